What follows belongs to an exercise in optimizing a design on an open flow for small area and a short achievable clock period; a production flow would make more cautious choices. Only simulation tests tie the RTL to the original design; equivalence was not proved. The runs stand in the order in which they began. Some may have run side by side, so a run need not build on the results above it, and the first need not be the original design. Some runs may be left out. An edit can pass the tests and still lose a function that they never use. The clock port is modelled as an ideal driver; clocking choices that lean on that would not hold on a real chip.

==> flow/design.v <==
module fpu_8097_stack_ctl #(
    parameter int DEPTH = 8,
    parameter int WIDTH = 80,
    localparam int TOPW = $clog2(DEPTH)
) (
    input  logic             clk,
    input  logic             rst,
    input  logic             op_valid,
    output logic             op_ready,
    input  logic [2:0]       op_code,
    input  logic [TOPW-1:0]  op_idx,
    input  logic [WIDTH-1:0] op_wdata,
    output logic             rsp_valid,
    input  logic             rsp_ready,
    output logic [WIDTH-1:0] rsp_data,
    output logic [7:0]       rsp_fault,
    input  logic             sw_clr,
    output logic [15:0]      sw,
    output logic [TOPW-1:0]  top,
    output logic [DEPTH-1:0] tag
);
    logic [DEPTH-1:0][WIDTH-1:0] mem;      
    logic [DEPTH-1:0][TOPW-1:0]  rmap;     
    logic [DEPTH-1:0]            rtag;     
    logic [DEPTH-1:0]            sel;      
    logic                        f_unf, f_ovf, f_ill;
    logic                        ie, c1;
    logic             acc, is_push, is_pop, is_read, is_wr, is_xch, is_free;
    logic             t_i, ovf, unf, ok_push, ok_pop, ok_xch, rd_ok;
    logic [TOPW-1:0]  s_i, wslot, rslot;
    logic [DEPTH-1:0] wen, sel_n, rtag_n;
    logic [DEPTH-1:0][TOPW-1:0] rmap_n;
    assign op_ready = !rsp_valid || rsp_ready;
    assign acc      = op_valid && op_ready;
    assign is_push = op_code == 3'd1;
    assign is_pop  = op_code == 3'd2;
    assign is_read = op_code == 3'd3;
    assign is_wr   = op_code == 3'd4;
    assign is_xch  = op_code == 3'd5;
    assign is_free = op_code == 3'd6;
    assign t_i = rtag[op_idx];
    assign s_i = rmap[op_idx];
    assign ok_push = is_push && !rtag[DEPTH-1];
    assign ok_pop  = is_pop && rtag[0];
    assign ok_xch  = is_xch && rtag[0] && t_i;
    assign ovf     = is_push && rtag[DEPTH-1];
    assign unf     = (is_pop && !rtag[0]) || (is_read && !t_i) || (is_xch && !(rtag[0] && t_i));
    assign rd_ok   = ok_pop || ok_xch || (is_read && t_i);
    assign wslot = is_push ? rmap[DEPTH-1] : s_i;
    always_comb
        for (int s = 0; s < DEPTH; s++)
            wen[s] = acc && (ok_push || is_wr) && (wslot == s);
    always_ff @(posedge clk)
        for (int s = 0; s < DEPTH; s++)
            if (wen[s]) mem[s] <= op_wdata;
    assign rslot = is_read ? s_i : rmap[0];
    always_comb
        for (int s = 0; s < DEPTH; s++)
            sel_n[s] = rd_ok && (rslot == s);
    always_comb begin
        rsp_data = '0;
        for (int s = 0; s < DEPTH; s++)
            rsp_data = rsp_data | (mem[s] & {WIDTH{sel[s]}});
    end
    always_comb begin
        rmap_n = rmap;
        rtag_n = rtag;
        if (ok_push) begin
            for (int i = 0; i < DEPTH; i++) begin
                rmap_n[i] = rmap[(i + DEPTH - 1) % DEPTH];
                rtag_n[i] = (i == 0) ? 1'b1 : rtag[i - 1];
            end
        end else if (ok_pop) begin
            for (int i = 0; i < DEPTH; i++) begin
                rmap_n[i] = rmap[(i + 1) % DEPTH];
                rtag_n[i] = (i == DEPTH - 1) ? 1'b0 : rtag[i + 1];
            end
        end else if (ok_xch) begin
            rmap_n[0]      = s_i;
            rmap_n[op_idx] = rmap[0];
        end else if (is_wr) begin
            rtag_n[op_idx] = 1'b1;
        end else if (is_free) begin
            rtag_n[op_idx] = 1'b0;
        end
    end
    always_comb
        for (int k = 0; k < DEPTH; k++)
            tag[k] = rtag[TOPW'(k - top)];
    assign rsp_fault = {3'b000, f_unf | f_ovf | f_ill, 2'b00, f_ill, f_ovf};
    assign sw        = {2'b00, top, 1'b0, c1, 1'b0, ie, ie, 5'b00000, ie};
    always_ff @(posedge clk or posedge rst) begin
        if (rst) begin
            top       <= '0;
            rtag      <= '0;
            for (int i = 0; i < DEPTH; i++) rmap[i] <= TOPW'(i);
            sel       <= '0;
            f_unf     <= 1'b0;
            f_ovf     <= 1'b0;
            f_ill     <= 1'b0;
            ie        <= 1'b0;
            c1        <= 1'b0;
            rsp_valid <= 1'b0;
        end else begin
            if (acc) begin
                if (ok_push) top <= top - 1'b1;
                else if (ok_pop) top <= top + 1'b1;
                rtag  <= rtag_n;
                rmap  <= rmap_n;
                sel   <= sel_n;
                f_unf <= unf;
                f_ovf <= ovf;
                f_ill <= op_code == 3'd7;
            end
            rsp_valid <= acc || (rsp_valid && !rsp_ready);
            ie <= (acc && (ovf || unf)) || (ie && !sw_clr);
            c1 <= (acc && (ovf || unf)) ? ovf : (c1 && !sw_clr);
        end
    end
endmodule
==> flow/run.sh <==
#!/bin/bash
# synth_recipe.tcl (not shown) runs the flow's synth.tcl, then flattens the netlist and writes it again
# the make line also repeats each setting of config.mk as NAME=value (left out here)
make -C /OpenROAD-flow-scripts/flow DESIGN_CONFIG=/design/flow/config.mk WORK_HOME=/design/flow/orfs CLKGATE_MAP_FILE= SYNTH_SCRIPT=/design/flow/synth_recipe.tcl finish
==> flow/config.mk <==
export PLATFORM = sky130hd
export DESIGN_NAME = fpu_8097_stack_ctl
export DESIGN_NICKNAME = fpu_8097_stack_ctl
export VERILOG_FILES = /design/flow/design.v
export SDC_FILE = /design/flow/constraint.sdc
export NUM_CORES = 4
export LEC_CHECK = 0
export CAP_MARGIN = 20
export CORE_MARGIN = 2
export CORE_UTILIZATION = 40
export SLEW_MARGIN = 20
==> flow/constraint.sdc <==
create_clock -name core_clock -period 5.0 [get_ports {clk}]
set_input_delay 1.0000 -clock core_clock [delete_from_list [all_inputs] [get_ports {clk}]]
set_output_delay 1.0000 -clock core_clock [all_outputs]
set_load 0.01 [all_outputs]
==> flow_summary.yaml, run 1 <==
run_status:
  status: "no timing/DRC/antenna violations"
clock_network:
  cts_buffers: 72
  cts.repair.resized: 0
  cts_tree: "done"
  clock_latency_ns: 0.60
  cts_setup_buffers: 0
  holdBufCountCts: 0
  cts_sinks: 689
  path_clk_slew_ns: 0.06
  cts-root-buf: "clkbuf_16"
  htreeDepth: 3
  cts_max_path_buffers: 3
die:
  ios: 208
  core_area_um2: 65700
  row_count: 94
  dieArea_um2: 68400
  start_util: 0.403
  chipHeight_um: 262
  die_x_um: 262
critical_path:
  r2r-end: "mem[498]"
  cp_max_fo: 12
  worst_ep_required_time_ns: 4.00
  arrival_ns: 3.11
  r2r_slack_ns: 2.05
  worst_r2r_path_depth: 5
  worst_setup_path_start_kind: "flop"
  rr_startpoint: "rtag[7]"
  crit_path_end_kind: "output port"
  crit_type: "flop to output port"
synth:
  synthMuxAreaShare: 0.0253
  synth-seq-area-share: 0.771
  syn_area_um2: 26500
  synth_fa_ha_area_frac: 0.00359
  yosysWarnings: 1
  async_reset_ff_frac: 0.0711
  synth-edff-count: 640
  synthCells: 1546
  synthDistinctLibCells: 79
  synth_xor_area_frac: 0.00396
  synth_comb_area_leader: "compound AO/OA/AOI/OAI gates"
  synth_compound_area_frac: 0.127
  ys_top_cells_by_area: "edfxtp_1 72%, a22oi_1 9.2%, dfrtp_1 3.5%"
  ys.flop_type: "edfxtp_1"
  yosys_register_bits: 689
  synth-simple-area-share: 0.0439
  synth_top_area_frac: 0.725
  synth_top_area_cell: "edfxtp_1"
  syn_area_per_cell_um2: 17.2
timing:
  max_freq_ghz: 0.244
  period_minus_slack_ns: 4.11
  slew_headroom: 0.304
  period_share: 0.821
  fin_hold_ws_ns: 0.501
  hold_viol_final: 0
  rsz0062_at_grt: "false"
  worst_slew_pin_slew_ns: 1.04
  finClkSkew_ns: 0.0308
  slew_viol_final: 0
  setup_viol: 0
routing:
  via_per_inst: 5.76
  avgRoutedWirePerCell_um: 24.9
  drt-met1-wl_mm: 28.9
  antenna_left: 0
  routed_wl_mm: 66.2
  dr_wl_met3_mm: 3.90
  drc_errors: 0
  drtIter0Drc: 1487
  wl_met2_mm: 32.2
  highest_layer: "met5"
  drtPass1Iterations: 5
  vias: 15298
global_route:
  grt.total_usage: 0.193
  grt_pass1_vias: 15593
  grt_pass1_wl_mm: 98.7
  overflow: 0
  grt_max_degree: 81
  antenna_found_initial: 8
place:
  numPortBuffers: 193
  dp_hpwl_mm: 36.6
  gp_congestion: 0.890
layout:
  final_common_cell: "edfxtp_1"
  multi_input_area_um2: 5510
  final_cell_mix: "640 x edfxtp_1, 326 x a22oi_1, 193 x clkdlybuf4s50_1"
  layout.area.seq_um2: 20500
  area_delta_synth_final_pct: 19.6
  nFillCells: 5465
  drive_gt1_frac: 0.129
  nNetsFinal: 1838
min_path:
  hold_end: "f_ovf"
  hp-class: "flop to flop"
  min_from: "f_ovf"
  holdPathStages: 2
job:
  maxCapViolCount: 0
[logic make-up (layout without fill, tap and decap cells)]
family	Yosys count	in the layout
other cells	1	15
compound gates	449	449
buf+inv	136	370
xor+xnor	9	9
fa+ha+maj	7	7
simple gates	203	203
flops	689	689
mux	52	52
[routing by layer]
layer  up-vias  GRT usage
met3        96     0.0340
met4        14     0.0552
met2       516      0.310
li1       6763          -
met5         -          0
met1      7909      0.269
[worst max-delay path by stage]
stage,slack (ns),endpoint,from
after floorplan,-0.76,mem[240],op_idx[0]
after global placement,0.74,mem[25],op_idx[2]
after detailed placement,0.66,mem[0],op_idx[2]
after CTS,0.77,tag[2],top[0]
after global routing,0.68,tag[4],top[0]
final,0.89,tag[2],top[0]
[final cells by class]
type / instances / area share
flip-flops and latches: 689 / 0.646
multi-input cells: 734 / 0.174
repair buffers: 232 / 0.0745
clock buffers: 88 / 0.0607
well taps: 864 / 0.0341
clock inverters: 39 / 0.00955
inverters: 11 / 0.00134
diodes: 1 / 0.0000789
[synth_stat cells, types with 6 or more instances]
cell type	count
a21oi_1	14
a221oi_1	6
a22o_1	7
a22oi_1	326
and2_1	9
buf_2	6
buf_4	31
clkbuf_1	84
dfrtp_1	37
dfstp_2	12
edfxtp_1	640
ha_1	6
inv_1	10
mux2_2	26
mux2i_1	16
mux4_2	9
nand2_1	49
nand2b_1	14
nand3_1	11
nand4_1	80
nor2_1	11
o21ai_0	36
o22ai_1	7
[critical path, stage by stage, from the launching register on]
cell and delay, ns:
dfrtp_1 0.72, inv_1 0.24, ha_1 0.43, mux4_2 0.34, mux2_2 0.28, clkdlybuf4s50_1 0.50
[registers in the layout (all words and copies together) (netlist names), named ones only]
signal	flops
sel	8
top	3
f_unf	1
f_ill	1
rsp_valid	1
rmap	24
rtag	2
c1	1
f_ovf	1
ie	1
mem	640
[metrics by stage]
stage / util / instances / instance area [um^2] / setup slack, ns / TNS [ns]
5_1_grt: 0.482 / 2658 / 31700 / 0.683 / 0
4_1_cts: 0.482 / 2657 / 31700 / 0.767 / 0
2_1_floorplan: - / 1559 / 26600 / -0.762 / -171.50
6_report: 0.482 / 2658 / 31700 / 0.894 / 0
3_5_place_dp: 0.448 / 2530 / 29500 / 0.663 / 0
3_3_place_gp: 0.448 / 2530 / 29500 / 0.743 / 0
Power of run 1 is not shown: the default activity estimate is doubtful for this run.
==> run 2: changes to the inputs <==
--- a/flow/config.mk
+++ b/flow/config.mk
@@ -8,4 +8,5 @@
 export CAP_MARGIN = 20
 export CORE_MARGIN = 2
 export CORE_UTILIZATION = 40
+export SETUP_SLACK_MARGIN = 2.7
 export SLEW_MARGIN = 20
==> run 2 against run 1 <==
Against the previous run:
- cell area is 25% higher
- global-route usage is 8.2 points higher
- sequential share of layout area is 13 points lower
- still clean on timing, DRC and antenna
- count of clock-buffer cells in the layout is 2 higher
- register-to-register slack better by 0.32 ns
- clock skew is 0.0016 ns lower
- first-iteration DRC count is 85% higher
==> flow_summary.yaml, run 2 <==
layout:
  drive_gt1_frac: 0.437
  top_regs: "mem x640, rmap x24, sel x8"
  area_delta_synth_final_pct: 49.7
  top_register: "mem"
  final_cell_mix: "640 x edfxtp_1, 201 x a22oi_2, 125 x a22oi_1"
  final_common_cell: "edfxtp_1"
  largest_reg_flops: 640
  nNetsFinal: 2210
  fin_cells: 3037
critical_path:
  worst_ep_required_time_ns: 4.00
  arrival_ns: 2.31
  crit_buf_inv: 2
  slowest_stage: "dfrtp_4"
  cp_max_fo: 37
  crit_chain: "buf_16, a22oi_1, nand4_1, buf_2"
  crit_path_end_kind: "output port"
  crit_family: "flip-flops"
  worst_path_largest_cell_delay_ns: 0.57
  crit_type: "flop to output port"
  worst_setup_path_start_kind: "flop"
synth:
  netlist_top_cells_count: "640 x edfxtp_1, 326 x a22oi_1, 84 x clkbuf_1, 80 x nand4_1, 49 x nand2_1"
  syn_area_um2: 26500
  synth_xor_area_frac: 0.00396
  synth-edff-count: 640
  synth_fa_ha_area_frac: 0.00359
  ys_top_cells_by_area: "edfxtp_1 72%, a22oi_1 9.2%, dfrtp_1 3.5%"
  syn_area_per_cell_um2: 17.2
  synth-seq-area-share: 0.771
  synth_comb_area_leader: "compound AO/OA/AOI/OAI gates"
  synth-simple-area-share: 0.0439
  synthCells: 1546
  yosysWarnings: 1
  synth_compound_area_frac: 0.127
  yosys_register_bits: 689
  async_reset_ff_frac: 0.0711
  synth_top_area_frac: 0.725
  synthMostInstantiatedCell: "edfxtp_1"
  ys.flop_type: "edfxtp_1"
  synth_top_area_cell: "edfxtp_1"
  synthMuxAreaShare: 0.0253
  synthDistinctLibCells: 79
die:
  core_area_um2: 65700
  chipHeight_um: 262
  row_count: 94
  die_x_um: 262
  ios: 208
  dieArea_um2: 68400
  start_util: 0.403
min_path:
  hp-class: "flop to flop"
timing:
  max_freq_ghz: 0.302
  rsz0062_at_grt: "true"
  slew_headroom: 0.383
  finClkSkew_ns: 0.0292
  setup_viol: 0
  hold_viol_final: 0
  period_minus_slack_ns: 3.31
  setup_tns_ns: 0
  worst_slew_pin_slew_ns: 0.924
  fin_hold_ws_ns: 0.537
  slew_viol_final: 0
  period_share: 0.663
  fin_ws_ns: 1.69
routing:
  vias: 19101
  routed_wl_mm: 103
  drc_errors: 0
  drtIter0Drc: 2755
  avgRoutedWirePerCell_um: 34.0
  via_per_inst: 6.29
  antenna_left: 0
  drtPass1Iterations: 5
place:
  dp_hpwl_mm: 37.7
  gp_congestion: 0.854
  post-place-cells: 2533
  pre_cts_slack_ns: 0.621
  numPortBuffers: 193
global_route:
  overflow: 0
  antenna_found_initial: 10
  grt_max_degree: 50
  grt_pass1_wl_mm: 132
  grt_pass1_vias: 18214
  grt.total_usage: 0.274
clock_network:
  holdBufCountCts: 0
  clock_latency_ns: 0.62
  path_clk_slew_ns: 0.07
  cts_max_path_buffers: 3
  cts_buffers: 72
  cts_sinks: 689
  cts-root-buf: "clkbuf_16"
  htreeDepth: 3
  cts_tree: "done"
job:
  maxCapViolCount: 0
run_status:
  status: "no timing/DRC/antenna violations"
## run 2: cell counts after synthesis
No cell type changed its count.
## run 2: through the flow
step	util	instance area, um^2
5_1_grt	0.604	39700
3_3_place_gp	0.450	29600
4_1_cts	0.572	37600
2_1_floorplan	-	26700
3_5_place_dp	0.450	29600
6_report	0.604	39700
## run 2: per-layer routing
layer / global-route usage / up-vias / routed length [um]
li1: - / 7582 / -
met2: 0.434 / 1418 / 48400
met5: 0 / - / 38
met4: 0.127 / 8 / 5960
met3: 0.0664 / 301 / 11500
met1: 0.358 / 9792 / 37400
## run 2: worst paths after layout
kind | slack, ns | to | cells after the start | startpoint
worst max-delay path | 1.69 | rsp_data[47] | 4 | sel[3]
worst min-delay path | 0.54 | rmap[14] | 1 | rmap[14]
worst max register to register | 2.37 | mem[303] | 9 | rmap[9]
worst min register to register | 0.54 | rmap[14] | 1 | rmap[14]
max in group asynchronous | 3.48 | sel[2] | 2 | rst
min in group asynchronous | 0.89 | sel[0] | 2 | rst
## run 2: cell type report
type | count | area (um^2)
tap | 864 | 1080
multi-input combinational | 735 | 6910
clock buffer | 90 | 1910
inverter | 11 | 45.0
clock inverter | 38 | 313
timing repair buffer | 603 | 8910
antenna | 7 | 17.5
sequential | 689 | 20500
fill | 4460 | 26100
## run 2: kinds of logic after synthesis
| kind of cell | count (synthesis) |
|---|---|
| AOI/OAI and AO/OA | 449 |
| xor gates and xnor gates | 9 |
| adders and majority gates | 7 |
| buffers and inverters | 136 |
| DFF | 689 |
| muxes | 52 |
| other | 1 |
| and+or+nand+nor | 203 |
## run 2: repair_timing
| action | CTS | global route |
|---|---|---|
| cloned | 83 | 36 |
| gates resized for setup | 849 | 190 |
| pin swaps | 99 | 128 |
| setup buffers | 203 | 47 |
| setup endpoints to repair | 789 | 762 |
| endpoints found under the hold margin | 0 | 0 |
Power of run 2 is not shown: the default activity estimate is doubtful for this run.
==> run 3: changes to the inputs <==
--- a/flow/config.mk
+++ b/flow/config.mk
@@ -8,5 +8,5 @@
 export CAP_MARGIN = 20
 export CORE_MARGIN = 2
 export CORE_UTILIZATION = 40
-export SETUP_SLACK_MARGIN = 2.7
+export SETUP_SLACK_MARGIN = 2.0
 export SLEW_MARGIN = 20
==> run 3 against run 2 <==
Against the previous run:
- setup slack improved by 0.16 ns
- flip-flop and latch count is the same
- utilization decreased by 7.4 points
- critical endpoint is now tag[3]
==> flow_summary.yaml, run 3 <==
critical_path:
  crit_path_end_kind: "output port"
  crit_type: "flop to output port"
  worst_path_largest_cell_delay_ns: 0.49
  cp_max_fo: 4
  crit_chain: "buf_12, buf_16, mux4_2, mux2_2, buf_6"
  crit_family: "multiplexers"
  slowest_stage: "mux4_2"
  worst_ep_required_time_ns: 4.00
  worst_setup_path_start_kind: "flop"
  arrival_ns: 2.16
  crit_buf_inv: 3
place:
  numPortBuffers: 193
  post-place-cells: 2533
  dp_hpwl_mm: 37.7
  gp_congestion: 0.854
  pre_cts_slack_ns: 0.621
synth:
  yosys_register_bits: 689
  synth-seq-area-share: 0.771
  netlist_top_cells_count: "640 x edfxtp_1, 326 x a22oi_1, 84 x clkbuf_1, 80 x nand4_1, 49 x nand2_1"
  synthMostInstantiatedCell: "edfxtp_1"
  synthDistinctLibCells: 79
  synth_top_area_cell: "edfxtp_1"
  ys.flop_type: "edfxtp_1"
  syn_area_um2: 26500
  synthCells: 1546
  ys_top_cells_by_area: "edfxtp_1 72%, a22oi_1 9.2%, dfrtp_1 3.5%"
  syn_area_per_cell_um2: 17.2
  synth_top_area_frac: 0.725
  yosysWarnings: 1
  async_reset_ff_frac: 0.0711
  synth-edff-count: 640
clock_network:
  clock_latency_ns: 0.61
  cts_tree: "done"
  cts_buffers: 72
  cts-root-buf: "clkbuf_16"
  cts_max_path_buffers: 3
  holdBufCountCts: 0
  path_clk_slew_ns: 0.06
  cts_sinks: 689
  htreeDepth: 3
global_route:
  grt_pass1_vias: 16385
  grt_max_degree: 81
  grt.total_usage: 0.232
  antenna_found_initial: 13
  overflow: 0
  grt_pass1_wl_mm: 114
layout:
  top_regs: "mem x640, rmap x24, sel x8"
  fin_cells: 2799
  nNetsFinal: 1975
  final_cell_mix: "640 x edfxtp_1, 197 x a22oi_2, 129 x a22oi_1"
  area_delta_synth_final_pct: 31.2
  top_register: "mem"
  fin_util: 0.529
  final_common_cell: "edfxtp_1"
  drive_gt1_frac: 0.344
  largest_reg_flops: 640
routing:
  via_per_inst: 5.94
  vias: 16624
  drc_errors: 0
  drtPass1Iterations: 5
  drtIter0Drc: 1770
  antenna_left: 0
  routed_wl_mm: 80.7
  avgRoutedWirePerCell_um: 28.8
timing:
  rsz0062_at_grt: "true"
  period_share: 0.631
  max_freq_ghz: 0.317
  fin_ws_ns: 1.84
  slew_headroom: 0.366
  slew_viol_final: 0
  setup_tns_ns: 0
  finClkSkew_ns: 0.0207
  hold_viol_final: 0
  worst_slew_pin_slew_ns: 0.951
  period_minus_slack_ns: 3.16
  setup_viol: 0
min_path:
  hp-class: "flop to flop"
run_status:
  status: "no timing/DRC/antenna violations"
job:
  maxCapViolCount: 0
die:
  chipHeight_um: 262
  start_util: 0.403
  die_x_um: 262
  core_area_um2: 65700
  ios: 208
  row_count: 94
  dieArea_um2: 68400
run 3: logic make-up (layout without fill, tap and decap cells):
kind of cell | count (synthesis) | count (layout) | share of synthesized area
flip-flops | 689 | 689 | 0.771
AO/OA/AOI/OAI | 449 | 449 | 0.127
AND/OR/NAND/NOR | 203 | 204 | 0.0439
buffers and inverters | 136 | 507 | 0.0252
multiplexers | 52 | 52 | 0.0253
XOR/XNOR | 9 | 9 | 0.00396
adder cells (fa/ha/maj) | 7 | 7 | 0.00359
other | 1 | 18 | 0.000141
run 3: layer usage:
metal	vias up	wire (um)	part of all wire	global-route usage
met3	137	6730	0.083	0.0403
met5	-	56	0.00069	0
met4	8	2470	0.031	0.0767
li1	7073	-	-	-
met2	769	38400	0.48	0.374
met1	8637	33000	0.41	0.320
run 3: final timing paths:
check / slack [ns] / endpoint / depth (start not counted) / from
setup / recovery: 1.84 / tag[3] / 5 / top[0]
hold / removal: 0.49 / f_unf / 1 / f_unf
setup reg to reg: 2.32 / mem[96] / 6 / rmap[0]
hold reg to reg: 0.49 / f_unf / 1 / f_unf
max in group asynchronous: 3.48 / sel[2] / 2 / rst
min in group asynchronous: 0.90 / sel[0] / 2 / rst
run 3: per-stage QoR:
stage / hold WS (ns) / instance area (um^2)
global route: 0.521 / 34800
CTS: 0.491 / 33900
floorplan: 0.443 / 26700
global placement: 0.474 / 29600
finish: 0.492 / 34800
detailed placement: 0.478 / 29600
run 3: cell type report:
type,count,area (um^2)
Timing Repair Buffer,368,4300
Clock inverter,38,313
Tap cell,864,1080
Inverter,11,45.0
Multi-Input combinational cell,735,6650
Fill cell,5127,30900
Sequential cell,689,20500
Clock buffer,90,1910
Antenna cell,4,10.0
run 3: repair_timing:
action | 4_1_cts | 5_1_grt
pin swaps | 67 | 98
endpoints found under the setup margin | 759 | 559
cloned | 20 | 6
setup buffers | 91 | 17
resized for setup | 569 | 152
Power of run 3 is not shown: the default activity estimate is doubtful for this run.
==> run 4: changes to the inputs <==
==> flow/design.v (replaced) <==
module fpu_8097_stack_ctl #(
    parameter int DEPTH = 8,
    parameter int WIDTH = 80,
    localparam int TOPW = $clog2(DEPTH)
) (
    input  logic             clk,
    input  logic             rst,
    input  logic             op_valid,
    output logic             op_ready,
    input  logic [2:0]       op_code,
    input  logic [TOPW-1:0]  op_idx,
    input  logic [WIDTH-1:0] op_wdata,
    output logic             rsp_valid,
    input  logic             rsp_ready,
    output logic [WIDTH-1:0] rsp_data,
    output logic [7:0]       rsp_fault,
    input  logic             sw_clr,
    output logic [15:0]      sw,
    output logic [TOPW-1:0]  top,
    output logic [DEPTH-1:0] tag
);
    logic [DEPTH-1:0][WIDTH-1:0] mem;      
    logic [DEPTH-1:0][TOPW-1:0]  rel;      
    logic                        f_unf, f_ovf, f_ill;
    logic                        ie, c1;
    logic             acc, is_push, is_pop, is_read, is_wr, is_xch, is_free;
    logic             t0, t7, t_i, ovf, unf, ok_push, ok_pop, ok_xch, rd_ok;
    logic [TOPW-1:0]  ridx;
    logic [DEPTH-1:0] rtag, wen, hit_i, hit_0, hit_7, rsel, pdec, tag_n;
    logic [WIDTH-1:0] rd;
    assign op_ready = !rsp_valid || rsp_ready;
    assign acc      = op_valid && op_ready;
    assign is_push = op_code == 3'd1;
    assign is_pop  = op_code == 3'd2;
    assign is_read = op_code == 3'd3;
    assign is_wr   = op_code == 3'd4;
    assign is_xch  = op_code == 3'd5;
    assign is_free = op_code == 3'd6;
    always_comb
        for (int i = 0; i < DEPTH; i++)
            rtag[i] = tag[TOPW'(top + TOPW'(i))];
    assign t0  = rtag[0];
    assign t7  = rtag[DEPTH-1];
    assign t_i = rtag[op_idx];
    assign ok_push = is_push && !t7;
    assign ok_pop  = is_pop && t0;
    assign ok_xch  = is_xch && t0 && t_i;
    assign ovf     = is_push && t7;
    assign unf     = (is_pop && !t0) || (is_read && !t_i) || (is_xch && !(t0 && t_i));
    assign rd_ok   = ok_pop || ok_xch || (is_read && t_i);
    always_comb
        for (int s = 0; s < DEPTH; s++) begin
            hit_i[s] = rel[s] == op_idx;
            hit_0[s] = rel[s] == '0;
            hit_7[s] = rel[s] == TOPW'(DEPTH - 1);
        end
    assign wen = {DEPTH{acc}} & (({DEPTH{ok_push}} & hit_7) | ({DEPTH{is_wr}} & hit_i));
    always_ff @(posedge clk)
        for (int s = 0; s < DEPTH; s++)
            if (wen[s]) mem[s] <= op_wdata;
    assign rsel = is_read ? hit_i : hit_0;
    always_comb begin
        rd = '0;
        for (int s = 0; s < DEPTH; s++)
            rd = rd | (mem[s] & {WIDTH{rsel[s]}});
    end
    always_comb
        for (int k = 0; k < DEPTH; k++)
            pdec[k] = TOPW'(TOPW'(k) - top) == op_idx;
    always_comb begin
        tag_n = tag;
        if (ok_push) tag_n[TOPW'(top - 1'b1)] = 1'b1;
        if (ok_pop)  tag_n[top] = 1'b0;
        if (is_wr)   tag_n = tag_n | pdec;
        if (is_free) tag_n = tag_n & ~pdec;
    end
    assign rsp_fault = {3'b000, f_unf | f_ovf | f_ill, 2'b00, f_ill, f_ovf};
    assign sw        = {2'b00, top, 1'b0, c1, 1'b0, ie, ie, 5'b00000, ie};
    always_ff @(posedge clk or posedge rst) begin
        if (rst) begin
            top       <= '0;
            tag       <= '0;
            for (int s = 0; s < DEPTH; s++) rel[s] <= TOPW'(s);
            rsp_data  <= '0;
            f_unf     <= 1'b0;
            f_ovf     <= 1'b0;
            f_ill     <= 1'b0;
            ie        <= 1'b0;
            c1        <= 1'b0;
            rsp_valid <= 1'b0;
        end else begin
            if (acc) begin
                if (ok_push) top <= top - 1'b1;
                else if (ok_pop) top <= top + 1'b1;
                tag <= tag_n;
                for (int s = 0; s < DEPTH; s++) begin
                    if (ok_push) rel[s] <= rel[s] + 1'b1;
                    else if (ok_pop) rel[s] <= rel[s] - 1'b1;
                    else if (ok_xch && hit_0[s]) rel[s] <= op_idx;
                    else if (ok_xch && hit_i[s]) rel[s] <= '0;
                end
                rsp_data <= rd_ok ? rd : '0;
                f_unf    <= unf;
                f_ovf    <= ovf;
                f_ill    <= op_code == 3'd7;
            end
            rsp_valid <= acc || (rsp_valid && !rsp_ready);
            ie <= (acc && (ovf || unf)) || (ie && !sw_clr);
            c1 <= (acc && (ovf || unf)) ? ovf : (c1 && !sw_clr);
        end
    end
endmodule
==> run 4 against run 3 <==
Against the previous run:
- flip-flop and latch count is 72 higher
- clock skew is 0.00055 ns lower
- via count is 14% higher
- die area is 13% higher
- hold slack better by 0.025 ns
- highest routed layer unchanged
==> flow_summary.yaml, run 4 <==
die:
  core_area_um2: 74200
  die_x_um: 278
  row_count: 100
  start_util: 0.403
  ios: 208
  dieArea_um2: 77000
  chipHeight_um: 278
critical_path:
  crit_path_end_kind: "output port"
  crit_type: "input port to output port"
  crit_cells: 3
  rr_startpoint: "top[0]"
  r2r-end: "rsp_data[37]"
  arrival_ns: 2.04
  crit_chain: "clkdlybuf4s50_1, nand2b_2, dlygate4sd2_1"
  worst_path_largest_cell_delay_ns: 0.38
  crit_buf_inv: 2
  r2r_slack_ns: 2.02
  cp_max_fo: 5
  worst_ep_required_time_ns: 4.00
  worst_setup_path_start_kind: "input port"
  cp-endpoint: "op_ready"
  crit_start: "rsp_ready"
  crit_family: "buffers and inverters"
  worst_r2r_path_depth: 11
  slowest_stage: "clkdlybuf4s50_1"
timing:
  slew_viol_final: 0
  slew_headroom: 0.500
  setup_viol: 0
  period_share: 0.607
  finClkSkew_ns: 0.0202
  period_minus_slack_ns: 3.04
  setup_tns_ns: 0
  rsz0062_at_grt: "true"
  hold_viol_final: 0
  fin_hold_ws_ns: 0.517
  worst_slew_pin_slew_ns: 0.750
  max_freq_ghz: 0.329
synth:
  synth-edff-count: 640
  yosysWarnings: 1
  synthMostInstantiatedCell: "edfxtp_1"
  synthCells: 1890
  syn_area_um2: 29900
  synth-seq-area-share: 0.744
  netlist_top_cells_count: "640 x edfxtp_1, 337 x a22oi_1, 116 x nor2_1, 109 x dfrtp_1, 103 x clkbuf_1"
  synthDistinctLibCells: 64
  synth_top_area_frac: 0.642
  async_reset_ff_frac: 0.159
  yosys_register_bits: 761
  ys_top_cells_by_area: "edfxtp_1 64%, dfrtp_1 9.1%, a22oi_1 8.5%"
  synth_top_area_cell: "edfxtp_1"
  syn_area_per_cell_um2: 15.8
  ys.flop_type: "edfxtp_1"
routing:
  antenna_left: 0
  drtPass1Iterations: 6
  drtIter0Drc: 2100
  vias: 18914
  avgRoutedWirePerCell_um: 27.1
  routed_wl_mm: 87.5
  via_per_inst: 5.86
  drc_errors: 0
layout:
  final_common_cell: "edfxtp_1"
  largest_reg_flops: 640
  top_register: "mem"
  nNetsFinal: 2320
  top_regs: "mem x640, rsp_data x80, rel x24"
  area_delta_synth_final_pct: 25.5
  fin_cells: 3227
  final_cell_mix: "640 x edfxtp_1, 336 x a22oi_1, 186 x clkdlybuf4s50_1"
  drive_gt1_frac: 0.175
global_route:
  overflow: 0
  antenna_found_initial: 12
  grt_pass1_vias: 18973
  grt_max_degree: 93
  grt.total_usage: 0.217
  grt_pass1_wl_mm: 126
clock_network:
  cts_buffers: 80
  htreeDepth: 3
  cts_max_path_buffers: 3
  clock_latency_ns: 0.62
  path_clk_slew_ns: 0.06
  cts-root-buf: "clkbuf_16"
  cts_tree: "done"
  cts_sinks: 761
job:
  maxCapViolCount: 0
place:
  post-place-cells: 3008
  dp_hpwl_mm: 47.7
  numPortBuffers: 193
  gp_congestion: 0.898
run_status:
  status: "no timing/DRC/antenna violations"
min_path:
  min_from: "rsp_data[71]"
  hp-class: "flop to flop"
run 4: cell count changes after synthesis, moves of 19 or more:
cell | previous run | this run
xor2_1 | 4 | 30
a41oi_1 | 0 | 80
a21oi_1 | 14 | 96
dfrtp_1 | 37 | 109
nand4_1 | 80 | 1
ha_1 | 6 | 39
nor2_1 | 11 | 116
clkbuf_1 | 84 | 103
run 4: what timing repair did:
item                                    CTS  global route
setup buffers                            42            11
hold buffers                              0             0
endpoints found under the setup margin  752           266
endpoints found under the hold margin     0             0
cloned                                    6            10
pin swaps                                10             8
gates resized for setup                  41            43
run 4: cell type report:
class,count,area [um^2]
clock buffers,113,2290
flip-flops and latches,761,22300
clock inverters,34,297
fillers,5998,36600
well taps,969,1210
multi-input cells,974,7320
inverters,25,108
repair buffers,348,4050
diodes,3,7.51
run 4: how the worst min path moves through the flow:
stage	endpoint	slack [ns]	cells after the start
finish	rsp_data[71]	0.52	2
global route	f_unf	0.54	1
CTS	rsp_data[71]	0.53	2
detailed placement	rsp_data[71]	0.51	2
global placement	f_ill	0.50	2
floorplan	f_unf	0.44	1
run 4: cells by family (layout without fill, tap and decap cells):
| logic type | after synthesis | count (layout) | share of synthesized area |
|---|---|---|---|
| fa+ha+maj | 39 | 39 | 0.0163 |
| simple gates | 219 | 220 | 0.0327 |
| flops | 761 | 761 | 0.744 |
| other cells | 1 | 17 | 0.000125 |
| compound gates | 604 | 604 | 0.145 |
| buf+inv | 172 | 520 | 0.0272 |
| xor+xnor | 44 | 44 | 0.0138 |
| mux | 50 | 53 | 0.0210 |
run 4: tightest hold or removal path, cell delays in order (launching register included):
cell and delay (ns):
dfrtp_1 0.34, a21oi_1 0.06, nor2_1 0.07
run 4: per-layer routing:
metal	vias to the layer above	wire, um	global-route usage
met1	9836	37300	0.304
met3	123	6490	0.0422
met4	18	1690	0.0538
li1	8149	-	-
met2	788	41900	0.350
met5	-	119	0
run 4: stage by stage:
stage	area, um^2	worst slack (ns)	utilization
CTS	37100	1.95	0.500
global route	37600	1.92	0.506
floorplan	30100	1.25	-
detailed placement	33700	0.910	0.454
finish	37600	1.96	0.506
global placement	33700	0.998	0.454
Power of run 4 is not shown: the default activity estimate is doubtful for this run.
==> run 5: changes to the inputs <==
==> flow/flow/run.sh (new file) <==
#!/bin/bash
# Standard ORFS layout; ports buffered with plain buffers instead of delay cells,
# and the resizer allowed to change a cell's footprint when it resizes.
set -euo pipefail
bash standard.sh BUFFER_PORTS_ARGS="-buffer_cell sky130_fd_sc_hd__buf_2" MATCH_CELL_FOOTPRINT=0 finish > standard_flow.log 2>&1
==> flow/standard.sh (new file) <==
#!/bin/bash
# synth_recipe.tcl (not shown) runs the flow's synth.tcl, then flattens the netlist and writes it again
# the make line also repeats each setting of config.mk as NAME=value (left out here)
make -C /OpenROAD-flow-scripts/flow DESIGN_CONFIG=/design/flow/config.mk WORK_HOME=/design/flow/orfs CLKGATE_MAP_FILE= SYNTH_SCRIPT=/design/flow/synth_recipe.tcl "${@:-finish}"
removed: flow/run.sh
==> run 5 against run 4 <==
Against the previous run:
- still clean
- setup slack better by 0.044 ns
- synthesized cell count stayed put
- global-route usage grew 0.27 points
- wire length decreased by 1.2%
- critical path depth increased by 8
- sequential share of layout area up 2.6 points
- largest cell class unchanged
==> flow_summary.yaml, run 5 <==
timing:
  finClkSkew_ns: 0.0191
  worst_slew_pin_slew_ns: 0.943
  period_minus_slack_ns: 2.99
  rsz0062_at_grt: "true"
  setup_tns_ns: 0
  slew_viol_final: 0
  max_freq_ghz: 0.334
  hold_viol_final: 0
  slew_headroom: 0.371
  period_share: 0.598
  setup_viol: 0
critical_path:
  r2r-end: "rsp_data[51]"
  worst_ep_required_time_ns: 5.49
  worst_setup_path_start_kind: "flop"
  crit_family: "compound AO/OA/AOI/OAI gates"
  crit_chain: "buf_4, buf_8, mux4_2, o22ai_1, a311oi_2, o21ai_4, a31oi_4, a211oi_4, buf_8, buf_12, nor2_1"
  worst_r2r_path_depth: 11
  crit_type: "flop to flop"
  crit_path_end_kind: "flop"
  cp_max_fo: 15
  rr_startpoint: "top[1]"
  crit_buf_inv: 4
  slowest_stage: "mux4_2"
  cpMostUsedCell: "buf_8"
  arrival_ns: 3.49
  r2r_slack_ns: 2.01
  worst_path_largest_cell_delay_ns: 0.53
die:
  ios: 208
  core_area_um2: 74200
  start_util: 0.403
  dieArea_um2: 77000
  die_x_um: 278
  row_count: 100
  chipHeight_um: 278
min_path:
  hp-class: "input port to asynchronous set/reset pin"
layout:
  fin_cells: 3178
  final_cell_mix: "640 x edfxtp_1, 336 x a22oi_1, 192 x buf_2"
  top_register: "mem"
  nNetsFinal: 2266
  drive_gt1_frac: 0.237
  nFillCells: 6211
  area_delta_synth_final_pct: 20.2
  top_regs: "mem x640, rsp_data x80, rel x24"
  final_common_cell: "edfxtp_1"
  largest_reg_flops: 640
synth:
  synth_top_area_frac: 0.642
  syn_area_um2: 29900
  syn_area_per_cell_um2: 15.8
  synth_top_area_cell: "edfxtp_1"
  synth-edff-count: 640
  synthMostInstantiatedCell: "edfxtp_1"
  async_reset_ff_frac: 0.159
  synth-seq-area-share: 0.744
  synthCells: 1890
  synthDistinctLibCells: 64
  yosysWarnings: 1
  yosys_register_bits: 761
  ys_top_cells_by_area: "edfxtp_1 64%, dfrtp_1 9.1%, a22oi_1 8.5%"
  netlist_top_cells_count: "640 x edfxtp_1, 337 x a22oi_1, 116 x nor2_1, 109 x dfrtp_1, 103 x clkbuf_1"
  ys.flop_type: "edfxtp_1"
routing:
  via_per_inst: 5.84
  drtIter0Drc: 1829
  antenna_left: 0
  avgRoutedWirePerCell_um: 27.2
  routed_wl_mm: 86.4
  drc_errors: 0
  vias: 18571
  drtPass1Iterations: 5
clock_network:
  cts_max_path_buffers: 3
  cts_tree: "done"
  cts-root-buf: "clkbuf_16"
  cts_sinks: 761
  clock_latency_ns: 0.63
  htreeDepth: 3
  cts_buffers: 79
  path_clk_slew_ns: 0.06
global_route:
  grt_max_degree: 73
  met3_usage: 0.0528
  met2_usage: 0.365
  grt.met1_usage: 0.287
  overflow: 0
  grt.total_usage: 0.220
  grt_pass1_wl_mm: 125
  top_usage_layer: "met2"
  antenna_found_initial: 21
  grt_pass1_vias: 18497
run_status:
  status: "no timing/DRC/antenna violations"
place:
  numPortBuffers: 193
  dp_hpwl_mm: 40.3
  gp_congestion: 0.829
  post-place-cells: 2960
job:
  maxCapViolCount: 0
-- run 5: how the worst max path moves through the flow --
stage / startpoint / end / slack, ns / cells after the start
2_1_floorplan: op_idx[1] / mem[0] / 1.26 / 7
3_3_place_gp: op_code[2] / rsp_data[49] / 1.22 / 8
3_5_place_dp: op_code[2] / rsp_data[49] / 1.22 / 8
4_1_cts: top[1] / rel[2] / 1.98 / 8
5_1_grt: top[1] / rsp_data[75] / 1.97 / 11
6_report: top[1] / rsp_data[51] / 2.01 / 11
-- run 5: layout make-up --
type                       count  area, um^2  area share
clock buffer                 108        2140      0.0594
sequential                   761       22300       0.619
clock inverter                38         394      0.0110
tap                          969        1210      0.0337
inverter                      25         108     0.00299
antenna                        8        20.0    0.000557
timing repair buffer         298        2530      0.0705
multi-input combinational    971        7280       0.202
-- run 5: what timing repair did --
| action | in CTS | in global routing |
|---|---|---|
| hold buffers | 0 | 0 |
| pin swaps | 15 | 9 |
| cloned | 25 | 3 |
| setup buffers | 29 | 7 |
| resized for setup | 74 | 29 |
| endpoints found under the setup margin | 751 | 482 |
-- run 5: metrics by stage --
stage	setup WS, ns	hold slack, ns	area, um^2	utilization
floorplan	1.26	0.444	30100	-
global placement	1.22	0.485	32200	0.434
global route	1.97	0.392	35900	0.484
CTS	1.98	0.364	35700	0.481
detailed placement	1.22	0.486	32200	0.434
finish	2.01	0.377	36000	0.485
-- run 5: kinds of logic (layout without fill, tap and decap cells) --
group           count (synthesis)  in the layout  share of synthesized area
compound gates                604            604                      0.145
xor+xnor                       44             44                     0.0138
fa+ha+maj                      39             39                     0.0163
buf+inv                       172            469                     0.0272
flops                         761            761                      0.744
mux                            50             51                     0.0210
other cells                     1             22                   0.000125
simple gates                  219            219                     0.0327
-- run 5: metal layers --
metal / vias up / wire length, um
met1: 9547 / 34300
met5: - / 135
met2: 818 / 42200
li1: 8038 / -
met4: 24 / 2100
met3: 144 / 7710
Power of run 5 is not shown: the default activity estimate is doubtful for this run.
==> run 6: changes to the inputs <==
--- a/flow/design.v
+++ b/flow/design.v
@@ -21,12 +21,14 @@
 );
     logic [DEPTH-1:0][WIDTH-1:0] mem;      
     logic [DEPTH-1:0][TOPW-1:0]  rel;      
+    logic [DEPTH-1:0]            rtag;     
+    logic [DEPTH-1:0]            sel;      
     logic                        f_unf, f_ovf, f_ill;
     logic                        ie, c1;
     logic             acc, is_push, is_pop, is_read, is_wr, is_xch, is_free;
     logic             t0, t7, t_i, ovf, unf, ok_push, ok_pop, ok_xch, rd_ok;
     logic [TOPW-1:0]  ridx;
-    logic [DEPTH-1:0] rtag, wen, hit_i, hit_0, hit_7, rsel, pdec, tag_n;
+    logic [DEPTH-1:0] rtag_n, nsel, wen, hit_i, hit_0, hit_7, rsel, pdec, tag_n;
     logic [WIDTH-1:0] rd;
     assign op_ready = !rsp_valid || rsp_ready;
     assign acc      = op_valid && op_ready;
@@ -36,9 +38,6 @@
     assign is_wr   = op_code == 3'd4;
     assign is_xch  = op_code == 3'd5;
     assign is_free = op_code == 3'd6;
-    always_comb
-        for (int i = 0; i < DEPTH; i++)
-            rtag[i] = tag[TOPW'(top + TOPW'(i))];
     assign t0  = rtag[0];
     assign t7  = rtag[DEPTH-1];
     assign t_i = rtag[op_idx];
@@ -59,11 +58,10 @@
         for (int s = 0; s < DEPTH; s++)
             if (wen[s]) mem[s] <= op_wdata;
     assign rsel = is_read ? hit_i : hit_0;
-    always_comb begin
-        rd = '0;
-        for (int s = 0; s < DEPTH; s++)
-            rd = rd | (mem[s] & {WIDTH{rsel[s]}});
-    end
+    assign nsel = acc ? (rsel & {DEPTH{rd_ok}}) : sel;
+    fpu_8097_stack_rdmux #(.DEPTH(DEPTH), .WIDTH(WIDTH)) u_rdmux (
+        .mem(mem), .sel(nsel), .rd(rd)
+    );
     always_comb
         for (int k = 0; k < DEPTH; k++)
             pdec[k] = TOPW'(TOPW'(k) - top) == op_idx;
@@ -74,12 +72,21 @@
         if (is_wr)   tag_n = tag_n | pdec;
         if (is_free) tag_n = tag_n & ~pdec;
     end
+    always_comb begin
+        rtag_n = rtag;
+        if (ok_push) rtag_n = {rtag[DEPTH-2:0], 1'b1};
+        if (ok_pop)  rtag_n = {1'b0, rtag[DEPTH-1:1]};
+        if (is_wr)   rtag_n[op_idx] = 1'b1;
+        if (is_free) rtag_n[op_idx] = 1'b0;
+    end
     assign rsp_fault = {3'b000, f_unf | f_ovf | f_ill, 2'b00, f_ill, f_ovf};
     assign sw        = {2'b00, top, 1'b0, c1, 1'b0, ie, ie, 5'b00000, ie};
     always_ff @(posedge clk or posedge rst) begin
         if (rst) begin
             top       <= '0;
             tag       <= '0;
+            rtag      <= '0;
+            sel       <= '0;
             for (int s = 0; s < DEPTH; s++) rel[s] <= TOPW'(s);
             rsp_data  <= '0;
             f_unf     <= 1'b0;
@@ -92,21 +99,37 @@
             if (acc) begin
                 if (ok_push) top <= top - 1'b1;
                 else if (ok_pop) top <= top + 1'b1;
-                tag <= tag_n;
+                tag  <= tag_n;
+                rtag <= rtag_n;
                 for (int s = 0; s < DEPTH; s++) begin
                     if (ok_push) rel[s] <= rel[s] + 1'b1;
                     else if (ok_pop) rel[s] <= rel[s] - 1'b1;
                     else if (ok_xch && hit_0[s]) rel[s] <= op_idx;
                     else if (ok_xch && hit_i[s]) rel[s] <= '0;
                 end
-                rsp_data <= rd_ok ? rd : '0;
                 f_unf    <= unf;
                 f_ovf    <= ovf;
                 f_ill    <= op_code == 3'd7;
             end
+            sel       <= nsel;
+            rsp_data  <= rd;
             rsp_valid <= acc || (rsp_valid && !rsp_ready);
             ie <= (acc && (ovf || unf)) || (ie && !sw_clr);
             c1 <= (acc && (ovf || unf)) ? ovf : (c1 && !sw_clr);
         end
     end
 endmodule
+module fpu_8097_stack_rdmux #(
+    parameter int DEPTH = 8,
+    parameter int WIDTH = 80
+) (
+    input  logic [DEPTH-1:0][WIDTH-1:0] mem,
+    input  logic [DEPTH-1:0]            sel,
+    output logic [WIDTH-1:0]            rd
+);
+    always_comb begin
+        rd = '0;
+        for (int s = 0; s < DEPTH; s++)
+            rd = rd | (mem[s] & {WIDTH{sel[s]}});
+    end
+endmodule
--- a/flow/config.mk
+++ b/flow/config.mk
@@ -8,5 +8,6 @@
 export CAP_MARGIN = 20
 export CORE_MARGIN = 2
 export CORE_UTILIZATION = 40
-export SETUP_SLACK_MARGIN = 2.0
+export SETUP_SLACK_MARGIN = 2.5
 export SLEW_MARGIN = 20
+export SYNTH_HIERARCHICAL = 1
==> run 6 against run 5 <==
Against the previous run:
- wire length fell by 5.3%
- largest cell class unchanged
- hold slack improved by 0.092 ns
- critical path depth fell by 1
- register-to-register slack improved by 0.48 ns
- via count fell by 4.4%
- non-clock buffer count rose by 16
- clock skew rose by 0.0064 ns
- global-route usage fell by 1.2 points
==> flow_summary.yaml, run 6 <==
run_status:
  status: "no timing/DRC/antenna violations"
synth:
  ys_top_cells_by_area: "edfxtp_1 64%, dfrtp_1 10%, a22oi_1 8.2%"
  ys.flop_type: "edfxtp_1"
  synthCells: 1793
  synth_top_area_frac: 0.636
  synth-seq-area-share: 0.750
  async_reset_ff_frac: 0.176
  syn_area_um2: 30200
  syn_area_per_cell_um2: 16.8
  synthDistinctLibCells: 70
  synth_top_area_cell: "edfxtp_1"
  yosys_register_bits: 777
  synthMostInstantiatedCell: "edfxtp_1"
  synth-edff-count: 640
  yosysWarnings: 8
  netlist_top_cells_count: "640 x edfxtp_1, 331 x a22oi_1, 125 x dfrtp_1, 81 x nand4_1, 67 x buf_6"
timing:
  hold_viol_final: 0
  setup_tns_ns: 0
  worst_slew_pin_slew_ns: 0.986
  period_share: 0.514
  period_minus_slack_ns: 2.57
  slew_headroom: 0.342
  setup_viol: 0
  rsz0062_at_grt: "true"
  max_freq_ghz: 0.389
  finClkSkew_ns: 0.0255
  slew_viol_final: 0
clock_network:
  htreeDepth: 3
  cts_sinks: 777
  cts_max_path_buffers: 3
  clock_latency_ns: 0.63
  path_clk_slew_ns: 0.06
  cts_buffers: 80
  cts-root-buf: "clkbuf_16"
  cts_tree: "done"
routing:
  antenna_left: 0
  vias: 17750
  avgRoutedWirePerCell_um: 26.2
  routed_wl_mm: 81.8
  drtPass1Iterations: 5
  via_per_inst: 5.69
  drtIter0Drc: 1656
  drc_errors: 0
die:
  die_x_um: 279
  chipHeight_um: 279
  ios: 208
  core_area_um2: 74600
  start_util: 0.405
  row_count: 100
  dieArea_um2: 77700
critical_path:
  worst_ep_required_time_ns: 5.36
  worst_setup_path_start_kind: "input port"
  crit_path_end_kind: "flop"
  crit_buf_inv: 3
  cp_max_fo: 8
  arrival_ns: 2.92
  crit_chain: "buf_12, mux2i_4, o22ai_4, o21ai_2, a21oi_4, buf_12, buf_8, a22o_4, a22oi_2, nand4_1"
  crit_type: "input port to flop"
  slowest_stage: "nand4_1"
  worst_path_largest_cell_delay_ns: 0.35
  crit_family: "compound AO/OA/AOI/OAI gates"
  cpMostUsedCell: "buf_12"
job:
  maxCapViolCount: 0
global_route:
  overflow: 0
  antenna_found_initial: 17
  grt_pass1_vias: 17973
  grt_max_degree: 138
  grt.total_usage: 0.208
  grt_pass1_wl_mm: 120
place:
  gp_congestion: 0.784
  numPortBuffers: 193
  dp_hpwl_mm: 40.9
layout:
  final_common_cell: "edfxtp_1"
  largest_reg_flops: 640
  nNetsFinal: 2212
  top_regs: "mem x640, rsp_data x80, rel x24"
  final_cell_mix: "640 x edfxtp_1, 217 x a22oi_1, 187 x buf_2"
  area_delta_synth_final_pct: 21.3
  drive_gt1_frac: 0.309
  top_register: "mem"
min_path:
  hp-class: "flop to flop"
[run 6: cell count changes after synthesis, sizes merged, moves of 10 or more]
cell / before / now
o2111ai: 0 / 11
a21oi: 97 / 41
clkbuf: 103 / 21
nand4: 1 / 81
buf: 44 / 117
nor2: 117 / 51
nand2: 37 / 47
o21ai: 42 / 16
dfrtp: 109 / 125
a41oi: 80 / 0
a22o: 5 / 17
[run 6: per-stage QoR]
stage / setup slack (ns) / hold WS (ns) / area, um^2 / instances / util
after floorplan: 1.53 / 0.440 / 31000 / 1806 / -
after global placement: 1.12 / 0.453 / 32600 / 2886 / 0.437
after detailed placement: 1.09 / 0.458 / 32600 / 2886 / 0.437
after CTS: 2.47 / 0.463 / 36200 / 3100 / 0.486
after global routing: 2.44 / 0.478 / 36700 / 3115 / 0.491
final: 2.43 / 0.469 / 36700 / 3117 / 0.492
[run 6: area by class of cell]
type / instances / area, um^2
Inverter: 23 / 90.1
Clock buffer: 107 / 2170
Tap cell: 969 / 1210
Sequential cell: 777 / 22700
Antenna cell: 4 / 10.0
Clock inverter: 42 / 467
Multi-Input combinational cell: 881 / 7490
Fill cell: 6208 / 37900
Timing Repair Buffer: 314 / 2550
[run 6: tightest hold or removal path: stages (launching register included)]
cell,delay (ns)
edfxtp_1,0.32
a22oi_1,0.06
nand4_1,0.07
[run 6: final timing paths]
path | from | endpoint | cells past startpoint | slack [ns]
hold reg to reg | mem[262] | rsp_data[22] | 2 | 0.47
min in group asynchronous | rst | rsp_data[17] | 3 | 0.61
hold / removal | mem[262] | rsp_data[22] | 2 | 0.47
setup reg to reg | rtag[0] | rsp_data[42] | 10 | 2.49
setup / recovery | op_idx[0] | rsp_data[42] | 10 | 2.43
max in group asynchronous | rst | top[0] | 3 | 3.58
[run 6: cells by family (layout without fill, tap and decap cells)]
family	after synthesis	count (layout)	synth area share
DFF	777	777	0.750
AOI/OAI and AO/OA	485	497	0.121
and+or+nand+nor	243	244	0.0435
buffers and inverters	161	486	0.0407
xor gates and xnor gates	52	52	0.0156
adders and majority gates	44	44	0.0182
muxes	30	30	0.0109
other	1	18	0.000124
[run 6: what timing repair did]
| item | in CTS | in global routing |
|---|---|---|
| resized for setup | 67 | 63 |
| endpoints found under the setup margin | 742 | 281 |
| gates cloned | 19 | 4 |
| hold buffers | 0 | 0 |
| setup buffers | 46 | 9 |
| pin swaps | 24 | 24 |
[run 6: layer usage]
metal	vias to the layer above	track usage	part of all wire
met3	117	0.0450	0.071
met2	616	0.334	0.48
li1	7795	-	-
met1	9200	0.289	0.43
met5	-	0	0.0017
met4	22	0.0531	0.018
Power of run 6 is not shown: the default activity estimate is doubtful for this run.
==> run 7: changes to the inputs <==
--- a/flow/design.v
+++ b/flow/design.v
@@ -23,7 +23,7 @@
     logic [DEPTH-1:0][TOPW-1:0]  rel;      
     logic [DEPTH-1:0]            rtag;     
     logic [DEPTH-1:0]            sel;      
-    logic                        f_unf, f_ovf, f_ill;
+    logic                        f_any, f_ovf, f_ill;
     logic                        ie, c1;
     logic             acc, is_push, is_pop, is_read, is_wr, is_xch, is_free;
     logic             t0, t7, t_i, ovf, unf, ok_push, ok_pop, ok_xch, rd_ok;
@@ -79,7 +79,7 @@
         if (is_wr)   rtag_n[op_idx] = 1'b1;
         if (is_free) rtag_n[op_idx] = 1'b0;
     end
-    assign rsp_fault = {3'b000, f_unf | f_ovf | f_ill, 2'b00, f_ill, f_ovf};
+    assign rsp_fault = {3'b000, f_any, 2'b00, f_ill, f_ovf};
     assign sw        = {2'b00, top, 1'b0, c1, 1'b0, ie, ie, 5'b00000, ie};
     always_ff @(posedge clk or posedge rst) begin
         if (rst) begin
@@ -89,7 +89,7 @@
             sel       <= '0;
             for (int s = 0; s < DEPTH; s++) rel[s] <= TOPW'(s);
             rsp_data  <= '0;
-            f_unf     <= 1'b0;
+            f_any     <= 1'b0;
             f_ovf     <= 1'b0;
             f_ill     <= 1'b0;
             ie        <= 1'b0;
@@ -107,7 +107,7 @@
                     else if (ok_xch && hit_0[s]) rel[s] <= op_idx;
                     else if (ok_xch && hit_i[s]) rel[s] <= '0;
                 end
-                f_unf    <= unf;
+                f_any    <= unf || ovf || op_code == 3'd7;
                 f_ovf    <= ovf;
                 f_ill    <= op_code == 3'd7;
             end
==> flow/flow/run.sh (replaced) <==
#!/bin/bash
# Standard ORFS layout with three changes: ports buffered with plain buffers
# instead of delay cells, the resizer allowed to change a cell's footprint when
# it resizes, and a clock tree of smaller buffers without dummy loads.
set -euo pipefail
bash standard.sh BUFFER_PORTS_ARGS="-buffer_cell sky130_fd_sc_hd__buf_1" MATCH_CELL_FOOTPRINT=0 \
  CTS_ARGS="-sink_clustering_enable -repair_clock_nets -buf_list sky130_fd_sc_hd__clkbuf_4 -sink_clustering_size 9 -sink_clustering_max_diameter 45 -dont_use_dummy_load" \
  finish > standard_flow.log 2>&1
--- a/flow/config.mk
+++ b/flow/config.mk
@@ -7,7 +7,7 @@
 export LEC_CHECK = 0
 export CAP_MARGIN = 20
 export CORE_MARGIN = 2
-export CORE_UTILIZATION = 40
+export CORE_UTILIZATION = 55
 export SETUP_SLACK_MARGIN = 2.5
 export SLEW_MARGIN = 20
 export SYNTH_HIERARCHICAL = 1
==> run 7 against run 6 <==
Against the previous run:
- still clean
- sequential share of layout area grew 5.2 points
- area after synthesis shrank 0.77%
- critical path depth is the same
- clock skew grew 0.11 ns
- flip-flop and latch count is the same
- wire length grew 2.4%
- cell count shrank 11%
- maximum frequency shrank 6.1%
- first-iteration DRC count grew 19%
- count of clock-buffer cells in the layout shrank 5
- largest cell class unchanged
==> flow_summary.yaml, run 7 <==
die:
  start_util: 0.557
  core_area_um2: 53800
  dieArea_um2: 56400
  die_x_um: 237
  chipHeight_um: 237
  ios: 208
  row_count: 85
timing:
  setup_tns_ns: 0
  max_freq_ghz: 0.366
  period_share: 0.547
  rsz0062_at_grt: "true"
  worst_slew_pin_slew_ns: 0.954
  finClkSkew_ns: 0.132
  period_minus_slack_ns: 2.73
  hold_viol_final: 0
  slew_headroom: 0.364
  slew_viol_final: 0
  setup_viol: 0
clock_network:
  htreeDepth: 3
  path_clk_slew_ns: 0.09
  cts-root-buf: "clkbuf_4"
  cts_tree: "done"
  cts_buffers: 102
  cts_max_path_buffers: 3
  cts_sinks: 777
  clock_latency_ns: 0.92
synth:
  syn_area_um2: 30000
  ys_top_cells_by_area: "edfxtp_1 64%, dfrtp_1 10%, a22oi_1 8.5%"
  synthCells: 1778
  synthDistinctLibCells: 66
  synth_top_area_frac: 0.641
  synthMostInstantiatedCell: "edfxtp_1"
  syn_area_per_cell_um2: 16.9
  ys.flop_type: "edfxtp_1"
  yosys_register_bits: 777
  netlist_top_cells_count: "640 x edfxtp_1, 338 x a22oi_1, 125 x dfrtp_1, 81 x nand4_1, 66 x buf_6"
  yosysWarnings: 8
  synth-edff-count: 640
  synth-seq-area-share: 0.756
  synth_top_area_cell: "edfxtp_1"
  async_reset_ff_frac: 0.176
critical_path:
  worst_ep_required_time_ns: 5.74
  crit_start: "op_idx[0]"
  worst_r2r_path_depth: 9
  rr_startpoint: "rtag[6]"
  cp-endpoint: "rsp_data[17]"
  crit_path_end_kind: "flop"
  crit_type: "input port to flop"
  worst_setup_path_start_kind: "input port"
  arrival_ns: 3.48
  cp_max_fo: 20
  r2r_slack_ns: 2.30
  r2r-end: "rsp_data[17]"
run_status:
  status: "no timing/DRC/antenna violations"
place:
  dp_hpwl_mm: 36.3
  gp_congestion: 0.793
  numPortBuffers: 193
layout:
  area_delta_synth_final_pct: 12.9
  top_regs: "mem x640, rsp_data x80, rel x24"
  drive_gt1_frac: 0.192
  largest_reg_flops: 640
  top_register: "mem"
  final_cell_mix: "640 x edfxtp_1, 286 x a22oi_1, 157 x buf_1"
  nNetsFinal: 2217
  final_common_cell: "edfxtp_1"
global_route:
  grt_pass1_wl_mm: 116
  grt_max_degree: 138
  grt.total_usage: 0.284
  grt_pass1_vias: 17440
  antenna_found_initial: 9
  overflow: 0
routing:
  drtPass1Iterations: 6
  antenna_left: 0
  drtIter0Drc: 1968
  drc_errors: 0
  avgRoutedWirePerCell_um: 30.1
  routed_wl_mm: 83.8
  vias: 17803
  via_per_inst: 6.40
min_path:
  hp-class: "input port to asynchronous set/reset pin"
job:
  maxCapViolCount: 0
## run 7: layer usage
metal  part of all wire  GRT usage
met5            0.00062          0
met4              0.032     0.0839
met3              0.077     0.0510
met2               0.49      0.466
met1               0.40      0.393
## run 7: per-stage QoR
stage | instance area (um^2) | hold WS (ns) | utilization | setup slack, ns | instances
6_report | 33800 | 0.395 | 0.629 | 2.27 | 2782
5_1_grt | 33800 | 0.363 | 0.629 | 2.22 | 2781
4_1_cts | 32900 | 0.330 | 0.612 | 2.35 | 2745
3_5_place_dp | 31400 | 0.461 | 0.583 | 0.700 | 2593
3_3_place_gp | 31400 | 0.453 | 0.583 | 0.740 | 2593
2_1_floorplan | 30200 | 0.447 | - | 1.58 | 1791
## run 7: repair_timing
| action | CTS | global route |
|---|---|---|
| setup buffers | 23 | 8 |
| gates cloned | 27 | 23 |
| hold buffers | 0 | 0 |
| setup endpoints to repair | 778 | 401 |
| gates resized for setup | 116 | 86 |
| pin swaps | 7 | 12 |
## run 7: critical path: stages
cell       delay [ns]
clkbuf_2         0.22
mux2_1           0.34
mux4_2           0.52
o21a_1           0.16
o21ai_4          0.23
buf_12           0.20
o21ai_4          0.17
clkbuf_16        0.26
a22oi_1          0.20
nand4_1          0.15
## run 7: area by class of cell
class | instances | area [um^2]
flip-flops and latches | 777 | 22700
fillers | 3944 | 20000
multi-input cells | 861 | 6750
repair buffers | 315 | 2670
well taps | 696 | 871
clock buffers | 102 | 766
inverters | 25 | 97.6
diodes | 6 | 15.0
## run 7: cells by family (layout without fill, tap and decap cells)
| group | after synthesis | count (layout) | share of synthesized area |
|---|---|---|---|
| xor+xnor | 48 | 48 | 0.0149 |
| simple gates | 235 | 235 | 0.0428 |
| fa+ha+maj | 44 | 44 | 0.0184 |
| flops | 777 | 777 | 0.756 |
| buf+inv | 157 | 442 | 0.0401 |
| mux | 27 | 27 | 0.0104 |
| compound gates | 489 | 493 | 0.117 |
| other cells | 1 | 20 | 0.000125 |
## run 7: worst min-delay path by stage
stage,start,end,slack (ns),cells after the start
floorplan,mem[240],rsp_data[0],0.45,2
global placement,mem[276],rsp_data[36],0.45,2
detailed placement,mem[271],rsp_data[31],0.46,2
CTS,rst,rsp_data[37],0.33,3
global route,op_wdata[73],mem[73],0.36,1
finish,rst,rsp_data[67],0.39,3
Power of run 7 is not shown: the default activity estimate is doubtful for this run.
==> run 8: changes to the inputs <==
==> flow/flow/run.sh (replaced) <==
#!/bin/bash
# Standard ORFS layout with three changes: ports buffered with plain buffers
# instead of delay cells, the resizer allowed to change a cell's footprint when
# it resizes, and a clock tree of smaller buffers without dummy loads.
set -euo pipefail
bash standard.sh BUFFER_PORTS_ARGS="-buffer_cell sky130_fd_sc_hd__buf_2" MATCH_CELL_FOOTPRINT=0 \
  CTS_ARGS="-sink_clustering_enable -repair_clock_nets -buf_list sky130_fd_sc_hd__clkbuf_4 -sink_clustering_size 9 -sink_clustering_max_diameter 45 -dont_use_dummy_load" \
  finish > standard_flow.log 2>&1
--- a/flow/config.mk
+++ b/flow/config.mk
@@ -7,7 +7,7 @@
 export LEC_CHECK = 0
 export CAP_MARGIN = 20
 export CORE_MARGIN = 2
-export CORE_UTILIZATION = 55
+export CORE_UTILIZATION = 40
 export SETUP_SLACK_MARGIN = 2.5
 export SLEW_MARGIN = 20
 export SYNTH_HIERARCHICAL = 1
==> run 8 against run 7 <==
Against the previous run:
- still clean
- hold slack worse by 0.19 ns
- area after synthesis unchanged
- synthesized cell count unchanged
- non-clock buffer count up 25
- cell area up 3.6%
- cell count up 11%
- highest routed layer unchanged
==> flow_summary.yaml, run 8 <==
min_path:
  hp-class: "input port to asynchronous set/reset pin"
clock_network:
  clock_latency_ns: 0.94
  cts_max_path_buffers: 3
  htreeDepth: 3
  path_clk_slew_ns: 0.10
  cts-root-buf: "clkbuf_4"
  cts_tree: "done"
  cts_buffers: 106
  cts_sinks: 777
  holdBufCountCts: 0
global_route:
  grt.met1_usage: 0.281
  met3_usage: 0.0442
  grt_pass1_vias: 17785
  antenna_found_initial: 11
  grt.total_usage: 0.211
  grt_pass1_wl_mm: 120
  grt_max_degree: 88
  top_usage_layer: "met2"
  met2_usage: 0.349
  overflow: 0
die:
  core_area_um2: 74300
  die_x_um: 278
  start_util: 0.403
  dieArea_um2: 77100
  row_count: 100
  chipHeight_um: 278
  ios: 208
layout:
  final_cell_mix: "640 x edfxtp_1, 209 x a22oi_1, 179 x buf_2"
  top_regs: "mem x640, rsp_data x80, rel x24"
  final_common_cell: "edfxtp_1"
  area_delta_synth_final_pct: 17.0
  nFillCells: 6348
  fin_cells: 3083
  nNetsFinal: 2245
  top_register: "mem"
  drive_gt1_frac: 0.314
  largest_reg_flops: 640
synth:
  synthDistinctLibCells: 66
  netlist_top_cells_count: "640 x edfxtp_1, 338 x a22oi_1, 125 x dfrtp_1, 81 x nand4_1, 66 x buf_6"
  async_reset_ff_frac: 0.176
  synthMostInstantiatedCell: "edfxtp_1"
  synth_top_area_cell: "edfxtp_1"
  synthCells: 1778
  synth-edff-count: 640
  yosysWarnings: 8
  syn_area_um2: 30000
  syn_area_per_cell_um2: 16.9
  yosys_register_bits: 777
  ys.flop_type: "edfxtp_1"
  synth_top_area_frac: 0.641
  ys_top_cells_by_area: "edfxtp_1 64%, dfrtp_1 10%, a22oi_1 8.5%"
  synth-seq-area-share: 0.756
routing:
  drc_errors: 0
  via_per_inst: 5.78
  drtPass1Iterations: 7
  drtIter0Drc: 1809
  antenna_left: 0
  routed_wl_mm: 87.4
  avgRoutedWirePerCell_um: 28.3
  vias: 17824
timing:
  rsz0062_at_grt: "true"
  hold_viol_final: 0
  fin_ws_ns: 2.30
  period_share: 0.539
  setup_viol: 0
  slew_viol_final: 0
  max_freq_ghz: 0.371
  finClkSkew_ns: 0.171
  worst_slew_pin_slew_ns: 0.941
  slew_headroom: 0.369
  setup_tns_ns: 0
  period_minus_slack_ns: 2.70
place:
  numPortBuffers: 193
  dp_hpwl_mm: 39.7
  pre_cts_slack_ns: 0.824
  post-place-cells: 2870
  gp_congestion: 0.799
critical_path:
  rr_startpoint: "rtag[7]"
  worst_setup_path_start_kind: "input port"
  worst_ep_required_time_ns: 5.83
  crit_family: "buffers and inverters"
  crit_chain: "buf_2, nor2b_2, and2_4, o21a_1, o21ai_4, buf_12, buf_12, buf_12, o21ai_4, clkbuf_16, a22oi_1, nand4_1"
  crit_buf_inv: 5
  r2r-end: "rsp_data[20]"
  r2r_slack_ns: 2.32
  arrival_ns: 3.53
  worst_path_largest_cell_delay_ns: 0.52
  crit_path_end_kind: "flop"
  worst_r2r_path_depth: 11
  slowest_stage: "o21ai_4"
  cpMostUsedCell: "buf_12"
  crit_type: "input port to flop"
  cp_max_fo: 17
job:
  maxCapViolCount: 0
run_status:
  status: "no timing/DRC/antenna violations"
[run 8: cell counts after synthesis]
No cell type changed its count.
[run 8: timing repair]
| item | in CTS | in global routing |
|---|---|---|
| setup buffers | 40 | 13 |
| gates cloned | 28 | 20 |
| pin swaps | 59 | 49 |
| resized for setup | 111 | 129 |
| endpoints found under the setup margin | 746 | 318 |
[run 8: cells by family (layout without fill, tap and decap cells)]
| kind of cell | Yosys count | count (layout) | synth area share |
|---|---|---|---|
| DFF | 777 | 777 | 0.756 |
| AOI/OAI and AO/OA | 489 | 492 | 0.117 |
| and+or+nand+nor | 235 | 235 | 0.0428 |
| buffers and inverters | 157 | 471 | 0.0401 |
| xor gates and xnor gates | 48 | 48 | 0.0149 |
| adders and majority gates | 44 | 44 | 0.0184 |
| muxes | 27 | 27 | 0.0104 |
| other | 1 | 20 | 0.000125 |
[run 8: worst register-to-register path: cells and delay by family (launching register included)]
kind / cells / cell delay [ns]
muxes: 2 / 0.79
DFF: 1 / 0.42
buffers and inverters: 4 / 0.65
and+or+nand+nor: 1 / 0.12
AOI/OAI and AO/OA: 4 / 0.72
[run 8: layer usage]
| layer | vias to the layer above | wire length [um] |
|---|---|---|
| li1 | 7745 | - |
| met1 | 9190 | 36100 |
| met2 | 731 | 42700 |
| met3 | 144 | 6360 |
| met4 | 14 | 2130 |
| met5 | - | 85 |
[run 8: stage by stage]
| step | utilization | hold slack (ns) | area (um^2) |
|---|---|---|---|
| 6_report | 0.472 | 0.205 | 35100 |
| 4_1_cts | 0.459 | 0.153 | 34100 |
| 3_3_place_gp | 0.430 | 0.453 | 32000 |
| 2_1_floorplan | - | 0.447 | 30200 |
| 3_5_place_dp | 0.431 | 0.459 | 32000 |
| 5_1_grt | 0.472 | 0.175 | 35100 |
[run 8: cell type report]
| type | count | area, um^2 | share of cell area |
|---|---|---|---|
| Sequential cell | 777 | 22700 | 0.646 |
| Multi-Input combinational cell | 860 | 7110 | 0.203 |
| Timing Repair Buffer | 340 | 3170 | 0.0905 |
| Tap cell | 969 | 1210 | 0.0346 |
| Clock buffer | 106 | 796 | 0.0227 |
| Inverter | 25 | 97.6 | 0.00278 |
| Antenna cell | 6 | 15.0 | 0.000428 |
[run 8: how the worst max path moves through the flow]
stage	from	to	slack, ns	cells after the start
2_1_floorplan	op_idx[0]	mem[160]	1.58	6
3_3_place_gp	op_code[1]	rsp_data[77]	0.96	9
3_5_place_dp	op_code[1]	rsp_data[79]	0.82	9
4_1_cts	rtag[6]	rsp_data[42]	2.28	10
5_1_grt	rtag[7]	rsp_data[2]	2.22	11
6_report	op_code[1]	rsp_data[68]	2.30	12
Power of run 8 is not shown: the default activity estimate is doubtful for this run.
==> run 9: changes to the inputs <==
==> flow/flow/run.sh (replaced) <==
#!/bin/bash
# Standard ORFS layout with these changes: ports buffered with plain buffers
# instead of delay cells, the buffers of timing-critical inputs sized for their
# load before CTS (flow/size_ports.tcl), the resizer allowed to change a cell's
# footprint, and a clock tree of smaller buffers without dummy loads.
set -euo pipefail
here=$(pwd)
bash standard.sh BUFFER_PORTS_ARGS="-buffer_cell sky130_fd_sc_hd__buf_2" MATCH_CELL_FOOTPRINT=0 \
  PRE_CTS_TCL="$here/flow/size_ports.tcl" \
  CTS_ARGS="-sink_clustering_enable -repair_clock_nets -buf_list sky130_fd_sc_hd__clkbuf_4 -sink_clustering_size 9 -sink_clustering_max_diameter 45 -dont_use_dummy_load" \
  finish > standard_flow.log 2>&1
==> flow/flow/size_ports.tcl (new file) <==
# Size the buffers of timing-critical input ports for the load they drive:
# repair_timing leaves the buffers that buffer_ports inserted at their first size.
estimate_parasitics -placement
foreach inst [get_cells input*] {
  set out [get_pins -of_objects $inst -filter "direction==output"]
  if {[get_property $out slack_max] > 2.5} { continue }
  set fo [llength [get_pins -of_objects [get_nets -of_objects $out] -filter "direction==input"]]
  if {$fo >= 12} {
    set cell sky130_fd_sc_hd__buf_8
  } elseif {$fo >= 6} {
    set cell sky130_fd_sc_hd__buf_6
  } elseif {$fo >= 3} {
    set cell sky130_fd_sc_hd__buf_4
  } else {
    continue
  }
  puts "size_ports: [get_full_name $inst] fanout $fo slack [get_property $out slack_max] -> $cell"
  replace_cell $inst [get_lib_cells $cell]
}
--- a/flow/config.mk
+++ b/flow/config.mk
@@ -11,3 +11,4 @@
 export SETUP_SLACK_MARGIN = 2.5
 export SLEW_MARGIN = 20
 export SYNTH_HIERARCHICAL = 1
+export TNS_END_PERCENT = 5
==> run 9 against run 8 <==
Against the previous run:
- still clean
- utilization down 1.7 points
- hold slack better by 0.14 ns
- cell area down 3.7%
- maximum frequency down 2.1%
- global-route usage down 1.3 points
- via count down 2.4%
- area after synthesis unchanged
- die area unchanged
- setup slack worse by 0.057 ns
- register-to-register slack worse by 0.07 ns
- synthesized cell count unchanged
- highest routed layer unchanged
==> flow_summary.yaml, run 9 <==
synth:
  netlist_top_cells_count: "640 x edfxtp_1, 338 x a22oi_1, 125 x dfrtp_1, 81 x nand4_1, 66 x buf_6"
  synth_top_area_cell: "edfxtp_1"
  async_reset_ff_frac: 0.176
  synth_compound_area_frac: 0.117
  synthCells: 1778
  synth_xor_area_frac: 0.0149
  synthMuxAreaShare: 0.0104
  synth-edff-count: 640
  syn_area_per_cell_um2: 16.9
  synth_fa_ha_area_frac: 0.0184
  synthMostInstantiatedCell: "edfxtp_1"
  synth_top_area_frac: 0.641
  synth-seq-area-share: 0.756
  synth_comb_area_leader: "compound AO/OA/AOI/OAI gates"
  synth-simple-area-share: 0.0428
  ys_top_cells_by_area: "edfxtp_1 64%, dfrtp_1 10%, a22oi_1 8.5%"
  synthDistinctLibCells: 66
  syn_area_um2: 30000
  ys.flop_type: "edfxtp_1"
  yosys_register_bits: 777
  yosysWarnings: 8
place:
  dp_hpwl_mm: 41.3
  gp_congestion: 0.820
  numPortBuffers: 193
  pre_cts_slack_ns: 0.836
die:
  ios: 208
  chipHeight_um: 278
  start_util: 0.403
  dieArea_um2: 77100
  die_x_um: 278
  row_count: 100
  core_area_um2: 74300
timing:
  period_minus_slack_ns: 2.75
  setup_viol: 0
  slew_headroom: 0.267
  rsz0062_at_grt: "true"
  worst_slew_pin_slew_ns: 1.10
  setup_tns_ns: 0
  period_share: 0.550
  fin_ws_ns: 2.25
  max_freq_ghz: 0.363
  hold_viol_final: 0
  slew_viol_final: 0
  finClkSkew_ns: 0.152
critical_path:
  worst_ep_required_time_ns: 5.54
  cp_max_fo: 5
  arrival_ns: 3.29
  crit_type: "flop to flop"
  worst_setup_path_start_kind: "flop"
  crit_path_end_kind: "flop"
  worst_r2r_path_depth: 9
clock_network:
  clock_latency_ns: 0.92
  cts_buffers: 108
  cts_tree: "done"
  cts_sinks: 777
  holdBufCountCts: 0
  path_clk_slew_ns: 0.06
routing:
  antenna_left: 0
  vias: 17399
  drc_errors: 0
  drtIter0Drc: 1596
  routed_wl_mm: 77.8
  avgRoutedWirePerCell_um: 25.5
  drtPass1Iterations: 5
  via_per_inst: 5.70
global_route:
  grt_max_degree: 138
  grt.met1_usage: 0.267
  grt_pass1_vias: 17757
  grt.total_usage: 0.197
  grt_pass1_wl_mm: 114
  top_usage_layer: "met2"
  antenna_found_initial: 17
  met3_usage: 0.0468
  overflow: 0
  met2_usage: 0.318
layout:
  final_common_cell: "edfxtp_1"
  nFillCells: 6462
  top_regs: "mem x640, rsp_data x80, rel x24"
  area_delta_synth_final_pct: 12.7
  nNetsFinal: 2205
  drive_gt1_frac: 0.248
  final_cell_mix: "640 x edfxtp_1, 312 x a22oi_1, 187 x buf_2"
  largest_reg_flops: 640
  top_register: "mem"
job:
  maxCapViolCount: 0
min_path:
  hp-class: "input port to asynchronous set/reset pin"
run_status:
  status: "no timing/DRC/antenna violations"
## run 9: final timing paths
| path | startpoint | endpoint | slack, ns |
|---|---|---|---|
| worst max-delay path | rtag[7] | rsp_data[27] | 2.25 |
| worst min-delay path | rst | ie | 0.35 |
| worst max register to register | rtag[7] | rsp_data[27] | 2.25 |
| worst min register to register | mem[196] | rsp_data[36] | 0.41 |
| max in group asynchronous | rst | rsp_data[35] | 3.79 |
| min in group core_clock | op_wdata[20] | mem[500] | 0.35 |
## run 9: cell type report
class | instances | area, um^2 | share of cell area
repair buffers | 293 | 2310 | 0.0684
diodes | 14 | 35.0 | 0.00104
clock buffers | 108 | 811 | 0.0240
inverters | 25 | 97.6 | 0.00289
well taps | 969 | 1210 | 0.0359
flip-flops and latches | 777 | 22700 | 0.671
multi-input cells | 865 | 6650 | 0.197
## run 9: through the flow
step / area [um^2] / hold WS [ns] / instances / utilization
finish: 33800 / 0.347 / 3051 / 0.455
global route: 33800 / 0.252 / 3047 / 0.454
CTS: 33400 / 0.263 / 3030 / 0.450
detailed placement: 32000 / 0.462 / 2879 / 0.430
global placement: 32000 / 0.455 / 2879 / 0.430
floorplan: 30200 / 0.447 / 1791 / -
## run 9: logic make-up after synthesis
| kind of cell | Yosys count |
|---|---|
| adder cells (fa/ha/maj) | 44 |
| other | 1 |
| XOR/XNOR | 48 |
| multiplexers | 27 |
| AO/OA/AOI/OAI | 489 |
| flip-flops | 777 |
| buffers and inverters | 157 |
| AND/OR/NAND/NOR | 235 |
## run 9: critical path, cell delays in order, from the launching register on
cell and delay, ns:
dfrtp_2 0.42, mux2_4 0.26, mux4_2 0.50, o21a_1 0.15, o21ai_4 0.24, buf_12 0.17
buf_4 0.12, o21ai_4 0.11, a22oi_1 0.21, nand4_1 0.32
## run 9: per-layer routing
| metal | share of wire | up-vias |
|---|---|---|
| met2 | 0.48 | 671 |
| li1 | - | 7677 |
| met1 | 0.42 | 8892 |
| met4 | 0.023 | 16 |
| met3 | 0.077 | 143 |
| met5 | 0.0012 | - |
## run 9: what timing repair did
action | 4_1_cts | 5_1_grt
cloned | 11 | 5
pin swaps | 17 | 19
setup buffers | 32 | 2
setup endpoints to repair | 751 | 457
resized for setup | 37 | 48
Power of run 9 is not shown: the default activity estimate is doubtful for this run.
==> run 10: changes to the inputs <==
--- a/flow/design.v
+++ b/flow/design.v
@@ -21,14 +21,13 @@
 );
     logic [DEPTH-1:0][WIDTH-1:0] mem;      
     logic [DEPTH-1:0][TOPW-1:0]  rel;      
-    logic [DEPTH-1:0]            rtag;     
+    logic [DEPTH-1:0]            vs;       
     logic [DEPTH-1:0]            sel;      
     logic                        f_any, f_ovf, f_ill;
     logic                        ie, c1;
-    logic             acc, is_push, is_pop, is_read, is_wr, is_xch, is_free;
-    logic             t0, t7, t_i, ovf, unf, ok_push, ok_pop, ok_xch, rd_ok;
-    logic [TOPW-1:0]  ridx;
-    logic [DEPTH-1:0] rtag_n, nsel, wen, hit_i, hit_0, hit_7, rsel, pdec, tag_n;
+    logic             acc, is_push, is_pop, is_read, is_wr, is_xch, is_free, is_ill;
+    logic             t0, t7, t_i, ovf, unf, ok_push, ok_pop, ok_xch;
+    logic [DEPTH-1:0] hit_i, hit_0, hit_7, wen, nsel, pdec, tag_n, vs_n;
     logic [WIDTH-1:0] rd;
     assign op_ready = !rsp_valid || rsp_ready;
     assign acc      = op_valid && op_ready;
@@ -38,27 +37,30 @@
     assign is_wr   = op_code == 3'd4;
     assign is_xch  = op_code == 3'd5;
     assign is_free = op_code == 3'd6;
-    assign t0  = rtag[0];
-    assign t7  = rtag[DEPTH-1];
-    assign t_i = rtag[op_idx];
-    assign ok_push = is_push && !t7;
-    assign ok_pop  = is_pop && t0;
-    assign ok_xch  = is_xch && t0 && t_i;
-    assign ovf     = is_push && t7;
-    assign unf     = (is_pop && !t0) || (is_read && !t_i) || (is_xch && !(t0 && t_i));
-    assign rd_ok   = ok_pop || ok_xch || (is_read && t_i);
+    assign is_ill  = op_code == 3'd7;
     always_comb
         for (int s = 0; s < DEPTH; s++) begin
             hit_i[s] = rel[s] == op_idx;
             hit_0[s] = rel[s] == '0;
             hit_7[s] = rel[s] == TOPW'(DEPTH - 1);
         end
-    assign wen = {DEPTH{acc}} & (({DEPTH{ok_push}} & hit_7) | ({DEPTH{is_wr}} & hit_i));
+    assign t0  = |(hit_0 & vs);
+    assign t7  = |(hit_7 & vs);
+    assign t_i = |(hit_i & vs);
+    assign ok_push = is_push && !t7;
+    assign ok_pop  = is_pop && t0;
+    assign ok_xch  = is_xch && t0 && t_i;
+    assign ovf     = is_push && t7;
+    assign unf     = (is_pop && !t0) || (is_read && !t_i) || (is_xch && !(t0 && t_i));
+    assign wen = {DEPTH{acc}} & (({DEPTH{is_push}} & hit_7 & ~vs) | ({DEPTH{is_wr}} & hit_i));
     always_ff @(posedge clk)
         for (int s = 0; s < DEPTH; s++)
             if (wen[s]) mem[s] <= op_wdata;
-    assign rsel = is_read ? hit_i : hit_0;
-    assign nsel = acc ? (rsel & {DEPTH{rd_ok}}) : sel;
+    always_comb
+        for (int s = 0; s < DEPTH; s++)
+            nsel[s] = acc ? ((is_read && hit_i[s] && vs[s]) || (is_pop && hit_0[s] && vs[s]) ||
+                             (ok_xch && hit_0[s]))
+                          : sel[s];
     fpu_8097_stack_rdmux #(.DEPTH(DEPTH), .WIDTH(WIDTH)) u_rdmux (
         .mem(mem), .sel(nsel), .rd(rd)
     );
@@ -73,11 +75,11 @@
         if (is_free) tag_n = tag_n & ~pdec;
     end
     always_comb begin
-        rtag_n = rtag;
-        if (ok_push) rtag_n = {rtag[DEPTH-2:0], 1'b1};
-        if (ok_pop)  rtag_n = {1'b0, rtag[DEPTH-1:1]};
-        if (is_wr)   rtag_n[op_idx] = 1'b1;
-        if (is_free) rtag_n[op_idx] = 1'b0;
+        vs_n = vs;
+        if (is_push) vs_n = vs_n | hit_7;
+        if (is_pop)  vs_n = vs_n & ~hit_0;
+        if (is_wr)   vs_n = vs_n | hit_i;
+        if (is_free) vs_n = vs_n & ~hit_i;
     end
     assign rsp_fault = {3'b000, f_any, 2'b00, f_ill, f_ovf};
     assign sw        = {2'b00, top, 1'b0, c1, 1'b0, ie, ie, 5'b00000, ie};
@@ -85,9 +87,9 @@
         if (rst) begin
             top       <= '0;
             tag       <= '0;
-            rtag      <= '0;
+            vs        <= '0;
+            for (int s = 0; s < DEPTH; s++) rel[s] <= TOPW'(s);
             sel       <= '0;
-            for (int s = 0; s < DEPTH; s++) rel[s] <= TOPW'(s);
             rsp_data  <= '0;
             f_any     <= 1'b0;
             f_ovf     <= 1'b0;
@@ -99,17 +101,17 @@
             if (acc) begin
                 if (ok_push) top <= top - 1'b1;
                 else if (ok_pop) top <= top + 1'b1;
-                tag  <= tag_n;
-                rtag <= rtag_n;
+                tag <= tag_n;
+                vs  <= vs_n;
                 for (int s = 0; s < DEPTH; s++) begin
                     if (ok_push) rel[s] <= rel[s] + 1'b1;
                     else if (ok_pop) rel[s] <= rel[s] - 1'b1;
                     else if (ok_xch && hit_0[s]) rel[s] <= op_idx;
                     else if (ok_xch && hit_i[s]) rel[s] <= '0;
                 end
-                f_any    <= unf || ovf || op_code == 3'd7;
-                f_ovf    <= ovf;
-                f_ill    <= op_code == 3'd7;
+                f_any <= unf || ovf || is_ill;
+                f_ovf <= ovf;
+                f_ill <= is_ill;
             end
             sel       <= nsel;
             rsp_data  <= rd;
==> run 10 against run 9 <==
Against the previous run:
- maximum frequency fell by 5.5%
- setup slack got worse by 0.16 ns
- global-route usage increased by 2.2 points
- critical path depth shrank 3
- cell count fell by 0.26%
- non-clock buffer count is 27 higher
- synthesized cell count shrank 1.4%
- sequential share of layout area shrank 1.7 points
- flip-flop and latch count stayed put
==> flow_summary.yaml, run 10 <==
run_status:
  status: "no timing/DRC/antenna violations"
synth:
  ys.flop_type: "edfxtp_1"
  synthDistinctLibCells: 59
  synthCells: 1753
  synth_top_area_cell: "edfxtp_1"
  ys_top_cells_by_area: "edfxtp_1 65%, dfrtp_1 11%, a22oi_1 8.6%"
  yosysWarnings: 8
  yosys_register_bits: 777
  synthMostInstantiatedCell: "edfxtp_1"
  synth_top_area_frac: 0.646
  netlist_top_cells_count: "640 x edfxtp_1, 340 x a22oi_1, 125 x dfrtp_1, 83 x nand4_1, 66 x buf_6"
  synth-edff-count: 640
  syn_area_per_cell_um2: 17.0
  async_reset_ff_frac: 0.176
  synth-seq-area-share: 0.761
  syn_area_um2: 29800
place:
  dp_hpwl_mm: 39.7
  gp_congestion: 0.831
  numPortBuffers: 193
  post-place-cells: 2843
clock_network:
  cts_sinks: 777
  clock_latency_ns: 0.91
  cts_tree: "done"
  path_clk_slew_ns: 0.09
  holdBufCountCts: 0
  cts_buffers: 105
die:
  row_count: 100
  die_x_um: 277
  chipHeight_um: 277
  dieArea_um2: 76600
  ios: 208
  start_util: 0.402
  core_area_um2: 74100
global_route:
  grt_pass1_vias: 17791
  grt_max_degree: 110
  grt_pass1_wl_mm: 123
  antenna_found_initial: 21
  overflow: 0
  grt.total_usage: 0.220
layout:
  final_cell_mix: "640 x edfxtp_1, 263 x a22oi_1, 186 x buf_2"
  final_common_cell: "edfxtp_1"
  top_register: "mem"
  drive_gt1_frac: 0.291
  fin_cells: 3043
  top_regs: "mem x640, rsp_data x80, rel x24"
  area_delta_synth_final_pct: 16.4
  nNetsFinal: 2201
  largest_reg_flops: 640
  nFillCells: 6346
routing:
  drc_errors: 0
  drtPass1Iterations: 5
  drtIter0Drc: 1822
  avgRoutedWirePerCell_um: 28.6
  routed_wl_mm: 87.1
  via_per_inst: 5.90
  antenna_left: 0
  vias: 17946
timing:
  setup_tns_ns: 0
  hold_viol_final: 0
  period_share: 0.582
  finClkSkew_ns: 0.101
  max_freq_ghz: 0.344
  slew_headroom: 0.380
  slew_viol_final: 0
  rsz0062_at_grt: "true"
  period_minus_slack_ns: 2.91
  setup_viol: 0
  worst_slew_pin_slew_ns: 0.925
critical_path:
  worst_ep_required_time_ns: 5.53
  crit_path_end_kind: "flop"
  crit_family: "simple AND/OR/NAND/NOR gates"
  crit_buf_inv: 2
  crit_type: "input port to flop"
  arrival_ns: 3.44
  crit_chain: "buf_8, nor3b_2, nand2_1, or2_4, a21oi_4, buf_4"
  cp_max_fo: 25
  worst_setup_path_start_kind: "input port"
  worst_path_largest_cell_delay_ns: 0.78
  slowest_stage: "nor3b_2"
min_path:
  hp-class: "input port to asynchronous set/reset pin"
job:
  maxCapViolCount: 0
-- run 10: changes by cell type after synthesis, moves of 6 or more --
cell and change:
a31oi_1 -6, o22a_1 +8, nor3b_1 +6, xor2_1 -13, xnor2_1 +12, nand2_1 +11, clkbuf_1 -6, nor2_1 -27
mux2_1 -8, a21oi_1 +9, buf_2 -7, o21a_1 +16
-- run 10: area by class of cell --
cell class	instances	area, um^2	area share
sequential	777	22700	0.654
multi-input combinational	845	6910	0.199
timing repair buffer	320	2980	0.0861
tap	969	1210	0.0350
clock buffer	105	788	0.0227
inverter	22	86.3	0.00249
antenna	5	12.5	0.000361
-- run 10: cell families after synthesis --
family | synth area share
AOI/OAI and AO/OA | 0.121
xor gates and xnor gates | 0.0132
adders and majority gates | 0.0164
buffers and inverters | 0.0388
DFF | 0.761
muxes | 0.00597
other | 0.000126
and+or+nand+nor | 0.0430
-- run 10: per-stage QoR --
stage | worst slack [ns] | utilization | hold WS [ns] | cell area [um^2]
floorplan | 1.51 | - | 0.447 | 30000
global placement | 1.03 | 0.428 | 0.454 | 31700
detailed placement | 1.04 | 0.428 | 0.464 | 31700
CTS | 2.17 | 0.460 | 0.200 | 34000
global route | 2.04 | 0.468 | 0.232 | 34700
finish | 2.09 | 0.468 | 0.239 | 34700
-- run 10: timing repair --
action	CTS	global route
pin swaps	25	23
gates resized for setup	126	76
gates cloned	33	11
setup endpoints to repair	520	697
setup buffers	37	9
-- run 10: worst paths after layout --
kind | startpoint | cells past startpoint | endpoint | slack (ns)
worst max-delay path | op_code[0] | 6 | mem[254] | 2.09
worst min-delay path | rst | 2 | rsp_data[30] | 0.24
worst max register to register | rel[7] | 14 | rsp_data[59] | 2.14
worst min register to register | mem[590] | 2 | rsp_data[30] | 0.42
max in group asynchronous | rst | 3 | rsp_data[64] | 3.47
min in group core_clock | sw_clr | 2 | ie | 0.32
-- run 10: metal layers --
metal / vias to the layer above / share of wire / wire length (um) / global-route usage
met2: 911 / 0.48 / 41700 / 0.356
met4: 20 / 0.030 / 2600 / 0.0651
met5: - / 0.0013 / 111 / 0
met3: 175 / 0.090 / 7800 / 0.0482
li1: 7633 / - / - / -
met1: 9207 / 0.40 / 34900 / 0.298
Power of run 10 is not shown: the default activity estimate is doubtful for this run.
==> run 11: changes to the inputs <==
--- a/flow/design.v
+++ b/flow/design.v
@@ -21,13 +21,14 @@
 );
     logic [DEPTH-1:0][WIDTH-1:0] mem;      
     logic [DEPTH-1:0][TOPW-1:0]  rel;      
-    logic [DEPTH-1:0]            vs;       
+    logic [DEPTH-1:0]            rtag;     
     logic [DEPTH-1:0]            sel;      
     logic                        f_any, f_ovf, f_ill;
     logic                        ie, c1;
-    logic             acc, is_push, is_pop, is_read, is_wr, is_xch, is_free, is_ill;
-    logic             t0, t7, t_i, ovf, unf, ok_push, ok_pop, ok_xch;
-    logic [DEPTH-1:0] hit_i, hit_0, hit_7, wen, nsel, pdec, tag_n, vs_n;
+    logic             acc, is_push, is_pop, is_read, is_wr, is_xch, is_free;
+    logic             t0, t7, t_i, ovf, unf, ok_push, ok_pop, ok_xch, rd_ok;
+    logic [TOPW-1:0]  ridx;
+    logic [DEPTH-1:0] didx, rtag_n, nsel, wen, hit_i, hit_0, hit_7, rsel, pdec, tag_n;
     logic [WIDTH-1:0] rd;
     assign op_ready = !rsp_valid || rsp_ready;
     assign acc      = op_valid && op_ready;
@@ -37,30 +38,28 @@
     assign is_wr   = op_code == 3'd4;
     assign is_xch  = op_code == 3'd5;
     assign is_free = op_code == 3'd6;
-    assign is_ill  = op_code == 3'd7;
+    assign t0  = rtag[0];
+    assign t7  = rtag[DEPTH-1];
+    fpu_8097_stack_dec u_dec (.a(op_idx), .y(didx));
+    assign t_i = |(didx & rtag);
+    assign ok_push = is_push && !t7;
+    assign ok_pop  = is_pop && t0;
+    assign ok_xch  = is_xch && t0 && t_i;
+    assign ovf     = is_push && t7;
+    assign unf     = (is_pop && !t0) || (is_read && !t_i) || (is_xch && !(t0 && t_i));
+    assign rd_ok   = ok_pop || ok_xch || (is_read && t_i);
     always_comb
         for (int s = 0; s < DEPTH; s++) begin
             hit_i[s] = rel[s] == op_idx;
             hit_0[s] = rel[s] == '0;
             hit_7[s] = rel[s] == TOPW'(DEPTH - 1);
         end
-    assign t0  = |(hit_0 & vs);
-    assign t7  = |(hit_7 & vs);
-    assign t_i = |(hit_i & vs);
-    assign ok_push = is_push && !t7;
-    assign ok_pop  = is_pop && t0;
-    assign ok_xch  = is_xch && t0 && t_i;
-    assign ovf     = is_push && t7;
-    assign unf     = (is_pop && !t0) || (is_read && !t_i) || (is_xch && !(t0 && t_i));
-    assign wen = {DEPTH{acc}} & (({DEPTH{is_push}} & hit_7 & ~vs) | ({DEPTH{is_wr}} & hit_i));
+    assign wen = {DEPTH{acc}} & (({DEPTH{ok_push}} & hit_7) | ({DEPTH{is_wr}} & hit_i));
     always_ff @(posedge clk)
         for (int s = 0; s < DEPTH; s++)
             if (wen[s]) mem[s] <= op_wdata;
-    always_comb
-        for (int s = 0; s < DEPTH; s++)
-            nsel[s] = acc ? ((is_read && hit_i[s] && vs[s]) || (is_pop && hit_0[s] && vs[s]) ||
-                             (ok_xch && hit_0[s]))
-                          : sel[s];
+    assign rsel = is_read ? hit_i : hit_0;
+    assign nsel = acc ? (rsel & {DEPTH{rd_ok}}) : sel;
     fpu_8097_stack_rdmux #(.DEPTH(DEPTH), .WIDTH(WIDTH)) u_rdmux (
         .mem(mem), .sel(nsel), .rd(rd)
     );
@@ -75,11 +74,11 @@
         if (is_free) tag_n = tag_n & ~pdec;
     end
     always_comb begin
-        vs_n = vs;
-        if (is_push) vs_n = vs_n | hit_7;
-        if (is_pop)  vs_n = vs_n & ~hit_0;
-        if (is_wr)   vs_n = vs_n | hit_i;
-        if (is_free) vs_n = vs_n & ~hit_i;
+        rtag_n = rtag;
+        if (ok_push) rtag_n = {rtag[DEPTH-2:0], 1'b1};
+        if (ok_pop)  rtag_n = {1'b0, rtag[DEPTH-1:1]};
+        if (is_wr)   rtag_n = rtag_n | didx;
+        if (is_free) rtag_n = rtag_n & ~didx;
     end
     assign rsp_fault = {3'b000, f_any, 2'b00, f_ill, f_ovf};
     assign sw        = {2'b00, top, 1'b0, c1, 1'b0, ie, ie, 5'b00000, ie};
@@ -87,9 +86,9 @@
         if (rst) begin
             top       <= '0;
             tag       <= '0;
-            vs        <= '0;
+            rtag      <= '0;
+            sel       <= '0;
             for (int s = 0; s < DEPTH; s++) rel[s] <= TOPW'(s);
-            sel       <= '0;
             rsp_data  <= '0;
             f_any     <= 1'b0;
             f_ovf     <= 1'b0;
@@ -101,17 +100,17 @@
             if (acc) begin
                 if (ok_push) top <= top - 1'b1;
                 else if (ok_pop) top <= top + 1'b1;
-                tag <= tag_n;
-                vs  <= vs_n;
+                tag  <= tag_n;
+                rtag <= rtag_n;
                 for (int s = 0; s < DEPTH; s++) begin
                     if (ok_push) rel[s] <= rel[s] + 1'b1;
                     else if (ok_pop) rel[s] <= rel[s] - 1'b1;
                     else if (ok_xch && hit_0[s]) rel[s] <= op_idx;
                     else if (ok_xch && hit_i[s]) rel[s] <= '0;
                 end
-                f_any <= unf || ovf || is_ill;
-                f_ovf <= ovf;
-                f_ill <= is_ill;
+                f_any    <= unf || ovf || op_code == 3'd7;
+                f_ovf    <= ovf;
+                f_ill    <= op_code == 3'd7;
             end
             sel       <= nsel;
             rsp_data  <= rd;
@@ -135,3 +134,11 @@
             rd = rd | (mem[s] & {WIDTH{sel[s]}});
     end
 endmodule
+module fpu_8097_stack_dec (
+    input  logic [2:0] a,
+    output logic [7:0] y
+);
+    always_comb
+        for (int k = 0; k < 8; k++)
+            y[k] = a == 3'(k);
+endmodule
--- a/flow/flow/run.sh
+++ b/flow/flow/run.sh
@@ -7,5 +7,5 @@
 here=$(pwd)
 bash standard.sh BUFFER_PORTS_ARGS="-buffer_cell sky130_fd_sc_hd__buf_2" MATCH_CELL_FOOTPRINT=0 \
   PRE_CTS_TCL="$here/flow/size_ports.tcl" \
-  CTS_ARGS="-sink_clustering_enable -repair_clock_nets -buf_list sky130_fd_sc_hd__clkbuf_4 -sink_clustering_size 9 -sink_clustering_max_diameter 45 -dont_use_dummy_load" \
+  CTS_ARGS="-sink_clustering_enable -repair_clock_nets -buf_list sky130_fd_sc_hd__clkbuf_8 -sink_clustering_size 16 -sink_clustering_max_diameter 60 -dont_use_dummy_load" \
   finish > standard_flow.log 2>&1
==> run 11 against run 10 <==
Against the previous run:
- utilization grew 1.7 points
- clock skew grew 0.0042 ns
- first-iteration DRC count grew 18%
- critical path type unchanged
==> flow_summary.yaml, run 11 <==
place:
  dpl_cell_area_um2: 31800
  dp_hpwl_mm: 41.4
  numPortBuffers: 193
  gp_congestion: 0.822
routing:
  routed_wl_mm: 90.0
  avgRoutedWirePerCell_um: 29.6
  via_per_inst: 6.05
  drtIter0Drc: 2148
  vias: 18400
  antenna_left: 0
  drtPass1Iterations: 5
  drc_errors: 0
clock_network:
  clock_latency_ns: 0.73
  holdBufCountCts: 0
  cts_tree: "done"
  cts_sinks: 777
  path_clk_slew_ns: 0.10
  cts_buffers: 59
layout:
  top_register: "mem"
  final_common_cell: "edfxtp_1"
  top_regs: "mem x640, rsp_data x80, rel x24"
  final_cell_mix: "640 x edfxtp_1, 239 x a22oi_1, 186 x buf_2"
  stdcell_area_um2: 35500
  nNetsFinal: 2211
  largest_reg_flops: 640
  drive_gt1_frac: 0.307
  area_delta_synth_final_pct: 19.4
  nFillCells: 6089
critical_path:
  worst_setup_path_start_kind: "input port"
  cp_max_fo: 8
  arrival_ns: 3.29
  crit_path_end_kind: "flop"
  worst_r2r_path_depth: 9
  cpMostUsedCell: "nand4_1"
  worst_ep_required_time_ns: 5.40
  crit_buf_inv: 3
  crit_family: "compound AO/OA/AOI/OAI gates"
  crit_chain: "buf_16, and3b_2, a22oi_2, nand4_1, a21oi_4, nor2_4, buf_6, buf_8, a22o_4, a22oi_1, nand4_1"
  slowest_stage: "nand4_1"
  crit_cells: 11
  worst_path_largest_cell_delay_ns: 0.32
  crit_type: "input port to flop"
synth:
  netlist_top_cells_count: "640 x edfxtp_1, 341 x a22oi_1, 125 x dfrtp_1, 83 x nand4_1, 65 x buf_6"
  async_reset_ff_frac: 0.176
  syn_area_um2: 29700
  synthDistinctLibCells: 59
  synth-edff-count: 640
  synthCells: 1738
  synth_top_area_frac: 0.646
  yosys_register_bits: 777
  synth_top_area_cell: "edfxtp_1"
  syn_area_per_cell_um2: 17.1
  synth-seq-area-share: 0.762
  yosysWarnings: 9
  synthMostInstantiatedCell: "edfxtp_1"
  ys_top_cells_by_area: "edfxtp_1 65%, dfrtp_1 11%, a22oi_1 8.6%"
  ys.flop_type: "edfxtp_1"
timing:
  hold_viol_final: 0
  slew_headroom: 0.417
  setup_tns_ns: 0
  finClkSkew_ns: 0.105
  rsz0062_at_grt: "true"
  max_freq_ghz: 0.347
  period_share: 0.577
  setup_viol: 0
  period_minus_slack_ns: 2.89
  slew_viol_final: 0
  worst_slew_pin_slew_ns: 0.875
global_route:
  grt_pass1_vias: 17855
  grt.total_usage: 0.221
  antenna_found_initial: 19
  grt_pass1_wl_mm: 126
  grt_max_degree: 87
  overflow: 0
die:
  row_count: 99
  dieArea_um2: 76600
  core_area_um2: 73300
  start_util: 0.406
  die_x_um: 277
  ios: 208
  chipHeight_um: 277
min_path:
  holdPathStages: 2
  hp-class: "flop to flop"
run_status:
  status: "no timing/DRC/antenna violations"
job:
  maxCapViolCount: 0
run 11: layout make-up:
| class | instances | area, um^2 | share of cell area |
|---|---|---|---|
| antenna | 6 | 15.0 | 0.000423 |
| clock buffer | 59 | 812 | 0.0229 |
| inverter | 25 | 97.6 | 0.00275 |
| multi-input combinational | 863 | 7460 | 0.210 |
| sequential | 777 | 22700 | 0.638 |
| tap | 959 | 1200 | 0.0338 |
| timing repair buffer | 352 | 3280 | 0.0923 |
run 11: path summary, 6_finish.rpt:
path	start	endpoint	slack [ns]
hold / removal	mem[205]	rsp_data[45]	0.43
hold reg to reg	mem[205]	rsp_data[45]	0.43
min in group asynchronous	rst	rsp_data[52]	0.47
setup reg to reg	rtag[0]	rsp_data[51]	2.19
setup / recovery	op_idx[2]	rsp_data[51]	2.11
max in group asynchronous	rst	rsp_data[24]	3.72
run 11: logic make-up (layout without fill, tap and decap cells):
group | count (synthesis) | in the layout | share of synthesized area
buf+inv | 157 | 436 | 0.0404
flops | 777 | 777 | 0.762
simple gates | 212 | 212 | 0.0396
other cells | 1 | 20 | 0.000126
compound gates | 478 | 524 | 0.118
mux | 24 | 24 | 0.00879
fa+ha+maj | 42 | 42 | 0.0177
xor+xnor | 47 | 47 | 0.0138
run 11: per-module statistics from Yosys, one instance, submodules excluded, excerpt:
module              cell area, um^2  times used  cells  flip-flops and latches
fpu_8097_stack_ctl            26000           1   1258                     777
fpu_8097_stack_dec             65.1           1      8                       0
run 11: layer usage:
layer  GRT usage  up-vias  routed length, um
met5           0        -                173
met1       0.299     9494              36000
met4      0.0630       24               2960
li1            -     7762                  -
met2       0.361      909              43100
met3      0.0484      211               7850
run 11: stage by stage:
stage | cells | hold WS (ns) | worst slack, ns | util
after global routing | 3038 | 0.469 | 2.13 | 0.484
final | 3041 | 0.434 | 2.11 | 0.484
after global placement | 2830 | 0.455 | 0.940 | 0.434
after CTS | 2989 | 0.430 | 2.25 | 0.469
after detailed placement | 2830 | 0.460 | 0.859 | 0.434
after floorplan | 1751 | 0.447 | 1.52 | -
run 11: what timing repair did:
action | CTS | global route
setup endpoints to repair | 726 | 546
setup buffers | 46 | 31
resized for setup | 102 | 124
pin swaps | 35 | 57
cloned | 54 | 15
run 11: worst min-delay path: cells and delay by family (launching register included):
| family | cells | cell delay, ns |
|---|---|---|
| AND/OR/NAND/NOR | 1 | 0.07 |
| AO/OA/AOI/OAI | 1 | 0.08 |
| flip-flops | 1 | 0.34 |
Power of run 11 is not shown: the default activity estimate is doubtful for this run.
==> run 12: changes to the inputs <==
--- a/flow/flow/run.sh
+++ b/flow/flow/run.sh
@@ -7,5 +7,5 @@
 here=$(pwd)
 bash standard.sh BUFFER_PORTS_ARGS="-buffer_cell sky130_fd_sc_hd__buf_2" MATCH_CELL_FOOTPRINT=0 \
   PRE_CTS_TCL="$here/flow/size_ports.tcl" \
-  CTS_ARGS="-sink_clustering_enable -repair_clock_nets -buf_list sky130_fd_sc_hd__clkbuf_8 -sink_clustering_size 16 -sink_clustering_max_diameter 60 -dont_use_dummy_load" \
+  CTS_ARGS="-sink_clustering_enable -repair_clock_nets -buf_list sky130_fd_sc_hd__clkbuf_4 -sink_clustering_size 9 -sink_clustering_max_diameter 45 -dont_use_dummy_load" \
   finish > standard_flow.log 2>&1
==> run 12 against run 11 <==
Against the previous run:
- still clean on timing, DRC and antenna
- flip-flop and latch count unchanged
- cell area down 4.4%
- cell count down 0.56%
- first-iteration DRC count down 20%
- area after synthesis unchanged
- setup slack better by 0.19 ns
- hold slack worse by 0.15 ns
- critical path type unchanged
- largest cell class unchanged
==> flow_summary.yaml, run 12 <==
run_status:
  status: "no timing/DRC/antenna violations"
timing:
  fin_hold_ws_ns: 0.282
  period_minus_slack_ns: 2.70
  finClkSkew_ns: 0.154
  rsz0062_at_grt: "true"
  worst_slew_pin_slew_ns: 1.03
  slew_headroom: 0.312
  period_share: 0.540
  setup_tns_ns: 0
  hold_viol_final: 0
  slew_viol_final: 0
  setup_viol: 0
  max_freq_ghz: 0.370
die:
  start_util: 0.406
  chipHeight_um: 277
  dieArea_um2: 76600
  die_x_um: 277
  row_count: 99
  core_area_um2: 73300
  ios: 208
place:
  gp_congestion: 0.822
  numPortBuffers: 193
  dp_hpwl_mm: 41.4
clock_network:
  holdBufCountCts: 0
  path_clk_slew_ns: 0.10
  cts_sinks: 777
  clock_latency_ns: 0.94
  cts_buffers: 105
  cts_tree: "done"
synth:
  yosys_register_bits: 777
  ys.flop_type: "edfxtp_1"
  synth-seq-area-share: 0.762
  yosysWarnings: 9
  syn_area_um2: 29700
  ys_top_cells_by_area: "edfxtp_1 65%, dfrtp_1 11%, a22oi_1 8.6%"
  synth-edff-count: 640
  async_reset_ff_frac: 0.176
  syn_area_per_cell_um2: 17.1
  netlist_top_cells_count: "640 x edfxtp_1, 341 x a22oi_1, 125 x dfrtp_1, 83 x nand4_1, 65 x buf_6"
  synthMostInstantiatedCell: "edfxtp_1"
  synth_top_area_frac: 0.646
  synthCells: 1738
  synth_top_area_cell: "edfxtp_1"
  synthDistinctLibCells: 59
global_route:
  antenna_found_initial: 20
  grt_max_degree: 87
  grt_pass1_vias: 17718
  grt.total_usage: 0.212
  overflow: 0
  grt_pass1_wl_mm: 120
critical_path:
  cp_max_fo: 11
  slowest_stage: "a22o_4"
  crit_path_end_kind: "flop"
  crit_chain: "buf_16, and3b_2, a22oi_2, nand4_1, a21oi_4, nor2_4, buf_4, buf_6, a22o_4, buf_4, a22oi_1, nand4_1"
  arrival_ns: 3.41
  r2r-end: "rsp_data[54]"
  worst_ep_required_time_ns: 5.71
  crit_type: "input port to flop"
  worst_r2r_path_depth: 10
  worst_path_largest_cell_delay_ns: 0.31
  r2r_slack_ns: 2.36
  worst_setup_path_start_kind: "input port"
  rr_startpoint: "rtag[0]"
layout:
  top_register: "mem"
  largest_reg_flops: 640
  final_cell_mix: "640 x edfxtp_1, 311 x a22oi_1, 186 x buf_2"
  area_delta_synth_final_pct: 14.2
  top_regs: "mem x640, rsp_data x80, rel x24"
  drive_gt1_frac: 0.265
  nNetsFinal: 2191
  final_common_cell: "edfxtp_1"
routing:
  drtPass1Iterations: 6
  drc_errors: 0
  antenna_left: 0
  vias: 17796
  via_per_inst: 5.88
  drtIter0Drc: 1724
  avgRoutedWirePerCell_um: 27.1
  routed_wl_mm: 82.0
min_path:
  hp-class: "input port to asynchronous set/reset pin"
job:
  maxCapViolCount: 0
==> run 12: cell counts after synthesis <==
No cell type changed its count.
==> run 12: how the worst max path moves through the flow <==
| stage | start | to | slack, ns | depth (start not counted) |
|---|---|---|---|---|
| 2_1_floorplan | op_code[2] | mem[560] | 1.52 | 6 |
| 3_3_place_gp | op_idx[1] | rsp_data[52] | 0.94 | 11 |
| 3_5_place_dp | op_idx[1] | rsp_data[12] | 0.86 | 11 |
| 4_1_cts | op_code[2] | mem[185] | 2.17 | 6 |
| 5_1_grt | rtag[0] | rsp_data[51] | 2.30 | 10 |
| 6_report | op_idx[1] | rsp_data[54] | 2.30 | 12 |
==> run 12: worst max-delay path, delay by kind of cell <==
kind            cells  cell delay, ns
simple gates        4            0.79
buf+inv             4            0.67
compound gates      4            0.94
==> run 12: timing repair <==
item / 4_1_cts / 5_1_grt
cloned: 28 / 0
resized for setup: 67 / 9
pin swaps: 32 / 11
setup buffers: 39 / 13
setup endpoints to repair: 642 / 719
==> run 12: per-layer routing <==
metal / wire length [um] / up-vias / track usage
met5: 162 / - / 0
met1: 32900 / 9073 / 0.280
li1: - / 7653 / -
met4: 2240 / 24 / 0.0627
met3: 7230 / 185 / 0.0580
met2: 39400 / 861 / 0.343
==> run 12: layout make-up <==
cell class | count | area, um^2
Clock buffer | 105 | 788
Tap cell | 959 | 1200
Fill cell | 6318 | 39400
Sequential cell | 777 | 22700
Multi-Input combinational cell | 835 | 6570
Antenna cell | 9 | 22.5
Timing Repair Buffer | 314 | 2610
Inverter | 25 | 97.6
==> run 12: logic make-up (layout without fill, tap and decap cells) <==
family	count (synthesis)	count (layout)	synth area share
xor+xnor	47	47	0.0138
flops	777	777	0.762
compound gates	478	496	0.118
simple gates	212	212	0.0396
other cells	1	23	0.000126
buf+inv	157	444	0.0404
fa+ha+maj	42	42	0.0177
mux	24	24	0.00879
==> run 12: per-module statistics from Yosys (local to each module, per instance), a selection <==
module / cells / area [um^2]
fpu_8097_stack_ctl: 1258 / 26000
fpu_8097_stack_dec: 8 / 65.1
==> run 12: through the flow <==
stage	area, um^2	instances	util	setup WS, ns
after global placement	31800	2830	0.434	0.940
after floorplan	30000	1751	-	1.52
after global routing	34000	3023	0.463	2.30
after detailed placement	31800	2830	0.434	0.859
after CTS	33700	3002	0.460	2.17
final	34000	3024	0.463	2.30
Power of run 12 is not shown: the default activity estimate is doubtful for this run.
==> run 13: changes to the inputs <==
--- a/flow/design.v
+++ b/flow/design.v
@@ -60,9 +60,22 @@
             if (wen[s]) mem[s] <= op_wdata;
     assign rsel = is_read ? hit_i : hit_0;
     assign nsel = acc ? (rsel & {DEPTH{rd_ok}}) : sel;
-    fpu_8097_stack_rdmux #(.DEPTH(DEPTH), .WIDTH(WIDTH)) u_rdmux (
-        .mem(mem), .sel(nsel), .rd(rd)
-    );
+    logic [3:0][DEPTH-1:0] nsel_q;
+    for (genvar q = 0; q < 4; q++) begin : g_nsel
+        fpu_8097_stack_nsel u_nsel (
+            .acc(acc), .ok(rd_ok), .rsel(rsel), .sel(sel), .nsel(nsel_q[q])
+        );
+    end
+    logic [3:0][DEPTH-1:0][WIDTH/4-1:0] mq;
+    always_comb
+        for (int q = 0; q < 4; q++)
+            for (int s = 0; s < DEPTH; s++)
+                mq[q][s] = mem[s][q*(WIDTH/4) +: WIDTH/4];
+    for (genvar q = 0; q < 4; q++) begin : g_rd
+        fpu_8097_stack_rdmux #(.DEPTH(DEPTH), .WIDTH(WIDTH/4)) u_rdmux (
+            .mem(mq[q]), .sel(nsel_q[q]), .rd(rd[q*(WIDTH/4) +: WIDTH/4])
+        );
+    end
     always_comb
         for (int k = 0; k < DEPTH; k++)
             pdec[k] = TOPW'(TOPW'(k) - top) == op_idx;
@@ -142,3 +155,12 @@
         for (int k = 0; k < 8; k++)
             y[k] = a == 3'(k);
 endmodule
+module fpu_8097_stack_nsel (
+    input  logic       acc,
+    input  logic       ok,
+    input  logic [7:0] rsel,
+    input  logic [7:0] sel,
+    output logic [7:0] nsel
+);
+    assign nsel = acc ? (rsel & {8{ok}}) : sel;
+endmodule
--- a/flow/config.mk
+++ b/flow/config.mk
@@ -7,7 +7,7 @@
 export LEC_CHECK = 0
 export CAP_MARGIN = 20
 export CORE_MARGIN = 2
-export CORE_UTILIZATION = 40
+export CORE_UTILIZATION = 60
 export SETUP_SLACK_MARGIN = 2.5
 export SLEW_MARGIN = 20
 export SYNTH_HIERARCHICAL = 1
==> run 13 against run 12 <==
Against the previous run:
- critical path depth down 11
- largest cell class unchanged
- register-to-register slack better by 0.02 ns
- utilization up 20 points
- maximum frequency down 0.40%
- wire length down 12%
==> flow_summary.yaml, run 13 <==
run_status:
  status: "no timing/DRC/antenna violations"
layout:
  largest_reg_flops: 640
  nNetsFinal: 2233
  area_delta_synth_final_pct: 10.1
  top_register: "mem"
  fin_cells: 2774
  final_cell_mix: "640 x edfxtp_1, 322 x a22oi_1, 187 x buf_2"
  final_common_cell: "edfxtp_1"
  drive_gt1_frac: 0.218
  top_regs: "mem x640, rsp_data x80, rel x24"
  fin_util: 0.665
synth:
  synth-seq-area-share: 0.754
  synthCells: 1846
  syn_area_per_cell_um2: 16.3
  yosys_register_bits: 777
  synth_top_area_frac: 0.639
  netlist_top_cells_count: "640 x edfxtp_1, 333 x a22oi_1, 125 x dfrtp_1, 86 x nand4_1, 77 x nand2_1"
  synthDistinctLibCells: 67
  syn_area_um2: 30100
  synth_top_area_cell: "edfxtp_1"
  synthMostInstantiatedCell: "edfxtp_1"
  synth-edff-count: 640
  ys.flop_type: "edfxtp_1"
  yosysWarnings: 9
  async_reset_ff_frac: 0.176
  ys_top_cells_by_area: "edfxtp_1 64%, dfrtp_1 10%, a22oi_1 8.3%"
die:
  row_count: 82
  core_area_um2: 49800
  start_util: 0.604
  die_x_um: 228
  dieArea_um2: 51900
  chipHeight_um: 228
  ios: 208
min_path:
  hp-class: "input port to asynchronous set/reset pin"
global_route:
  grt.total_usage: 0.280
  grt_max_degree: 105
  grt_pass1_vias: 17667
  grt_pass1_wl_mm: 109
  overflow: 0
  antenna_found_initial: 7
clock_network:
  cts_sinks: 777
  holdBufCountCts: 0
  clock_latency_ns: 0.88
  cts_buffers: 102
  cts_tree: "done"
  path_clk_slew_ns: 0.10
timing:
  finClkSkew_ns: 0.0892
  rsz0062_at_grt: "true"
  setup_tns_ns: 0
  slew_headroom: 0.418
  setup_viol: 0
  slew_viol_final: 0
  hold_viol_final: 0
  period_share: 0.542
  period_minus_slack_ns: 2.71
  fin_hold_ws_ns: 0.311
  worst_slew_pin_slew_ns: 0.869
  max_freq_ghz: 0.369
critical_path:
  worst_setup_path_start_kind: "flop"
  rr_startpoint: "rel[0]"
  r2r_slack_ns: 2.38
  slowest_stage: "dfrtp_1"
  crit_path_end_kind: "output port"
  arrival_ns: 1.71
  worst_path_largest_cell_delay_ns: 0.64
  crit_buf_inv: 1
  worst_r2r_path_depth: 9
  cp_max_fo: 12
  crit_chain: "buf_2"
  worst_ep_required_time_ns: 4.00
  crit_family: "flip-flops"
  r2r-end: "rsp_data[69]"
  crit_type: "flop to output port"
job:
  maxCapViolCount: 0
place:
  dp_hpwl_mm: 39.2
  numPortBuffers: 193
  post-place-cells: 2648
  gp_congestion: 0.831
routing:
  avgRoutedWirePerCell_um: 25.9
  via_per_inst: 6.35
  drc_errors: 0
  antenna_left: 0
  vias: 17602
  drtPass1Iterations: 6
  routed_wl_mm: 71.9
  drtIter0Drc: 1632
## run 13: cell types whose count changed after synthesis, sizes merged, moves of 6 or more
cell | before | now
nand2 | 35 | 78
a22oi | 341 | 333
nor2b | 5 | 12
a21boi | 0 | 8
o31ai | 3 | 15
inv | 25 | 43
o31a | 0 | 6
mux2 | 17 | 1
o21ai | 32 | 52
a31o | 7 | 1
a21oi | 32 | 18
a22o | 12 | 24
a221oi | 6 | 14
## run 13: cell families after synthesis
family / share of synthesized area
flip-flops: 0.754
adder cells (fa/ha/maj): 0.0162
other: 0.000125
multiplexers: 0.00104
XOR/XNOR: 0.0154
AND/OR/NAND/NOR: 0.0485
AO/OA/AOI/OAI: 0.130
buffers and inverters: 0.0346
## run 13: layer usage
metal | up-vias | share of wire | wire length [um] | GRT usage
li1 | 7853 | - | - | -
met1 | 9005 | 0.42 | 30500 | 0.400
met2 | 623 | 0.49 | 35100 | 0.451
met3 | 111 | 0.069 | 4970 | 0.0466
met4 | 10 | 0.018 | 1270 | 0.0785
met5 | - | 0.00093 | 67 | 0
## run 13: cell type report
class / instances / area, um^2
well taps: 672 / 841
multi-input cells: 906 / 6710
repair buffers: 273 / 1950
flip-flops and latches: 777 / 22700
inverters: 43 / 173
diodes: 1 / 2.50
fillers: 3564 / 16700
clock buffers: 102 / 766
## run 13: worst max path at each step
| stage | startpoint | endpoint | slack, ns | depth (start not counted) |
|---|---|---|---|---|
| after CTS | top[0] | sw[11] | 2.20 | 1 |
| after global placement | op_idx[0] | rsp_data[50] | 0.75 | 11 |
| after global routing | rel[0] | rsp_data[67] | 2.14 | 9 |
| final | top[0] | sw[11] | 2.29 | 1 |
| after detailed placement | op_idx[0] | rsp_data[50] | 0.69 | 11 |
| after floorplan | op_idx[2] | mem[480] | 1.58 | 6 |
## run 13: per-stage QoR
step | cell area (um^2) | setup WS [ns]
floorplan | 30300 | 1.58
global placement | 31900 | 0.753
detailed placement | 31900 | 0.691
CTS | 33000 | 2.20
global route | 33100 | 2.14
finish | 33100 | 2.29
## run 13: what timing repair did
item	4_1_cts	5_1_grt
endpoints found under the hold margin	0	0
setup buffers	12	10
pin swaps	7	3
endpoints found under the setup margin	664	659
resized for setup	43	1
## run 13: tightest hold or removal path: stages
cell and delay [ns]:
buf_2 0.11, clkinvlp_4 0.08, buf_12 0.44
## run 13: Yosys stat by module (local to each module, per instance), a selection
module	cells inside	area, um^2	times used	flip-flops and latches
fpu_8097_stack_ctl	1314	26200	1	777
fpu_8097_stack_nsel	15	104	4	0
fpu_8097_stack_dec	8	65.1	1	0
Power of run 13 is not shown: the default activity estimate is doubtful for this run.
==> run 14: changes to the inputs <==
--- a/flow/design.v
+++ b/flow/design.v
@@ -60,22 +60,9 @@
             if (wen[s]) mem[s] <= op_wdata;
     assign rsel = is_read ? hit_i : hit_0;
     assign nsel = acc ? (rsel & {DEPTH{rd_ok}}) : sel;
-    logic [3:0][DEPTH-1:0] nsel_q;
-    for (genvar q = 0; q < 4; q++) begin : g_nsel
-        fpu_8097_stack_nsel u_nsel (
-            .acc(acc), .ok(rd_ok), .rsel(rsel), .sel(sel), .nsel(nsel_q[q])
-        );
-    end
-    logic [3:0][DEPTH-1:0][WIDTH/4-1:0] mq;
-    always_comb
-        for (int q = 0; q < 4; q++)
-            for (int s = 0; s < DEPTH; s++)
-                mq[q][s] = mem[s][q*(WIDTH/4) +: WIDTH/4];
-    for (genvar q = 0; q < 4; q++) begin : g_rd
-        fpu_8097_stack_rdmux #(.DEPTH(DEPTH), .WIDTH(WIDTH/4)) u_rdmux (
-            .mem(mq[q]), .sel(nsel_q[q]), .rd(rd[q*(WIDTH/4) +: WIDTH/4])
-        );
-    end
+    fpu_8097_stack_rdmux #(.DEPTH(DEPTH), .WIDTH(WIDTH)) u_rdmux (
+        .mem(mem), .sel(nsel), .rd(rd)
+    );
     always_comb
         for (int k = 0; k < DEPTH; k++)
             pdec[k] = TOPW'(TOPW'(k) - top) == op_idx;
@@ -155,12 +142,3 @@
         for (int k = 0; k < 8; k++)
             y[k] = a == 3'(k);
 endmodule
-module fpu_8097_stack_nsel (
-    input  logic       acc,
-    input  logic       ok,
-    input  logic [7:0] rsel,
-    input  logic [7:0] sel,
-    output logic [7:0] nsel
-);
-    assign nsel = acc ? (rsel & {8{ok}}) : sel;
-endmodule
==> run 14 against run 13 <==
Against the previous run:
- cell area shrank 1.1%
- clock skew shrank 0.011 ns
- maximum frequency grew 3.3%
- utilization grew 0.34 points
==> flow_summary.yaml, run 14 <==
layout:
  final_common_cell: "edfxtp_1"
  drive_gt1_frac: 0.238
  fin_util: 0.669
  top_register: "mem"
  top_regs: "mem x640, rsp_data x80, rel x24"
  multi_input_area_um2: 6310
  nNetsFinal: 2141
  stdcell_area_um2: 32700
  final_cell_mix: "640 x edfxtp_1, 332 x a22oi_1, 186 x buf_2"
  nFillCells: 3430
  area_delta_synth_final_pct: 10.0
  largest_reg_flops: 640
  layout.area.seq_um2: 22700
  fin_cells: 2677
place:
  post-place-cells: 2522
  gp_congestion: 0.833
  dpl_cell_area_um2: 31300
  dp_hpwl_mm: 36.2
  numPortBuffers: 193
run_status:
  status: "no timing/DRC/antenna violations"
job:
  maxCapViolCount: 0
timing:
  max_freq_ghz: 0.381
  slew_viol_final: 0
  hold_viol_final: 0
  period_minus_slack_ns: 2.62
  rsz0062_at_grt: "true"
  finClkSkew_ns: 0.0784
  setup_viol: 0
  period_share: 0.525
  setup_tns_ns: 0
  slew_headroom: 0.384
  worst_slew_pin_slew_ns: 0.923
critical_path:
  crit_type: "input port to flop"
  worst_ep_required_time_ns: 5.47
  cp_max_fo: 32
  worst_setup_path_start_kind: "input port"
  crit_path_end_kind: "flop"
  arrival_ns: 3.09
synth:
  async_reset_ff_frac: 0.176
  synth-edff-count: 640
  yosys_register_bits: 777
  synthMostInstantiatedCell: "edfxtp_1"
  netlist_top_cells_count: "640 x edfxtp_1, 341 x a22oi_1, 125 x dfrtp_1, 83 x nand4_1, 65 x buf_6"
  yosysWarnings: 9
  synth_top_area_frac: 0.646
  synth_top_area_cell: "edfxtp_1"
  syn_area_per_cell_um2: 17.1
  syn_area_um2: 29700
  synth_xor_area_frac: 0.0138
  ys.flop_type: "edfxtp_1"
  synth-simple-area-share: 0.0396
  synthCells: 1738
  synth_fa_ha_area_frac: 0.0177
  synth_compound_area_frac: 0.118
  synthMuxAreaShare: 0.00879
  ys_top_cells_by_area: "edfxtp_1 65%, dfrtp_1 11%, a22oi_1 8.6%"
  synth_comb_area_leader: "compound AO/OA/AOI/OAI gates"
  synthDistinctLibCells: 59
  synth-seq-area-share: 0.762
global_route:
  grt.total_usage: 0.282
  overflow: 0
  grt_pass1_vias: 17079
  antenna_found_initial: 10
  grt_pass1_wl_mm: 106
  grt_max_degree: 138
routing:
  antenna_left: 0
  drtIter0Drc: 1523
  avgRoutedWirePerCell_um: 27.3
  via_per_inst: 6.44
  vias: 17244
  drc_errors: 0
  drtPass1Iterations: 6
  routed_wl_mm: 73.0
clock_network:
  cts_sinks: 777
  holdBufCountCts: 0
  path_clk_slew_ns: 0.09
  clock_latency_ns: 0.89
  cts_tree: "done"
  cts_buffers: 104
die:
  dieArea_um2: 51400
  start_util: 0.608
  die_x_um: 227
  chipHeight_um: 227
  row_count: 81
  ios: 208
  core_area_um2: 49000
min_path:
  hp-class: "input port to flop"
run 14: per-module statistics from Yosys, one instance, submodules excluded, a selection:
module	cells inside	cell area (um^2)	flip-flops and latches	times used
fpu_8097_stack_dec	8	65.1	0	1
fpu_8097_stack_ctl	1258	26000	777	1
run 14: final cells by class:
class                      count  area share
antenna                        7    0.000535
clock buffer                 104      0.0239
inverter                      25     0.00298
multi-input combinational    828       0.193
sequential                   777       0.693
tap                          664      0.0254
timing repair buffer         272      0.0617
run 14: kinds of logic after synthesis:
logic type / Yosys count
and+or+nand+nor: 212
DFF: 777
muxes: 24
xor gates and xnor gates: 47
adders and majority gates: 42
buffers and inverters: 157
AOI/OAI and AO/OA: 478
other: 1
run 14: worst max-delay path, cell delays in order:
cell and delay, ns:
buf_8 0.13, nor2b_4 0.38, and2_1 0.42, buf_4 0.30, a22oi_2 0.14, nor2_4 0.18
buf_4 0.51
run 14: worst paths after layout:
kind / from / endpoint / slack, ns / depth (start not counted)
min in group asynchronous: rst / rsp_data[48] / 0.39 / 3
max: op_code[2] / mem[5] / 2.38 / 7
max in group asynchronous: rst / top[1] / 3.88 / 3
min: sw_clr / ie / 0.34 / 2
max reg2reg: rtag[7] / mem[639] / 2.52 / 5
min reg2reg: mem[248] / rsp_data[8] / 0.44 / 2
run 14: through the flow:
step / hold slack (ns) / setup slack [ns]
final: 0.344 / 2.38
after global routing: 0.261 / 2.37
after CTS: 0.257 / 2.39
after detailed placement: 0.458 / 0.808
after global placement: 0.454 / 0.884
after floorplan: 0.447 / 1.52
run 14: what timing repair did:
| action | in CTS | in global routing |
|---|---|---|
| setup endpoints to repair | 174 | 529 |
| gates cloned | 6 | 7 |
| setup buffers | 9 | 22 |
| resized for setup | 7 | 17 |
| pin swaps | 7 | 9 |
| hold endpoints to repair | 0 | 0 |
run 14: per-layer routing:
| metal | up-vias | routed length [um] | GRT usage |
|---|---|---|---|
| li1 | 7543 | - | - |
| met1 | 8777 | 29200 | 0.381 |
| met2 | 773 | 36200 | 0.468 |
| met3 | 139 | 5720 | 0.0556 |
| met4 | 12 | 1820 | 0.0836 |
| met5 | - | 72 | 0 |
Power of run 14 is not shown: the default activity estimate is doubtful for this run.
==> run 15: changes to the inputs <==
--- a/flow/config.mk
+++ b/flow/config.mk
@@ -8,7 +8,7 @@
 export CAP_MARGIN = 20
 export CORE_MARGIN = 2
 export CORE_UTILIZATION = 60
-export SETUP_SLACK_MARGIN = 2.5
+export SETUP_SLACK_MARGIN = 2.6
 export SLEW_MARGIN = 20
 export SYNTH_HIERARCHICAL = 1
-export TNS_END_PERCENT = 5
+export TNS_END_PERCENT = 10
==> run 15 against run 14 <==
Against the previous run:
- clock skew increased by 0.049 ns
- area after synthesis unchanged
- cell count increased by 0.52%
- cell area increased by 0.70%
- setup slack improved by 0.076 ns
- largest cell class unchanged
- highest routed layer unchanged
==> flow_summary.yaml, run 15 <==
timing:
  setup_tns_ns: 0
  period_share: 0.509
  hold_viol_final: 0
  rsz0062_at_grt: "true"
  fin_ws_ns: 2.45
  slew_headroom: 0.334
  finClkSkew_ns: 0.127
  slew_viol_final: 0
  max_freq_ghz: 0.393
  setup_viol: 0
  worst_slew_pin_slew_ns: 0.999
  period_minus_slack_ns: 2.55
place:
  gp_congestion: 0.829
  numPortBuffers: 193
  post-place-cells: 2531
  pre_cts_slack_ns: 1.07
  dp_hpwl_mm: 36.7
synth:
  synthCells: 1738
  synth_top_area_frac: 0.646
  yosysWarnings: 9
  ys_top_cells_by_area: "edfxtp_1 65%, dfrtp_1 11%, a22oi_1 8.6%"
  async_reset_ff_frac: 0.176
  synth_top_area_cell: "edfxtp_1"
  synthMostInstantiatedCell: "edfxtp_1"
  synthDistinctLibCells: 59
  netlist_top_cells_count: "640 x edfxtp_1, 341 x a22oi_1, 125 x dfrtp_1, 83 x nand4_1, 65 x buf_6"
  synth-edff-count: 640
  ys.flop_type: "edfxtp_1"
  syn_area_um2: 29700
  syn_area_per_cell_um2: 17.1
  yosys_register_bits: 777
  synth-seq-area-share: 0.762
critical_path:
  crit_path_end_kind: "flop"
  cp_max_fo: 20
  crit_type: "input port to flop"
  worst_setup_path_start_kind: "input port"
  worst_ep_required_time_ns: 5.74
  arrival_ns: 3.28
job:
  maxCapViolCount: 0
routing:
  via_per_inst: 6.40
  drtPass1Iterations: 5
  routed_wl_mm: 72.4
  antenna_left: 0
  vias: 17224
  drtIter0Drc: 1581
  avgRoutedWirePerCell_um: 26.9
  drc_errors: 0
layout:
  fin_cells: 2691
  fin_util: 0.673
  layout.area.seq_um2: 22700
  final_common_cell: "edfxtp_1"
  area_delta_synth_final_pct: 10.8
  top_regs: "mem x640, rsp_data x80, rel x24"
  drive_gt1_frac: 0.245
  multi_input_area_um2: 6360
  largest_reg_flops: 640
  nNetsFinal: 2155
  nFillCells: 3410
  final_cell_mix: "640 x edfxtp_1, 327 x a22oi_1, 180 x buf_2"
  top_register: "mem"
clock_network:
  cts_tree: "done"
  cts_sinks: 777
  cts_buffers: 102
  clock_latency_ns: 0.89
  holdBufCountCts: 0
  path_clk_slew_ns: 0.10
global_route:
  antenna_found_initial: 12
  grt_max_degree: 138
  grt_pass1_wl_mm: 106
  grt.total_usage: 0.283
  grt_pass1_vias: 16984
  overflow: 0
die:
  dieArea_um2: 51400
  core_area_um2: 49000
  start_util: 0.608
  chipHeight_um: 227
  die_x_um: 227
  ios: 208
  row_count: 81
run_status:
  status: "no timing/DRC/antenna violations"
min_path:
  hp-class: "input port to flop"
[run 15: changes by cell type in the layout (fill, tap and decap cells not counted), sizes merged]
cell	previous run	this run
buf	270	287
clkbuf	106	104
a22o	23	22
[run 15: layout make-up]
class	instances	area share
flip-flops and latches	777	0.688
clock buffers	102	0.0232
inverters	25	0.00296
diodes	7	0.000532
repair buffers	289	0.0672
well taps	664	0.0252
multi-input cells	827	0.193
[run 15: timing repair]
action	in CTS	in global routing
setup buffers	33	7
pin swaps	13	1
setup endpoints to repair	764	262
gates cloned	8	3
resized for setup	17	21
[run 15: metrics by stage]
step                hold slack, ns  cell area (um^2)
detailed placement           0.463             31400
global placement             0.458             31400
global route                 0.268             32900
finish                       0.335             33000
floorplan                    0.447             30000
CTS                          0.238             32700
[run 15: per-module statistics from Yosys (local to each module, per instance), a selection]
module	flip-flops and latches	cells	copies in the design	cell area, um^2
fpu_8097_stack_ctl	777	1258	1	26000
fpu_8097_stack_dec	0	8	1	65.1
[run 15: per-layer routing]
layer / up-vias / track usage / wire (um)
li1: 7574 / - / -
met1: 8810 / 0.392 / 29700
met5: - / 0 / 70
met4: 12 / 0.0910 / 1850
met3: 128 / 0.0631 / 5630
met2: 700 / 0.451 / 35100
[run 15: final timing paths]
path                            from  slack, ns      endpoint  depth (start not counted)
min reg2reg                 mem[600]       0.46  rsp_data[40]                          2
min in group asynchronous        rst       0.35  rsp_data[39]                          3
max in group asynchronous        rst       3.79       rel[18]                          3
min                           sw_clr       0.34            ie                          2
max                        op_idx[0]       2.45  rsp_data[28]                         12
max reg2reg                rsp_valid       2.51  rsp_data[28]                          9
[run 15: kinds of logic (layout without fill, tap and decap cells)]
| family | count (synthesis) | count (layout) | synth area share |
|---|---|---|---|
| AOI/OAI and AO/OA | 478 | 488 | 0.118 |
| DFF | 777 | 777 | 0.762 |
| other | 1 | 21 | 0.000126 |
| buffers and inverters | 157 | 416 | 0.0404 |
| xor gates and xnor gates | 47 | 47 | 0.0138 |
| and+or+nand+nor | 212 | 212 | 0.0396 |
| muxes | 24 | 24 | 0.00879 |
| adders and majority gates | 42 | 42 | 0.0177 |
[run 15: critical path: stages]
cell,delay (ns)
buf_12,0.15
and3b_2,0.25
a22oi_2,0.21
nand4_1,0.16
a21oi_2,0.18
nor2_1,0.09
buf_6,0.22
buf_4,0.15
buf_12,0.14
a22o_2,0.37
a22oi_1,0.20
nand4_1,0.13
Power of run 15 is not shown: the default activity estimate is doubtful for this run.
==> run 16: changes to the inputs <==
--- a/flow/config.mk
+++ b/flow/config.mk
@@ -8,7 +8,7 @@
 export CAP_MARGIN = 20
 export CORE_MARGIN = 2
 export CORE_UTILIZATION = 60
-export SETUP_SLACK_MARGIN = 2.6
+export SETUP_SLACK_MARGIN = 2.4
 export SLEW_MARGIN = 20
 export SYNTH_HIERARCHICAL = 1
-export TNS_END_PERCENT = 10
+export TNS_END_PERCENT = 20
==> run 16 against run 15 <==
Against the previous run:
- hold slack got worse by 0.015 ns
- utilization fell by 1.3 points
- via count fell by 1.7%
- wire length fell by 2.0%
- sequential share of layout area rose by 1.3 points
- cell area fell by 1.9%
- critical endpoint is now rsp_data[49]
==> flow_summary.yaml, run 16 <==
timing:
  worst_slew_pin_slew_ns: 0.866
  max_freq_ghz: 0.383
  slew_viol_final: 0
  slew_headroom: 0.423
  period_share: 0.523
  finClkSkew_ns: 0.0991
  setup_viol: 0
  period_minus_slack_ns: 2.61
  hold_viol_final: 0
  rsz0062_at_grt: "true"
  fin_hold_ws_ns: 0.320
  fin_ws_ns: 2.39
  setup_tns_ns: 0
synth:
  ys.flop_type: "edfxtp_1"
  netlist_top_cells_count: "640 x edfxtp_1, 341 x a22oi_1, 125 x dfrtp_1, 83 x nand4_1, 65 x buf_6"
  synthMostInstantiatedCell: "edfxtp_1"
  async_reset_ff_frac: 0.176
  synth-edff-count: 640
  syn_area_um2: 29700
  ys_top_cells_by_area: "edfxtp_1 65%, dfrtp_1 11%, a22oi_1 8.6%"
  synthDistinctLibCells: 59
  synth_top_area_cell: "edfxtp_1"
  synthCells: 1738
  synth_top_area_frac: 0.646
  yosysWarnings: 9
  synth-seq-area-share: 0.762
  yosys_register_bits: 777
  syn_area_per_cell_um2: 17.1
clock_network:
  clock_latency_ns: 0.90
  cts_tree: "done"
  holdBufCountCts: 0
  path_clk_slew_ns: 0.09
  cts_sinks: 777
  cts_buffers: 101
layout:
  nFillCells: 3444
  drive_gt1_frac: 0.225
  layout.area.seq_um2: 22700
  area_delta_synth_final_pct: 8.70
  largest_reg_flops: 640
  nNetsFinal: 2109
  stdcell_area_um2: 32300
  top_register: "mem"
  multi_input_area_um2: 6290
  final_cell_mix: "640 x edfxtp_1, 331 x a22oi_1, 186 x buf_2"
  final_common_cell: "edfxtp_1"
  top_regs: "mem x640, rsp_data x80, rel x24"
die:
  dieArea_um2: 51400
  core_area_um2: 49000
  start_util: 0.608
  chipHeight_um: 227
  die_x_um: 227
  ios: 208
  row_count: 81
routing:
  drtIter0Drc: 1690
  drtPass1Iterations: 5
  vias: 16937
  antenna_left: 0
  routed_wl_mm: 70.9
  avgRoutedWirePerCell_um: 26.9
  via_per_inst: 6.41
  drc_errors: 0
min_path:
  hp-class: "input port to asynchronous set/reset pin"
critical_path:
  arrival_ns: 3.38
  crit_path_end_kind: "flop"
  crit_type: "input port to flop"
  worst_setup_path_start_kind: "input port"
  worst_ep_required_time_ns: 5.76
  cp_max_fo: 20
global_route:
  grt_max_degree: 93
  grt_pass1_vias: 17034
  overflow: 0
  grt.total_usage: 0.281
  antenna_found_initial: 13
  grt_pass1_wl_mm: 105
place:
  gp_congestion: 0.818
  pre_cts_slack_ns: 1.14
  numPortBuffers: 193
  dpl_cell_area_um2: 31300
  dp_hpwl_mm: 35.3
job:
  maxCapViolCount: 0
run_status:
  status: "no timing/DRC/antenna violations"
-- run 16: cell counts after synthesis --
No cell type changed its count.
-- run 16: timing repair --
| action | 4_1_cts | 5_1_grt |
|---|---|---|
| gates resized for setup | 5 | 14 |
| setup buffers | 5 | 4 |
| setup endpoints to repair | 112 | 354 |
| pin swaps | 7 | 1 |
| gates cloned | 9 | 0 |
-- run 16: through the flow --
stage                util  std cells
global placement    0.639       2519
finish              0.660       2642
CTS                 0.658       2634
floorplan               -       1751
global route        0.660       2641
detailed placement  0.639       2519
-- run 16: cell families (layout without fill, tap and decap cells) --
group	Yosys count	after routing	share of synthesized area
adders and majority gates	42	42	0.0177
AOI/OAI and AO/OA	478	487	0.118
buffers and inverters	157	371	0.0404
other	1	18	0.000126
and+or+nand+nor	212	212	0.0396
xor gates and xnor gates	47	47	0.0138
DFF	777	777	0.762
muxes	24	24	0.00879
-- run 16: worst max-delay path: stages --
cell	delay, ns
buf_8	0.19
nor3b_1	0.43
a22oi_2	0.18
nand4_1	0.15
a21oi_1	0.09
nor2_1	0.14
buf_6	0.28
a22o_4	0.33
buf_4	0.33
a22oi_1	0.12
nand4_1	0.11
-- run 16: metal layers --
layer | global-route usage | wire (um) | up-vias | part of all wire
li1 | - | - | 7453 | -
met5 | 0 | 122 | - | 0.0017
met2 | 0.446 | 33900 | 686 | 0.48
met4 | 0.0940 | 2070 | 18 | 0.029
met1 | 0.389 | 29500 | 8629 | 0.42
met3 | 0.0623 | 5370 | 151 | 0.076
-- run 16: layout make-up --
type,instances,area share
diodes,4,0.000310
clock buffers,101,0.0235
inverters,25,0.00302
multi-input cells,826,0.195
flip-flops and latches,777,0.701
well taps,664,0.0257
repair buffers,245,0.0518
-- run 16: path summary, 6_finish.rpt --
kind                            from           end  slack, ns  cells past startpoint
max                        op_idx[2]  rsp_data[49]       2.39                     11
min                              rst            c1       0.32                      3
max in group asynchronous        rst  rsp_data[72]       4.04                      3
min in group core_clock       sw_clr            ie       0.34                      2
min reg2reg                 mem[240]   rsp_data[0]       0.46                      2
max reg2reg                  rtag[0]  rsp_data[49]       2.49                      9
-- run 16: per-module statistics from Yosys (local to each module, per instance), a selection --
| module | flip-flops and latches | area (um^2) | cells inside |
|---|---|---|---|
| fpu_8097_stack_dec | 0 | 65.1 | 8 |
| fpu_8097_stack_ctl | 777 | 26000 | 1258 |
Power of run 16 is not shown: the default activity estimate is doubtful for this run.
==> run 17: changes to the inputs <==
--- a/flow/config.mk
+++ b/flow/config.mk
@@ -8,7 +8,7 @@
 export CAP_MARGIN = 20
 export CORE_MARGIN = 2
 export CORE_UTILIZATION = 60
-export SETUP_SLACK_MARGIN = 2.4
+export SETUP_SLACK_MARGIN = 2.8
 export SLEW_MARGIN = 20
 export SYNTH_HIERARCHICAL = 1
-export TNS_END_PERCENT = 20
+export TNS_END_PERCENT = 10
==> run 17 against run 16 <==
Against the previous run:
- critical path depth shrank 10
- area after synthesis is the same
- sequential share of layout area shrank 4.0 points
- first-iteration DRC count grew 16%
==> flow_summary.yaml, run 17 <==
synth:
  synth_top_area_frac: 0.646
  synthCells: 1738
  syn_area_um2: 29700
  synthMostInstantiatedCell: "edfxtp_1"
  yosysWarnings: 9
  netlist_top_cells_count: "640 x edfxtp_1, 341 x a22oi_1, 125 x dfrtp_1, 83 x nand4_1, 65 x buf_6"
  ys.flop_type: "edfxtp_1"
  yosys_register_bits: 777
  synthDistinctLibCells: 59
  synth-seq-area-share: 0.762
  async_reset_ff_frac: 0.176
  synth-edff-count: 640
  synth_top_area_cell: "edfxtp_1"
  ys_top_cells_by_area: "edfxtp_1 65%, dfrtp_1 11%, a22oi_1 8.6%"
  syn_area_per_cell_um2: 17.1
clock_network:
  holdBufCountCts: 0
  cts_buffers: 102
  path_clk_slew_ns: 0.10
  clock_latency_ns: 0.90
  cts_tree: "done"
  cts_sinks: 777
critical_path:
  arrival_ns: 1.49
  crit_chain: "buf_2"
  worst_setup_path_start_kind: "flop"
  rr_startpoint: "rsp_valid"
  slowest_stage: "dfrtp_1"
  r2r-end: "mem[400]"
  worst_r2r_path_depth: 5
  cp_max_fo: 1
  crit_path_end_kind: "output port"
  crit_family: "flip-flops"
  r2r_slack_ns: 2.56
  crit_type: "flop to output port"
  worst_path_largest_cell_delay_ns: 0.43
  crit_buf_inv: 1
  worst_ep_required_time_ns: 4.00
routing:
  vias: 17873
  antenna_left: 0
  drtPass1Iterations: 5
  routed_wl_mm: 79.2
  avgRoutedWirePerCell_um: 28.8
  drtIter0Drc: 1967
  drc_errors: 0
  via_per_inst: 6.50
timing:
  setup_viol: 0
  max_freq_ghz: 0.402
  finClkSkew_ns: 0.112
  period_minus_slack_ns: 2.49
  slew_viol_final: 0
  hold_viol_final: 0
  rsz0062_at_grt: "true"
  slew_headroom: 0.330
  worst_slew_pin_slew_ns: 1.01
  period_share: 0.498
  setup_tns_ns: 0
die:
  chipHeight_um: 227
  die_x_um: 227
  start_util: 0.608
  dieArea_um2: 51400
  row_count: 81
  ios: 208
  core_area_um2: 49000
run_status:
  status: "no timing/DRC/antenna violations"
job:
  maxCapViolCount: 0
layout:
  area_delta_synth_final_pct: 15.2
  nNetsFinal: 2214
  top_register: "mem"
  top_regs: "mem x640, rsp_data x80, rel x24"
  final_cell_mix: "640 x edfxtp_1, 311 x a22oi_1, 169 x buf_2"
  final_common_cell: "edfxtp_1"
  drive_gt1_frac: 0.280
  largest_reg_flops: 640
  fin_util: 0.700
min_path:
  holdPathStages: 2
  hp-class: "input port to flop"
  min_from: "sw_clr"
  hold_end: "ie"
global_route:
  grt_pass1_vias: 17454
  grt.total_usage: 0.311
  antenna_found_initial: 9
  grt_pass1_wl_mm: 114
  grt_max_degree: 138
  overflow: 0
place:
  gp_congestion: 0.829
  numPortBuffers: 193
  dp_hpwl_mm: 36.7
run 17: cell counts after synthesis:
No cell type changed its count.
run 17: logic make-up after synthesis:
| logic type | share of synthesized area |
|---|---|
| DFF | 0.762 |
| AOI/OAI and AO/OA | 0.118 |
| and+or+nand+nor | 0.0396 |
| buffers and inverters | 0.0404 |
| xor gates and xnor gates | 0.0138 |
| adders and majority gates | 0.0177 |
| muxes | 0.00879 |
| other | 0.000126 |
run 17: Yosys stat by module (local to each module, per instance), a selection:
module	cell area [um^2]	cells
fpu_8097_stack_dec	65.1	8
fpu_8097_stack_ctl	26000	1258
run 17: area by class of cell:
| type | count | area (um^2) |
|---|---|---|
| multi-input cells | 830 | 6510 |
| well taps | 664 | 831 |
| fillers | 3277 | 14700 |
| clock buffers | 102 | 766 |
| repair buffers | 345 | 3380 |
| inverters | 25 | 97.6 |
| flip-flops and latches | 777 | 22700 |
| diodes | 5 | 12.5 |
run 17: per-stage QoR:
step           cell area, um^2  hold WS (ns)  instances  setup WS, ns
4_1_cts                  33800         0.238       2727          2.45
3_5_place_dp             31400         0.463       2531          1.07
5_1_grt                  34300         0.251       2746          2.46
6_report                 34300         0.291       2748          2.51
3_3_place_gp             31400         0.458       2531          1.08
2_1_floorplan            30000         0.447       1751          1.52
run 17: metal layers:
metal | routed length, um | global-route usage | share of wire | up-vias
li1 | - | - | - | 7700
met1 | 32000 | 0.435 | 0.40 | 9177
met2 | 38200 | 0.496 | 0.48 | 828
met3 | 6690 | 0.0683 | 0.084 | 158
met4 | 2170 | 0.0936 | 0.027 | 10
met5 | 69 | 0 | 0.00087 | -
run 17: worst max path at each step:
stage                      start            to  slack [ns]  cells after the start
finish              rsp_data[19]  rsp_data[19]        2.51                      1
global route        rsp_data[34]  rsp_data[34]        2.46                      1
CTS                 rsp_data[34]  rsp_data[34]        2.45                      1
detailed placement     op_idx[1]   rsp_data[7]        1.07                     11
global placement       op_idx[1]  rsp_data[59]        1.08                     11
floorplan             op_code[2]      mem[560]        1.52                      6
run 17: what timing repair did:
item / 4_1_cts / 5_1_grt
gates resized for setup: 79 / 53
pin swaps: 22 / 11
gates cloned: 39 / 3
setup buffers: 55 / 13
setup endpoints to repair: 861 / 696
Power of run 17 is not shown: the default activity estimate is doubtful for this run.
==> run 18: changes to the inputs <==
--- a/flow/config.mk
+++ b/flow/config.mk
@@ -7,8 +7,8 @@
 export LEC_CHECK = 0
 export CAP_MARGIN = 20
 export CORE_MARGIN = 2
-export CORE_UTILIZATION = 60
-export SETUP_SLACK_MARGIN = 2.8
+export CORE_UTILIZATION = 65
+export SETUP_SLACK_MARGIN = 2.7
 export SLEW_MARGIN = 20
 export SYNTH_HIERARCHICAL = 1
 export TNS_END_PERCENT = 10
==> run 18 against run 17 <==
Against the previous run:
- clock skew fell by 0.0052 ns
- non-clock buffer count fell by 14
- wire length rose by 1.3%
- hold slack got worse by 0.093 ns
- still clean
- die area fell by 7.6%
- synthesized cell count did not move
==> flow_summary.yaml, run 18 <==
synth:
  synthDistinctLibCells: 59
  synthMuxAreaShare: 0.00879
  synthCells: 1738
  synth-simple-area-share: 0.0396
  ys.flop_type: "edfxtp_1"
  synth_top_area_cell: "edfxtp_1"
  synth-seq-area-share: 0.762
  async_reset_ff_frac: 0.176
  synth_top_area_frac: 0.646
  synth_comb_area_leader: "compound AO/OA/AOI/OAI gates"
  yosysWarnings: 9
  syn_area_um2: 29700
  synth_xor_area_frac: 0.0138
  synth_fa_ha_area_frac: 0.0177
  synth-edff-count: 640
  netlist_top_cells_count: "640 x edfxtp_1, 341 x a22oi_1, 125 x dfrtp_1, 83 x nand4_1, 65 x buf_6"
  ys_top_cells_by_area: "edfxtp_1 65%, dfrtp_1 11%, a22oi_1 8.6%"
  yosys_register_bits: 777
  synth_compound_area_frac: 0.118
  syn_area_per_cell_um2: 17.1
  synthMostInstantiatedCell: "edfxtp_1"
critical_path:
  arrival_ns: 1.51
  crit_type: "flop to output port"
  worst_setup_path_start_kind: "flop"
  slowest_stage: "dfrtp_1"
  crit_chain: "buf_2"
  cp_max_fo: 1
  worst_path_largest_cell_delay_ns: 0.44
  crit_path_end_kind: "output port"
  worst_ep_required_time_ns: 4.00
  crit_buf_inv: 1
  crit_family: "flip-flops"
place:
  gp_congestion: 0.850
  numPortBuffers: 193
  post-place-cells: 2459
  dp_hpwl_mm: 35.5
routing:
  avgRoutedWirePerCell_um: 30.0
  vias: 18123
  via_per_inst: 6.77
  antenna_left: 0
  drtIter0Drc: 2372
  routed_wl_mm: 80.2
  drc_errors: 0
  drtPass1Iterations: 6
global_route:
  met3_usage: 0.0582
  grt_pass1_vias: 17115
  grt_pass1_wl_mm: 108
  overflow: 0
  met2_usage: 0.498
  grt.total_usage: 0.311
  grt.met1_usage: 0.443
  top_usage_layer: "met2"
  antenna_found_initial: 11
  grt_max_degree: 81
timing:
  fin_hold_ws_ns: 0.198
  period_share: 0.501
  worst_slew_pin_slew_ns: 0.769
  max_freq_ghz: 0.399
  rsz0062_at_grt: "true"
  setup_tns_ns: 0
  slew_viol_final: 0
  hold_viol_final: 0
  finClkSkew_ns: 0.107
  slew_headroom: 0.487
  period_minus_slack_ns: 2.51
  setup_viol: 0
layout:
  area_delta_synth_final_pct: 13.9
  drive_gt1_frac: 0.279
  top_regs: "mem x640, rsp_data x80, rel x24"
  top_register: "mem"
  fin_util: 0.748
  final_cell_mix: "640 x edfxtp_1, 305 x a22oi_1, 178 x buf_2"
  final_common_cell: "edfxtp_1"
  largest_reg_flops: 640
  fin_cells: 2678
  nNetsFinal: 2198
die:
  ios: 208
  start_util: 0.657
  die_x_um: 218
  dieArea_um2: 47500
  chipHeight_um: 218
  row_count: 78
  core_area_um2: 45300
min_path:
  hp-class: "input port to asynchronous set/reset pin"
job:
  maxCapViolCount: 0
clock_network:
  cts_tree: "done"
  holdBufCountCts: 0
  path_clk_slew_ns: 0.10
  cts_sinks: 777
  cts_buffers: 100
  clock_latency_ns: 0.91
run_status:
  status: "no timing/DRC/antenna violations"
==> run 18: cell count changes in the layout (fill, tap and decap cells not counted), moves of 3 or more <==
cell | before | now
buf_12 | 34 | 22
buf_6 | 31 | 22
buf_4 | 67 | 73
clkbuf_16 | 25 | 18
diode_2 | 5 | 15
buf_2 | 169 | 178
a22oi_2 | 30 | 36
a22oi_1 | 311 | 305
a22o_4 | 14 | 17
a22o_2 | 7 | 4
==> run 18: metrics by stage <==
stage | area (um^2) | setup WS, ns
4_1_cts | 32700 | 2.45
2_1_floorplan | 30000 | 1.52
6_report | 33900 | 2.49
5_1_grt | 33900 | 2.43
3_5_place_dp | 31200 | 1.18
3_3_place_gp | 31200 | 1.18
==> run 18: path summary, 6_finish.rpt <==
kind                              from           end  slack (ns)  depth (start not counted)
max in group asynchronous          rst  rsp_data[46]        3.72                          3
hold reg to reg               mem[308]  rsp_data[68]        0.44                          2
setup reg to reg               rel[22]      mem[613]        2.57                          5
hold / removal                     rst  rsp_data[63]        0.20                          2
min in group core_clock         sw_clr            ie        0.32                          2
setup / recovery           rsp_data[9]   rsp_data[9]        2.49                          1
==> run 18: layout make-up <==
cell class                      count  area [um^2]
Sequential cell                   777        22700
Antenna cell                       15         37.5
Inverter                           25         97.6
Tap cell                          600          751
Timing Repair Buffer              331         2950
Multi-Input combinational cell    830         6620
Fill cell                        2731        11400
Clock buffer                      100          751
==> run 18: cell families after synthesis <==
logic type	after synthesis
DFF	777
AOI/OAI and AO/OA	478
and+or+nand+nor	212
buffers and inverters	157
xor gates and xnor gates	47
adders and majority gates	42
muxes	24
other	1
==> run 18: modules after synthesis (local to each module, per instance), a selection <==
module / flip-flops and latches / times used / cells / area [um^2]
fpu_8097_stack_ctl: 777 / 1 / 1258 / 26000
fpu_8097_stack_dec: 0 / 1 / 8 / 65.1
==> run 18: per-layer routing <==
metal | routed length, um | up-vias
met5 | 39 | -
met4 | 2290 | 6
met3 | 7880 | 169
met2 | 38400 | 1054
met1 | 31600 | 9226
li1 | - | 7668
==> run 18: repair_timing <==
action / CTS / global route
pin swaps: 8 / 19
cloned: 13 / 34
hold endpoints to repair: 0 / 0
endpoints found under the setup margin: 746 / 623
setup buffers: 35 / 22
gates resized for setup: 50 / 78
Power of run 18 is not shown: the default activity estimate is doubtful for this run.
==> run 19: changes to the inputs <==
--- a/flow/design.v
+++ b/flow/design.v
@@ -22,13 +22,14 @@
     logic [DEPTH-1:0][WIDTH-1:0] mem;      
     logic [DEPTH-1:0][TOPW-1:0]  rel;      
     logic [DEPTH-1:0]            rtag;     
+    logic [DEPTH-1:0]            vs;       
     logic [DEPTH-1:0]            sel;      
     logic                        f_any, f_ovf, f_ill;
     logic                        ie, c1;
     logic             acc, is_push, is_pop, is_read, is_wr, is_xch, is_free;
-    logic             t0, t7, t_i, ovf, unf, ok_push, ok_pop, ok_xch, rd_ok;
+    logic             t0, t7, t_i, ovf, unf, ok_push, ok_pop, ok_xch;
     logic [TOPW-1:0]  ridx;
-    logic [DEPTH-1:0] didx, rtag_n, nsel, wen, hit_i, hit_0, hit_7, rsel, pdec, tag_n;
+    logic [DEPTH-1:0] didx, vs_n, rtag_n, nsel, wen, hit_i, hit_0, hit_7, rsel, pdec, tag_n;
     logic [WIDTH-1:0] rd;
     assign op_ready = !rsp_valid || rsp_ready;
     assign acc      = op_valid && op_ready;
@@ -47,7 +48,6 @@
     assign ok_xch  = is_xch && t0 && t_i;
     assign ovf     = is_push && t7;
     assign unf     = (is_pop && !t0) || (is_read && !t_i) || (is_xch && !(t0 && t_i));
-    assign rd_ok   = ok_pop || ok_xch || (is_read && t_i);
     always_comb
         for (int s = 0; s < DEPTH; s++) begin
             hit_i[s] = rel[s] == op_idx;
@@ -58,8 +58,9 @@
     always_ff @(posedge clk)
         for (int s = 0; s < DEPTH; s++)
             if (wen[s]) mem[s] <= op_wdata;
-    assign rsel = is_read ? hit_i : hit_0;
-    assign nsel = acc ? (rsel & {DEPTH{rd_ok}}) : sel;
+    assign rsel = ({DEPTH{is_read}} & hit_i & vs) | ({DEPTH{ok_pop}} & hit_0) |
+                  ({DEPTH{ok_xch}} & hit_0);
+    assign nsel = acc ? rsel : sel;
     fpu_8097_stack_rdmux #(.DEPTH(DEPTH), .WIDTH(WIDTH)) u_rdmux (
         .mem(mem), .sel(nsel), .rd(rd)
     );
@@ -72,6 +73,13 @@
         if (ok_pop)  tag_n[top] = 1'b0;
         if (is_wr)   tag_n = tag_n | pdec;
         if (is_free) tag_n = tag_n & ~pdec;
+    end
+    always_comb begin
+        vs_n = vs;
+        if (is_push) vs_n = vs_n | hit_7;
+        if (is_pop)  vs_n = vs_n & ~hit_0;
+        if (is_wr)   vs_n = vs_n | hit_i;
+        if (is_free) vs_n = vs_n & ~hit_i;
     end
     always_comb begin
         rtag_n = rtag;
@@ -87,6 +95,7 @@
             top       <= '0;
             tag       <= '0;
             rtag      <= '0;
+            vs        <= '0;
             sel       <= '0;
             for (int s = 0; s < DEPTH; s++) rel[s] <= TOPW'(s);
             rsp_data  <= '0;
@@ -102,6 +111,7 @@
                 else if (ok_pop) top <= top + 1'b1;
                 tag  <= tag_n;
                 rtag <= rtag_n;
+                vs   <= vs_n;
                 for (int s = 0; s < DEPTH; s++) begin
                     if (ok_push) rel[s] <= rel[s] + 1'b1;
                     else if (ok_pop) rel[s] <= rel[s] - 1'b1;
--- a/flow/config.mk
+++ b/flow/config.mk
@@ -7,8 +7,8 @@
 export LEC_CHECK = 0
 export CAP_MARGIN = 20
 export CORE_MARGIN = 2
-export CORE_UTILIZATION = 65
-export SETUP_SLACK_MARGIN = 2.7
+export CORE_UTILIZATION = 60
+export SETUP_SLACK_MARGIN = 2.6
 export SLEW_MARGIN = 20
 export SYNTH_HIERARCHICAL = 1
 export TNS_END_PERCENT = 10
==> run 19 against run 18 <==
Against the previous run:
- first-iteration DRC count is 28% lower
- synthesized cell count is 3.7% higher
- die area grew 10%
- maximum frequency down 3.5%
- cell count is 3.8% higher
- global-route usage shrank 3.8 points
- cell area increased by 2.4%
- critical path type is now input port to flop
- critical endpoint is now rsp_data[42]
- highest routed layer unchanged
==> flow_summary.yaml, run 19 <==
global_route:
  overflow: 0
  antenna_found_initial: 12
  grt_max_degree: 146
  grt_pass1_wl_mm: 107
  grt.total_usage: 0.273
  grt_pass1_vias: 17542
synth:
  yosysWarnings: 9
  netlist_top_cells_count: "640 x edfxtp_1, 337 x a22oi_1, 133 x dfrtp_1, 94 x nand2_1, 82 x nand4_1"
  synth_top_area_frac: 0.634
  yosys_register_bits: 785
  synth_top_area_cell: "edfxtp_1"
  ys_top_cells_by_area: "edfxtp_1 63%, dfrtp_1 11%, a22oi_1 8.4%"
  synth-simple-area-share: 0.0493
  synth-seq-area-share: 0.755
  synthCells: 1803
  synthMostInstantiatedCell: "edfxtp_1"
  synthDistinctLibCells: 75
  synth-edff-count: 640
  async_reset_ff_frac: 0.185
  ys.flop_type: "edfxtp_1"
  syn_area_um2: 30300
  synth_xor_area_frac: 0.0136
  synth_fa_ha_area_frac: 0.0161
  syn_area_per_cell_um2: 16.8
  synth_comb_area_leader: "compound AO/OA/AOI/OAI gates"
  synth_compound_area_frac: 0.121
  synthMuxAreaShare: 0.00380
clock_network:
  path_clk_slew_ns: 0.10
  cts_tree: "done"
  holdBufCountCts: 0
  cts_buffers: 103
  clock_latency_ns: 0.92
  cts_sinks: 785
die:
  die_x_um: 229
  start_util: 0.606
  dieArea_um2: 52300
  ios: 208
  core_area_um2: 50000
  row_count: 82
  chipHeight_um: 229
timing:
  hold_viol_final: 0
  fin_ws_ns: 2.40
  period_share: 0.519
  setup_viol: 0
  slew_viol_final: 0
  setup_tns_ns: 0
  worst_slew_pin_slew_ns: 1.05
  finClkSkew_ns: 0.117
  max_freq_ghz: 0.385
  rsz0062_at_grt: "true"
  slew_headroom: 0.296
  period_minus_slack_ns: 2.60
routing:
  wl_met2_mm: 39.3
  drt-met1-wl_mm: 32.8
  drc_errors: 0
  via_per_inst: 6.49
  routed_wl_mm: 80.0
  antenna_left: 0
  highest_layer: "met5"
  drtPass1Iterations: 6
  avgRoutedWirePerCell_um: 28.8
  dr_wl_met3_mm: 6.17
  drtIter0Drc: 1714
  vias: 18049
place:
  numPortBuffers: 193
  gp_congestion: 0.816
  dp_hpwl_mm: 35.4
  pre_cts_slack_ns: 1.18
critical_path:
  worst_path_largest_cell_delay_ns: 0.35
  rr_startpoint: "rtag[3]"
  crit_chain: "buf_16, and3b_2, a22oi_2, a41oi_4, or2_4, buf_6, a32oi_4, o21ai_4, buf_12, buf_6, buf_12, a22oi_1, nand4_1"
  worst_ep_required_time_ns: 5.77
  slowest_stage: "or2_4"
  crit_start: "op_idx[0]"
  arrival_ns: 3.37
  crit_type: "input port to flop"
  worst_setup_path_start_kind: "input port"
  cp_max_fo: 11
  crit_path_end_kind: "flop"
run_status:
  status: "no timing/DRC/antenna violations"
layout:
  top_regs: "mem x640, rsp_data x80, rel x24"
  largest_reg_flops: 640
  area_delta_synth_final_pct: 14.5
  drive_gt1_frac: 0.289
  nNetsFinal: 2234
  final_common_cell: "edfxtp_1"
  final_cell_mix: "640 x edfxtp_1, 249 x a22oi_1, 180 x buf_2"
  top_register: "mem"
min_path:
  min_from: "op_wdata[19]"
  hp-class: "input port to flop"
job:
  maxCapViolCount: 0
## run 19: critical path: cells and delay by family
family / cells / cell delay [ns]
buf+inv: 5 / 0.70
compound gates: 5 / 0.93
simple gates: 3 / 0.71
## run 19: layout make-up
| type | count | area, um^2 |
|---|---|---|
| fillers | 3354 | 15300 |
| flip-flops and latches | 785 | 22900 |
| well taps | 672 | 841 |
| repair buffers | 317 | 2950 |
| clock buffers | 103 | 773 |
| diodes | 5 | 12.5 |
| inverters | 23 | 90.1 |
| multi-input cells | 874 | 7160 |
## run 19: cell families after synthesis
family                   after synthesis
AO/OA/AOI/OAI                        495
other                                  1
XOR/XNOR                              47
flip-flops                           785
buffers and inverters                157
AND/OR/NAND/NOR                      269
multiplexers                          10
adder cells (fa/ha/maj)               39
## run 19: modules after synthesis (local to each module, per instance), excerpt
module	copies in the design	area, um^2
fpu_8097_stack_dec	1	65.1
fpu_8097_stack_ctl	1	26600
## run 19: routing by layer
layer	vias to the layer above	global-route usage
met4	14	0.0715
met3	136	0.0533
met1	9321	0.386
met5	-	0
li1	7775	-
met2	803	0.443
## run 19: final timing paths
check | endpoint | slack [ns] | cells after the start
worst max register to register | rsp_data[42] | 2.48 | 11
max in group asynchronous | rtag[6] | 3.72 | 3
worst max-delay path | rsp_data[42] | 2.40 | 13
min in group asynchronous | rsp_data[67] | 0.36 | 3
worst min register to register | f_ill | 0.48 | 1
worst min-delay path | mem[259] | 0.34 | 1
## run 19: what timing repair did
item | in CTS | in global routing
setup buffers | 8 | 39
pin swaps | 1 | 79
resized for setup | 28 | 177
gates cloned | 2 | 37
setup endpoints to repair | 517 | 698
## run 19: through the flow
step / hold slack [ns] / util / cell area (um^2) / cells
final: 0.340 / 0.694 / 34700 / 2779
after global routing: 0.278 / 0.694 / 34700 / 2777
after CTS: 0.255 / 0.657 / 32900 / 2698
after detailed placement: 0.461 / 0.636 / 31800 / 2585
after global placement: 0.451 / 0.636 / 31800 / 2585
after floorplan: 0.447 / - / 30500 / 1816
Power of run 19 is not shown: the default activity estimate is doubtful for this run.
==> run 20: changes to the inputs <==
--- a/flow/config.mk
+++ b/flow/config.mk
@@ -7,8 +7,8 @@
 export LEC_CHECK = 0
 export CAP_MARGIN = 20
 export CORE_MARGIN = 2
-export CORE_UTILIZATION = 60
-export SETUP_SLACK_MARGIN = 2.6
+export CORE_UTILIZATION = 65
+export SETUP_SLACK_MARGIN = 2.7
 export SLEW_MARGIN = 20
 export SYNTH_HIERARCHICAL = 1
 export TNS_END_PERCENT = 10
==> run 20 against run 19 <==
Against the previous run:
- critical path type unchanged
- cell area is 1.4% higher
- synthesized cell count did not move
- utilization grew 6.6 points
- register-to-register slack barely moved
- area after synthesis unchanged
- non-clock buffer count is 16 higher
- cell count shrank 1.7%
- maximum frequency rose by 1.7%
- still clean on timing, DRC and antenna
- largest cell class unchanged
- die area fell by 7.6%
==> flow_summary.yaml, run 20 <==
synth:
  synthMostInstantiatedCell: "edfxtp_1"
  ys_top_cells_by_area: "edfxtp_1 63%, dfrtp_1 11%, a22oi_1 8.4%"
  async_reset_ff_frac: 0.185
  syn_area_per_cell_um2: 16.8
  synthCells: 1803
  yosys_register_bits: 785
  synth_top_area_cell: "edfxtp_1"
  synth-edff-count: 640
  yosysWarnings: 9
  synth-seq-area-share: 0.755
  synth_top_area_frac: 0.634
  synthDistinctLibCells: 75
  netlist_top_cells_count: "640 x edfxtp_1, 337 x a22oi_1, 133 x dfrtp_1, 94 x nand2_1, 82 x nand4_1"
  syn_area_um2: 30300
  ys.flop_type: "edfxtp_1"
global_route:
  grt_pass1_vias: 17543
  grt_pass1_wl_mm: 105
  grt_max_degree: 82
  grt.total_usage: 0.294
  antenna_found_initial: 9
  overflow: 0
clock_network:
  cts_tree: "done"
  path_clk_slew_ns: 0.09
  cts_buffers: 101
  cts_sinks: 785
  clock_latency_ns: 0.91
layout:
  nNetsFinal: 2249
  final_common_cell: "edfxtp_1"
  drive_gt1_frac: 0.320
  top_regs: "mem x640, rsp_data x80, rel x24"
  final_cell_mix: "640 x edfxtp_1, 192 x a22oi_1, 186 x buf_2"
  largest_reg_flops: 640
  area_delta_synth_final_pct: 16.1
  top_register: "mem"
timing:
  max_freq_ghz: 0.392
  finClkSkew_ns: 0.0981
  setup_tns_ns: 0
  slew_headroom: 0.344
  hold_viol_final: 0
  rsz0062_at_grt: "true"
  slew_viol_final: 0
  setup_viol: 0
  worst_slew_pin_slew_ns: 0.979
  period_share: 0.511
  period_minus_slack_ns: 2.55
die:
  ios: 208
  die_x_um: 220
  core_area_um2: 46300
  dieArea_um2: 48300
  start_util: 0.655
  chipHeight_um: 220
  row_count: 79
critical_path:
  worst_ep_required_time_ns: 5.71
  rr_startpoint: "rtag[7]"
  crit_type: "input port to flop"
  cp_max_fo: 11
  arrival_ns: 3.27
  worst_setup_path_start_kind: "input port"
  crit_path_end_kind: "flop"
  crit_start: "op_idx[1]"
routing:
  drt-met1-wl_mm: 31.5
  vias: 18379
  drtIter0Drc: 1942
  drtPass1Iterations: 6
  highest_layer: "met5"
  via_per_inst: 6.72
  routed_wl_mm: 80.9
  antenna_left: 0
  drc_errors: 0
  dr_wl_met3_mm: 7.53
  avgRoutedWirePerCell_um: 29.6
  wl_met2_mm: 39.2
job:
  maxCapViolCount: 0
place:
  dp_hpwl_mm: 36.6
  gp_congestion: 0.813
  numPortBuffers: 193
run_status:
  status: "no timing/DRC/antenna violations"
min_path:
  hp-class: "input port to asynchronous set/reset pin"
## run 20: changes by cell type in the layout (fill, tap and decap cells not counted), sizes merged
cell,before,now
o21ai,45,46
clkbuf,125,126
buf,295,308
diode,5,9
## run 20: final cells by class
| type | count | area [um^2] |
|---|---|---|
| Multi-Input combinational cell | 875 | 7440 |
| Clock buffer | 101 | 758 |
| Antenna cell | 9 | 22.5 |
| Tap cell | 607 | 759 |
| Timing Repair Buffer | 333 | 3220 |
| Fill cell | 2721 | 11100 |
| Sequential cell | 785 | 22900 |
| Inverter | 23 | 90.1 |
## run 20: cell families after synthesis
group	after synthesis	share of synthesized area
DFF	785	0.755
AOI/OAI and AO/OA	495	0.121
and+or+nand+nor	269	0.0493
buffers and inverters	157	0.0415
xor gates and xnor gates	47	0.0136
adders and majority gates	39	0.0161
muxes	10	0.00380
other	1	0.000124
## run 20: timing repair
item                                    4_1_cts  5_1_grt
endpoints found under the setup margin      856      692
pin swaps                                     5       55
hold buffers                                  0        0
setup buffers                                12       36
resized for setup                             8      253
cloned                                        2       39
## run 20: through the flow
step / setup WS [ns] / area, um^2 / hold slack [ns] / util / instances
detailed placement: 0.989 / 31900 / 0.460 / 0.689 / 2534
CTS: 2.27 / 32900 / 0.206 / 0.711 / 2649
global route: 2.38 / 35200 / 0.205 / 0.760 / 2729
finish: 2.45 / 35200 / 0.255 / 0.760 / 2733
global placement: 1.06 / 31900 / 0.451 / 0.689 / 2534
floorplan: 1.31 / 30500 / 0.447 / - / 1816
## run 20: worst max-delay path, stage by stage
cell     delay (ns)
buf_16         0.13
and3b_2        0.22
a22oi_2        0.24
a41oi_4        0.15
or2_4          0.36
a32oi_2        0.23
o21ai_4        0.13
buf_12         0.19
buf_4          0.14
buf_12         0.15
a22oi_1        0.18
nand4_1        0.11
## run 20: layer usage
metal | global-route usage | vias to the layer above
met2 | 0.478 | 977
met3 | 0.0638 | 190
met5 | 0 | -
li1 | - | 7830
met4 | 0.0888 | 8
met1 | 0.406 | 9374
## run 20: path summary, 6_finish.rpt
kind / depth (start not counted) / endpoint / slack [ns]
worst max-delay path: 12 / rsp_data[66] / 2.45
worst min-delay path: 2 / rsp_data[31] / 0.25
worst max register to register: 10 / rsp_data[66] / 2.48
worst min register to register: 2 / rsp_data[21] / 0.46
max in group asynchronous: 3 / rtag[3] / 3.69
min in group core_clock: 2 / ie / 0.34
## run 20: Yosys stat by module (local to each module, per instance), excerpt
module	times used	area [um^2]	cells inside
fpu_8097_stack_ctl	1	26600	1323
fpu_8097_stack_dec	1	65.1	8
Power of run 20 is not shown: the default activity estimate is doubtful for this run.
==> run 21: changes to the inputs <==
==> flow/design.v: back to that of run 11 <==
--- a/flow/flow/size_ports.tcl
+++ b/flow/flow/size_ports.tcl
@@ -17,3 +17,10 @@
   puts "size_ports: [get_full_name $inst] fanout $fo slack [get_property $out slack_max] -> $cell"
   replace_cell $inst [get_lib_cells $cell]
 }
+# Split the high-fanout nets (the per-slot write enables and read selects, 80
+# loads each) into buffer trees before the clock tree and timing repair.
+set_max_fanout 20 [current_design]
+estimate_parasitics -placement
+repair_design -slew_margin $::env(SLEW_MARGIN) -cap_margin $::env(CAP_MARGIN)
+estimate_parasitics -placement
+detailed_placement
==> run 21 against run 20 <==
Against the previous run:
- still clean on timing, DRC and antenna
- sequential share of layout area is 2.4 points lower
- cell count is 1.8% higher
- register-to-register slack worse by 0.10 ns
- wire length is 4.7% higher
- count of clock-buffer cells in the layout is 1 lower
- critical path type unchanged
- highest routed layer unchanged
==> flow_summary.yaml, run 21 <==
die:
  dieArea_um2: 47500
  die_x_um: 218
  row_count: 78
  ios: 208
  chipHeight_um: 218
  start_util: 0.657
  core_area_um2: 45300
synth:
  ys.flop_type: "edfxtp_1"
  yosysWarnings: 9
  netlist_top_cells_count: "640 x edfxtp_1, 341 x a22oi_1, 125 x dfrtp_1, 83 x nand4_1, 65 x buf_6"
  synth-edff-count: 640
  synth_top_area_cell: "edfxtp_1"
  synthDistinctLibCells: 59
  syn_area_per_cell_um2: 17.1
  synth_top_area_frac: 0.646
  yosys_register_bits: 777
  syn_area_um2: 29700
  async_reset_ff_frac: 0.176
  synthMostInstantiatedCell: "edfxtp_1"
  synthCells: 1738
  ys_top_cells_by_area: "edfxtp_1 65%, dfrtp_1 11%, a22oi_1 8.6%"
  synth-seq-area-share: 0.762
timing:
  hold_viol_final: 0
  period_share: 0.529
  rsz0062_at_grt: "true"
  setup_tns_ns: 0
  slew_viol_final: 0
  finClkSkew_ns: 0.0690
  setup_viol: 0
  max_freq_ghz: 0.378
  slew_headroom: 0.391
  period_minus_slack_ns: 2.65
  worst_slew_pin_slew_ns: 0.911
critical_path:
  arrival_ns: 3.37
  worst_ep_required_time_ns: 5.72
  cp_max_fo: 8
  worst_setup_path_start_kind: "input port"
  crit_path_end_kind: "flop"
  crit_type: "input port to flop"
layout:
  final_common_cell: "edfxtp_1"
  largest_reg_flops: 640
  drive_gt1_frac: 0.380
  top_register: "mem"
  top_regs: "mem x640, rsp_data x80, rel x24"
  nNetsFinal: 2305
  area_delta_synth_final_pct: 21.7
  final_cell_mix: "640 x edfxtp_1, 190 x buf_2, 178 x a22oi_2"
  fin_cells: 2783
clock_network:
  clock_latency_ns: 0.90
  cts_buffers: 100
  cts_sinks: 777
  cts_tree: "done"
  path_clk_slew_ns: 0.10
routing:
  antenna_left: 0
  avgRoutedWirePerCell_um: 30.4
  drtPass1Iterations: 5
  drtIter0Drc: 2632
  drc_errors: 0
  via_per_inst: 6.81
  routed_wl_mm: 84.7
  vias: 18954
place:
  gp_congestion: 0.850
  post-place-cells: 2459
  dp_hpwl_mm: 35.5
  numPortBuffers: 193
global_route:
  grt_max_degree: 21
  antenna_found_initial: 11
  grt.total_usage: 0.328
  grt_pass1_vias: 17779
  overflow: 0
  grt_pass1_wl_mm: 113
job:
  maxCapViolCount: 0
run_status:
  status: "no timing/DRC/antenna violations"
min_path:
  hp-class: "input port to flop"
## run 21: final timing paths
kind / startpoint / endpoint / slack, ns / cells past startpoint
min in group asynchronous: rst / rsp_data[52] / 0.29 / 3
worst min register to register: mem[254] / rsp_data[14] / 0.44 / 2
worst max register to register: rtag[1] / rsp_data[73] / 2.38 / 12
worst max-delay path: op_idx[1] / rsp_data[73] / 2.35 / 15
max in group asynchronous: rst / rsp_data[77] / 2.93 / 5
worst min-delay path: sw_clr / ie / 0.27 / 2
## run 21: layout make-up
class | count | area [um^2]
diodes | 13 | 32.5
clock buffers | 100 | 751
fillers | 2410 | 9100
inverters | 25 | 97.6
multi-input cells | 817 | 7130
flip-flops and latches | 777 | 22700
well taps | 600 | 751
repair buffers | 451 | 4760
## run 21: cells by family after synthesis
logic type               Yosys count  share of synthesized area
adder cells (fa/ha/maj)           42                     0.0177
XOR/XNOR                          47                     0.0138
buffers and inverters            157                     0.0404
multiplexers                      24                    0.00879
other                              1                   0.000126
AND/OR/NAND/NOR                  212                     0.0396
flip-flops                       777                      0.762
AO/OA/AOI/OAI                    478                      0.118
## run 21: per-stage QoR
step | hold WS [ns] | worst slack, ns | cell area (um^2) | utilization
floorplan | 0.447 | 1.52 | 30000 | -
global placement | 0.455 | 1.18 | 31200 | 0.689
detailed placement | 0.462 | 1.18 | 31200 | 0.689
CTS | 0.257 | 2.41 | 34000 | 0.750
global route | 0.217 | 2.33 | 36200 | 0.799
finish | 0.274 | 2.35 | 36200 | 0.799
## run 21: Yosys stat by module (local to each module, per instance), excerpt
module | copies in the design | flops+latches
fpu_8097_stack_ctl | 1 | 777
fpu_8097_stack_dec | 1 | 0
## run 21: metal layers
metal	up-vias	GRT usage	routed length, um
li1	7856	-	-
met1	9585	0.460	31900
met2	1279	0.522	41100
met3	230	0.0711	8710
met4	4	0.100	2980
met5	-	0	24
## run 21: critical path, cell delays in order
cell and delay, ns:
buf_12 0.11, buf_12 0.12, and3b_2 0.20, a22oi_2 0.20, nand4_1 0.17, a21oi_1 0.18
nor2_1 0.07, buf_6 0.17, a22o_4 0.25, buf_12 0.13, buf_12 0.12, buf_16 0.15
buf_12 0.15, a22oi_2 0.18, nand4_1 0.15
## run 21: repair_timing
item | CTS | global route
cloned | 15 | 33
hold buffers | 1 | 0
setup buffers | 55 | 36
resized for setup | 371 | 247
pin swaps | 41 | 80
endpoints found under the hold margin | 1 | 0
endpoints found under the setup margin | 927 | 712
Power of run 21 is not shown: the default activity estimate is doubtful for this run.
==> run 22: changes to the inputs <==
--- a/flow/config.mk
+++ b/flow/config.mk
@@ -7,8 +7,8 @@
 export LEC_CHECK = 0
 export CAP_MARGIN = 20
 export CORE_MARGIN = 2
-export CORE_UTILIZATION = 65
-export SETUP_SLACK_MARGIN = 2.7
+export CORE_UTILIZATION = 60
+export SETUP_SLACK_MARGIN = 2.6
 export SLEW_MARGIN = 20
 export SYNTH_HIERARCHICAL = 1
 export TNS_END_PERCENT = 10
==> run 22 against run 21 <==
Against the previous run:
- utilization fell by 9.5 points
- clock skew rose by 0.0021 ns
- hold slack got worse by 0.17 ns
- critical path depth fell by 5
- wire length fell by 8.9%
- flip-flop and latch count did not move
- die area rose by 8.2%
- setup slack got worse by 0.014 ns
- via count fell by 6.2%
- synthesized cell count did not move
- first-iteration DRC count fell by 32%
==> flow_summary.yaml, run 22 <==
run_status:
  status: "no timing/DRC/antenna violations"
routing:
  routed_wl_mm: 77.2
  antenna_left: 0
  avgRoutedWirePerCell_um: 27.8
  drtIter0Drc: 1794
  drc_errors: 0
  vias: 17771
  via_per_inst: 6.41
  drtPass1Iterations: 5
synth:
  async_reset_ff_frac: 0.176
  synthDistinctLibCells: 59
  synthCells: 1738
  yosysWarnings: 9
  synth-seq-area-share: 0.762
  synthMostInstantiatedCell: "edfxtp_1"
  ys.flop_type: "edfxtp_1"
  synth_top_area_cell: "edfxtp_1"
  synth_top_area_frac: 0.646
  syn_area_per_cell_um2: 17.1
  netlist_top_cells_count: "640 x edfxtp_1, 341 x a22oi_1, 125 x dfrtp_1, 83 x nand4_1, 65 x buf_6"
  synth-edff-count: 640
  ys_top_cells_by_area: "edfxtp_1 65%, dfrtp_1 11%, a22oi_1 8.6%"
  yosys_register_bits: 777
  syn_area_um2: 29700
place:
  dp_hpwl_mm: 36.7
  numPortBuffers: 193
  gp_congestion: 0.829
  post-place-cells: 2531
clock_network:
  cts_tree: "done"
  cts_buffers: 101
  holdBufCountCts: 0
  cts_sinks: 777
  clock_latency_ns: 0.88
  path_clk_slew_ns: 0.09
layout:
  nFillCells: 3227
  fin_util: 0.704
  nNetsFinal: 2235
  layout.area.seq_um2: 22700
  final_cell_mix: "640 x edfxtp_1, 261 x a22oi_1, 201 x buf_2"
  fin_cells: 2772
  largest_reg_flops: 640
  top_register: "mem"
  multi_input_area_um2: 6560
  drive_gt1_frac: 0.305
  final_common_cell: "edfxtp_1"
  area_delta_synth_final_pct: 15.8
  top_regs: "mem x640, rsp_data x80, rel x24"
global_route:
  grt_pass1_vias: 17357
  grt.total_usage: 0.300
  antenna_found_initial: 12
  grt_max_degree: 21
  overflow: 0
  grt_pass1_wl_mm: 111
timing:
  rsz0062_at_grt: "true"
  fin_hold_ws_ns: 0.103
  slew_headroom: 0.507
  finClkSkew_ns: 0.0711
  period_minus_slack_ns: 2.66
  slew_viol_final: 0
  worst_slew_pin_slew_ns: 0.739
  setup_viol: 0
  max_freq_ghz: 0.376
  period_share: 0.532
  setup_tns_ns: 0
  hold_viol_final: 0
critical_path:
  worst_path_largest_cell_delay_ns: 0.44
  cp_max_fo: 20
  r2r_slack_ns: 2.36
  r2r-end: "mem[399]"
  slowest_stage: "buf_2"
  worst_setup_path_start_kind: "input port"
  cpMostUsedCell: "buf_12"
  crit_path_end_kind: "flop"
  worst_ep_required_time_ns: 5.52
  crit_chain: "buf_12, buf_4, clkbuf_16, xor2_1, nor3_1, a22oi_2, nor2_4, buf_12, buf_2, buf_6"
  crit_type: "input port to flop"
  worst_r2r_path_depth: 7
  rr_startpoint: "rel[14]"
  arrival_ns: 3.18
min_path:
  hp-class: "input port to asynchronous set/reset pin"
die:
  die_x_um: 227
  chipHeight_um: 227
  core_area_um2: 49000
  row_count: 81
  ios: 208
  dieArea_um2: 51400
  start_util: 0.608
job:
  maxCapViolCount: 0
## run 22: cell counts after synthesis
Identical to the previous run, type by type.
## run 22: how the worst max path moves through the flow
| stage | from | endpoint |
|---|---|---|
| 3_3_place_gp | op_idx[1] | rsp_data[59] |
| 2_1_floorplan | op_code[2] | mem[560] |
| 5_1_grt | rsp_valid | op_ready |
| 6_report | op_idx[1] | mem[132] |
| 4_1_cts | rel[0] | mem[23] |
| 3_5_place_dp | op_idx[1] | rsp_data[7] |
## run 22: metrics by stage
| step | setup slack, ns | cell area, um^2 |
|---|---|---|
| after floorplan | 1.52 | 30000 |
| after global placement | 1.08 | 31400 |
| after detailed placement | 1.07 | 31400 |
| after CTS | 2.23 | 33800 |
| after global routing | 2.30 | 34400 |
| final | 2.34 | 34400 |
## run 22: layout make-up
class,instances,area share
antenna,8,0.000581
clock buffer,101,0.0220
inverter,25,0.00283
multi-input combinational,818,0.191
sequential,777,0.658
tap,664,0.0241
timing repair buffer,379,0.102
## run 22: critical path, delay by kind of cell
family	cells	cell delay, ns
XOR/XNOR	1	0.17
AO/OA/AOI/OAI	1	0.14
buffers and inverters	6	1.31
AND/OR/NAND/NOR	2	0.53
## run 22: modules after synthesis (local to each module, per instance), a selection
module	cells	copies in the design
fpu_8097_stack_ctl	1258	1
fpu_8097_stack_dec	8	1
## run 22: routing by layer
layer  wire length [um]  track usage  up-vias
li1                   -            -     7693
met5                 68            0        -
met1              31300        0.427     9059
met4               2060       0.0934       10
met3               6680       0.0612      152
met2              37100        0.474      857
## run 22: kinds of logic after synthesis
logic type	count (synthesis)	share of synthesized area
AO/OA/AOI/OAI	478	0.118
AND/OR/NAND/NOR	212	0.0396
multiplexers	24	0.00879
other	1	0.000126
XOR/XNOR	47	0.0138
adder cells (fa/ha/maj)	42	0.0177
buffers and inverters	157	0.0404
flip-flops	777	0.762
## run 22: what timing repair did
| item | in CTS | in global routing |
|---|---|---|
| cloned | 10 | 9 |
| pin swaps | 14 | 21 |
| endpoints found under the setup margin | 918 | 681 |
| resized for setup | 291 | 103 |
| setup buffers | 35 | 11 |
Power of run 22 is not shown: the default activity estimate is doubtful for this run.
==> run 23: changes to the inputs <==
==> flow/flow/run.sh (replaced) <==
#!/bin/bash
# Standard ORFS layout with these changes: ports buffered with plain buffers (buf_1,
# outputs then buf_2)
# instead of delay cells, the buffers of timing-critical inputs sized for their
# load before CTS (flow/size_ports.tcl), the resizer allowed to change a cell's
# footprint, and a clock tree of smaller buffers without dummy loads.
set -euo pipefail
here=$(pwd)
bash standard.sh BUFFER_PORTS_ARGS="-buffer_cell sky130_fd_sc_hd__buf_1" MATCH_CELL_FOOTPRINT=0 \
  PRE_CTS_TCL="$here/flow/size_ports.tcl" \
  CTS_ARGS="-sink_clustering_enable -repair_clock_nets -buf_list sky130_fd_sc_hd__clkbuf_4 -sink_clustering_size 9 -sink_clustering_max_diameter 45 -dont_use_dummy_load" \
  finish > standard_flow.log 2>&1
==> flow/flow/size_ports.tcl (replaced) <==
# Port buffers are inserted as buf_1. Size the buffers of timing-critical
# input ports for the load they drive (repair_timing leaves the buffers that
# buffer_ports inserted at their first size), and give every output port a buf_2.
estimate_parasitics -placement
foreach inst [get_cells input*] {
  set out [get_pins -of_objects $inst -filter "direction==output"]
  if {[get_property $out slack_max] > 2.5} { continue }
  set fo [llength [get_pins -of_objects [get_nets -of_objects $out] -filter "direction==input"]]
  if {$fo >= 12} {
    set cell sky130_fd_sc_hd__buf_8
  } elseif {$fo >= 6} {
    set cell sky130_fd_sc_hd__buf_6
  } elseif {$fo >= 3} {
    set cell sky130_fd_sc_hd__buf_4
  } else {
    set cell sky130_fd_sc_hd__buf_2
  }
  puts "size_ports: [get_full_name $inst] fanout $fo slack [get_property $out slack_max] -> $cell"
  replace_cell $inst [get_lib_cells $cell]
}
foreach inst [get_cells output*] {
  replace_cell $inst [get_lib_cells sky130_fd_sc_hd__buf_2]
}
==> run 23 against run 22 <==
Against the previous run:
- area after synthesis is the same
- register-to-register slack gained 0.19 ns
- largest cell class unchanged
- sequential share of layout area is 3.5 points higher
- global-route usage decreased by 2.1 points
- wire length is 5.7% lower
==> flow_summary.yaml, run 23 <==
run_status:
  status: "no timing/DRC/antenna violations"
critical_path:
  arrival_ns: 1.52
  worst_setup_path_start_kind: "flop"
  slowest_stage: "dfrtp_1"
  cp_max_fo: 5
  crit_path_end_kind: "output port"
  crit_type: "flop to output port"
  rr_startpoint: "rsp_valid"
  crit_buf_inv: 1
  crit_family: "flip-flops"
  crit_chain: "buf_2"
  worst_ep_required_time_ns: 4.00
  crit_start: "top[2]"
  worst_path_largest_cell_delay_ns: 0.47
place:
  numPortBuffers: 193
  dp_hpwl_mm: 36.6
  gp_congestion: 0.812
synth:
  ys_top_cells_by_area: "edfxtp_1 65%, dfrtp_1 11%, a22oi_1 8.6%"
  synth_top_area_frac: 0.646
  synth-seq-area-share: 0.762
  synthDistinctLibCells: 59
  syn_area_um2: 29700
  ys.flop_type: "edfxtp_1"
  synthMostInstantiatedCell: "edfxtp_1"
  synthCells: 1738
  synth_top_area_cell: "edfxtp_1"
  async_reset_ff_frac: 0.176
  yosys_register_bits: 777
  syn_area_per_cell_um2: 17.1
  netlist_top_cells_count: "640 x edfxtp_1, 341 x a22oi_1, 125 x dfrtp_1, 83 x nand4_1, 65 x buf_6"
  yosysWarnings: 9
  synth-edff-count: 640
layout:
  drive_gt1_frac: 0.206
  nFillCells: 3464
  area_delta_synth_final_pct: 9.90
  final_cell_mix: "640 x edfxtp_1, 323 x a22oi_1, 120 x dfrtp_1"
  largest_reg_flops: 640
  top_regs: "mem x640, rsp_data x80, rel x24"
  final_common_cell: "edfxtp_1"
  top_register: "mem"
  nNetsFinal: 2143
clock_network:
  cts_sinks: 777
  holdBufCountCts: 0
  cts_tree: "done"
  clock_latency_ns: 0.90
  cts_buffers: 103
  path_clk_slew_ns: 0.10
routing:
  drtPass1Iterations: 7
  drc_errors: 0
  antenna_left: 0
  avgRoutedWirePerCell_um: 27.2
  drtIter0Drc: 1726
  routed_wl_mm: 72.7
  vias: 17143
  via_per_inst: 6.40
timing:
  hold_viol_final: 0
  setup_tns_ns: 0
  slew_headroom: 0.327
  period_minus_slack_ns: 2.52
  rsz0062_at_grt: "true"
  max_freq_ghz: 0.397
  setup_viol: 0
  worst_slew_pin_slew_ns: 1.01
  period_share: 0.504
  finClkSkew_ns: 0.0865
  slew_viol_final: 0
die:
  start_util: 0.608
  die_x_um: 227
  ios: 208
  chipHeight_um: 227
  dieArea_um2: 51400
  row_count: 81
  core_area_um2: 49000
global_route:
  grt_max_degree: 138
  overflow: 0
  grt.total_usage: 0.279
  grt_pass1_vias: 16780
  antenna_found_initial: 8
  grt_pass1_wl_mm: 104
job:
  maxCapViolCount: 0
min_path:
  hp-class: "input port to asynchronous set/reset pin"
run 23: metal layers:
layer  vias up  global-route usage  part of all wire
met2       738               0.438              0.48
met1      8746               0.395              0.42
met4         8              0.0800             0.020
met3       101              0.0649             0.081
li1       7550                   -                 -
met5         -                   0           0.00067
run 23: final timing paths:
| kind | endpoint | slack (ns) | cells after the start |
|---|---|---|---|
| min in group core_clock | ie | 0.33 | 2 |
| hold / removal | rsp_data[32] | 0.30 | 3 |
| setup reg to reg | rsp_data[15] | 2.55 | 9 |
| hold reg to reg | rsp_data[30] | 0.43 | 2 |
| max in group asynchronous | rsp_data[60] | 3.84 | 3 |
| setup / recovery | sw[13] | 2.48 | 1 |
run 23: per-stage QoR:
| step | std cells | setup WS (ns) | hold slack [ns] | util | instance area, um^2 |
|---|---|---|---|---|---|
| 2_1_floorplan | 1751 | 1.52 | 0.447 | - | 30000 |
| 5_1_grt | 2676 | 2.40 | 0.296 | 0.668 | 32700 |
| 3_5_place_dp | 2527 | 0.916 | 0.460 | 0.634 | 31000 |
| 6_report | 2678 | 2.48 | 0.301 | 0.668 | 32700 |
| 4_1_cts | 2643 | 2.42 | 0.251 | 0.657 | 32200 |
| 3_3_place_gp | 2527 | 1.03 | 0.452 | 0.634 | 31000 |
run 23: Yosys stat by module, one instance, submodules excluded, excerpt:
module | cells inside | cell area (um^2) | copies in the design | flops+latches
fpu_8097_stack_ctl | 1258 | 26000 | 1 | 777
fpu_8097_stack_dec | 8 | 65.1 | 1 | 0
run 23: kinds of logic (layout without fill, tap and decap cells):
| group | count (synthesis) | count (layout) | share of synthesized area |
|---|---|---|---|
| other cells | 1 | 20 | 0.000126 |
| xor+xnor | 47 | 47 | 0.0138 |
| compound gates | 478 | 490 | 0.118 |
| mux | 24 | 24 | 0.00879 |
| buf+inv | 157 | 402 | 0.0404 |
| flops | 777 | 777 | 0.762 |
| fa+ha+maj | 42 | 42 | 0.0177 |
| simple gates | 212 | 212 | 0.0396 |
run 23: layout make-up:
| type | count | area [um^2] | share of cell area |
|---|---|---|---|
| flip-flops and latches | 777 | 22700 | 0.694 |
| multi-input cells | 829 | 6430 | 0.197 |
| repair buffers | 274 | 1870 | 0.0572 |
| well taps | 664 | 831 | 0.0254 |
| clock buffers | 103 | 773 | 0.0237 |
| inverters | 25 | 97.6 | 0.00299 |
| diodes | 6 | 15.0 | 0.000459 |
run 23: timing repair:
action | in CTS | in global routing
resized for setup | 16 | 41
setup endpoints to repair | 829 | 429
setup buffers | 5 | 23
pin swaps | 7 | 5
cloned | 8 | 6
Power of run 23 is not shown: the default activity estimate is doubtful for this run.
==> run 24: changes to the inputs <==
--- a/flow/config.mk
+++ b/flow/config.mk
@@ -7,8 +7,8 @@
 export LEC_CHECK = 0
 export CAP_MARGIN = 20
 export CORE_MARGIN = 2
-export CORE_UTILIZATION = 60
-export SETUP_SLACK_MARGIN = 2.6
+export CORE_UTILIZATION = 65
+export SETUP_SLACK_MARGIN = 2.7
 export SLEW_MARGIN = 20
 export SYNTH_HIERARCHICAL = 1
 export TNS_END_PERCENT = 10
==> run 24 against run 23 <==
Against the previous run:
- cell area rose by 7.4%
- wire length up 17%
- largest cell class unchanged
- area after synthesis unchanged
- die area shrank 7.6%
- sequential share of layout area shrank 4.8 points
==> flow_summary.yaml, run 24 <==
run_status:
  status: "no timing/DRC/antenna violations"
critical_path:
  r2r_slack_ns: 2.58
  worst_ep_required_time_ns: 5.67
  worst_r2r_path_depth: 9
  crit_type: "input port to flop"
  cp_max_fo: 7
  worst_setup_path_start_kind: "input port"
  crit_path_end_kind: "flop"
  arrival_ns: 3.19
global_route:
  grt_pass1_wl_mm: 108
  antenna_found_initial: 6
  grt_pass1_vias: 17225
  grt.total_usage: 0.309
  overflow: 0
  grt_max_degree: 111
routing:
  antenna_left: 0
  drc_errors: 0
  vias: 18480
  drtPass1Iterations: 5
  avgRoutedWirePerCell_um: 31.6
  via_per_inst: 6.86
  drtIter0Drc: 2466
  routed_wl_mm: 85.3
place:
  pre_cts_slack_ns: 0.806
  dp_hpwl_mm: 35.8
  gp_congestion: 0.882
  post-place-cells: 2459
  numPortBuffers: 193
timing:
  setup_tns_ns: 0
  fin_ws_ns: 2.48
  rsz0062_at_grt: "true"
  period_share: 0.505
  max_freq_ghz: 0.396
  period_minus_slack_ns: 2.52
  hold_viol_final: 0
  worst_slew_pin_slew_ns: 0.851
  finClkSkew_ns: 0.0810
  slew_headroom: 0.432
  setup_viol: 0
  slew_viol_final: 0
synth:
  async_reset_ff_frac: 0.176
  yosys_register_bits: 777
  synth_top_area_frac: 0.646
  syn_area_um2: 29700
  synthCells: 1738
  synthMostInstantiatedCell: "edfxtp_1"
  yosysWarnings: 9
  syn_area_per_cell_um2: 17.1
  netlist_top_cells_count: "640 x edfxtp_1, 341 x a22oi_1, 125 x dfrtp_1, 83 x nand4_1, 65 x buf_6"
  synth-edff-count: 640
  ys.flop_type: "edfxtp_1"
  synth_top_area_cell: "edfxtp_1"
  synth-seq-area-share: 0.762
  ys_top_cells_by_area: "edfxtp_1 65%, dfrtp_1 11%, a22oi_1 8.6%"
  synthDistinctLibCells: 59
layout:
  final_cell_mix: "640 x edfxtp_1, 171 x a22oi_1, 170 x a22oi_2"
  largest_reg_flops: 640
  drive_gt1_frac: 0.312
  final_common_cell: "edfxtp_1"
  top_regs: "mem x640, rsp_data x80, rel x24"
  nNetsFinal: 2225
  top_register: "mem"
  fin_cells: 2695
  fin_util: 0.776
  area_delta_synth_final_pct: 18.1
  nFillCells: 2591
clock_network:
  path_clk_slew_ns: 0.09
  clock_latency_ns: 0.88
  cts_sinks: 777
  cts_buffers: 102
  cts_tree: "done"
die:
  ios: 208
  core_area_um2: 45300
  chipHeight_um: 218
  row_count: 78
  dieArea_um2: 47500
  die_x_um: 218
  start_util: 0.657
min_path:
  hp-class: "input port to asynchronous set/reset pin"
job:
  maxCapViolCount: 0
## run 24: path summary, 6_finish.rpt
kind | startpoint | endpoint
setup / recovery | op_idx[0] | rsp_data[25]
hold / removal | rst | rsp_data[66]
max in group asynchronous | rst | rsp_data[12]
min in group core_clock | sw_clr | ie
hold reg to reg | mem[232] | rsp_data[72]
setup reg to reg | rtag[7] | rsp_data[25]
## run 24: layout make-up
type	instances	area (um^2)	area share
multi-input combinational	834	7350	0.209
inverter	25	97.6	0.00278
sequential	777	22700	0.646
clock buffer	102	766	0.0218
timing repair buffer	352	3470	0.0988
tap	600	751	0.0214
antenna	5	12.5	0.000356
## run 24: cell families (layout without fill, tap and decap cells)
logic type	Yosys count	count (layout)	synth area share
flops	777	777	0.762
compound gates	478	495	0.118
simple gates	212	212	0.0396
buf+inv	157	479	0.0404
xor+xnor	47	47	0.0138
fa+ha+maj	42	42	0.0177
mux	24	24	0.00879
other cells	1	19	0.000126
## run 24: per-layer routing
layer	vias to the layer above	wire, um	track usage
li1	7731	-	-
met2	1119	40500	0.492
met5	-	48	0
met3	204	9250	0.0586
met4	8	3270	0.0939
met1	9418	32200	0.441
## run 24: timing repair
item,in CTS,in global routing
setup buffers,24,35
pin swaps,9,67
cloned,13,57
hold buffers,0,0
endpoints found under the setup margin,864,804
gates resized for setup,21,299
## run 24: critical path, cell delays in order
cell and delay, ns:
buf_12 0.11, clkbuf_16 0.13, and3b_2 0.23, a22oi_2 0.15, nand4_1 0.17, a21oi_2 0.22, nor2_4 0.09, clkbuf_16 0.19
a22o_4 0.34, clkbuf_16 0.21, a22oi_1 0.19, nand4_1 0.15
## run 24: per-module statistics from Yosys, one instance, submodules excluded, a selection
module | times used | cells
fpu_8097_stack_dec | 1 | 8
fpu_8097_stack_ctl | 1 | 1258
## run 24: metrics by stage
stage	area [um^2]	hold slack [ns]
after global routing	35100	0.262
final	35100	0.281
after floorplan	30000	0.447
after CTS	32400	0.243
after global placement	30900	0.450
after detailed placement	30900	0.460
Power of run 24 is not shown: the default activity estimate is doubtful for this run.
==> run 25: changes to the inputs <==
--- a/flow/config.mk
+++ b/flow/config.mk
@@ -7,7 +7,7 @@
 export LEC_CHECK = 0
 export CAP_MARGIN = 20
 export CORE_MARGIN = 2
-export CORE_UTILIZATION = 65
+export CORE_UTILIZATION = 60
 export SETUP_SLACK_MARGIN = 2.7
 export SLEW_MARGIN = 20
 export SYNTH_HIERARCHICAL = 1
==> run 25 against run 24 <==
Against the previous run:
- cell count shrank 0.56%
- global-route usage shrank 2.9 points
- sequential share of layout area grew 4.7 points
- maximum frequency grew 0.15%
- first-iteration DRC count shrank 27%
- cell area shrank 6.8%
- critical endpoint is now rsp_data[29]
==> flow_summary.yaml, run 25 <==
die:
  ios: 208
  row_count: 81
  chipHeight_um: 227
  dieArea_um2: 51400
  die_x_um: 227
  core_area_um2: 49000
  start_util: 0.608
critical_path:
  crit_chain: "buf_2"
  worst_r2r_path_depth: 9
  r2r-end: "rsp_data[65]"
  slowest_stage: "dfrtp_1"
  cp_max_fo: 1
  crit_type: "flop to output port"
  crit_path_end_kind: "output port"
  worst_setup_path_start_kind: "flop"
  r2r_slack_ns: 2.50
  crit_family: "flip-flops"
  crit_buf_inv: 1
  arrival_ns: 1.52
  rr_startpoint: "rsp_valid"
  worst_path_largest_cell_delay_ns: 0.46
  worst_ep_required_time_ns: 4.00
layout:
  final_cell_mix: "640 x edfxtp_1, 318 x a22oi_1, 121 x dfrtp_1"
  drive_gt1_frac: 0.208
  final_common_cell: "edfxtp_1"
  top_regs: "mem x640, rsp_data x80, rel x24"
  nFillCells: 3448
  top_register: "mem"
  largest_reg_flops: 640
  area_delta_synth_final_pct: 10.0
  nNetsFinal: 2144
clock_network:
  clock_latency_ns: 0.89
  path_clk_slew_ns: 0.10
  cts_buffers: 103
  holdBufCountCts: 0
  cts_tree: "done"
  cts_sinks: 777
global_route:
  grt_pass1_vias: 16821
  antenna_found_initial: 8
  grt_max_degree: 138
  overflow: 0
  grt.total_usage: 0.280
  grt_pass1_wl_mm: 105
timing:
  hold_viol_final: 0
  max_freq_ghz: 0.397
  slew_headroom: 0.380
  rsz0062_at_grt: "true"
  setup_viol: 0
  finClkSkew_ns: 0.0834
  setup_tns_ns: 0
  slew_viol_final: 0
  period_minus_slack_ns: 2.52
  worst_slew_pin_slew_ns: 0.931
  period_share: 0.504
min_path:
  hp-class: "input port to flop"
  min_from: "sw_clr"
  hold_end: "ie"
  holdPathStages: 2
synth:
  ys.flop_type: "edfxtp_1"
  synth-simple-area-share: 0.0396
  yosysWarnings: 9
  synth_xor_area_frac: 0.0138
  synthMuxAreaShare: 0.00879
  synthCells: 1738
  synthDistinctLibCells: 59
  netlist_top_cells_count: "640 x edfxtp_1, 341 x a22oi_1, 125 x dfrtp_1, 83 x nand4_1, 65 x buf_6"
  synthMostInstantiatedCell: "edfxtp_1"
  synth_top_area_cell: "edfxtp_1"
  syn_area_um2: 29700
  synth-edff-count: 640
  yosys_register_bits: 777
  synth_compound_area_frac: 0.118
  syn_area_per_cell_um2: 17.1
  synth-seq-area-share: 0.762
  synth_fa_ha_area_frac: 0.0177
  ys_top_cells_by_area: "edfxtp_1 65%, dfrtp_1 11%, a22oi_1 8.6%"
  synth_top_area_frac: 0.646
  async_reset_ff_frac: 0.176
  synth_comb_area_leader: "compound AO/OA/AOI/OAI gates"
routing:
  drc_errors: 0
  drtIter0Drc: 1795
  via_per_inst: 6.42
  drtPass1Iterations: 5
  avgRoutedWirePerCell_um: 27.4
  routed_wl_mm: 73.3
  antenna_left: 0
  vias: 17200
job:
  maxCapViolCount: 0
place:
  gp_congestion: 0.812
  dp_hpwl_mm: 36.6
  numPortBuffers: 193
run_status:
  status: "no timing/DRC/antenna violations"
[run 25: changes by cell type in the layout (fill, tap and decap cells not counted), moves of 3 or more]
cell	before	now
a22o_2	2	7
a22o_4	23	13
a22oi_1	171	318
a22oi_2	170	23
buf_12	33	15
buf_16	8	2
buf_6	25	15
buf_8	18	5
clkbuf_16	33	3
nand2b_1	6	3
nand2b_4	3	6
[run 25: kinds of logic after synthesis]
kind of cell / count (synthesis)
xor gates and xnor gates: 47
buffers and inverters: 157
adders and majority gates: 42
and+or+nand+nor: 212
other: 1
DFF: 777
AOI/OAI and AO/OA: 478
muxes: 24
[run 25: modules after synthesis, one instance, submodules excluded, a selection]
module	area [um^2]	flip-flops and latches	cells
fpu_8097_stack_ctl	26000	777	1258
fpu_8097_stack_dec	65.1	0	8
[run 25: area by class of cell]
| cell class | count | area [um^2] | area share |
|---|---|---|---|
| Clock buffer | 103 | 773 | 0.0236 |
| Inverter | 25 | 97.6 | 0.00298 |
| Antenna cell | 7 | 17.5 | 0.000535 |
| Multi-Input combinational cell | 829 | 6460 | 0.197 |
| Sequential cell | 777 | 22700 | 0.693 |
| Tap cell | 664 | 831 | 0.0254 |
| Timing Repair Buffer | 275 | 1880 | 0.0575 |
[run 25: worst max-delay path by stage]
stage / startpoint / end / slack (ns) / cells after the start
2_1_floorplan: op_code[2] / mem[560] / 1.52 / 6
3_3_place_gp: op_code[2] / mem[586] / 1.03 / 6
3_5_place_dp: op_code[2] / mem[620] / 0.92 / 6
4_1_cts: rsp_data[29] / rsp_data[29] / 2.42 / 1
5_1_grt: rsp_valid / op_ready / 2.40 / 2
6_report: rsp_data[29] / rsp_data[29] / 2.48 / 1
[run 25: what timing repair did]
item	CTS	global route
hold endpoints to repair	0	0
endpoints found under the setup margin	837	532
setup buffers	5	23
pin swaps	7	4
cloned	9	6
resized for setup	21	42
[run 25: routing by layer]
layer / vias up / GRT usage / share of wire
met5: - / 0 / 0.00067
met4: 8 / 0.0800 / 0.019
met3: 97 / 0.0635 / 0.081
met2: 750 / 0.442 / 0.48
met1: 8784 / 0.396 / 0.42
li1: 7561 / - / -
[run 25: stage by stage]
stage,area [um^2],util,cells,setup WS (ns),hold slack [ns]
after floorplan,30000,-,1751,1.52,0.447
after global placement,31000,0.634,2527,1.03,0.452
after detailed placement,31000,0.634,2527,0.916,0.460
after CTS,32200,0.658,2644,2.42,0.251
after global routing,32700,0.668,2677,2.40,0.296
final,32700,0.669,2680,2.48,0.332
Power of run 25 is not shown: the default activity estimate is doubtful for this run.
==> run 26: changes to the inputs <==
--- a/flow/config.mk
+++ b/flow/config.mk
@@ -7,8 +7,8 @@
 export LEC_CHECK = 0
 export CAP_MARGIN = 20
 export CORE_MARGIN = 2
-export CORE_UTILIZATION = 60
-export SETUP_SLACK_MARGIN = 2.7
+export CORE_UTILIZATION = 55
+export SETUP_SLACK_MARGIN = 2.6
 export SLEW_MARGIN = 20
 export SYNTH_HIERARCHICAL = 1
 export TNS_END_PERCENT = 10
==> run 26 against run 25 <==
Against the previous run:
- via count rose by 2.6%
- global-route usage fell by 0.26 points
- flip-flop and latch count unchanged
- critical path depth is 13 higher
- sequential share of layout area fell by 2.2 points
- wire length increased by 7.2%
- critical endpoint is now rsp_data[67]
==> flow_summary.yaml, run 26 <==
timing:
  setup_viol: 0
  rsz0062_at_grt: "true"
  period_share: 0.523
  slew_headroom: 0.361
  slew_viol_final: 0
  setup_tns_ns: 0
  hold_viol_final: 0
  finClkSkew_ns: 0.111
  period_minus_slack_ns: 2.62
  max_freq_ghz: 0.382
  worst_slew_pin_slew_ns: 0.958
layout:
  nNetsFinal: 2202
  top_regs: "mem x640, rsp_data x80, rel x24"
  top_register: "mem"
  final_cell_mix: "640 x edfxtp_1, 286 x a22oi_1, 121 x dfrtp_1"
  final_common_cell: "edfxtp_1"
  area_delta_synth_final_pct: 13.6
  drive_gt1_frac: 0.246
  largest_reg_flops: 640
synth:
  yosys_register_bits: 777
  syn_area_um2: 29700
  async_reset_ff_frac: 0.176
  yosysWarnings: 9
  synth_top_area_frac: 0.646
  synth-seq-area-share: 0.762
  ys.flop_type: "edfxtp_1"
  synthMostInstantiatedCell: "edfxtp_1"
  netlist_top_cells_count: "640 x edfxtp_1, 341 x a22oi_1, 125 x dfrtp_1, 83 x nand4_1, 65 x buf_6"
  synthCells: 1738
  ys_top_cells_by_area: "edfxtp_1 65%, dfrtp_1 11%, a22oi_1 8.6%"
  synthDistinctLibCells: 59
  syn_area_per_cell_um2: 17.1
  synth_top_area_cell: "edfxtp_1"
  synth-edff-count: 640
critical_path:
  slowest_stage: "a22o_4"
  crit_chain: "buf_12, buf_6, and3b_2, a22oi_2, nand4_1, a21oi_2, nor2_4, clkbuf_16, buf_8, a22o_4, buf_12, clkbuf_16, a22oi_1, nand4_1"
  worst_ep_required_time_ns: 5.74
  crit_type: "input port to flop"
  cp_max_fo: 11
  arrival_ns: 3.35
  crit_path_end_kind: "flop"
  worst_setup_path_start_kind: "input port"
  worst_path_largest_cell_delay_ns: 0.27
global_route:
  grt_pass1_wl_mm: 114
  antenna_found_initial: 12
  grt_max_degree: 138
  grt_pass1_vias: 17371
  overflow: 0
  grt.total_usage: 0.277
clock_network:
  path_clk_slew_ns: 0.09
  cts_buffers: 103
  clock_latency_ns: 0.91
  cts_sinks: 777
  cts_tree: "done"
die:
  ios: 208
  row_count: 85
  core_area_um2: 53600
  chipHeight_um: 237
  die_x_um: 237
  start_util: 0.555
  dieArea_um2: 56000
routing:
  drtPass1Iterations: 5
  antenna_left: 0
  avgRoutedWirePerCell_um: 28.4
  routed_wl_mm: 78.6
  vias: 17639
  drtIter0Drc: 1696
  via_per_inst: 6.37
  drc_errors: 0
run_status:
  status: "no timing/DRC/antenna violations"
min_path:
  hp-class: "input port to flop"
place:
  numPortBuffers: 193
  gp_congestion: 0.862
  dp_hpwl_mm: 37.3
job:
  maxCapViolCount: 0
## run 26: changes by cell type in the layout (fill, tap and decap cells not counted), sizes merged
cell    change
a22o        +4
clkbuf      +7
buf        +47
diode       -3
## run 26: critical path: cells and delay by family
kind            cells  cell delay (ns)
buf+inv             6             0.90
compound gates      4             0.87
simple gates        4             0.57
## run 26: final timing paths
kind                       slack, ns           end  depth (start not counted)  startpoint
max                             2.38  rsp_data[67]                         14   op_idx[2]
min                             0.35            ie                          2      sw_clr
max reg2reg                     2.47  rsp_data[67]                         11     rtag[7]
min reg2reg                     0.40  rsp_data[59]                          2    mem[299]
max in group asynchronous       3.87  rsp_data[71]                          3         rst
min in group asynchronous       0.37  rsp_data[40]                          3         rst
## run 26: per-stage QoR
step | setup slack (ns) | util | area (um^2) | instances | hold WS (ns)
6_report | 2.38 | 0.631 | 33800 | 2767 | 0.351
5_1_grt | 2.38 | 0.631 | 33800 | 2766 | 0.298
4_1_cts | 2.33 | 0.618 | 33100 | 2728 | 0.278
3_5_place_dp | 0.851 | 0.582 | 31200 | 2566 | 0.460
3_3_place_gp | 0.915 | 0.582 | 31200 | 2566 | 0.453
2_1_floorplan | 1.52 | - | 30000 | 1751 | 0.447
## run 26: kinds of logic (layout without fill, tap and decap cells)
logic type / Yosys count / after routing / share of synthesized area
adders and majority gates: 42 / 42 / 0.0177
DFF: 777 / 777 / 0.762
other: 1 / 18 / 0.000126
buffers and inverters: 157 / 457 / 0.0404
xor gates and xnor gates: 47 / 47 / 0.0138
AOI/OAI and AO/OA: 478 / 494 / 0.118
muxes: 24 / 24 / 0.00879
and+or+nand+nor: 212 / 212 / 0.0396
## run 26: Yosys stat by module (local to each module, per instance), excerpt
module,flip-flops and latches,cell area [um^2],times used,cells
fpu_8097_stack_ctl,777,26000,1,1258
fpu_8097_stack_dec,0,65.1,1,8
## run 26: area by class of cell
| type | instances | area [um^2] |
|---|---|---|
| multi-input cells | 833 | 6710 |
| clock buffers | 103 | 773 |
| repair buffers | 329 | 2670 |
| fillers | 3975 | 19800 |
| inverters | 25 | 97.6 |
| diodes | 4 | 10.0 |
| flip-flops and latches | 777 | 22700 |
| well taps | 696 | 871 |
## run 26: repair_timing
item | 4_1_cts | 5_1_grt
setup endpoints to repair | 854 | 681
hold buffers | 0 | 0
setup buffers | 38 | 28
resized for setup | 80 | 61
pin swaps | 28 | 24
gates cloned | 21 | 7
## run 26: routing by layer
layer | up-vias | track usage | wire [um]
li1 | 7680 | - | -
met1 | 9028 | 0.385 | 32500
met2 | 760 | 0.439 | 37600
met3 | 155 | 0.0677 | 6350
met4 | 16 | 0.0838 | 1970
met5 | - | 0 | 107
Power of run 26 is not shown: the default activity estimate is doubtful for this run.
==> run 27: changes to the inputs <==
--- a/flow/design.v
+++ b/flow/design.v
@@ -128,11 +128,25 @@
     input  logic [DEPTH-1:0]            sel,
     output logic [WIDTH-1:0]            rd
 );
-    always_comb begin
-        rd = '0;
-        for (int s = 0; s < DEPTH; s++)
-            rd = rd | (mem[s] & {WIDTH{sel[s]}});
+    for (genvar b = 0; b < WIDTH; b++) begin : g_bit
+        logic n0, n1, n2;
+        fpu_8097_stack_aoi222 u_a (
+            .a0(mem[0][b]), .s0(sel[0]), .a1(mem[1][b]), .s1(sel[1]),
+            .a2(mem[2][b]), .s2(sel[2]), .y(n0)
+        );
+        fpu_8097_stack_aoi222 u_b (
+            .a0(mem[3][b]), .s0(sel[3]), .a1(mem[4][b]), .s1(sel[4]),
+            .a2(mem[5][b]), .s2(sel[5]), .y(n1)
+        );
+        assign n2 = !((mem[6][b] && sel[6]) || (mem[7][b] && sel[7]));
+        assign rd[b] = !(n0 && n1 && n2);
     end
+endmodule
+module fpu_8097_stack_aoi222 (
+    input  logic a0, s0, a1, s1, a2, s2,
+    output logic y
+);
+    assign y = !((a0 && s0) || (a1 && s1) || (a2 && s2));
 endmodule
 module fpu_8097_stack_dec (
     input  logic [2:0] a,
--- a/flow/config.mk
+++ b/flow/config.mk
@@ -7,7 +7,7 @@
 export LEC_CHECK = 0
 export CAP_MARGIN = 20
 export CORE_MARGIN = 2
-export CORE_UTILIZATION = 55
+export CORE_UTILIZATION = 60
 export SETUP_SLACK_MARGIN = 2.6
 export SLEW_MARGIN = 20
 export SYNTH_HIERARCHICAL = 1
==> run 27 against run 26 <==
Against the previous run:
- clock skew increased by 0.0023 ns
- area after synthesis decreased by 2.0%
- non-clock buffer count decreased by 2
- critical path depth unchanged
- synthesized cell count decreased by 6.3%
- register-to-register slack got worse by 0.09 ns
- flip-flop and latch count unchanged
- wire length decreased by 0.82%
- sequential share of layout area increased by 0.61 points
- via count increased by 0.72%
- largest cell class unchanged
==> flow_summary.yaml, run 27 <==
run_status:
  status: "no timing/DRC/antenna violations"
layout:
  top_regs: "mem x640, rsp_data x80, rel x24"
  final_common_cell: "edfxtp_1"
  top_register: "mem"
  drive_gt1_frac: 0.236
  nFillCells: 3225
  nNetsFinal: 2142
  area_delta_synth_final_pct: 14.9
  final_cell_mix: "640 x edfxtp_1, 160 x a222oi_1, 121 x dfrtp_1"
  largest_reg_flops: 640
synth:
  synth-seq-area-share: 0.777
  ys.flop_type: "edfxtp_1"
  ys_top_cells_by_area: "edfxtp_1 66%, dfrtp_1 11%, a222oi_1 5.5%"
  yosys_register_bits: 777
  synth_top_area_frac: 0.659
  netlist_top_cells_count: "640 x edfxtp_1, 160 x a222oi_1, 125 x dfrtp_1, 93 x a22oi_1, 85 x nand3_1"
  syn_area_um2: 29200
  synthMostInstantiatedCell: "edfxtp_1"
  synth-edff-count: 640
  synth_top_area_cell: "edfxtp_1"
  synthCells: 1628
  async_reset_ff_frac: 0.176
  yosysWarnings: 8
  synthDistinctLibCells: 68
  syn_area_per_cell_um2: 17.9
timing:
  period_share: 0.542
  worst_slew_pin_slew_ns: 0.921
  hold_viol_final: 0
  slew_headroom: 0.386
  max_freq_ghz: 0.369
  setup_tns_ns: 0
  period_minus_slack_ns: 2.71
  setup_viol: 0
  finClkSkew_ns: 0.114
  rsz0062_at_grt: "true"
  slew_viol_final: 0
global_route:
  antenna_found_initial: 13
  grt_max_degree: 138
  grt_pass1_vias: 17326
  grt.total_usage: 0.306
  grt_pass1_wl_mm: 112
  overflow: 0
die:
  chipHeight_um: 224
  die_x_um: 224
  dieArea_um2: 50400
  start_util: 0.609
  ios: 208
  row_count: 80
  core_area_um2: 47800
routing:
  antenna_left: 0
  via_per_inst: 6.76
  vias: 17766
  routed_wl_mm: 77.9
  drtPass1Iterations: 10
  drc_errors: 0
  drtIter0Drc: 2588
  avgRoutedWirePerCell_um: 29.6
clock_network:
  cts_tree: "done"
  holdBufCountCts: 0
  cts_sinks: 777
  path_clk_slew_ns: 0.08
  clock_latency_ns: 0.88
  cts_buffers: 102
critical_path:
  cp_max_fo: 8
  worst_ep_required_time_ns: 5.70
  crit_type: "input port to flop"
  r2r_slack_ns: 2.38
  arrival_ns: 3.41
  worst_r2r_path_depth: 10
  worst_setup_path_start_kind: "input port"
  crit_path_end_kind: "flop"
job:
  maxCapViolCount: 0
place:
  dp_hpwl_mm: 36.3
  numPortBuffers: 193
  gp_congestion: 0.860
min_path:
  holdPathStages: 2
  hp-class: "input port to flop"
-- run 27: cell type report --
type,instances,area [um^2],area share
Inverter,39,150,0.00448
Multi-Input combinational cell,762,6400,0.191
Sequential cell,777,22700,0.677
Timing Repair Buffer,327,2730,0.0814
Tap cell,615,769,0.0230
Antenna cell,7,17.5,0.000523
Clock buffer,102,766,0.0229
-- run 27: timing repair --
item | CTS | global route
endpoints found under the setup margin | 459 | 787
cloned | 26 | 10
gates resized for setup | 74 | 27
setup buffers | 37 | 22
pin swaps | 26 | 37
-- run 27: stage by stage --
step | utilization | cells | area [um^2] | hold WS, ns | setup slack (ns)
after CTS | 0.690 | 2590 | 33000 | 0.309 | 2.26
after global routing | 0.700 | 2627 | 33500 | 0.347 | 2.28
after global placement | 0.647 | 2425 | 30900 | 0.462 | 0.846
after detailed placement | 0.647 | 2425 | 30900 | 0.465 | 0.778
after floorplan | - | 1641 | 29400 | 0.451 | 1.52
final | 0.700 | 2629 | 33500 | 0.387 | 2.29
-- run 27: worst paths after layout --
kind / startpoint / to
max: op_idx[0] / rsp_data[61]
min: sw_clr / ie
max reg2reg: rel[15] / rsp_data[61]
min reg2reg: mem[584] / rsp_data[24]
max in group asynchronous: rst / rtag[0]
min in group asynchronous: rst / rsp_data[45]
-- run 27: cells by family (layout without fill, tap and decap cells) --
logic type,count (synthesis),in the layout,share of synthesized area
compound gates,421,438,0.121
xor+xnor,46,46,0.0138
fa+ha+maj,42,42,0.0180
buf+inv,119,468,0.0249
flops,777,777,0.777
mux,24,24,0.00910
other cells,1,21,0.000129
simple gates,198,198,0.0356
-- run 27: Yosys stat by module (local to each module, per instance), a selection --
module	area, um^2	flip-flops and latches	times used
fpu_8097_stack_ctl	26200	777	1
fpu_8097_stack_dec	65.1	0	1
fpu_8097_stack_aoi222	10.0	0	160
-- run 27: critical path, cell delays in order --
cell and delay, ns:
buf_12 0.11, clkbuf_16 0.14, and3b_2 0.21, a22oi_2 0.12, nand2_1 0.11, o22ai_2 0.19
a21oi_2 0.07, clkbuf_8 0.17, buf_12 0.13, a22o_4 0.30, buf_6 0.15, buf_12 0.13
a222oi_1 0.44, nand3_1 0.12
-- run 27: metal layers --
layer	up-vias	wire length, um	GRT usage
met2	936	37300	0.483
met1	9102	31500	0.441
met5	-	78	0
met4	12	1660	0.0910
li1	7588	-	-
met3	128	7440	0.0598
Power of run 27 is not shown: the default activity estimate is doubtful for this run.
==> run 28: changes to the inputs <==
--- a/flow/config.mk
+++ b/flow/config.mk
@@ -8,7 +8,7 @@
 export CAP_MARGIN = 20
 export CORE_MARGIN = 2
 export CORE_UTILIZATION = 60
-export SETUP_SLACK_MARGIN = 2.6
+export SETUP_SLACK_MARGIN = 2.7
 export SLEW_MARGIN = 20
 export SYNTH_HIERARCHICAL = 1
 export TNS_END_PERCENT = 10
==> run 28 against run 27 <==
Against the previous run:
- clock skew is 0.0039 ns higher
- hold slack lost 0.0018 ns
- critical endpoint is now rsp_data[54]
- synthesized cell count unchanged
- area after synthesis is the same
- maximum frequency is 0.62% higher
==> flow_summary.yaml, run 28 <==
synth:
  synth-edff-count: 640
  syn_area_per_cell_um2: 17.9
  synth-seq-area-share: 0.777
  synthCells: 1628
  yosys_register_bits: 777
  synth-simple-area-share: 0.0356
  synthMostInstantiatedCell: "edfxtp_1"
  yosysWarnings: 8
  synth_fa_ha_area_frac: 0.0180
  ys.flop_type: "edfxtp_1"
  synth_compound_area_frac: 0.121
  synth_top_area_cell: "edfxtp_1"
  synth_xor_area_frac: 0.0138
  syn_area_um2: 29200
  synth_top_area_frac: 0.659
  async_reset_ff_frac: 0.176
  synth_comb_area_leader: "compound AO/OA/AOI/OAI gates"
  synthMuxAreaShare: 0.00910
  synthDistinctLibCells: 68
  netlist_top_cells_count: "640 x edfxtp_1, 160 x a222oi_1, 125 x dfrtp_1, 93 x a22oi_1, 85 x nand3_1"
  ys_top_cells_by_area: "edfxtp_1 66%, dfrtp_1 11%, a222oi_1 5.5%"
die:
  ios: 208
  dieArea_um2: 50400
  start_util: 0.609
  chipHeight_um: 224
  die_x_um: 224
  row_count: 80
  core_area_um2: 47800
place:
  numPortBuffers: 193
  gp_congestion: 0.860
  dp_hpwl_mm: 36.3
routing:
  drtIter0Drc: 2710
  via_per_inst: 6.82
  avgRoutedWirePerCell_um: 31.0
  vias: 18063
  routed_wl_mm: 82.1
  drc_errors: 0
  drtPass1Iterations: 10
  antenna_left: 0
min_path:
  holdPathStages: 2
  min_from: "sw_clr"
  hp-class: "input port to flop"
  hold_end: "ie"
clock_network:
  path_clk_slew_ns: 0.09
  holdBufCountCts: 0
  cts_sinks: 777
  cts_tree: "done"
  cts_buffers: 102
  clock_latency_ns: 0.88
critical_path:
  rr_startpoint: "rtag[0]"
  crit_start: "op_idx[0]"
  cp_max_fo: 7
  worst_ep_required_time_ns: 5.71
  worst_path_largest_cell_delay_ns: 0.40
  slowest_stage: "a222oi_1"
  crit_family: "compound AO/OA/AOI/OAI gates"
  worst_r2r_path_depth: 11
  r2r-end: "rsp_data[54]"
  r2r_slack_ns: 2.42
  crit_buf_inv: 6
  crit_chain: "buf_12, clkbuf_16, and3b_2, a22oi_2, nand2_1, o22ai_2, a21oi_2, clkbuf_8, buf_6, a22o_4, buf_12, clkbuf_16, a222oi_1, nand3_1"
  worst_setup_path_start_kind: "input port"
  crit_type: "input port to flop"
  arrival_ns: 3.40
  crit_path_end_kind: "flop"
layout:
  nFillCells: 3153
  drive_gt1_frac: 0.245
  largest_reg_flops: 640
  top_register: "mem"
  multi_input_area_um2: 6510
  fin_util: 0.708
  layout.area.seq_um2: 22700
  area_delta_synth_final_pct: 16.1
  nNetsFinal: 2163
  final_cell_mix: "640 x edfxtp_1, 160 x a222oi_1, 120 x dfrtp_1"
  top_regs: "mem x640, rsp_data x80, rel x24"
  final_common_cell: "edfxtp_1"
global_route:
  grt.total_usage: 0.322
  grt_max_degree: 138
  grt_pass1_vias: 17546
  grt_pass1_wl_mm: 117
  overflow: 0
  antenna_found_initial: 14
timing:
  setup_tns_ns: 0
  worst_slew_pin_slew_ns: 0.935
  max_freq_ghz: 0.371
  hold_viol_final: 0
  setup_viol: 0
  finClkSkew_ns: 0.117
  rsz0062_at_grt: "true"
  slew_headroom: 0.377
  slew_viol_final: 0
  period_minus_slack_ns: 2.69
  period_share: 0.539
run_status:
  status: "no timing/DRC/antenna violations"
job:
  maxCapViolCount: 0
[run 28: cell counts after synthesis]
Identical to the previous run, type by type.
[run 28: cell type report]
cell class,instances,share of cell area
flip-flops and latches,777,0.670
well taps,615,0.0227
diodes,5,0.000370
inverters,39,0.00455
multi-input cells,768,0.192
clock buffers,102,0.0226
repair buffers,342,0.0880
[run 28: modules after synthesis, one instance, submodules excluded, a selection]
module	area [um^2]	cells inside	copies in the design
fpu_8097_stack_dec	65.1	8	1
fpu_8097_stack_aoi222	10.0	1	160
fpu_8097_stack_ctl	26200	1282	1
[run 28: how the worst max path moves through the flow]
stage | slack (ns) | cells after the start | to
2_1_floorplan | 1.52 | 6 | mem[0]
3_3_place_gp | 0.85 | 11 | rsp_data[69]
3_5_place_dp | 0.78 | 11 | rsp_data[69]
4_1_cts | 2.28 | 2 | op_ready
5_1_grt | 2.30 | 14 | rsp_data[31]
6_report | 2.31 | 14 | rsp_data[54]
[run 28: cells by family (layout without fill, tap and decap cells)]
logic type / count (synthesis) / in the layout
xor+xnor: 46 / 46
simple gates: 198 / 198
fa+ha+maj: 42 / 42
other cells: 1 / 19
compound gates: 421 / 444
mux: 24 / 24
buf+inv: 119 / 483
flops: 777 / 777
[run 28: layer usage]
layer  up-vias  global-route usage  wire, um
met1      9212               0.465     32500
met5         -                   0        87
met3       129              0.0671      8460
met2      1051               0.506     39100
li1       7657                   -         -
met4        14              0.0882      1850
[run 28: per-stage QoR]
stage,worst slack (ns),instance area [um^2],instances,hold WS [ns]
detailed placement,0.778,30900,2425,0.465
global route,2.30,33900,2646,0.347
floorplan,1.52,29400,1641,0.451
CTS,2.28,33500,2616,0.309
finish,2.31,33900,2648,0.385
global placement,0.846,30900,2425,0.462
[run 28: what timing repair did]
action,in CTS,in global routing
pin swaps,40,44
cloned,41,11
setup buffers,48,16
setup endpoints to repair,811,837
gates resized for setup,94,21
Power of run 28 is not shown: the default activity estimate is doubtful for this run.

==> static timing again, ports no longer ideal <==
In the flow no input, the clock included, has a driving cell. The finished layouts below were timed again as built, in two steps. Step 1 sets driving cells, clkbuf_16 on the clock port and buf_2 on the other inputs (assumed; they add their load-dependent delay and slew). Step 2 adds t to the input delays and takes it off the output delays; t is the mean of the earliest and latest rising clock arrival at the registers after step 1. Input paths then give back, and output paths get back, about the clock's delay inside the block. Slacks: ideal ports / drivers / drivers and shift; pairs: ideal ports / drivers.
run | shift t [ns] | slack for setup (ns) | worst setup path after step 2 | worst register clock-pin slew, ns | pins driven straight from the clock port
run 1 | 0.651 | 0.894 / 0.833 / 0.597 | input to register | 0.07 / 0.07 | 1
run 2 | 0.671 | 1.687 / 1.620 / 1.605 | input to register | 0.07 / 0.07 | 1
run 3 | 0.658 | 1.843 / 1.779 / 1.468 | input to register | 0.06 / 0.06 | 1
run 4 | 0.678 | 1.964 / 1.940 / 1.357 | input to register | 0.06 / 0.06 | 1
run 5 | 0.679 | 2.008 / 2.008 / 1.430 | input to register | 0.06 / 0.06 | 1
run 6 | 0.675 | 2.433 / 2.390 / 1.715 | input to register | 0.07 / 0.07 | 1
run 7 | 0.913 | 2.266 / 2.299 / 1.393 | input to register | 0.10 / 0.10 | 1
run 8 | 0.914 | 2.304 / 2.321 / 1.422 | input to register | 0.10 / 0.10 | 1
run 9 | 0.909 | 2.248 / 2.248 / 1.359 | input to register | 0.10 / 0.10 | 1
run 10 | 0.916 | 2.089 / 2.070 / 1.153 | input to register | 0.10 / 0.10 | 1
run 11 | 0.738 | 2.114 / 1.993 / 1.255 | input to register | 0.12 / 0.12 | 1
run 12 | 0.918 | 2.300 / 2.194 / 1.276 | input to register | 0.11 / 0.11 | 1
run 13 | 0.899 | 2.289 / 2.230 / 1.426 | input to register | 0.12 / 0.12 | 1
run 14 | 0.906 | 2.377 / 2.368 / 1.462 | input to register | 0.10 / 0.10 | 1
run 15 | 0.879 | 2.453 / 2.445 / 1.566 | input to register | 0.11 / 0.11 | 1
run 16 | 0.911 | 2.387 / 2.387 / 1.479 | input to register | 0.10 / 0.10 | 1
run 17 | 0.904 | 2.512 / 2.433 / 1.528 | input to register | 0.11 / 0.11 | 1
run 18 | 0.910 | 2.494 / 2.439 / 1.535 | input to register | 0.10 / 0.10 | 1
run 19 | 0.919 | 2.403 / 2.292 / 1.373 | input to register | 0.10 / 0.10 | 1
run 20 | 0.910 | 2.446 / 2.368 / 1.457 | input to register | 0.10 / 0.10 | 1
run 21 | 0.914 | 2.353 / 2.340 / 1.425 | input to register | 0.12 / 0.12 | 1
run 22 | 0.902 | 2.339 / 2.336 / 1.434 | input to register | 0.11 / 0.11 | 1
run 23 | 0.917 | 2.481 / 2.421 / 1.611 | input to register | 0.11 / 0.11 | 1
run 24 | 0.899 | 2.476 / 2.446 / 1.570 | input to register | 0.11 / 0.11 | 1
run 25 | 0.910 | 2.480 / 2.421 / 1.595 | input to register | 0.10 / 0.10 | 1
run 26 | 0.918 | 2.384 / 2.385 / 1.467 | input to register | 0.11 / 0.11 | 1
run 27 | 0.879 | 2.289 / 2.299 / 1.420 | input to register | 0.10 / 0.10 | 1
run 28 | 0.882 | 2.306 / 2.318 / 1.436 | input to register | 0.11 / 0.11 | 1
After both steps setup and hold are still met in every run listed. For run 19, which loses most, drivers alone change the setup slack by -0.111 ns; drivers and shift together by -1.030 ns.
